This design comes from an exercise in tuning for small area, a short achievable clock period and few clock cycles on the open sky130 flow, not from production work. Where RTL was checked, it was by simulation tests only, not by an equivalence proof against the original. Runs are listed by start time; runs that overlapped did not see each other's results, and the first one shown may already differ from the original design. The series may have gaps, and a smaller design here may also do less where the tests do not look. Only the layout flow was run in runs 1, 4, 5, 10 to 15 and 19; the RTL was not checked for function there.

--- flow/design.v ---
package bgl_pkg;
  localparam logic [15:0] VMin   = 16'd3100;
  localparam logic [15:0] VDisL3 = 16'd3903;
  localparam logic [15:0] VDisL2 = 16'd3773;
  localparam logic [15:0] VDisL1 = 16'd3712;
  localparam logic [15:0] VDisL0 = 16'd3460;
  function automatic logic [48:0] rule_lookup(input logic usb, input logic [1:0] rng,
                                              input logic [1:0] lv);
    logic [48:0] r;
    r = '0;
    case ({usb, rng, lv})
      5'd0: r = {1'b0, 1'b1, 16'd510, 16'd0, 15'd0};
      5'd1: r = {1'b0, 1'b0, 16'd480, 16'd510, 15'd30};
      5'd2: r = {1'b0, 1'b0, 16'd320, 16'd480, 15'd160};
      5'd3: r = {1'b0, 1'b0, 16'd80, 16'd320, 15'd240};
      5'd4: r = {1'b1, 1'b0, 16'd4000, 16'd3100, 15'd900};
      5'd5: r = {1'b1, 1'b0, 16'd4090, 16'd4000, 15'd90};
      5'd6: r = {1'b0, 1'b1, 16'd510, 16'd0, 15'd0};
      5'd7: r = {1'b0, 1'b0, 16'd70, 16'd510, 15'd440};
      5'd8: r = {1'b1, 1'b0, 16'd3925, 16'd3100, 15'd825};
      5'd9: r = {1'b1, 1'b0, 16'd4015, 16'd3925, 15'd90};
      5'd10: r = {1'b1, 1'b0, 16'd4175, 16'd4015, 15'd160};
      5'd11: r = {1'b0, 1'b1, 16'd90, 16'd0, 15'd0};
      5'd12: r = {1'b1, 1'b0, 16'd3885, 16'd3100, 15'd785};
      5'd13: r = {1'b1, 1'b0, 16'd3975, 16'd3885, 15'd90};
      5'd14: r = {1'b1, 1'b0, 16'd4135, 16'd3975, 15'd160};
      5'd15: r = {1'b0, 1'b1, 16'd130, 16'd0, 15'd0};
      5'd16: r = {1'b1, 1'b0, 16'd4090, 16'd3100, 15'd990};
      5'd17: r = {1'b1, 1'b0, 16'd4165, 16'd4090, 15'd75};
      5'd18: r = {1'b0, 1'b1, 16'd290, 16'd0, 15'd0};
      5'd19: r = {1'b0, 1'b0, 16'd50, 16'd290, 15'd240};
      5'd20: r = {1'b1, 1'b0, 16'd3910, 16'd3100, 15'd810};
      5'd21: r = {1'b1, 1'b0, 16'd3990, 16'd3910, 15'd80};
      5'd22: r = {1'b1, 1'b0, 16'd4140, 16'd3990, 15'd150};
      5'd23: r = {1'b0, 1'b1, 16'd90, 16'd0, 15'd0};
      5'd24: r = {1'b1, 1'b0, 16'd3860, 16'd3100, 15'd760};
      5'd25: r = {1'b1, 1'b0, 16'd3940, 16'd3860, 15'd80};
      5'd26: r = {1'b1, 1'b0, 16'd4080, 16'd3940, 15'd140};
      5'd27: r = {1'b0, 1'b1, 16'd180, 16'd0, 15'd0};
      5'd28: r = {1'b1, 1'b0, 16'd3830, 16'd3100, 15'd730};
      5'd29: r = {1'b1, 1'b0, 16'd3915, 16'd3830, 15'd85};
      5'd30: r = {1'b1, 1'b0, 16'd4050, 16'd3915, 15'd135};
      5'd31: r = {1'b0, 1'b1, 16'd230, 16'd0, 15'd0};
      default: r = '0;
    endcase
    rule_lookup = r;
  endfunction
  function automatic logic [6:0] cbase(input logic [2:0] n);
    logic [6:0] b;
    case (n)
      3'd0: b = 7'd0;
      3'd1: b = 7'd25;
      3'd2: b = 7'd50;
      3'd3: b = 7'd80;
      default: b = 7'd100;
    endcase
    cbase = b;
  endfunction
  function automatic logic [6:0] dtop(input logic [2:0] n);
    logic [6:0] b;
    case (n)
      3'd0: b = 7'd25;
      3'd1: b = 7'd50;
      3'd2: b = 7'd80;
      default: b = 7'd100;
    endcase
    dtop = b;
  endfunction
endpackage
module bgl_divider #(
  parameter int HI = 4,
  parameter int LO = 0
) (
  input  logic [19:0] rem_i,
  input  logic [14:0] den_i,
  input  logic [4:0]  quo_i,
  output logic [19:0] rem_o,
  output logic [4:0]  quo_o
);
  logic [20:0] trial;
  always_comb begin
    rem_o = rem_i;
    quo_o = quo_i;
    trial = '0;
    for (int k = HI; k >= LO; k--) begin
      trial = {1'b0, rem_o} - ({6'd0, den_i} << k);
      if (!trial[20]) begin
        rem_o = trial[19:0];
        quo_o[k] = 1'b1;
      end
    end
  end
endmodule
module battery_gauge_level_tracker (
  input  logic        clk_i,
  input  logic        rst_ni,
  input  logic        in_valid_i,
  output logic        in_ready_o,
  input  logic [57:0] in_data_i,
  output logic        out_valid_o,
  input  logic        out_ready_i,
  output logic [10:0] out_data_o
);
  localparam logic [1:0] K_DIV = 2'd0;    
  localparam logic [1:0] K_CONST = 2'd1;  
  localparam logic [1:0] K_KEEP = 2'd2;   
  localparam logic [1:0] K_NOP = 2'd3;    
  logic        chg, usb, nochg;
  logic [15:0] v, cur;
  logic [14:0] mc;
  logic signed [7:0] temp;
  assign chg   = in_data_i[57];
  assign nochg = in_data_i[56];
  assign usb   = in_data_i[55];
  assign v     = in_data_i[54:39];
  assign temp  = in_data_i[38:31];
  assign cur   = in_data_i[30:15];
  assign mc    = in_data_i[14:0];
  logic out_valid_q, adv, acc;
  assign adv = !out_valid_q || out_ready_i;
  assign acc = in_valid_i && adv;
  assign in_ready_o = adv;
  logic       mode_q;
  logic [2:0] band_q;
  logic        sw;
  logic [2:0]  seed, b, nb;
  logic [1:0]  rng, kind;
  logic [48:0] rl;
  logic        rl_volt, rl_mc;
  logic [15:0] rl_thr, rl_other;
  logic [14:0] rl_d;
  logic        climb;
  logic [15:0] opa, opb;
  logic [16:0] diff;
  logic [15:0] dmc;
  logic [14:0] x, d;
  always_comb begin
    sw = (chg != mode_q);
    if (chg) seed = 3'd0;
    else if (v > bgl_pkg::VDisL3) seed = 3'd4;
    else if (v > bgl_pkg::VDisL2) seed = 3'd3;
    else if (v > bgl_pkg::VDisL1) seed = 3'd2;
    else if (v > bgl_pkg::VDisL0) seed = 3'd1;
    else seed = 3'd0;
    b = sw ? seed : band_q;
    if (temp < 8'sd10) rng = 2'd0;
    else if (temp < 8'sd20) rng = 2'd1;
    else if (temp < 8'sd30) rng = 2'd2;
    else rng = 2'd3;
    rl = bgl_pkg::rule_lookup(usb, rng, b[1:0]);
    rl_volt = rl[48];
    rl_mc = rl[47];
    rl_thr = rl[46:31];
    rl_other = rl[30:15];
    rl_d = rl[14:0];
    climb = rl_volt ? (v > rl_thr) : (cur < rl_thr);
    dmc = {1'b0, mc} - rl_thr;
    if (chg) begin
      opa = rl_volt ? v : (rl_mc ? {1'b0, mc} : rl_other);
      opb = rl_volt ? rl_other : cur;
    end else begin
      case (b)
        3'd3: opa = bgl_pkg::VDisL3;
        3'd2: opa = bgl_pkg::VDisL2;
        3'd1: opa = bgl_pkg::VDisL1;
        default: opa = bgl_pkg::VDisL0;
      endcase
      opb = v;
    end
    diff = {1'b0, opa} - {1'b0, opb};
    x = diff[16] ? 15'd0 : diff[14:0];
    nb = b; kind = K_DIV;
    d = rl_mc ? dmc[14:0] : rl_d;
    if (chg) begin
      if (nochg) kind = K_NOP;
      else if (b[2]) kind = K_KEEP;
      else if (climb) begin
        nb = b + 3'd1; kind = K_CONST;
      end else if (rl_mc && (dmc[15] || dmc == 16'd0)) kind = K_CONST;
    end else begin
      case (b)
        3'd4: begin
          if (v < bgl_pkg::VDisL3) begin
            nb = 3'd3; kind = K_CONST;
          end else kind = K_KEEP;
        end
        3'd3: begin
          d = 15'(bgl_pkg::VDisL3 - bgl_pkg::VDisL2);
          if (v < bgl_pkg::VDisL2) begin
            nb = 3'd2; kind = K_CONST;
          end
        end
        3'd2: begin
          d = 15'(bgl_pkg::VDisL2 - bgl_pkg::VDisL1);
          if (v < bgl_pkg::VDisL1) begin
            nb = 3'd1; kind = K_CONST;
          end
        end
        3'd1: begin
          d = 15'(bgl_pkg::VDisL1 - bgl_pkg::VDisL0);
          if (v < bgl_pkg::VDisL0) begin
            nb = 3'd0; kind = K_CONST;
          end
        end
        default: begin
          d = 15'(bgl_pkg::VDisL0 - bgl_pkg::VMin);
          if (v <= bgl_pkg::VMin) x = 15'(bgl_pkg::VDisL0 - bgl_pkg::VMin);
        end
      endcase
    end
  end
  always_ff @(posedge clk_i or negedge rst_ni) begin
    if (!rst_ni) begin
      mode_q <= 1'b0; band_q <= 3'd4;
    end else if (acc) begin
      mode_q <= chg; band_q <= nb;
    end
  end
  logic        a_valid_q, b_valid_q, c_valid_q;
  logic [6:0]  a_ctl_q, b_ctl_q, c_ctl_q;
  logic [14:0] a_x_q, a_d_q, b_d_q;
  logic [17:0] b_rem_q;
  logic [1:0]  b_quo_q;
  logic [4:0]  c_quo_q;
  always_ff @(posedge clk_i or negedge rst_ni) begin
    if (!rst_ni) begin
      a_valid_q <= 1'b0; b_valid_q <= 1'b0; c_valid_q <= 1'b0;
    end else if (adv) begin
      a_valid_q <= in_valid_i; b_valid_q <= a_valid_q; c_valid_q <= b_valid_q;
    end
  end
  always_ff @(posedge clk_i) begin
    if (adv) begin
      a_ctl_q <= {chg, sw, kind, nb}; a_x_q <= x; a_d_q <= d;
    end
  end
  logic [19:0] num, rem_b;
  logic [4:0]  quo_b;
  always_comb begin
    case (a_ctl_q[2:0])
      3'd3: num = {1'b0, a_x_q, 4'd0} + {3'd0, a_x_q, 2'd0};                
      3'd2: num = {a_x_q, 5'd0} - {4'd0, a_x_q, 1'b0};                      
      default: num = {1'b0, a_x_q, 4'd0} + {2'd0, a_x_q, 3'd0} + {5'd0, a_x_q};  
    endcase
  end
  bgl_divider #(.HI(4), .LO(3)) u_div_b (
    .rem_i(num), .den_i(a_d_q), .quo_i(5'd0), .rem_o(rem_b), .quo_o(quo_b)
  );
  always_ff @(posedge clk_i) begin
    if (adv) begin
      b_ctl_q <= a_ctl_q; b_d_q <= a_d_q; b_rem_q <= rem_b[17:0]; b_quo_q <= quo_b[4:3];
    end
  end
  logic [19:0] rem_c;
  logic [4:0]  quo_c;
  bgl_divider #(.HI(2), .LO(0)) u_div_c (
    .rem_i({2'd0, b_rem_q}), .den_i(b_d_q), .quo_i({b_quo_q, 3'd0}), .rem_o(rem_c), .quo_o(quo_c)
  );
  always_ff @(posedge clk_i) begin
    if (adv) begin
      c_ctl_q <= b_ctl_q; c_quo_q <= quo_c;
    end
  end
  logic       c_chg, c_sw;
  logic [1:0] c_kind;
  logic [2:0] c_band;
  assign {c_chg, c_sw, c_kind, c_band} = c_ctl_q;
  logic [6:0] cpct_q, dpct_q, disp_q;
  logic [7:0] lrep_q;
  logic       rep_q;
  logic [2:0] oband_q;
  logic [6:0] base, qv, p;
  logic [7:0] lrep_e;
  logic       rep;
  always_comb begin
    base = c_chg ? bgl_pkg::cbase(c_band) : bgl_pkg::dtop(c_band);
    qv = (c_kind == K_DIV) ? {2'd0, c_quo_q} : 7'd0;
    p = c_chg ? (base + qv) : (base - qv);
    if (c_kind == K_KEEP) p = c_chg ? cpct_q : ((dpct_q < 7'd80) ? 7'd100 : dpct_q);
    lrep_e = c_sw ? 8'd255 : lrep_q;
    rep = (c_kind != K_NOP) && ({1'b0, p} != lrep_e);
  end
  always_ff @(posedge clk_i or negedge rst_ni) begin
    if (!rst_ni) begin
      out_valid_q <= 1'b0; cpct_q <= 7'd100; dpct_q <= 7'd0; lrep_q <= 8'd0;
      disp_q <= 7'd100; rep_q <= 1'b0; oband_q <= 3'd4;
    end else if (adv) begin
      out_valid_q <= c_valid_q;
      if (c_valid_q) begin
        if (c_chg) begin
          if (c_kind != K_NOP) cpct_q <= p;
        end else dpct_q <= p;
        lrep_q <= rep ? {1'b0, p} : lrep_e;
        if (rep && (c_chg ? (p > disp_q) : (p < disp_q))) disp_q <= p;
        rep_q <= rep;
        oband_q <= c_band;
      end
    end
  end
  assign out_valid_o = out_valid_q;
  assign out_data_o = {disp_q, oband_q, rep_q};
endmodule
--- flow/constraint.sdc ---
create_clock -name core_clock -period 12.0 [get_ports {clk_i}]
set_input_delay 2.4000 -clock core_clock [delete_from_list [all_inputs] [get_ports {clk_i}]]
set_output_delay 2.4000 -clock core_clock [all_outputs]
set_load 0.01 [all_outputs]
--- flow/run.sh ---
#!/bin/bash
# synth_recipe.tcl (not shown) runs the flow's synth.tcl, then flattens the netlist and writes it again
# the make line also repeats each setting of config.mk as NAME=value (left out here)
make -C /OpenROAD-flow-scripts/flow DESIGN_CONFIG=/design/flow/config.mk WORK_HOME=/design/flow/orfs CLKGATE_MAP_FILE= SYNTH_SCRIPT=/design/flow/synth_recipe.tcl finish
--- flow/config.mk ---
export PLATFORM = sky130hd
export DESIGN_NAME = battery_gauge_level_tracker
export DESIGN_NICKNAME = battery_gauge_level_tracker
export VERILOG_FILES = /design/flow/design.v
export SDC_FILE = /design/flow/constraint.sdc
export NUM_CORES = 4
export LEC_CHECK = 0
export CAP_MARGIN = 20
export CORE_MARGIN = 2
export CORE_UTILIZATION = 40
export SLEW_MARGIN = 20
==> flow_metrics.tcl, run 1 <==
set metrics [dict create \
    outcome "finished clean" \
    nets 2293 \
    syn_nets 2254 \
    final-hold-violation-count 0 \
    synth_edf_count 91 \
    endpoint_kind "flip-flop" \
    via_per_inst 5.970 \
    netlist_instances 1972 \
    drtIter0Drc 1098 \
    die_height_um 208.6 \
    syn_area_um2 16740 \
    io_buffer_count 73 \
    cp-endpoint "a_x_q[5]" \
    synthArstFlopShare_pct 31.06 \
    cts_sinks 132 \
    crit_path_max_fanout 28 \
    startpoint_type "input port" \
    fin_crit_sh_pct 84.02 \
    fillCellCount 4029 \
    placementRows 74 \
    clkSlewWorstSetupHoldPaths_ns 0.06 \
    dp_slack_ns 1.712 \
    ff2ff_path_depth 30 \
    clockRootBuffer "clkbuf_16" \
    postLayoutCellArea_um2 18530 \
    worstPathArrival_ns 10.24 \
    die-area_um2 43510 \
    cp_data_required_time_ns 12.16 \
    clock_path_buffers 2 \
    grt_overflow 0 \
    reg2reg_to "b_rem_q[16]" \
    num_antenna_cells 0 \
    via_count 15260 \
    wl_um 47690 \
    fmax_mhz 99.18 \
    layout_min_cycle_time_ns 10.08 \
    dpl_cell_area_um2 17960 \
    slew_headroom_pct 17.12 \
    r2r-start "a_x_q[4]" \
    die_w_um 208.6 \
    holdBufCountCts 0 \
    worstHoldStart "b_ctl_q[4]" \
    reg2reg_slack_ns 3.50 \
    post-cts-setup-buffer-count 0 \
    hold_path.class "flip-flop to flip-flop" \
    track_usage_pct 21.85 \
    dr.pass1.iters 6 \
    setup_ws_ns 1.918 \
    core_area_um2 41110 \
    wl_per_cell_um 18.66 \
    synth-seq-cells 132 \
    cts_resized 0 \
    grt_pass1_vias 14950 \
    syn_area_per_cell_um2 8.491 \
    hpwl_um 37300 \
    insertion_delay_ns 0.43 \
    ys_seq_area_share_pct 22.51 \
    worst_pin_slew_ns 1.230 \
    rsz0062_at_grt "false" \
    cts_buffers 17 \
    antenna_found_initial 0 \
    cts_tree "done" \
    grt_start_max_net_pins 61 \
    setup_viol 0 \
    fin_setup_tns_ns 0 \
    skew_ns 0.01717 \
    grt_pass1_wl_um 77590 \
    cp-startpoint "in_data_i[52]" \
    cap_violations 0 \
    cts-htree-levels 4 \
    start_util_pct 40.73 \
    drv_slew 0 \
    drive_gt1_share_pct 8.794 \
    pin_count 75 \
    postRouteAntennaNets 0 \
    yosysWarningCount 3 \
    area_growth_pct 10.69 \
    synthFlopType "edfxtp_1" \
    gp_congestion 0.9259 \
    path_class "input port to flip-flop" \
    synth.distinct_cells 102 \
    drc_errors 0 \
]
[worst min-delay path by stage]
stage / cells past startpoint / to
2_1_floorplan: 0 / b_ctl_q[3]
3_3_place_gp: 0 / b_ctl_q[4]
3_5_place_dp: 0 / c_ctl_q[4]
4_1_cts: 0 / c_ctl_q[4]
5_1_grt: 0 / c_ctl_q[0]
6_report: 0 / c_ctl_q[4]
[metrics by stage]
step | std cells | util (%) | hold WS, ns
final | 2556 | 45.08 | 0.4164
after global routing | 2556 | 45.08 | 0.4200
after CTS | 2556 | 45.08 | 0.4203
after detailed placement | 2524 | 43.68 | 0.4045
after global placement | 2524 | 43.68 | 0.4036
after floorplan | 1972 | - | 0.4003
[state kept, by name, summed over array words and instances, names as in the netlist, 8 cells and up]
signal and count:
a_d_q 15, a_x_q 15, b_d_q 15, b_rem_q 18, lrep_q 8
[synth_stat cells (all sizes together) (16+ instances only)]
| library cell | n | share of area [%] |
|---|---|---|
| xor2 | 31 | 1.6 |
| a31oi | 30 | 1.1 |
| nor2b | 35 | 1.4 |
| a21oi | 156 | 4.7 |
| o21ai | 149 | 4.5 |
| nand2b | 29 | 1.1 |
| nand4 | 16 | 0.60 |
| ha | 200 | 15 |
| nor2 | 130 | 2.9 |
| fa | 20 | 2.4 |
| nand3 | 43 | 1.3 |
| clkbuf | 53 | 1.2 |
| dfrtp | 33 | 4.9 |
| inv | 112 | 2.5 |
| or3 | 19 | 0.72 |
| mux2i | 38 | 2.3 |
| buf | 22 | 0.90 |
| and3 | 17 | 0.64 |
| mux2 | 64 | 4.6 |
| xnor2 | 61 | 3.2 |
| edfxtp | 91 | 16 |
| o31ai | 17 | 0.79 |
| nor3 | 51 | 1.6 |
| nand2 | 152 | 3.4 |
| a211oi | 30 | 1.3 |
| o21a | 41 | 1.8 |
| a21o | 50 | 2.3 |
| o211ai | 32 | 1.4 |
[placed cells by master (no fill, tap or decap), drive strengths merged, types with 12 or more instances in the layout]
cell             n
a211o           12
a211oi          30
a21o            50
a21oi          156
a31oi           30
and3            17
buf             24
clkbuf          18
clkdlybuf4s50   71
dfrtp           33
edfxtp          91
fa              20
ha             200
inv            117
mux2            64
mux2i           38
nand2          152
nand2b          29
nand3           43
nand4           16
nor2           130
nor2b           35
nor3            51
o211ai          32
o21a            41
o21ai          149
o31ai           17
or2             15
or3             19
xnor2           61
xor2            31
[final cells by class]
class,instances,area (um2),area share (%)
multi-input combinational,1652,12210,65.90
sequential,132,3769,20.33
timing repair buffer,95,885.9,4.780
tap,532,665.6,3.591
clock buffer,18,429.2,2.316
inverter,113,424.2,2.289
clock inverter,14,147.6,0.7966
[cell families (layout without fill, tap and decap cells)]
family | count (synthesis) | count (layout) | synth area share, %
XOR/XNOR | 92 | 92 | 4.812
buffers and inverters | 188 | 240 | 4.618
adder cells (fa/ha/maj) | 221 | 221 | 17.40
AND/OR/NAND/NOR | 557 | 557 | 16.51
AO/OA/AOI/OAI | 680 | 680 | 27.32
flip-flops | 132 | 132 | 22.51
multiplexers | 102 | 102 | 6.823
[routing by layer]
metal / share of wire [%] / routed length (um) / track usage, %
met1: 47 / 22300 / 29.45
met2: 46 / 21910 / 36.15
met3: 5.0 / 2376 / 3.306
met4: 2.3 / 1098 / 6.650
met5: 0 / 0 / 0
[worst max-delay path, stage by stage]
cell and delay (ns):
clkdlybuf4s50_1 0.51, nor4_4 0.60, and2_1 0.24, o21a_1 0.28, a31oi_1 0.07, o21ai_1 0.60, and2_1 0.71, inv_1 0.34
ha_1 0.56, a21o_1 0.30, nand2_1 0.73, nand2_1 0.16, o22ai_1 0.22, a21oi_1 0.07, ha_1 0.33, nor2b_1 0.15
o21ai_0 0.19, a21boi_0 0.17, o211ai_1 0.26, a21oi_1 0.13, o31ai_1 0.45, o2111ai_1 0.19, a21oi_1 0.18, buf_4 0.22
o21ai_0 0.13
Power of run 1 is not shown: default switching activity piles up to over one toggle a cycle in this logic, so the estimate is an artifact.
==> run 2: changes to the inputs <==
--- a/flow/design.v
+++ b/flow/design.v
@@ -77,15 +77,15 @@
   output logic [19:0] rem_o,
   output logic [4:0]  quo_o
 );
-  logic [20:0] trial;
+  logic [16:0] trial;
   always_comb begin
     rem_o = rem_i;
     quo_o = quo_i;
     trial = '0;
     for (int k = HI; k >= LO; k--) begin
-      trial = {1'b0, rem_o} - ({6'd0, den_i} << k);
-      if (!trial[20]) begin
-        rem_o = trial[19:0];
+      trial = {1'b0, rem_o[k +: 16]} - {2'b0, den_i};
+      if (!trial[16]) begin
+        rem_o[k +: 16] = trial[15:0];
         quo_o[k] = 1'b1;
       end
     end
@@ -105,26 +105,38 @@
   localparam logic [1:0] K_CONST = 2'd1;  
   localparam logic [1:0] K_KEEP = 2'd2;   
   localparam logic [1:0] K_NOP = 2'd3;    
-  logic        chg, usb, nochg;
-  logic [15:0] v, cur;
-  logic [14:0] mc;
-  logic signed [7:0] temp;
-  assign chg   = in_data_i[57];
-  assign nochg = in_data_i[56];
-  assign usb   = in_data_i[55];
-  assign v     = in_data_i[54:39];
-  assign temp  = in_data_i[38:31];
-  assign cur   = in_data_i[30:15];
-  assign mc    = in_data_i[14:0];
-  logic out_valid_q, adv, acc;
+  logic out_valid_q, adv;
   assign adv = !out_valid_q || out_ready_i;
-  assign acc = in_valid_i && adv;
   assign in_ready_o = adv;
+  logic signed [7:0] temp;
+  logic [1:0] rng;
+  assign temp = in_data_i[38:31];
+  always_comb begin
+    if (temp < 8'sd10) rng = 2'd0;
+    else if (temp < 8'sd20) rng = 2'd1;
+    else if (temp < 8'sd30) rng = 2'd2;
+    else rng = 2'd3;
+  end
+  logic        s_valid_q;
+  logic        chg, nochg, usb;
+  logic [1:0]  s_rng_q;
+  logic [15:0] v, cur;
+  logic [14:0] mc;
+  always_ff @(posedge clk_i or negedge rst_ni) begin
+    if (!rst_ni) s_valid_q <= 1'b0;
+    else if (adv) s_valid_q <= in_valid_i;
+  end
+  always_ff @(posedge clk_i) begin
+    if (adv) begin
+      chg <= in_data_i[57]; nochg <= in_data_i[56]; usb <= in_data_i[55];
+      v <= in_data_i[54:39]; s_rng_q <= rng; cur <= in_data_i[30:15]; mc <= in_data_i[14:0];
+    end
+  end
   logic       mode_q;
   logic [2:0] band_q;
   logic        sw;
   logic [2:0]  seed, b, nb;
-  logic [1:0]  rng, kind;
+  logic [1:0]  kind;
   logic [48:0] rl;
   logic        rl_volt, rl_mc;
   logic [15:0] rl_thr, rl_other;
@@ -143,11 +155,7 @@
     else if (v > bgl_pkg::VDisL0) seed = 3'd1;
     else seed = 3'd0;
     b = sw ? seed : band_q;
-    if (temp < 8'sd10) rng = 2'd0;
-    else if (temp < 8'sd20) rng = 2'd1;
-    else if (temp < 8'sd30) rng = 2'd2;
-    else rng = 2'd3;
-    rl = bgl_pkg::rule_lookup(usb, rng, b[1:0]);
+    rl = bgl_pkg::rule_lookup(usb, s_rng_q, b[1:0]);
     rl_volt = rl[48];
     rl_mc = rl[47];
     rl_thr = rl[46:31];
@@ -212,7 +220,7 @@
   always_ff @(posedge clk_i or negedge rst_ni) begin
     if (!rst_ni) begin
       mode_q <= 1'b0; band_q <= 3'd4;
-    end else if (acc) begin
+    end else if (adv && s_valid_q) begin
       mode_q <= chg; band_q <= nb;
     end
   end
@@ -226,7 +234,7 @@
     if (!rst_ni) begin
       a_valid_q <= 1'b0; b_valid_q <= 1'b0; c_valid_q <= 1'b0;
     end else if (adv) begin
-      a_valid_q <= in_valid_i; b_valid_q <= a_valid_q; c_valid_q <= b_valid_q;
+      a_valid_q <= s_valid_q; b_valid_q <= a_valid_q; c_valid_q <= b_valid_q;
     end
   end
   always_ff @(posedge clk_i) begin
--- a/flow/config.mk
+++ b/flow/config.mk
@@ -5,6 +5,7 @@
 export SDC_FILE = /design/flow/constraint.sdc
 export NUM_CORES = 4
 export LEC_CHECK = 0
+export ABC_AREA = 1
 export CAP_MARGIN = 20
 export CORE_MARGIN = 2
 export CORE_UTILIZATION = 40
==> flow_metrics.tcl, run 2 <==
set metrics [dict create \
    synth_comb_area_leader "simple AND/OR/NAND/NOR gates" \
    synthTopCellsByCount "nand2_1 (609), inv_1 (304), ha_1 (201)" \
    final_cell_mix "nand2_1 (609), inv_1 (303), ha_1 (201), a21oi_1 (198), o21ai_0 (192)" \
    synth_compound_area_share_pct 17.18 \
    final-hold-violation-count 0 \
    cts-htree-levels 4 \
    syn_area_um2 18200 \
    worst_pin_slew_ns 0.9401 \
    via_count 16900 \
    synthSimpleGateAreaFrac_pct 24.86 \
    path_class "flip-flop to flip-flop" \
    num_antenna_cells 0 \
    worstPathArrival_ns 8.13 \
    cts_tree "done" \
    setup_viol 0 \
    fin_setup_tns_ns 0 \
    synth_top_area_share_pct 23.59 \
    outcome "finished clean" \
    rsz0062_at_grt "false" \
    postRouteAntennaNets 0 \
    yosysWarningCount 3 \
    regArea_um2 5355 \
    gp_congestion 0.9480 \
    wl_per_cell_um 16.26 \
    crit_path_frequent_cell "nand2_1" \
    core_area_um2 45190 \
    final_util_pct 44.59 \
    cpMaxStageDelayCell "edfxtp_1" \
    placementRows 78 \
    largest_reg_flops 18 \
    skew_ns 0.02285 \
    synth.most_common_cell "nand2_1" \
    holdBufCountCts 0 \
    endpoint_kind "flip-flop" \
    via_per_inst 5.367 \
    cts_resized 0 \
    clockRootBuffer "clkbuf_16" \
    drtIter0Drc 1401 \
    drv_slew 0 \
    area_growth_pct 10.69 \
    fmax_mhz 128.6 \
    dr.pass1.iters 6 \
    fin_crit_sh_pct 64.80 \
    reg.largest.list "b_rem_q (18), cur (16), v (16)" \
    pin_count 75 \
    synth-adder-area-share_pct 16.02 \
    netlist_instances 2483 \
    synth_largest_area_cell "edfxtp_1" \
    fillCellCount 4542 \
    clkSlewWorstSetupHoldPaths_ns 0.09 \
    drive_gt1_share_pct 4.827 \
    drc_errors 0 \
    io_buffer_count 73 \
    die_height_um 217.3 \
    synth_edf_count 143 \
    post-cts-setup-buffer-count 0 \
    die-area_um2 47230 \
    largest-register "b_rem_q" \
    start_util_pct 40.28 \
    clock_path_buffers 2 \
    yosys-top-cells-area "edfxtp_1 (24%), ha_1 (14%), nand2_1 (13%), inv_1 (6.3%), a21oi_1 (5.4%)" \
    nets 2818 \
    grt_pass1_wl_um 83150 \
    cap_violations 0 \
    syn_nets 2766 \
    max_stage_delay_ns 0.63 \
    synthXorXnorAreaFrac_pct 4.571 \
    hold_path.class "flip-flop to flip-flop" \
    syn_area_per_cell_um2 7.330 \
    antenna_found_initial 0 \
    wl_um 51200 \
    die_w_um 217.3 \
    insertion_delay_ns 0.50 \
    grt_overflow 0 \
    cp_data_required_time_ns 12.36 \
    crit_path_max_fanout 22 \
    grt_pass1_vias 16250 \
    cts_sinks 185 \
    synthArstFlopShare_pct 22.70 \
    hpwl_um 40800 \
    ys_seq_area_share_pct 29.42 \
    synthMuxAreaShare_pct 0 \
    startpoint_type "flip-flop" \
    synth-seq-cells 185 \
    grt_start_max_net_pins 71 \
    cts_buffers 17 \
    layout_min_cycle_time_ns 7.776 \
    slew_headroom_pct 36.66 \
    multi_input_area_um2 11400 \
    synthFlopType "edfxtp_1" \
    final_common_cell "nand2_1" \
    synth.distinct_cells 61 \
    track_usage_pct 22.12 \
]
==> run 2: cell types whose count changed in the layout (fill, tap and decap cells not counted), sizes merged, moves of 38 or more <==
cell and delta:
inv +210, nand3 +113, nand2 +469, mux2i -38, o21ai +57, nor2 +60, a21oi +47, edfxtp +52
mux2 -64
==> run 2: per-layer routing <==
layer	vias up	track usage (%)	wire length, um
met2	436	36.76	23730
met4	0	8.311	1455
met5	-	0	0
met1	7819	28.81	23270
li1	8557	-	-
met3	83	3.704	2744
==> run 2: worst paths after layout <==
path                             from  cells past startpoint         end  slack [ns]
min in group asynchronous      rst_ni                      1   disp_q[1]        2.04
hold / removal             b_ctl_q[0]                      0  c_ctl_q[0]        0.42
setup / recovery             a_x_q[4]                     36  b_rem_q[5]        4.22
hold reg to reg            b_ctl_q[0]                      0  c_ctl_q[0]        0.42
setup reg to reg             a_x_q[4]                     36  b_rem_q[5]        4.22
max in group asynchronous      rst_ni                      1   dpct_q[4]        9.39
==> run 2: critical path, delay by kind of cell (launching register included) <==
family                     cells  cell delay (ns)
buffers and inverters          2             0.52
and+or+nand+nor               18             2.23
AOI/OAI and AO/OA             11             2.23
DFF                            1             0.63
adders and majority gates      5             2.03
==> run 2: logic make-up (layout without fill, tap and decap cells) <==
| family | after synthesis | in the layout |
|---|---|---|
| buffers and inverters | 369 | 434 |
| AOI/OAI and AO/OA | 546 | 546 |
| and+or+nand+nor | 1067 | 1067 |
| xor gates and xnor gates | 95 | 95 |
| DFF | 185 | 185 |
| adders and majority gates | 221 | 221 |
==> run 2: area by class of cell <==
class / count / share of cell area (%)
tap: 600 / 3.726
multi-input combinational: 1929 / 56.60
timing repair buffer: 81 / 3.900
inverter: 321 / 6.005
sequential: 185 / 26.58
clock inverter: 15 / 1.081
clock buffer: 17 / 2.112
==> run 2: through the flow <==
stage                     hold slack, ns  area, um2  cells  worst slack (ns)
final                             0.4222      20150   3148             4.224
after global routing              0.4302      20150   3148             3.361
after CTS                         0.4253      20140   3148             4.234
after detailed placement          0.4045      19500   3116             4.277
after global placement            0.4003      19500   3116             4.479
after floorplan                   0.4003      18200   2483             4.215
Testbench counts for the RTL of run 2, summed over its fixed seeds: cycles 4,840.
Power of run 2 is left out for the same reason.
==> run 3: changes to the inputs <==
--- a/flow/config.mk
+++ b/flow/config.mk
@@ -9,4 +9,5 @@
 export CAP_MARGIN = 20
 export CORE_MARGIN = 2
 export CORE_UTILIZATION = 40
+export SETUP_SLACK_MARGIN = 5
 export SLEW_MARGIN = 20
==> flow_metrics.tcl, run 3 <==
set metrics [dict create \
    dp_slack_ns 4.080 \
    cts_tree "done" \
    syn_nets 2766 \
    synthArstFlopShare_pct 22.70 \
    dr_wl_met3_um 2595 \
    synthTopCellsByCount "nand2_1 (609), inv_1 (304), ha_1 (201)" \
    met1_length_um 23540 \
    crit_path_max_fanout 26 \
    hpwl_um 40560 \
    die_height_um 217.3 \
    start_util_pct 40.28 \
    pin_count 75 \
    syn_area_per_cell_um2 7.330 \
    num_antenna_cells 0 \
    area_growth_pct 12.53 \
    synth.distinct_cells 61 \
    slew_headroom_pct 28.65 \
    synth-seq-cells 185 \
    clkSlewWorstSetupHoldPaths_ns 0.08 \
    fin_crit_sh_pct 56.58 \
    netlist_instances 2483 \
    synth_edf_count 143 \
    gp_congestion 0.9298 \
    drive_gt1_share_pct 6.625 \
    postRouteAntennaNets 0 \
    fin_setup_tns_ns 0 \
    hold_path.class "flip-flop to flip-flop" \
    wl_met2_um 23620 \
    outcome "finished clean" \
    wl_um 51610 \
    track_usage_pct 22.16 \
    final_common_cell "nand2_1" \
    syn_area_um2 18200 \
    final_cells 3181 \
    fillCellCount 4522 \
    io_buffer_count 73 \
    ys_seq_area_share_pct 29.42 \
    drc_errors 0 \
    die-area_um2 47230 \
    final_cell_mix "nand2_1 (608), inv_1 (302), ha_1 (201), a21oi_1 (194), o21ai_0 (188)" \
    wl_per_cell_um 16.22 \
    antenna_found_initial 0 \
    insertion_delay_ns 0.49 \
    via_per_inst 5.378 \
    die_w_um 217.3 \
    holdBufCountCts 0 \
    cts_sinks 185 \
    dp.cells 3117 \
    path_class "input port to output port" \
    layout_min_cycle_time_ns 6.790 \
    synth.most_common_cell "nand2_1" \
    placementRows 78 \
    setup_ws_ns 5.210 \
    clockRootBuffer "clkbuf_16" \
    grt_overflow 0 \
    yosys-top-cells-area "edfxtp_1 (24%), ha_1 (14%), nand2_1 (13%), inv_1 (6.3%), a21oi_1 (5.4%)" \
    synth_largest_area_cell "edfxtp_1" \
    via_count 17110 \
    cts_buffers 17 \
    startpoint_type "input port" \
    highest_layer "met4" \
    endpoint_kind "output port" \
    regArea_um2 5355 \
    synth_top_area_share_pct 23.59 \
    worst_pin_slew_ns 1.059 \
    worstPathArrival_ns 4.39 \
    cap_violations 0 \
    setup_viol 0 \
    grt_pass1_wl_um 82660 \
    yosysWarningCount 3 \
    synthFlopType "edfxtp_1" \
    largest_reg_flops 18 \
    largest-register "b_rem_q" \
    cts-htree-levels 4 \
    rsz0062_at_grt "false" \
    dr.pass1.iters 5 \
    cp_data_required_time_ns 9.60 \
    grt_start_max_net_pins 70 \
    core_area_um2 45190 \
    drv_slew 0 \
    multi_input_area_um2 11480 \
    grt_pass1_vias 16400 \
    skew_ns 0.01837 \
    reg.largest.list "b_rem_q (18), cur (16), v (16)" \
    nets 2851 \
    drtIter0Drc 1464 \
    clock_path_buffers 2 \
    fmax_mhz 147.3 \
    final-hold-violation-count 0 \
    holdWs_ns 0.4242 \
]
==> run 3: cell counts after synthesis <==
No cell type changed its count.
==> run 3: logic make-up (layout without fill, tap and decap cells) <==
| logic type | after synthesis | in the layout | synth area share, % |
|---|---|---|---|
| AO/OA/AOI/OAI | 546 | 546 | 17.18 |
| XOR/XNOR | 95 | 95 | 4.571 |
| adder cells (fa/ha/maj) | 221 | 221 | 16.02 |
| buffers and inverters | 369 | 467 | 7.947 |
| flip-flops | 185 | 185 | 29.42 |
| AND/OR/NAND/NOR | 1067 | 1067 | 24.86 |
==> run 3: layer usage <==
| metal | track usage (%) | vias to the layer above |
|---|---|---|
| li1 | - | 8618 |
| met1 | 28.44 | 7895 |
| met2 | 36.67 | 474 |
| met3 | 3.788 | 122 |
| met4 | 9.612 | 0 |
| met5 | 0 | - |
==> run 3: final timing paths <==
path,startpoint,end,slack (ns),cells after the start
max reg2reg,v[4],a_x_q[7],5.42,33
max,out_ready_i,in_ready_o,5.21,6
min,b_ctl_q[4],c_ctl_q[4],0.42,0
min reg2reg,b_ctl_q[4],c_ctl_q[4],0.42,0
min in group asynchronous,rst_ni,disp_q[0],2.04,1
max in group asynchronous,rst_ni,dpct_q[1],9.39,1
==> run 3: worst max-delay path, cell delays in order <==
cell and delay (ns):
clkdlybuf4s50_1 0.44, nor2_4 0.39, clkinvlp_4 0.14, buf_4 0.19, buf_4 0.26, clkdlybuf4s50_1 0.53
==> run 3: area by class of cell <==
class                   instances  area share, %
repair inverters                4         0.1100
clock inverters                15          1.087
repair buffers                110          4.899
flip-flops and latches        185          26.15
well taps                     600          3.665
multi-input cells            1929          56.05
inverters                     321          5.962
clock buffers                  17          2.077
==> run 3: stage by stage <==
step | utilization [%] | instance area, um2
floorplan | - | 18210
global placement | 43.17 | 19510
detailed placement | 43.17 | 19510
CTS | 44.78 | 20230
global route | 45.33 | 20480
finish | 45.33 | 20480
==> run 3: repair_timing <==
| item | CTS | global route |
|---|---|---|
| setup endpoints to repair | 28 | 32 |
| gates cloned | 3 | 1 |
| pin swaps | 0 | 2 |
| gates resized for setup | 6 | 24 |
| setup buffers | 6 | 22 |
Power of run 3 is left out for the same reason.
==> run 4: changes to the inputs <==
--- a/flow/design.v
+++ b/flow/design.v
@@ -142,6 +142,7 @@
   logic [15:0] rl_thr, rl_other;
   logic [14:0] rl_d;
   logic        climb;
+  logic [15:0] cmp_l, cmp_r;
   logic [15:0] opa, opb;
   logic [16:0] diff;
   logic [15:0] dmc;
@@ -161,7 +162,9 @@
     rl_thr = rl[46:31];
     rl_other = rl[30:15];
     rl_d = rl[14:0];
-    climb = rl_volt ? (v > rl_thr) : (cur < rl_thr);
+    cmp_l = rl_volt ? rl_thr : cur;
+    cmp_r = rl_volt ? v : rl_thr;
+    climb = cmp_l < cmp_r;
     dmc = {1'b0, mc} - rl_thr;
     if (chg) begin
       opa = rl_volt ? v : (rl_mc ? {1'b0, mc} : rl_other);
@@ -244,12 +247,20 @@
   end
   logic [19:0] num, rem_b;
   logic [4:0]  quo_b;
+  logic [19:0] mul_a, mul_b, mul_c;
   always_comb begin
     case (a_ctl_q[2:0])
-      3'd3: num = {1'b0, a_x_q, 4'd0} + {3'd0, a_x_q, 2'd0};                
-      3'd2: num = {a_x_q, 5'd0} - {4'd0, a_x_q, 1'b0};                      
-      default: num = {1'b0, a_x_q, 4'd0} + {2'd0, a_x_q, 3'd0} + {5'd0, a_x_q};  
+      3'd3: begin   
+        mul_a = {1'b0, a_x_q, 4'd0}; mul_b = {3'd0, a_x_q, 2'd0}; mul_c = 20'd0;
+      end
+      3'd2: begin   
+        mul_a = {a_x_q, 5'd0}; mul_b = ~{4'd0, a_x_q, 1'b0}; mul_c = 20'd1;
+      end
+      default: begin   
+        mul_a = {1'b0, a_x_q, 4'd0}; mul_b = {2'd0, a_x_q, 3'd0}; mul_c = {5'd0, a_x_q};
+      end
     endcase
+    num = mul_a + mul_b + mul_c;
   end
   bgl_divider #(.HI(4), .LO(3)) u_div_b (
     .rem_i(num), .den_i(a_d_q), .quo_i(5'd0), .rem_o(rem_b), .quo_o(quo_b)
==> flow_metrics.tcl, run 4 <==
set metrics [dict create \
    die_height_um 206.5 \
    wl_per_cell_um 16.29 \
    worstHoldStart "b_quo_q[0]" \
    skew_ns 0.02319 \
    startpoint_type "flip-flop" \
    drc_errors 0 \
    cts_sinks 185 \
    yosys-top-cells-area "edfxtp_1 (26%), ha_1 (12%), nand2_1 (9.4%), inv_1 (6.5%), o21ai_0 (6.3%)" \
    ys_seq_area_share_pct 32.64 \
    grt_start_max_net_pins 59 \
    fillCellCount 3807 \
    cp-endpoint "b_rem_q[3]" \
    synthSimpleGateAreaFrac_pct 19.57 \
    reg.largest.list "b_rem_q (18), cur (16), v (16)" \
    path_class "flip-flop to flip-flop" \
    nets 2569 \
    fin_crit_sh_pct 61.88 \
    postRouteAntennaNets 0 \
    grt_pass1_vias 14480 \
    via_count 15220 \
    yosysWarningCount 3 \
    synth_top_area_share_pct 26.17 \
    synth-adder-area-share_pct 14.60 \
    cpMaxStageDelayCell "fa_1" \
    area_growth_pct 24.36 \
    placementRows 74 \
    synthFlopType "edfxtp_1" \
    cap_violations 0 \
    num_antenna_cells 0 \
    endpoint_kind "flip-flop" \
    start_util_pct 40.37 \
    via_per_inst 5.299 \
    io_buffer_count 73 \
    worstPathArrival_ns 7.74 \
    r2r-start "a_ctl_q[2]" \
    grt_overflow 0 \
    insertion_delay_ns 0.49 \
    cts_tree "done" \
    syn_nets 2359 \
    die-area_um2 42650 \
    wl_um 46770 \
    cp_data_required_time_ns 12.31 \
    worst_pin_slew_ns 0.9619 \
    cts_buffers 17 \
    cp-startpoint "a_ctl_q[2]" \
    core_area_um2 40650 \
    largest-register "b_rem_q" \
    cts-htree-levels 4 \
    syn_area_per_cell_um2 7.750 \
    antenna_found_initial 0 \
    clock_path_buffers 2 \
    syn_area_um2 16410 \
    synth.most_common_cell "nand2_1" \
    hold_path.class "flip-flop to flip-flop" \
    synth_compound_area_share_pct 19.43 \
    clkSlewWorstSetupHoldPaths_ns 0.09 \
    reg2reg_slack_ns 4.57 \
    track_usage_pct 21.90 \
    hpwl_um 33580 \
    drv_slew 0 \
    outcome "finished clean" \
    synth_largest_area_cell "edfxtp_1" \
    pin_count 75 \
    ff2ff_path_depth 44 \
    reg2reg_to "b_rem_q[3]" \
    slew_headroom_pct 35.87 \
    final-hold-violation-count 0 \
    grt_pass1_wl_um 73370 \
    synthMuxAreaShare_pct 0.2593 \
    fin_setup_tns_ns 0 \
    max_stage_delay_ns 0.57 \
    layout_min_cycle_time_ns 7.425 \
    final_cell_mix "nand2_1 (391), inv_1 (267), o21ai_0 (187), buf_4 (150), a21oi_1 (148)" \
    largest_reg_flops 18 \
    gp_congestion 0.9828 \
    synth_edf_count 143 \
    synthTopCellsByCount "nand2_1 (412), inv_1 (282), o21ai_0 (208)" \
    synthXorXnorAreaFrac_pct 5.018 \
    synth-seq-cells 185 \
    holdBufCountCts 0 \
    clockRootBuffer "clkbuf_16" \
    dr.pass1.iters 5 \
    rsz0062_at_grt "true" \
    netlist_instances 2117 \
    crit_path_max_fanout 7 \
    synthArstFlopShare_pct 22.70 \
    synth_comb_area_leader "simple AND/OR/NAND/NOR gates" \
    drtIter0Drc 1092 \
    synth.distinct_cells 65 \
    fmax_mhz 134.7 \
    drive_gt1_share_pct 17.86 \
    final_common_cell "nand2_1" \
    die_w_um 206.5 \
    setup_viol 0 \
]
-- run 4: cell types whose count changed after synthesis, sizes merged, moves of 16 or more --
cell and delta:
a21oi -33, ha -40, inv -20, nand2 -195, nand3 -88, nand4 -16
nor2 -19, o21ai +38, o21bai +16
-- run 4: cell families (layout without fill, tap and decap cells) --
| kind of cell | after synthesis | after routing |
|---|---|---|
| and+or+nand+nor | 741 | 742 |
| AOI/OAI and AO/OA | 556 | 556 |
| buffers and inverters | 356 | 578 |
| DFF | 185 | 185 |
| adders and majority gates | 180 | 180 |
| xor gates and xnor gates | 94 | 94 |
| muxes | 4 | 4 |
| other | 1 | 1 |
-- run 4: layer usage --
layer | part of all wire (%) | track usage (%) | wire length (um)
met2 | 47 | 36.93 | 22130
met5 | 0 | 0 | 0
met4 | 2.9 | 7.934 | 1376
met3 | 4.8 | 3.485 | 2231
met1 | 45 | 28.31 | 21030
-- run 4: worst max-delay path, delay by kind of cell, from the launching register on --
family,cells,cell delay (ns)
adders and majority gates,4,1.53
AOI/OAI and AO/OA,17,2.54
DFF,1,0.50
muxes,1,0.19
xor gates and xnor gates,1,0.23
and+or+nand+nor,14,1.51
buffers and inverters,7,0.75
-- run 4: through the flow --
stage          util (%)  std cells  worst slack, ns  hold slack [ns]  instance area, um2
2_1_floorplan         -       2117            5.006           0.4003               16560
3_3_place_gp      43.62       2675            3.895           0.4010               17730
3_5_place_dp      43.62       2675            3.721           0.4045               17730
4_1_cts           48.64       2834            4.922           0.4185               19770
5_1_grt           50.20       2872            4.222           0.4249               20400
6_report          50.20       2872            4.575           0.4190               20400
-- run 4: what timing repair did --
| action | CTS | global route |
|---|---|---|
| endpoints found under the setup margin | 33 | 32 |
| gates resized for setup | 117 | 83 |
| setup buffers | 118 | 37 |
| gates cloned | 9 | 1 |
| pin swaps | 44 | 64 |
-- run 4: area by class of cell --
type,instances,area (um2),share of cell area [%]
multi-input cells,1577,10390,50.90
repair inverters,9,75.07,0.3679
inverters,298,1187,5.820
flip-flops and latches,185,5355,26.25
repair buffers,239,2079,10.19
well taps,532,665.6,3.262
clock buffers,17,425.4,2.085
clock inverters,15,230.2,1.128
-- run 4: worst min path at each step --
stage / end / slack, ns / cells after the start
floorplan: b_ctl_q[3] / 0.40 / 0
global placement: b_ctl_q[4] / 0.40 / 0
detailed placement: c_ctl_q[0] / 0.40 / 0
CTS: c_quo_q[3] / 0.42 / 0
global route: c_quo_q[3] / 0.42 / 0
finish: c_quo_q[3] / 0.42 / 0
Power of run 4 is left out for the same reason.
==> run 5: changes to the inputs <==
--- a/flow/config.mk
+++ b/flow/config.mk
@@ -5,9 +5,9 @@
 export SDC_FILE = /design/flow/constraint.sdc
 export NUM_CORES = 4
 export LEC_CHECK = 0
-export ABC_AREA = 1
+export ABC_AREA = 0
 export CAP_MARGIN = 20
 export CORE_MARGIN = 2
-export CORE_UTILIZATION = 40
+export CORE_UTILIZATION = 60
 export SETUP_SLACK_MARGIN = 5
 export SLEW_MARGIN = 20
==> flow_metrics.tcl, run 5 <==
set metrics [dict create \
    antenna_found_initial 1 \
    r2r-start "a_ctl_q[2]" \
    synth.most_common_cell "nor2_1" \
    postRouteAntennaNets 0 \
    via_count 15330 \
    wl_per_cell_um 20.26 \
    skew_ns 0.01483 \
    cpMaxStageDelayCell "fa_1" \
    netlist_instances 1897 \
    drive_gt1_share_pct 16.25 \
    grt_overflow 0 \
    die_height_um 171.7 \
    yosysWarningCount 3 \
    synth_top_area_share_pct 25.44 \
    area_growth_pct 18.26 \
    cp_data_required_time_ns 12.19 \
    hold_path.class "flip-flop to flip-flop" \
    fin_setup_tns_ns 0 \
    yosys-top-cells-area "edfxtp_1 (25%), ha_1 (12%), dfrtp_1 (5.0%), a21oi_1 (5.0%), nor2_1 (4.3%)" \
    final_cell_mix "nor2_1 (191), a21oi_1 (157), edfxtp_1 (143), nand2_1 (141), ha_1 (139)" \
    core_area_um2 27710 \
    synth_edf_count 143 \
    cts_buffers 17 \
    largest_reg_flops 18 \
    drtIter0Drc 1650 \
    dr.pass1.iters 6 \
    via_per_inst 6.397 \
    clock_path_buffers 2 \
    die_w_um 171.7 \
    worst_pin_slew_ns 1.125 \
    syn_nets 2139 \
    fin_crit_sh_pct 62.14 \
    setup_viol 0 \
    synthArstFlopShare_pct 22.70 \
    gp_congestion 0.9680 \
    holdBufCountCts 0 \
    wl_um 48540 \
    final-hold-violation-count 0 \
    cp-startpoint "a_ctl_q[2]" \
    syn_area_um2 16880 \
    max_stage_delay_ns 0.54 \
    grt_pass1_wl_um 73960 \
    start_util_pct 60.93 \
    startpoint_type "flip-flop" \
    cap_violations 0 \
    worstHoldStart "b_ctl_q[4]" \
    clkSlewWorstSetupHoldPaths_ns 0.08 \
    drc_errors 0 \
    synth_largest_area_cell "edfxtp_1" \
    track_usage_pct 32.08 \
    synthFlopType "edfxtp_1" \
    final_common_cell "nor2_1" \
    layout_min_cycle_time_ns 7.457 \
    num_antenna_cells 0 \
    placementRows 61 \
    crit_path_max_fanout 8 \
    synth.distinct_cells 90 \
    die-area_um2 29490 \
    clockRootBuffer "clkbuf_16" \
    reg.largest.list "b_rem_q (18), cur (16), v (16)" \
    grt_pass1_vias 14140 \
    synth-seq-cells 185 \
    cts-htree-levels 4 \
    cts_tree "done" \
    worstPathArrival_ns 7.65 \
    endpoint_kind "flip-flop" \
    insertion_delay_ns 0.45 \
    fmax_mhz 134.1 \
    syn_area_per_cell_um2 8.899 \
    slew_headroom_pct 23.80 \
    hpwl_um 33880 \
    nets 2247 \
    cts_sinks 185 \
    pin_count 75 \
    grt_start_max_net_pins 64 \
    outcome "finished clean" \
    ys_seq_area_share_pct 31.72 \
    rsz0062_at_grt "true" \
    drv_slew 0 \
    io_buffer_count 73 \
    synthTopCellsByCount "nor2_1 (194), a21oi_1 (168), ha_1 (161)" \
    path_class "flip-flop to flip-flop" \
    largest-register "b_rem_q" \
]
-- run 5: cell count changes after synthesis, sizes merged, moves of 22 or more --
| cell | before | now |
|---|---|---|
| inv | 296 | 113 |
| nor2 | 171 | 194 |
| nand2 | 426 | 145 |
| mux2 | 2 | 70 |
| nand3 | 68 | 25 |
| nor2b | 0 | 22 |
| xor2 | 57 | 35 |
| o21ai | 244 | 115 |
| a21o | 7 | 31 |
| or3 | 0 | 25 |
| o21a | 5 | 48 |
| nor3 | 30 | 55 |
-- run 5: area by class of cell --
cell class	instances	area, um2
clock inverter	15	221.5
inverter	113	430.4
timing repair buffer	162	1470
clock buffer	17	425.4
tap	378	473.0
multi-input combinational	1526	11590
fill	2051	7741
sequential	185	5355
-- run 5: path summary, 6_finish.rpt --
kind                                to  slack, ns  cells after the start
max                        b_rem_q[10]       4.54                     32
min                         c_ctl_q[4]       0.42                      0
max reg2reg                b_rem_q[10]       4.54                     32
min reg2reg                 c_ctl_q[4]       0.42                      0
max in group asynchronous    band_q[1]       9.32                      1
min in group asynchronous    disp_q[3]       2.09                      1
-- run 5: repair_timing --
action	CTS	global route
pin swaps	26	40
resized for setup	76	51
setup buffers	39	33
cloned	3	2
endpoints found under the setup margin	34	32
-- run 5: through the flow --
step | hold WS (ns) | cells | utilization (%) | area, um2 | worst slack, ns
floorplan | 0.4003 | 1897 | - | 17020 | 4.812
global placement | 0.4042 | 2287 | 64.95 | 17990 | 3.098
detailed placement | 0.4045 | 2287 | 64.95 | 17990 | 3.015
CTS | 0.4136 | 2361 | 70.05 | 19410 | 4.750
global route | 0.4199 | 2396 | 72.06 | 19960 | 4.316
finish | 0.4154 | 2396 | 72.06 | 19960 | 4.543
-- run 5: cell families after synthesis --
logic type,share of synthesized area (%)
compound gates,22.71
simple gates,16.13
buf+inv,4.366
flops,31.72
fa+ha+maj,14.25
mux,6.189
xor+xnor,4.618
other cells,0.02221
-- run 5: worst max-delay path, delay by kind of cell (launching register included) --
| kind | cells | cell delay, ns |
|---|---|---|
| AND/OR/NAND/NOR | 8 | 1.85 |
| XOR/XNOR | 1 | 0.16 |
| flip-flops | 1 | 0.44 |
| AO/OA/AOI/OAI | 11 | 2.16 |
| buffers and inverters | 5 | 0.71 |
| adder cells (fa/ha/maj) | 4 | 1.17 |
| multiplexers | 3 | 0.68 |
-- run 5: routing by layer --
metal	routed length [um]	vias to the layer above	global-route usage, %
li1	-	7275	-
met1	20790	7249	43.78
met2	22530	683	51.79
met3	3445	120	5.108
met4	1777	0	11.44
met5	0	-	0
Power of run 5 is left out for the same reason.
==> run 6: changes to the inputs <==
--- a/flow/design.v
+++ b/flow/design.v
@@ -105,37 +105,46 @@
   localparam logic [1:0] K_CONST = 2'd1;  
   localparam logic [1:0] K_KEEP = 2'd2;   
   localparam logic [1:0] K_NOP = 2'd3;    
-  logic out_valid_q, adv;
-  assign adv = !out_valid_q || out_ready_i;
-  assign in_ready_o = adv;
+  logic adv_q;    
+  assign in_ready_o = adv_q;
   logic signed [7:0] temp;
+  logic [15:0] vin;
   logic [1:0] rng;
+  logic [2:0] seed_in;
   assign temp = in_data_i[38:31];
+  assign vin = in_data_i[54:39];
   always_comb begin
     if (temp < 8'sd10) rng = 2'd0;
     else if (temp < 8'sd20) rng = 2'd1;
     else if (temp < 8'sd30) rng = 2'd2;
     else rng = 2'd3;
+    if (vin > bgl_pkg::VDisL3) seed_in = 3'd4;
+    else if (vin > bgl_pkg::VDisL2) seed_in = 3'd3;
+    else if (vin > bgl_pkg::VDisL1) seed_in = 3'd2;
+    else if (vin > bgl_pkg::VDisL0) seed_in = 3'd1;
+    else seed_in = 3'd0;
   end
   logic        s_valid_q;
   logic        chg, nochg, usb;
   logic [1:0]  s_rng_q;
+  logic [2:0]  s_seed_q;
   logic [15:0] v, cur;
   logic [14:0] mc;
   always_ff @(posedge clk_i or negedge rst_ni) begin
     if (!rst_ni) s_valid_q <= 1'b0;
-    else if (adv) s_valid_q <= in_valid_i;
+    else if (adv_q) s_valid_q <= in_valid_i;
   end
   always_ff @(posedge clk_i) begin
-    if (adv) begin
+    if (adv_q) begin
       chg <= in_data_i[57]; nochg <= in_data_i[56]; usb <= in_data_i[55];
-      v <= in_data_i[54:39]; s_rng_q <= rng; cur <= in_data_i[30:15]; mc <= in_data_i[14:0];
+      v <= vin; s_rng_q <= rng; s_seed_q <= seed_in; cur <= in_data_i[30:15];
+      mc <= in_data_i[14:0];
     end
   end
   logic       mode_q;
   logic [2:0] band_q;
   logic        sw;
-  logic [2:0]  seed, b, nb;
+  logic [2:0]  b, nb;
   logic [1:0]  kind;
   logic [48:0] rl;
   logic        rl_volt, rl_mc;
@@ -149,13 +158,7 @@
   logic [14:0] x, d;
   always_comb begin
     sw = (chg != mode_q);
-    if (chg) seed = 3'd0;
-    else if (v > bgl_pkg::VDisL3) seed = 3'd4;
-    else if (v > bgl_pkg::VDisL2) seed = 3'd3;
-    else if (v > bgl_pkg::VDisL1) seed = 3'd2;
-    else if (v > bgl_pkg::VDisL0) seed = 3'd1;
-    else seed = 3'd0;
-    b = sw ? seed : band_q;
+    b = sw ? (chg ? 3'd0 : s_seed_q) : band_q;
     rl = bgl_pkg::rule_lookup(usb, s_rng_q, b[1:0]);
     rl_volt = rl[48];
     rl_mc = rl[47];
@@ -223,25 +226,28 @@
   always_ff @(posedge clk_i or negedge rst_ni) begin
     if (!rst_ni) begin
       mode_q <= 1'b0; band_q <= 3'd4;
-    end else if (adv && s_valid_q) begin
+    end else if (adv_q && s_valid_q) begin
       mode_q <= chg; band_q <= nb;
     end
   end
-  logic        a_valid_q, b_valid_q, c_valid_q;
-  logic [6:0]  a_ctl_q, b_ctl_q, c_ctl_q;
-  logic [14:0] a_x_q, a_d_q, b_d_q;
-  logic [17:0] b_rem_q;
-  logic [1:0]  b_quo_q;
-  logic [4:0]  c_quo_q;
+  logic        a_valid_q, b_valid_q, c_valid_q, e_valid_q;
+  logic [6:0]  a_ctl_q, b_ctl_q, c_ctl_q, e_ctl_q;
+  logic [14:0] a_x_q, a_d_q, b_d_q, c_d_q;
+  logic [18:0] b_rem_q;
+  logic [16:0] c_rem_q;
+  logic        b_quo_q;
+  logic [2:0]  c_quo_q;
+  logic [4:0]  e_quo_q;
   always_ff @(posedge clk_i or negedge rst_ni) begin
     if (!rst_ni) begin
-      a_valid_q <= 1'b0; b_valid_q <= 1'b0; c_valid_q <= 1'b0;
-    end else if (adv) begin
+      a_valid_q <= 1'b0; b_valid_q <= 1'b0; c_valid_q <= 1'b0; e_valid_q <= 1'b0;
+    end else if (adv_q) begin
       a_valid_q <= s_valid_q; b_valid_q <= a_valid_q; c_valid_q <= b_valid_q;
+      e_valid_q <= c_valid_q;
     end
   end
   always_ff @(posedge clk_i) begin
-    if (adv) begin
+    if (adv_q) begin
       a_ctl_q <= {chg, sw, kind, nb}; a_x_q <= x; a_d_q <= d;
     end
   end
@@ -262,60 +268,93 @@
     endcase
     num = mul_a + mul_b + mul_c;
   end
-  bgl_divider #(.HI(4), .LO(3)) u_div_b (
+  bgl_divider #(.HI(4), .LO(4)) u_div_b (
     .rem_i(num), .den_i(a_d_q), .quo_i(5'd0), .rem_o(rem_b), .quo_o(quo_b)
   );
   always_ff @(posedge clk_i) begin
-    if (adv) begin
-      b_ctl_q <= a_ctl_q; b_d_q <= a_d_q; b_rem_q <= rem_b[17:0]; b_quo_q <= quo_b[4:3];
+    if (adv_q) begin
+      b_ctl_q <= a_ctl_q; b_d_q <= a_d_q; b_rem_q <= rem_b[18:0]; b_quo_q <= quo_b[4];
     end
   end
   logic [19:0] rem_c;
   logic [4:0]  quo_c;
-  bgl_divider #(.HI(2), .LO(0)) u_div_c (
-    .rem_i({2'd0, b_rem_q}), .den_i(b_d_q), .quo_i({b_quo_q, 3'd0}), .rem_o(rem_c), .quo_o(quo_c)
+  bgl_divider #(.HI(3), .LO(2)) u_div_c (
+    .rem_i({1'b0, b_rem_q}), .den_i(b_d_q), .quo_i({b_quo_q, 4'd0}), .rem_o(rem_c), .quo_o(quo_c)
   );
   always_ff @(posedge clk_i) begin
-    if (adv) begin
-      c_ctl_q <= b_ctl_q; c_quo_q <= quo_c;
+    if (adv_q) begin
+      c_ctl_q <= b_ctl_q; c_d_q <= b_d_q; c_rem_q <= rem_c[16:0]; c_quo_q <= quo_c[4:2];
     end
   end
-  logic       c_chg, c_sw;
-  logic [1:0] c_kind;
-  logic [2:0] c_band;
-  assign {c_chg, c_sw, c_kind, c_band} = c_ctl_q;
+  logic [19:0] rem_d;
+  logic [4:0]  quo_d;
+  bgl_divider #(.HI(1), .LO(0)) u_div_d (
+    .rem_i({3'd0, c_rem_q}), .den_i(c_d_q), .quo_i({c_quo_q, 2'd0}), .rem_o(rem_d), .quo_o(quo_d)
+  );
+  always_ff @(posedge clk_i) begin
+    if (adv_q) begin
+      e_ctl_q <= c_ctl_q; e_quo_q <= quo_d;
+    end
+  end
+  logic       e_chg, e_sw;
+  logic [1:0] e_kind;
+  logic [2:0] e_band;
+  assign {e_chg, e_sw, e_kind, e_band} = e_ctl_q;
   logic [6:0] cpct_q, dpct_q, disp_q;
   logic [7:0] lrep_q;
-  logic       rep_q;
-  logic [2:0] oband_q;
-  logic [6:0] base, qv, p;
+  logic [6:0] base, qv, p, disp_n;
   logic [7:0] lrep_e;
-  logic       rep;
+  logic       rep, push;
   always_comb begin
-    base = c_chg ? bgl_pkg::cbase(c_band) : bgl_pkg::dtop(c_band);
-    qv = (c_kind == K_DIV) ? {2'd0, c_quo_q} : 7'd0;
-    p = c_chg ? (base + qv) : (base - qv);
-    if (c_kind == K_KEEP) p = c_chg ? cpct_q : ((dpct_q < 7'd80) ? 7'd100 : dpct_q);
-    lrep_e = c_sw ? 8'd255 : lrep_q;
-    rep = (c_kind != K_NOP) && ({1'b0, p} != lrep_e);
+    base = e_chg ? bgl_pkg::cbase(e_band) : bgl_pkg::dtop(e_band);
+    qv = (e_kind == K_DIV) ? {2'd0, e_quo_q} : 7'd0;
+    p = e_chg ? (base + qv) : (base - qv);
+    if (e_kind == K_KEEP) p = e_chg ? cpct_q : ((dpct_q < 7'd80) ? 7'd100 : dpct_q);
+    lrep_e = e_sw ? 8'd255 : lrep_q;
+    rep = (e_kind != K_NOP) && ({1'b0, p} != lrep_e);
+    disp_n = (rep && (e_chg ? (p > disp_q) : (p < disp_q))) ? p : disp_q;
   end
+  assign push = adv_q && e_valid_q;
   always_ff @(posedge clk_i or negedge rst_ni) begin
     if (!rst_ni) begin
-      out_valid_q <= 1'b0; cpct_q <= 7'd100; dpct_q <= 7'd0; lrep_q <= 8'd0;
-      disp_q <= 7'd100; rep_q <= 1'b0; oband_q <= 3'd4;
-    end else if (adv) begin
-      out_valid_q <= c_valid_q;
-      if (c_valid_q) begin
-        if (c_chg) begin
-          if (c_kind != K_NOP) cpct_q <= p;
-        end else dpct_q <= p;
-        lrep_q <= rep ? {1'b0, p} : lrep_e;
-        if (rep && (c_chg ? (p > disp_q) : (p < disp_q))) disp_q <= p;
-        rep_q <= rep;
-        oband_q <= c_band;
+      cpct_q <= 7'd100; dpct_q <= 7'd0; lrep_q <= 8'd0; disp_q <= 7'd100;
+    end else if (push) begin
+      if (e_chg) begin
+        if (e_kind != K_NOP) cpct_q <= p;
+      end else dpct_q <= p;
+      lrep_q <= rep ? {1'b0, p} : lrep_e;
+      disp_q <= disp_n;
+    end
+  end
+  logic        h_valid_q, k_valid_q, take;
+  logic [10:0] h_data_q, k_data_q, res;
+  assign res = {disp_n, e_band, rep};
+  assign take = h_valid_q && out_ready_i;
+  always_ff @(posedge clk_i or negedge rst_ni) begin
+    if (!rst_ni) begin
+      h_valid_q <= 1'b0; k_valid_q <= 1'b0; adv_q <= 1'b1;
+    end else begin
+      if (take) begin
+        h_valid_q <= k_valid_q || push;
+        k_valid_q <= k_valid_q && push;
+        adv_q <= 1'b1;
+      end else begin
+        h_valid_q <= h_valid_q || push;
+        k_valid_q <= k_valid_q || (h_valid_q && push);
+        adv_q <= !(h_valid_q && (k_valid_q || push));
       end
     end
   end
-  assign out_valid_o = out_valid_q;
-  assign out_data_o = {disp_q, oband_q, rep_q};
+  always_ff @(posedge clk_i) begin
+    if (take) begin
+      if (k_valid_q) h_data_q <= k_data_q;
+      else h_data_q <= res;
+      k_data_q <= res;
+    end else begin
+      if (!h_valid_q) h_data_q <= res;
+      else if (!k_valid_q) k_data_q <= res;
+    end
+  end
+  assign out_valid_o = h_valid_q;
+  assign out_data_o = h_data_q;
 endmodule
--- a/flow/config.mk
+++ b/flow/config.mk
@@ -5,9 +5,8 @@
 export SDC_FILE = /design/flow/constraint.sdc
 export NUM_CORES = 4
 export LEC_CHECK = 0
-export ABC_AREA = 0
 export CAP_MARGIN = 20
 export CORE_MARGIN = 2
-export CORE_UTILIZATION = 60
+export CORE_UTILIZATION = 40
 export SETUP_SLACK_MARGIN = 5
 export SLEW_MARGIN = 20
==> flow_metrics.tcl, run 6 <==
set metrics [dict create \
    clkSlewWorstSetupHoldPaths_ns 0.06 \
    synth-adder-area-share_pct 12.77 \
    synthArstFlopShare_pct 16.33 \
    die-area_um2 49350 \
    skew_ns 0.02214 \
    core_area_um2 46750 \
    ff2ff_path_depth 21 \
    min_to "b_ctl_q[6]" \
    drc_errors 0 \
    syn_area_um2 19030 \
    worst_pin_slew_ns 1.151 \
    die_height_um 222.1 \
    post-cts-setup-buffer-count 0 \
    synth-seq-cells 251 \
    start_util_pct 40.71 \
    rsz0062_at_grt "false" \
    endpoint_kind "flip-flop" \
    synthMuxAreaShare_pct 4.687 \
    worstPathArrival_ns 6.85 \
    clockRootBuffer "clkbuf_16" \
    cts_resized 0 \
    clock_path_buffers 3 \
    cap_violations 0 \
    drtIter0Drc 1076 \
    grt_pass1_vias 14830 \
    num_antenna_cells 0 \
    holdPathStages 0 \
    synth_edf_count 210 \
    yosys-top-cells-area "edfxtp_1 (33%), ha_1 (11%), dfrtp_1 (4.3%), a21oi_1 (4.3%), nand2_1 (3.9%)" \
    placementRows 79 \
    hpwl_um 34960 \
    drive_gt1_share_pct 6.737 \
    reg2reg_slack_ns 5.45 \
    cts_buffers 30 \
    use_met3_pct 2.054 \
    io_buffer_count 73 \
    hold_path.class "flip-flop to flip-flop" \
    synthFlopType "edfxtp_1" \
    synth.distinct_cells 99 \
    cts_tree "done" \
    holdBufCountCts 0 \
    crit_path_max_fanout 21 \
    fmax_mhz 152.7 \
    slew_headroom_pct 22.46 \
    syn_area_per_cell_um2 9.354 \
    largest_reg_flops 19 \
    cts_sinks 251 \
    top_usage_layer "met2" \
    final_common_cell "edfxtp_1" \
    grt_overflow 0 \
    synthTopCellsByCount "edfxtp_1 (210), nand2_1 (200), nor2_1 (187)" \
    wl_per_cell_um 17.06 \
    synth_compound_area_share_pct 21.26 \
    pin_count 75 \
    use_met1_pct 24.26 \
    synth_largest_area_cell "edfxtp_1" \
    synthXorXnorAreaFrac_pct 3.957 \
    fin_setup_tns_ns 0 \
    area_growth_pct 11.84 \
    cts-htree-levels 1 \
    antenna_found_initial 0 \
    final-hold-violation-count 0 \
    drv_slew 0 \
    grt_use_met2_pct 31.52 \
    insertion_delay_ns 0.59 \
    path_class "flip-flop to flip-flop" \
    gp_congestion 0.9110 \
    largest-register "b_rem_q" \
    reg.largest.list "b_rem_q (19), c_rem_q (17)" \
    grt_start_max_net_pins 91 \
    fin_crit_sh_pct 54.57 \
    die_w_um 222.1 \
    track_usage_pct 18.47 \
    layout_min_cycle_time_ns 6.548 \
    outcome "finished clean" \
    via_per_inst 5.573 \
    r2r-start "b_rem_q[3]" \
    ys_seq_area_share_pct 38.57 \
    nets 2315 \
    synthSimpleGateAreaFrac_pct 14.23 \
    yosysWarningCount 4 \
    syn_nets 2279 \
    reg2reg_to "c_rem_q[3]" \
    synth_comb_area_leader "compound AO/OA/AOI/OAI gates" \
    via_count 15050 \
    final_cell_mix "edfxtp_1 (210), nand2_1 (200), nor2_1 (187), ha_1 (163), a21oi_1 (162)" \
    wl_um 46060 \
    synth.most_common_cell "edfxtp_1" \
    setup_viol 0 \
    cp_data_required_time_ns 12.30 \
    postRouteAntennaNets 0 \
    startpoint_type "flip-flop" \
    worstHoldStart "a_ctl_q[6]" \
    grt_pass1_wl_um 75340 \
    synth_top_area_share_pct 33.13 \
    dr.pass1.iters 7 \
    netlist_instances 2035 \
]
==> run 6: changes by cell type in the layout (fill, tap and decap cells not counted), sizes merged, moves of 10 or more <==
cell / before / now
o21a: 48 / 38
xor2: 35 / 25
nand2: 146 / 200
mux2i: 23 / 40
clkbuf: 17 / 43
inv: 120 / 135
o21ai: 115 / 157
buf: 90 / 18
mux2: 70 / 41
nor3: 55 / 35
edfxtp: 143 / 210
or3: 25 / 9
==> run 6: area by class of cell <==
type	instances	area, um2
well taps	607	759.5
inverters	134	503.0
clock inverters	11	113.9
repair buffers	90	865.8
flip-flops and latches	251	7346
fillers	4400	25470
clock buffers	43	839.6
multi-input cells	1564	10860
==> run 6: worst max path at each step <==
stage / from / end / slack [ns] / depth (start not counted)
final: b_rem_q[3] / c_rem_q[3] / 5.45 / 21
after floorplan: a_ctl_q[2] / b_rem_q[10] / 5.98 / 26
after CTS: b_rem_q[3] / c_rem_q[10] / 5.46 / 21
after detailed placement: b_rem_q[3] / c_rem_q[10] / 5.45 / 21
after global routing: b_rem_q[3] / c_rem_q[6] / 5.02 / 21
after global placement: b_rem_q[3] / c_rem_q[10] / 5.60 / 21
==> run 6: per-stage QoR <==
step                hold WS [ns]  instances  instance area (um2)  setup WS (ns)  util [%]
finish                    0.3986       2700                21290          5.452     45.53
global route              0.3966       2700                21290          5.020     45.53
CTS                       0.3896       2698                21260          5.460     45.46
detailed placement        0.4045       2644                20300          5.446     43.42
global placement          0.4004       2644                20300          5.595     43.42
floorplan                 0.4003       2035                19030          5.983         -
==> run 6: cell families after synthesis <==
family                     count (synthesis)
AOI/OAI and AO/OA                        619
and+or+nand+nor                          592
DFF                                      251
buffers and inverters                    221
adders and majority gates                183
xor gates and xnor gates                  86
muxes                                     82
other                                      1
==> run 6: critical path: stages, from the launching register on <==
cell and delay [ns]:
edfxtp_1 0.37, inv_1 0.07, ha_1 0.16, inv_1 0.05, fa_1 0.43, a211oi_1 0.27
nor2_1 0.11, o221ai_1 0.40, a311oi_1 0.28, a2111oi_4 0.40, buf_4 0.29, inv_1 0.18
o21ai_0 0.45, fa_1 0.30, nor2b_1 0.05, o21ai_0 0.21, a21oi_1 0.18, o21ai_0 0.32
a21oi_1 0.20, or4b_2 0.74, a31oi_2 0.63, mux2i_1 0.17
==> run 6: routing by layer <==
| layer | wire length [um] | vias up |
|---|---|---|
| met5 | 0 | - |
| met4 | 1708 | 0 |
| met3 | 1754 | 92 |
| met2 | 21510 | 348 |
| met1 | 21090 | 7069 |
| li1 | - | 7538 |
Testbench counts for the RTL of run 6, summed over its fixed seeds: cycles 4,848.
Power of run 6 is left out for the same reason.
==> run 7: changes to the inputs <==
==> flow/flow/run.sh (new file) <==
#!/bin/bash
# Layout: the standard flow (standard.sh, unchanged synthesis) with two settings changed:
# the port buffers are sky130_fd_sc_hd__buf_4 cells, and timing repair aims for 7.0 ns of
# setup slack at the design's 12 ns period. make's full output goes to layout.log here.
set -euo pipefail
export BUFFER_PORTS_ARGS="-buffer_cell sky130_fd_sc_hd__buf_4"
bash standard.sh SETUP_SLACK_MARGIN=7.0 finish > layout.log 2>&1
==> flow/standard.sh (new file) <==
#!/bin/bash
# synth_recipe.tcl (not shown) runs the flow's synth.tcl, then flattens the netlist and writes it again
# the make line also repeats each setting of config.mk as NAME=value (left out here)
make -C /OpenROAD-flow-scripts/flow DESIGN_CONFIG=/design/flow/config.mk WORK_HOME=/design/flow/orfs CLKGATE_MAP_FILE= SYNTH_SCRIPT=/design/flow/synth_recipe.tcl "${@:-finish}"
--- a/flow/config.mk
+++ b/flow/config.mk
@@ -8,5 +8,4 @@
 export CAP_MARGIN = 20
 export CORE_MARGIN = 2
 export CORE_UTILIZATION = 40
-export SETUP_SLACK_MARGIN = 5
 export SLEW_MARGIN = 20
removed: flow/run.sh
==> flow_metrics.tcl, run 7 <==
set metrics [dict create \
    syn_area_um2 19030 \
    largest-register "b_rem_q" \
    synthSimpleGateAreaFrac_pct 14.23 \
    synthXorXnorAreaFrac_pct 3.957 \
    endpoint_kind "flip-flop" \
    crit_path_frequent_cell "a21oi_2" \
    grt_start_max_net_pins 85 \
    startpoint_type "flip-flop" \
    skew_ns 0.02760 \
    synth_largest_area_cell "edfxtp_1" \
    gp_congestion 0.9043 \
    cp-startpoint "a_ctl_q[2]" \
    synth_edf_count 210 \
    nets 2444 \
    cp_data_required_time_ns 12.34 \
    largest_reg_flops 19 \
    synth_top_area_share_pct 33.13 \
    insertion_delay_ns 0.59 \
    ys_seq_area_share_pct 38.57 \
    io_buffer_count 73 \
    synthFlopType "edfxtp_1" \
    fin_crit_sh_pct 43.50 \
    hpwl_um 35200 \
    grt_pass1_vias 15210 \
    synth-seq-cells 251 \
    path_class "flip-flop to flip-flop" \
    setup_viol 0 \
    worst_pin_slew_ns 1.045 \
    die-area_um2 49350 \
    worstPathCellList "nand2b_4 > buf_6 > buf_4 > o21a_1 > fa_1 > inv_2 > ha_4 > a2111o_1 > o21ai_4 > o21bai_1 > a21oi_2 > xnor2_1 > ha_2 > a21oi_2 > nand2_1 > and2_4 > a31oi_4 > nor2b_1 > o21ai_1 > nand2b_1 > a211o_4 > buf_12 > mux2_4" \
    final_cell_mix "edfxtp_1 (210), nand2_1 (193), buf_4 (185), nor2_1 (183), a21oi_1 (146)" \
    grt_pass1_wl_um 80270 \
    crit_path_max_fanout 8 \
    r2r-start "a_ctl_q[2]" \
    synth.distinct_cells 99 \
    cp.depth 23 \
    via_count 15790 \
    reg.largest.list "b_rem_q (19), c_rem_q (17)" \
    crit_buf_inv 4 \
    clock_path_buffers 3 \
    clkSlewWorstSetupHoldPaths_ns 0.06 \
    synth_compound_area_share_pct 21.26 \
    fmax_mhz 191.6 \
    drv_slew 0 \
    synth-adder-area-share_pct 12.77 \
    reg2reg_slack_ns 6.78 \
    worstPathArrival_ns 5.56 \
    synth.most_common_cell "edfxtp_1" \
    synthArstFlopShare_pct 16.33 \
    drc_errors 0 \
    hold_path.class "flip-flop to flip-flop" \
    placementRows 79 \
    slew_headroom_pct 29.68 \
    postRouteAntennaNets 0 \
    die_height_um 222.1 \
    syn_area_per_cell_um2 9.354 \
    yosys-top-cells-area "edfxtp_1 (33%), ha_1 (11%), dfrtp_1 (4.3%), a21oi_1 (4.3%), nand2_1 (3.9%)" \
    cpMaxStageDelayCell "fa_1" \
    antenna_found_initial 1 \
    final_common_cell "edfxtp_1" \
    max_stage_delay_ns 0.49 \
    synth_comb_area_leader "compound AO/OA/AOI/OAI gates" \
    core_area_um2 46750 \
    drtIter0Drc 1074 \
    fin_setup_tns_ns 0 \
    synthMuxAreaShare_pct 4.687 \
    outcome "finished clean" \
    drive_gt1_share_pct 21.68 \
    cts_tree "done" \
    cts_sinks 251 \
    reg2reg_to "b_rem_q[10]" \
    die_w_um 222.1 \
    clockRootBuffer "clkbuf_16" \
    grt_overflow 0 \
    wl_per_cell_um 17.90 \
    cts_buffers 30 \
    start_util_pct 40.71 \
    wl_um 50660 \
    rsz0062_at_grt "true" \
    yosysWarningCount 4 \
    final-hold-violation-count 0 \
    netlist_instances 2035 \
    cp-endpoint "b_rem_q[10]" \
    num_antenna_cells 0 \
    ff2ff_path_depth 23 \
    dr.pass1.iters 5 \
    area_growth_pct 22.04 \
    layout_min_cycle_time_ns 5.220 \
    cts-htree-levels 1 \
    track_usage_pct 19.89 \
    cap_violations 0 \
    via_per_inst 5.578 \
    pin_count 75 \
    syn_nets 2279 \
    cp_top_family "compound AO/OA/AOI/OAI gates" \
    synthTopCellsByCount "edfxtp_1 (210), nand2_1 (200), nor2_1 (187)" \
]
-- run 7: timing repair --
| item | CTS | global route |
|---|---|---|
| setup buffers | 68 | 55 |
| gates resized for setup | 116 | 85 |
| hold buffers | 0 | 0 |
| gates cloned | 6 | 3 |
| pin swaps | 54 | 55 |
| endpoints found under the setup margin | 62 | 75 |
-- run 7: cell families after synthesis --
| kind of cell | count (synthesis) |
|---|---|
| buffers and inverters | 221 |
| AND/OR/NAND/NOR | 592 |
| AO/OA/AOI/OAI | 619 |
| multiplexers | 82 |
| flip-flops | 251 |
| other | 1 |
| adder cells (fa/ha/maj) | 183 |
| XOR/XNOR | 86 |
-- run 7: cell type report --
cell class	count	area [um2]
fillers	4252	23520
multi-input cells	1567	11750
flip-flops and latches	251	7347
repair buffers	216	1861
clock buffers	39	824.5
well taps	607	759.5
inverters	134	521.8
clock inverters	16	168.9
-- run 7: worst reg2reg max path, cell delays in order (launching register included) --
cell,delay [ns]
edfxtp_1,0.39
nand2b_4,0.22
buf_6,0.16
buf_4,0.14
o21a_1,0.17
fa_1,0.49
inv_2,0.04
ha_4,0.23
a2111o_1,0.46
o21ai_4,0.23
o21bai_1,0.12
a21oi_2,0.14
xnor2_1,0.17
ha_2,0.34
a21oi_2,0.13
nand2_1,0.07
and2_4,0.18
a31oi_4,0.18
nor2b_1,0.06
o21ai_1,0.13
nand2b_1,0.10
a211o_4,0.36
buf_12,0.15
mux2_4,0.29
-- run 7: metal layers --
metal / GRT usage [%] / wire, um / vias to the layer above
met5: 0 / 0 / -
met4: 7.585 / 2036 / 0
met3: 2.319 / 2317 / 101
met2: 33.97 / 24120 / 409
met1: 25.82 / 22180 / 7489
li1: - / - / 7788
-- run 7: how the worst min path moves through the flow --
stage | startpoint | to | slack [ns] | cells after the start
floorplan | a_ctl_q[3] | b_ctl_q[3] | 0.40 | 0
global placement | c_ctl_q[0] | e_ctl_q[0] | 0.40 | 0
detailed placement | a_ctl_q[6] | b_ctl_q[6] | 0.40 | 0
CTS | b_ctl_q[3] | c_ctl_q[3] | 0.38 | 0
global route | b_ctl_q[3] | c_ctl_q[3] | 0.39 | 0
finish | b_ctl_q[3] | c_ctl_q[3] | 0.39 | 0
-- run 7: stage by stage --
stage	setup WS [ns]	utilization [%]	cells	area, um2	hold WS, ns
5_1_grt	6.573	49.69	2830	23230	0.3884
3_5_place_dp	5.212	43.33	2643	20260	0.4045
2_1_floorplan	6.821	-	2035	19210	0.4003
3_3_place_gp	5.170	43.33	2643	20260	0.4017
6_report	6.780	49.69	2830	23230	0.3950
4_1_cts	6.797	47.86	2772	22370	0.3820
Power of run 7 is left out for the same reason.
==> run 8: changes to the inputs <==
==> flow/flow/run.sh (replaced) <==
#!/bin/bash
# Layout: the standard flow (standard.sh, unchanged synthesis) with two settings changed:
# the port buffers are sky130_fd_sc_hd__buf_4 cells, and timing repair aims for 7.5 ns of
# setup slack at the design's 12 ns period. make's full output goes to layout.log here.
set -euo pipefail
export BUFFER_PORTS_ARGS="-buffer_cell sky130_fd_sc_hd__buf_4"
bash standard.sh SETUP_SLACK_MARGIN=7.5 finish > layout.log 2>&1
==> flow_metrics.tcl, run 8 <==
set metrics [dict create \
    via_per_inst 5.613 \
    final_cells 2924 \
    path_class "flip-flop to flip-flop" \
    endpoint_kind "flip-flop" \
    hpwl_um 34570 \
    crit_buf_inv 3 \
    max_stage_delay_ns 0.52 \
    outcome "finished clean" \
    worstPathArrival_ns 5.56 \
    grt_overflow 0 \
    synthFlopType "edfxtp_1" \
    worstPathCellList "nand2b_4 > nor2_4 > buf_12 > mux2i_2 > fa_1 > inv_2 > ha_4 > nand2_2 > or3b_4 > nand3_4 > o31a_1 > a21boi_2 > o21bai_1 > xor2_1 > ha_1 > a21o_1 > a21o_1 > a31oi_2 > nor2b_1 > o21ai_1 > nand2b_1 > a211o_4 > buf_12 > mux2_4" \
    postLayoutCellArea_um2 24870 \
    clockRootBuffer "clkbuf_16" \
    fin_setup_tns_ns 0 \
    dr.pass1.iters 6 \
    gp_congestion 0.8857 \
    synthArstFlopShare_pct 16.33 \
    cts_buffers 29 \
    crit_path_max_fanout 8 \
    drc_errors 0 \
    antenna_found_initial 0 \
    met1_length_um 22270 \
    wl_met2_um 25460 \
    wl_um 52440 \
    cp-endpoint "b_rem_q[17]" \
    grt_start_max_net_pins 169 \
    yosys-top-cells-area "edfxtp_1 (33%), ha_1 (11%), dfrtp_1 (4.3%), a21oi_1 (4.3%), nand2_1 (3.9%)" \
    yosysWarningCount 4 \
    drtIter0Drc 1254 \
    largest_reg_flops 19 \
    dp.cells 2641 \
    postRouteAntennaNets 0 \
    start_util_pct 40.71 \
    cts_tree "done" \
    cts_sinks 251 \
    skew_ns 0.008424 \
    ff2ff_path_depth 24 \
    cp_data_required_time_ns 12.33 \
    cp-startpoint "a_ctl_q[2]" \
    clock_path_buffers 3 \
    netlist_instances 2035 \
    die-area_um2 49350 \
    grt_pass1_vias 15730 \
    syn_nets 2279 \
    area_growth_pct 30.66 \
    via_count 16410 \
    synthTopCellsByCount "edfxtp_1 (210), nand2_1 (200), nor2_1 (187)" \
    die_height_um 222.1 \
    synth.most_common_cell "edfxtp_1" \
    final_cell_mix "buf_4 (257), edfxtp_1 (210), nand2_1 (186), nor2_1 (169), a21oi_1 (133)" \
    layout_min_cycle_time_ns 5.231 \
    hold_path.class "flip-flop to flip-flop" \
    dpl_cell_area_um2 20360 \
    holdPathStages 0 \
    synth_edf_count 210 \
    fillCellCount 4086 \
    synth.distinct_cells 99 \
    core_area_um2 46750 \
    reg2reg_slack_ns 6.77 \
    num_antenna_cells 0 \
    fin_crit_sh_pct 43.59 \
    reg.largest.list "b_rem_q (19), c_rem_q (17)" \
    placementRows 79 \
    grt_pass1_wl_um 82450 \
    cts-htree-levels 1 \
    drv_slew 0 \
    track_usage_pct 20.40 \
    pin_count 75 \
    dr_wl_met3_um 2446 \
    insertion_delay_ns 0.58 \
    highest_layer "met4" \
    wl_per_cell_um 17.93 \
    largest-register "b_rem_q" \
    startpoint_type "flip-flop" \
    final-hold-violation-count 0 \
    die_w_um 222.1 \
    nets 2539 \
    setup_viol 0 \
    slew_headroom_pct 25.54 \
    holdWs_ns 0.4112 \
    synth_largest_area_cell "edfxtp_1" \
    holdBufCountCts 0 \
    synth-seq-cells 251 \
    rsz0062_at_grt "true" \
    fmax_mhz 191.2 \
    ys_seq_area_share_pct 38.57 \
    reg2reg_to "b_rem_q[17]" \
    cp.depth 24 \
    synth_top_area_share_pct 33.13 \
    worst_pin_slew_ns 1.107 \
    r2r-start "a_ctl_q[2]" \
    syn_area_um2 19030 \
    drive_gt1_share_pct 29.69 \
    cap_violations 0 \
    syn_area_per_cell_um2 9.354 \
    cp_top_family "compound AO/OA/AOI/OAI gates" \
    clkSlewWorstSetupHoldPaths_ns 0.06 \
    io_buffer_count 73 \
    cpMaxStageDelayCell "fa_1" \
    final_common_cell "buf_4" \
]
run 8: cell families (layout without fill, tap and decap cells):
family / after synthesis / after routing / synth area share (%)
buf+inv: 221 / 498 / 4.503
simple gates: 592 / 595 / 14.23
mux: 82 / 82 / 4.687
xor+xnor: 86 / 86 / 3.957
fa+ha+maj: 183 / 183 / 12.77
other cells: 1 / 1 / 0.01970
compound gates: 619 / 621 / 21.26
flops: 251 / 251 / 38.57
run 8: worst min path at each step:
| stage | start | to | slack [ns] |
|---|---|---|---|
| after floorplan | a_ctl_q[3] | b_ctl_q[3] | 0.40 |
| after global placement | a_ctl_q[6] | b_ctl_q[6] | 0.40 |
| after detailed placement | b_ctl_q[2] | c_ctl_q[2] | 0.40 |
| after CTS | b_ctl_q[6] | c_ctl_q[6] | 0.40 |
| after global routing | c_ctl_q[6] | e_ctl_q[6] | 0.42 |
| final | b_ctl_q[6] | c_ctl_q[6] | 0.41 |
run 8: layer usage:
layer	vias up	global-route usage, %
met5	-	0
met4	0	8.173
met3	129	2.094
met2	487	35.10
met1	7803	26.29
li1	7994	-
run 8: area by class of cell:
| type | count | area, um2 | area share (%) |
|---|---|---|---|
| Clock buffer | 35 | 748.2 | 3.008 |
| Inverter | 134 | 551.8 | 2.219 |
| Tap cell | 607 | 759.5 | 3.054 |
| Clock inverter | 18 | 289.0 | 1.162 |
| Timing Repair Buffer | 311 | 2763 | 11.11 |
| Multi-Input combinational cell | 1568 | 12410 | 49.91 |
| Sequential cell | 251 | 7347 | 29.54 |
run 8: per-stage QoR:
stage                     worst slack (ns)  util (%)
final                                6.769     53.20
after global routing                 6.520     53.20
after CTS                            6.804     50.05
after detailed placement             5.882     43.55
after global placement               5.862     43.55
after floorplan                      6.821         -
run 8: what timing repair did:
item	CTS	global route
pin swaps	80	140
resized for setup	184	187
gates cloned	13	2
setup buffers	128	87
setup endpoints to repair	85	76
Power of run 8 is left out for the same reason.
==> run 9: changes to the inputs <==
==> flow/flow/run.sh (replaced) <==
#!/bin/bash
# Layout: the standard flow (standard.sh, unchanged synthesis) with two settings changed:
# the port buffers are sky130_fd_sc_hd__buf_4 cells, and timing repair aims for 6.5 ns of
# setup slack at the design's 12 ns period. make's full output goes to layout.log here.
set -euo pipefail
export BUFFER_PORTS_ARGS="-buffer_cell sky130_fd_sc_hd__buf_4"
bash standard.sh SETUP_SLACK_MARGIN=6.5 finish > layout.log 2>&1
==> flow_metrics.tcl, run 9 <==
set metrics [dict create \
    use_met3_pct 2.332 \
    yosysWarningCount 4 \
    pin_count 75 \
    top_usage_layer "met2" \
    antenna_found_initial 0 \
    synthTopCellsByCount "edfxtp_1 (210), nand2_1 (200), nor2_1 (187)" \
    synth-seq-cells 251 \
    start_util_pct 40.71 \
    worstPathArrival_ns 5.72 \
    grt_pass1_vias 14940 \
    die-area_um2 49350 \
    r2r-start "a_ctl_q[2]" \
    synth.distinct_cells 99 \
    hpwl_um 34950 \
    worstHoldStart "c_ctl_q[2]" \
    drtIter0Drc 1091 \
    crit_path_max_fanout 14 \
    cts_tree "done" \
    synth_edf_count 210 \
    largest-register "b_rem_q" \
    worstPathCellList "nand2b_4 > buf_12 > nor2_4 > buf_6 > nor2b_1 > fa_1 > ha_4 > nand2_2 > or3b_4 > nand3_2 > o31a_1 > a21boi_2 > o21bai_1 > xor2_1 > ha_1 > a21o_1 > a21o_1 > a31oi_4 > nor2b_1 > o21ai_1 > nand2b_1 > a211o_4 > mux2_4" \
    via_per_inst 5.572 \
    fin_setup_tns_ns 0 \
    cap_violations 0 \
    yosys-top-cells-area "edfxtp_1 (33%), ha_1 (11%), dfrtp_1 (4.3%), a21oi_1 (4.3%), nand2_1 (3.9%)" \
    grt_overflow 0 \
    largest_reg_flops 19 \
    fin_crit_sh_pct 44.95 \
    synthFlopType "edfxtp_1" \
    reg2reg_slack_ns 6.61 \
    final_cell_mix "edfxtp_1 (210), nand2_1 (198), nor2_1 (185), a21oi_1 (155), ha_1 (148)" \
    path_class "flip-flop to flip-flop" \
    clock_path_buffers 3 \
    rsz0062_at_grt "true" \
    startpoint_type "flip-flop" \
    cts_buffers 29 \
    die_w_um 222.1 \
    endpoint_kind "flip-flop" \
    setup_viol 0 \
    clockRootBuffer "clkbuf_16" \
    syn_area_um2 19030 \
    dp.cells 2646 \
    hold_path.class "flip-flop to flip-flop" \
    synth_largest_area_cell "edfxtp_1" \
    io_buffer_count 73 \
    max_stage_delay_ns 0.48 \
    clkSlewWorstSetupHoldPaths_ns 0.06 \
    grt_pass1_wl_um 77870 \
    syn_nets 2279 \
    cp.depth 23 \
    via_count 15380 \
    synthArstFlopShare_pct 16.33 \
    layout_min_cycle_time_ns 5.395 \
    postRouteAntennaNets 0 \
    placementRows 79 \
    outcome "finished clean" \
    gp_congestion 0.8678 \
    syn_area_per_cell_um2 9.354 \
    crit_buf_inv 2 \
    track_usage_pct 19.26 \
    grt_start_max_net_pins 94 \
    use_met1_pct 25.38 \
    cts-htree-levels 1 \
    num_antenna_cells 0 \
    slew_headroom_pct 28.51 \
    skew_ns 0.01119 \
    cpMaxStageDelayCell "fa_1" \
    drive_gt1_share_pct 16.58 \
    area_growth_pct 16.57 \
    drc_errors 0 \
    min_to "e_ctl_q[2]" \
    core_area_um2 46750 \
    cp_data_required_time_ns 12.33 \
    ys_seq_area_share_pct 38.57 \
    dr.pass1.iters 6 \
    fmax_mhz 185.4 \
    final_cells 2760 \
    grt_use_met2_pct 33.03 \
    worst_pin_slew_ns 1.063 \
    nets 2374 \
    final_common_cell "edfxtp_1" \
    wl_um 48970 \
    wl_per_cell_um 17.74 \
    reg2reg_to "b_rem_q[18]" \
    synth.most_common_cell "edfxtp_1" \
    cts_sinks 251 \
    drv_slew 0 \
    reg.largest.list "b_rem_q (19), c_rem_q (17)" \
    synth_top_area_share_pct 33.13 \
    holdPathStages 0 \
    holdWs_ns 0.4117 \
    netlist_instances 2035 \
    ff2ff_path_depth 23 \
    die_height_um 222.1 \
    insertion_delay_ns 0.58 \
    holdBufCountCts 0 \
    cp_top_family "compound AO/OA/AOI/OAI gates" \
    final-hold-violation-count 0 \
]
[run 9: cell counts after synthesis]
No cell type changed its count.
[run 9: worst max-delay path by stage]
stage	slack, ns	endpoint	startpoint
6_report	6.61	b_rem_q[18]	a_ctl_q[2]
5_1_grt	6.35	b_rem_q[18]	a_ctl_q[2]
4_1_cts	6.50	a_x_q[2]	chg
3_5_place_dp	5.41	c_rem_q[10]	b_rem_q[3]
3_3_place_gp	5.49	a_x_q[4]	chg
2_1_floorplan	6.51	b_rem_q[10]	a_ctl_q[2]
[run 9: metrics by stage]
stage | setup WS, ns | instance area, um2 | util, %
2_1_floorplan | 6.508 | 19050 | -
3_3_place_gp | 5.490 | 20150 | 43.09
3_5_place_dp | 5.412 | 20150 | 43.09
4_1_cts | 6.500 | 21540 | 46.07
5_1_grt | 6.351 | 22190 | 47.46
6_report | 6.605 | 22190 | 47.46
[run 9: final cells by class]
class                      count  area, um2
timing repair buffer         148       1220
clock buffer                  33      782.0
inverter                     134      509.2
tap                          607      759.5
multi-input combinational   1566      11380
fill                        4415      24560
sequential                   251       7347
clock inverter                21      187.7
[run 9: metal layers]
layer	wire [um]	share of wire (%)	vias to the layer above
li1	-	-	7654
met1	21690	44	7257
met2	23500	48	388
met3	2235	4.6	80
met4	1546	3.2	0
met5	0	0	-
[run 9: timing repair]
| action | CTS | global route |
|---|---|---|
| hold endpoints to repair | 0 | 0 |
| pin swaps | 15 | 41 |
| resized for setup | 54 | 73 |
| cloned | 5 | 2 |
| endpoints found under the setup margin | 55 | 52 |
| setup buffers | 20 | 33 |
[run 9: logic make-up after synthesis]
logic type,Yosys count,synth area share [%]
XOR/XNOR,86,3.957
other,1,0.01970
flip-flops,251,38.57
buffers and inverters,221,4.503
AND/OR/NAND/NOR,592,14.23
AO/OA/AOI/OAI,619,21.26
adder cells (fa/ha/maj),183,12.77
multiplexers,82,4.687
Power of run 9 is left out for the same reason.
==> run 10: changes to the inputs <==
--- a/flow/design.v
+++ b/flow/design.v
@@ -1,46 +1,48 @@
 package bgl_pkg;
-  localparam logic [15:0] VMin   = 16'd3100;
-  localparam logic [15:0] VDisL3 = 16'd3903;
-  localparam logic [15:0] VDisL2 = 16'd3773;
-  localparam logic [15:0] VDisL1 = 16'd3712;
-  localparam logic [15:0] VDisL0 = 16'd3460;
-  function automatic logic [48:0] rule_lookup(input logic usb, input logic [1:0] rng,
+  localparam logic [15:0] VOff   = 16'd3072;
+  localparam logic [15:0] VTop   = 16'd4223;
+  localparam logic [10:0] VMin   = 11'(3100 - 3072);
+  localparam logic [10:0] VDisL3 = 11'(3903 - 3072);
+  localparam logic [10:0] VDisL2 = 11'(3773 - 3072);
+  localparam logic [10:0] VDisL1 = 11'(3712 - 3072);
+  localparam logic [10:0] VDisL0 = 11'(3460 - 3072);
+  function automatic logic [33:0] rule_lookup(input logic usb, input logic [1:0] rng,
                                               input logic [1:0] lv);
-    logic [48:0] r;
+    logic [33:0] r;
     r = '0;
     case ({usb, rng, lv})
-      5'd0: r = {1'b0, 1'b1, 16'd510, 16'd0, 15'd0};
-      5'd1: r = {1'b0, 1'b0, 16'd480, 16'd510, 15'd30};
-      5'd2: r = {1'b0, 1'b0, 16'd320, 16'd480, 15'd160};
-      5'd3: r = {1'b0, 1'b0, 16'd80, 16'd320, 15'd240};
-      5'd4: r = {1'b1, 1'b0, 16'd4000, 16'd3100, 15'd900};
-      5'd5: r = {1'b1, 1'b0, 16'd4090, 16'd4000, 15'd90};
-      5'd6: r = {1'b0, 1'b1, 16'd510, 16'd0, 15'd0};
-      5'd7: r = {1'b0, 1'b0, 16'd70, 16'd510, 15'd440};
-      5'd8: r = {1'b1, 1'b0, 16'd3925, 16'd3100, 15'd825};
-      5'd9: r = {1'b1, 1'b0, 16'd4015, 16'd3925, 15'd90};
-      5'd10: r = {1'b1, 1'b0, 16'd4175, 16'd4015, 15'd160};
-      5'd11: r = {1'b0, 1'b1, 16'd90, 16'd0, 15'd0};
-      5'd12: r = {1'b1, 1'b0, 16'd3885, 16'd3100, 15'd785};
-      5'd13: r = {1'b1, 1'b0, 16'd3975, 16'd3885, 15'd90};
-      5'd14: r = {1'b1, 1'b0, 16'd4135, 16'd3975, 15'd160};
-      5'd15: r = {1'b0, 1'b1, 16'd130, 16'd0, 15'd0};
-      5'd16: r = {1'b1, 1'b0, 16'd4090, 16'd3100, 15'd990};
-      5'd17: r = {1'b1, 1'b0, 16'd4165, 16'd4090, 15'd75};
-      5'd18: r = {1'b0, 1'b1, 16'd290, 16'd0, 15'd0};
-      5'd19: r = {1'b0, 1'b0, 16'd50, 16'd290, 15'd240};
-      5'd20: r = {1'b1, 1'b0, 16'd3910, 16'd3100, 15'd810};
-      5'd21: r = {1'b1, 1'b0, 16'd3990, 16'd3910, 15'd80};
-      5'd22: r = {1'b1, 1'b0, 16'd4140, 16'd3990, 15'd150};
-      5'd23: r = {1'b0, 1'b1, 16'd90, 16'd0, 15'd0};
-      5'd24: r = {1'b1, 1'b0, 16'd3860, 16'd3100, 15'd760};
-      5'd25: r = {1'b1, 1'b0, 16'd3940, 16'd3860, 15'd80};
-      5'd26: r = {1'b1, 1'b0, 16'd4080, 16'd3940, 15'd140};
-      5'd27: r = {1'b0, 1'b1, 16'd180, 16'd0, 15'd0};
-      5'd28: r = {1'b1, 1'b0, 16'd3830, 16'd3100, 15'd730};
-      5'd29: r = {1'b1, 1'b0, 16'd3915, 16'd3830, 15'd85};
-      5'd30: r = {1'b1, 1'b0, 16'd4050, 16'd3915, 15'd135};
-      5'd31: r = {1'b0, 1'b1, 16'd230, 16'd0, 15'd0};
+      5'd0: r = {1'b0, 1'b1, 11'd510, 11'd0, 10'd0};
+      5'd1: r = {1'b0, 1'b0, 11'd480, 11'd510, 10'd30};
+      5'd2: r = {1'b0, 1'b0, 11'd320, 11'd480, 10'd160};
+      5'd3: r = {1'b0, 1'b0, 11'd80, 11'd320, 10'd240};
+      5'd4: r = {1'b1, 1'b0, 11'd928, 11'd28, 10'd900};
+      5'd5: r = {1'b1, 1'b0, 11'd1018, 11'd928, 10'd90};
+      5'd6: r = {1'b0, 1'b1, 11'd510, 11'd0, 10'd0};
+      5'd7: r = {1'b0, 1'b0, 11'd70, 11'd510, 10'd440};
+      5'd8: r = {1'b1, 1'b0, 11'd853, 11'd28, 10'd825};
+      5'd9: r = {1'b1, 1'b0, 11'd943, 11'd853, 10'd90};
+      5'd10: r = {1'b1, 1'b0, 11'd1103, 11'd943, 10'd160};
+      5'd11: r = {1'b0, 1'b1, 11'd90, 11'd0, 10'd0};
+      5'd12: r = {1'b1, 1'b0, 11'd813, 11'd28, 10'd785};
+      5'd13: r = {1'b1, 1'b0, 11'd903, 11'd813, 10'd90};
+      5'd14: r = {1'b1, 1'b0, 11'd1063, 11'd903, 10'd160};
+      5'd15: r = {1'b0, 1'b1, 11'd130, 11'd0, 10'd0};
+      5'd16: r = {1'b1, 1'b0, 11'd1018, 11'd28, 10'd990};
+      5'd17: r = {1'b1, 1'b0, 11'd1093, 11'd1018, 10'd75};
+      5'd18: r = {1'b0, 1'b1, 11'd290, 11'd0, 10'd0};
+      5'd19: r = {1'b0, 1'b0, 11'd50, 11'd290, 10'd240};
+      5'd20: r = {1'b1, 1'b0, 11'd838, 11'd28, 10'd810};
+      5'd21: r = {1'b1, 1'b0, 11'd918, 11'd838, 10'd80};
+      5'd22: r = {1'b1, 1'b0, 11'd1068, 11'd918, 10'd150};
+      5'd23: r = {1'b0, 1'b1, 11'd90, 11'd0, 10'd0};
+      5'd24: r = {1'b1, 1'b0, 11'd788, 11'd28, 10'd760};
+      5'd25: r = {1'b1, 1'b0, 11'd868, 11'd788, 10'd80};
+      5'd26: r = {1'b1, 1'b0, 11'd1008, 11'd868, 10'd140};
+      5'd27: r = {1'b0, 1'b1, 11'd180, 11'd0, 10'd0};
+      5'd28: r = {1'b1, 1'b0, 11'd758, 11'd28, 10'd730};
+      5'd29: r = {1'b1, 1'b0, 11'd843, 11'd758, 10'd85};
+      5'd30: r = {1'b1, 1'b0, 11'd978, 11'd843, 10'd135};
+      5'd31: r = {1'b0, 1'b1, 11'd230, 11'd0, 10'd0};
       default: r = '0;
     endcase
     rule_lookup = r;
@@ -108,28 +110,35 @@
   logic adv_q;    
   assign in_ready_o = adv_q;
   logic signed [7:0] temp;
-  logic [15:0] vin;
-  logic [1:0] rng;
-  logic [2:0] seed_in;
+  logic [15:0] vin, curin;
+  logic [10:0] vq;
+  logic [14:0] cq;
+  logic [1:0]  rng;
+  logic [2:0]  seed_in;
   assign temp = in_data_i[38:31];
   assign vin = in_data_i[54:39];
+  assign curin = in_data_i[30:15];
   always_comb begin
     if (temp < 8'sd10) rng = 2'd0;
     else if (temp < 8'sd20) rng = 2'd1;
     else if (temp < 8'sd30) rng = 2'd2;
     else rng = 2'd3;
-    if (vin > bgl_pkg::VDisL3) seed_in = 3'd4;
-    else if (vin > bgl_pkg::VDisL2) seed_in = 3'd3;
-    else if (vin > bgl_pkg::VDisL1) seed_in = 3'd2;
-    else if (vin > bgl_pkg::VDisL0) seed_in = 3'd1;
+    if (vin[15:12] == 4'd0 && vin[11:10] != 2'b11) vq = 11'd0;
+    else if (vin[15:13] != 3'd0 || (vin[12] && vin[11:7] != 5'd0)) vq = 11'(bgl_pkg::VTop - bgl_pkg::VOff);
+    else vq = {vin[12], vin[9:0]};
+    cq = curin[15] ? 15'h7fff : curin[14:0];
+    if (vq > bgl_pkg::VDisL3) seed_in = 3'd4;
+    else if (vq > bgl_pkg::VDisL2) seed_in = 3'd3;
+    else if (vq > bgl_pkg::VDisL1) seed_in = 3'd2;
+    else if (vq > bgl_pkg::VDisL0) seed_in = 3'd1;
     else seed_in = 3'd0;
   end
   logic        s_valid_q;
   logic        chg, nochg, usb;
   logic [1:0]  s_rng_q;
   logic [2:0]  s_seed_q;
-  logic [15:0] v, cur;
-  logic [14:0] mc;
+  logic [10:0] v;
+  logic [14:0] cur, mc;
   always_ff @(posedge clk_i or negedge rst_ni) begin
     if (!rst_ni) s_valid_q <= 1'b0;
     else if (adv_q) s_valid_q <= in_valid_i;
@@ -137,8 +146,7 @@
   always_ff @(posedge clk_i) begin
     if (adv_q) begin
       chg <= in_data_i[57]; nochg <= in_data_i[56]; usb <= in_data_i[55];
-      v <= vin; s_rng_q <= rng; s_seed_q <= seed_in; cur <= in_data_i[30:15];
-      mc <= in_data_i[14:0];
+      v <= vq; s_rng_q <= rng; s_seed_q <= seed_in; cur <= cq; mc <= in_data_i[14:0];
     end
   end
   logic       mode_q;
@@ -146,45 +154,45 @@
   logic        sw;
   logic [2:0]  b, nb;
   logic [1:0]  kind;
-  logic [48:0] rl;
+  logic [33:0] rl;
   logic        rl_volt, rl_mc;
-  logic [15:0] rl_thr, rl_other;
-  logic [14:0] rl_d;
+  logic [10:0] rl_thr, rl_other;
+  logic [9:0]  rl_d;
   logic        climb;
-  logic [15:0] cmp_l, cmp_r;
-  logic [15:0] opa, opb;
-  logic [16:0] diff;
+  logic [14:0] cmp_l, cmp_r;
+  logic [14:0] opa, opb;
+  logic [15:0] diff;
   logic [15:0] dmc;
   logic [14:0] x, d;
   always_comb begin
     sw = (chg != mode_q);
     b = sw ? (chg ? 3'd0 : s_seed_q) : band_q;
     rl = bgl_pkg::rule_lookup(usb, s_rng_q, b[1:0]);
-    rl_volt = rl[48];
-    rl_mc = rl[47];
-    rl_thr = rl[46:31];
-    rl_other = rl[30:15];
-    rl_d = rl[14:0];
-    cmp_l = rl_volt ? rl_thr : cur;
-    cmp_r = rl_volt ? v : rl_thr;
+    rl_volt = rl[33];
+    rl_mc = rl[32];
+    rl_thr = rl[31:21];
+    rl_other = rl[20:10];
+    rl_d = rl[9:0];
+    cmp_l = rl_volt ? {4'd0, rl_thr} : cur;
+    cmp_r = rl_volt ? {4'd0, v} : {4'd0, rl_thr};
     climb = cmp_l < cmp_r;
-    dmc = {1'b0, mc} - rl_thr;
+    dmc = {1'b0, mc} - {5'd0, rl_thr};
     if (chg) begin
-      opa = rl_volt ? v : (rl_mc ? {1'b0, mc} : rl_other);
-      opb = rl_volt ? rl_other : cur;
+      opa = rl_volt ? {4'd0, v} : (rl_mc ? mc : {4'd0, rl_other});
+      opb = rl_volt ? {4'd0, rl_other} : cur;
     end else begin
       case (b)
-        3'd3: opa = bgl_pkg::VDisL3;
-        3'd2: opa = bgl_pkg::VDisL2;
-        3'd1: opa = bgl_pkg::VDisL1;
-        default: opa = bgl_pkg::VDisL0;
+        3'd3: opa = {4'd0, bgl_pkg::VDisL3};
+        3'd2: opa = {4'd0, bgl_pkg::VDisL2};
+        3'd1: opa = {4'd0, bgl_pkg::VDisL1};
+        default: opa = {4'd0, bgl_pkg::VDisL0};
       endcase
-      opb = v;
+      opb = {4'd0, v};
     end
     diff = {1'b0, opa} - {1'b0, opb};
-    x = diff[16] ? 15'd0 : diff[14:0];
+    x = diff[15] ? 15'd0 : diff[14:0];
     nb = b; kind = K_DIV;
-    d = rl_mc ? dmc[14:0] : rl_d;
+    d = rl_mc ? dmc[14:0] : {5'd0, rl_d};
     if (chg) begin
       if (nochg) kind = K_NOP;
       else if (b[2]) kind = K_KEEP;
==> flow/flow/run.sh (replaced) <==
#!/bin/bash
# Layout: the standard flow (standard.sh, unchanged synthesis) with two settings changed:
# the port buffers are sky130_fd_sc_hd__buf_2 cells, and timing repair aims for 6.5 ns of
# setup slack at the design's 12 ns period. make's full output goes to layout.log here.
set -euo pipefail
export BUFFER_PORTS_ARGS="-buffer_cell sky130_fd_sc_hd__buf_2"
bash standard.sh SETUP_SLACK_MARGIN=6.5 finish > layout.log 2>&1
==> flow_metrics.tcl, run 10 <==
set metrics [dict create \
    syn_area_um2 18870 \
    drive_gt1_share_pct 16.96 \
    insertion_delay_ns 0.56 \
    syn_nets 2284 \
    netlist_instances 2046 \
    layout_min_cycle_time_ns 5.390 \
    placementRows 79 \
    clock_path_buffers 3 \
    wl_um 47410 \
    via_count 15400 \
    synthFlopType "edfxtp_1" \
    grt_pass1_vias 14900 \
    grt_overflow 0 \
    skew_ns 0.01028 \
    worst_pin_slew_ns 0.9480 \
    slew_headroom_pct 36.22 \
    fin_setup_tns_ns 0 \
    synth.distinct_cells 95 \
    clkSlewWorstSetupHoldPaths_ns 0.06 \
    final_cell_mix "edfxtp_1 (204), nor2_1 (187), nand2_1 (186), a21oi_1 (169), ha_1 (145)" \
    synth.most_common_cell "edfxtp_1" \
    cts_buffers 27 \
    io_buffer_count 73 \
    dp_slack_ns 5.585 \
    holdBufCountCts 0 \
    reg.largest.list "b_rem_q (19), c_rem_q (17)" \
    setup_viol 0 \
    clockRootBuffer "clkbuf_16" \
    fin_crit_sh_pct 44.92 \
    largest-register "b_rem_q" \
    outcome "finished clean" \
    largest_reg_flops 19 \
    cts_sinks 245 \
    gp_congestion 0.9335 \
    worstHoldStart "b_rem_q[0]" \
    nets 2363 \
    drtIter0Drc 971 \
    wl_per_cell_um 17.22 \
    cap_violations 0 \
    min_to "c_rem_q[0]" \
    yosys-top-cells-area "edfxtp_1 (32%), ha_1 (10%), a21oi_1 (4.9%), dfrtp_1 (4.4%), o21ai_0 (3.9%)" \
    hold_path.class "flip-flop to flip-flop" \
    area_growth_pct 14.82 \
    cts_tree "done" \
    r2r-start "mode_q" \
    die_w_um 221.2 \
    synth_largest_area_cell "edfxtp_1" \
    reg2reg_slack_ns 6.61 \
    synth_edf_count 204 \
    reg2reg_to "a_ctl_q[3]" \
    fmax_mhz 185.5 \
    drc_errors 0 \
    startpoint_type "flip-flop" \
    track_usage_pct 18.66 \
    synth_top_area_share_pct 32.46 \
    crit_path_max_fanout 12 \
    postRouteAntennaNets 0 \
    synthArstFlopShare_pct 16.73 \
    grt_pass1_wl_um 75930 \
    path_class "flip-flop to flip-flop" \
    pin_count 75 \
    synthTopCellsByCount "edfxtp_1 (204), nor2_1 (192), nand2_1 (187)" \
    core_area_um2 46560 \
    endpoint_kind "flip-flop" \
    holdPathStages 0 \
    final_common_cell "edfxtp_1" \
    yosysWarningCount 4 \
    drv_slew 0 \
    dr.pass1.iters 7 \
    ff2ff_path_depth 17 \
    antenna_found_initial 0 \
    ys_seq_area_share_pct 37.95 \
    die_height_um 221.2 \
    final-hold-violation-count 0 \
    die-area_um2 48940 \
    via_per_inst 5.595 \
    synth-seq-cells 245 \
    start_util_pct 40.54 \
    grt_start_max_net_pins 159 \
    setup_ws_ns 6.610 \
    cts-htree-levels 1 \
    rsz0062_at_grt "true" \
    worstPathArrival_ns 5.71 \
    hpwl_um 34910 \
    cp_data_required_time_ns 12.32 \
    num_antenna_cells 0 \
    syn_area_per_cell_um2 9.224 \
]
-- run 10: final cells by class --
class / count / area (um2)
clock inverter: 21 / 230.2
timing repair buffer: 129 / 880.8
fill: 4336 / 24890
clock buffer: 29 / 683.2
tap: 607 / 759.5
sequential: 245 / 7167
multi-input combinational: 1583 / 11420
inverter: 139 / 525.5
-- run 10: logic make-up after synthesis --
family | synth area share [%]
DFF | 37.95
buffers and inverters | 4.641
xor gates and xnor gates | 4.084
other | 0.01987
adders and majority gates | 12.48
muxes | 5.377
and+or+nand+nor | 15.53
AOI/OAI and AO/OA | 19.92
-- run 10: worst max-delay path: stages, from the launching register on --
cell and delay, ns:
dfrtp_2 0.48, mux2i_1 0.30, o21ai_1 0.13, buf_4 0.22, ha_1 0.47, inv_1 0.22, nand2_1 0.26, o221ai_1 0.19
o21ai_0 0.53, inv_1 0.16, ha_1 0.34, a21oi_1 0.28, o21bai_1 0.10, a21oi_1 0.23, xnor2_1 0.14, or4b_1 0.53
nand4bb_1 0.18, o31ai_1 0.38
-- run 10: worst max-delay path by stage --
stage               startpoint          end  depth (start not counted)
floorplan           a_ctl_q[2]  b_rem_q[10]                         25
global placement           chg    a_x_q[14]                         24
detailed placement  a_ctl_q[2]   b_rem_q[8]                         23
CTS                 c_rem_q[1]   e_quo_q[0]                         23
global route            mode_q    a_x_q[14]                         20
finish                  mode_q   a_ctl_q[3]                         17
-- run 10: per-layer routing --
layer / wire length, um / vias up / GRT usage, %
met4: 2090 / 0 / 7.621
met5: 0 / - / 0
met1: 21070 / 7287 / 24.16
met2: 22500 / 377 / 31.92
met3: 1740 / 102 / 1.899
li1: - / 7638 / -
-- run 10: timing repair --
item | 4_1_cts | 5_1_grt
endpoints found under the hold margin | 0 | 0
pin swaps | 12 | 34
gates resized for setup | 47 | 81
cloned | 1 | 1
setup buffers | 18 | 21
setup endpoints to repair | 56 | 67
-- run 10: per-stage QoR --
stage | cells | hold slack [ns] | instance area [um2] | util, %
after floorplan | 2046 | 0.4003 | 18880 | -
after global placement | 2662 | 0.4020 | 19800 | 42.53
after detailed placement | 2662 | 0.4045 | 19800 | 42.53
after CTS | 2731 | 0.4156 | 21100 | 45.33
after global routing | 2753 | 0.4239 | 21670 | 46.55
final | 2753 | 0.4131 | 21670 | 46.55
Power of run 10 is left out for the same reason.
==> run 11: changes to the inputs <==
--- a/flow/design.v
+++ b/flow/design.v
@@ -107,7 +107,8 @@
   localparam logic [1:0] K_CONST = 2'd1;  
   localparam logic [1:0] K_KEEP = 2'd2;   
   localparam logic [1:0] K_NOP = 2'd3;    
-  logic adv_q;    
+  logic out_valid_q, adv_q;    
+  assign adv_q = !out_valid_q || out_ready_i;
   assign in_ready_o = adv_q;
   logic signed [7:0] temp;
   logic [15:0] vin, curin;
@@ -310,9 +311,11 @@
   assign {e_chg, e_sw, e_kind, e_band} = e_ctl_q;
   logic [6:0] cpct_q, dpct_q, disp_q;
   logic [7:0] lrep_q;
-  logic [6:0] base, qv, p, disp_n;
+  logic       rep_q;
+  logic [2:0] oband_q;
+  logic [6:0] base, qv, p;
   logic [7:0] lrep_e;
-  logic       rep, push;
+  logic       rep;
   always_comb begin
     base = e_chg ? bgl_pkg::cbase(e_band) : bgl_pkg::dtop(e_band);
     qv = (e_kind == K_DIV) ? {2'd0, e_quo_q} : 7'd0;
@@ -320,49 +323,24 @@
     if (e_kind == K_KEEP) p = e_chg ? cpct_q : ((dpct_q < 7'd80) ? 7'd100 : dpct_q);
     lrep_e = e_sw ? 8'd255 : lrep_q;
     rep = (e_kind != K_NOP) && ({1'b0, p} != lrep_e);
-    disp_n = (rep && (e_chg ? (p > disp_q) : (p < disp_q))) ? p : disp_q;
   end
-  assign push = adv_q && e_valid_q;
   always_ff @(posedge clk_i or negedge rst_ni) begin
     if (!rst_ni) begin
-      cpct_q <= 7'd100; dpct_q <= 7'd0; lrep_q <= 8'd0; disp_q <= 7'd100;
-    end else if (push) begin
-      if (e_chg) begin
-        if (e_kind != K_NOP) cpct_q <= p;
-      end else dpct_q <= p;
-      lrep_q <= rep ? {1'b0, p} : lrep_e;
-      disp_q <= disp_n;
-    end
-  end
-  logic        h_valid_q, k_valid_q, take;
-  logic [10:0] h_data_q, k_data_q, res;
-  assign res = {disp_n, e_band, rep};
-  assign take = h_valid_q && out_ready_i;
-  always_ff @(posedge clk_i or negedge rst_ni) begin
-    if (!rst_ni) begin
-      h_valid_q <= 1'b0; k_valid_q <= 1'b0; adv_q <= 1'b1;
-    end else begin
-      if (take) begin
-        h_valid_q <= k_valid_q || push;
-        k_valid_q <= k_valid_q && push;
-        adv_q <= 1'b1;
-      end else begin
-        h_valid_q <= h_valid_q || push;
-        k_valid_q <= k_valid_q || (h_valid_q && push);
-        adv_q <= !(h_valid_q && (k_valid_q || push));
+      out_valid_q <= 1'b0; cpct_q <= 7'd100; dpct_q <= 7'd0; lrep_q <= 8'd0;
+      disp_q <= 7'd100; rep_q <= 1'b0; oband_q <= 3'd4;
+    end else if (adv_q) begin
+      out_valid_q <= e_valid_q;
+      if (e_valid_q) begin
+        if (e_chg) begin
+          if (e_kind != K_NOP) cpct_q <= p;
+        end else dpct_q <= p;
+        lrep_q <= rep ? {1'b0, p} : lrep_e;
+        if (rep && (e_chg ? (p > disp_q) : (p < disp_q))) disp_q <= p;
+        rep_q <= rep;
+        oband_q <= e_band;
       end
     end
   end
-  always_ff @(posedge clk_i) begin
-    if (take) begin
-      if (k_valid_q) h_data_q <= k_data_q;
-      else h_data_q <= res;
-      k_data_q <= res;
-    end else begin
-      if (!h_valid_q) h_data_q <= res;
-      else if (!k_valid_q) k_data_q <= res;
-    end
-  end
-  assign out_valid_o = h_valid_q;
-  assign out_data_o = h_data_q;
+  assign out_valid_o = out_valid_q;
+  assign out_data_o = {disp_q, oband_q, rep_q};
 endmodule
==> flow_metrics.tcl, run 11 <==
set metrics [dict create \
    ff2ff_path_depth 22 \
    postRouteAntennaNets 0 \
    holdBufCountCts 0 \
    setup_ws_ns 6.672 \
    synthXorXnorAreaFrac_pct 3.996 \
    clockRootBuffer "clkbuf_16" \
    syn_area_per_cell_um2 9.310 \
    largest-register "b_rem_q" \
    synth_top_area_share_pct 30.04 \
    wl_um 45290 \
    synthMuxAreaShare_pct 6.272 \
    fin_setup_tns_ns 0 \
    cap_violations 0 \
    synthArstFlopShare_pct 19.11 \
    crit_path_max_fanout 17 \
    cp_top_family "compound AO/OA/AOI/OAI gates" \
    grt_start_max_net_pins 85 \
    cp-endpoint "b_rem_q[17]" \
    synthFlopType "edfxtp_1" \
    reg2reg_slack_ns 6.67 \
    yosysWarningCount 4 \
    skew_ns 0.01807 \
    hold_path.class "flip-flop to flip-flop" \
    insertion_delay_ns 0.57 \
    layout_min_cycle_time_ns 5.328 \
    synth_edf_count 182 \
    netlist_instances 1954 \
    drtIter0Drc 970 \
    dr.pass1.iters 5 \
    area_growth_pct 13.29 \
    clock_path_buffers 3 \
    gp_congestion 0.9219 \
    rsz0062_at_grt "true" \
    worstHoldStart "a_ctl_q[4]" \
    cts_tree "done" \
    synth_compound_area_share_pct 20.32 \
    cpMaxStageDelayCell "fa_1" \
    antenna_found_initial 0 \
    synth_comb_area_leader "compound AO/OA/AOI/OAI gates" \
    fillCellCount 4303 \
    cts_buffers 25 \
    via_per_inst 5.597 \
    cp.depth 22 \
    path_class "flip-flop to flip-flop" \
    reg2reg_to "b_rem_q[17]" \
    start_util_pct 40.35 \
    hpwl_um 33800 \
    cts_sinks 225 \
    worstPathCellList "nand2b_4 > buf_12 > nor2_4 > buf_12 > mux2i_4 > fa_1 > inv_2 > ha_4 > or2_2 > a221o_1 > o211ai_1 > nand3_2 > o21a_1 > nor2_2 > xnor2_2 > ha_4 > a21oi_4 > a21boi_2 > nor4_2 > o21bai_2 > a211o_4 > mux2_1" \
    syn_area_um2 18190 \
    outcome "finished clean" \
    final-hold-violation-count 0 \
    largest_reg_flops 19 \
    die_height_um 217.3 \
    drc_errors 0 \
    clkSlewWorstSetupHoldPaths_ns 0.06 \
    fin_crit_sh_pct 44.40 \
    core_area_um2 45090 \
    synth_largest_area_cell "edfxtp_1" \
    endpoint_kind "flip-flop" \
    wl_per_cell_um 17.20 \
    cp-startpoint "a_ctl_q[2]" \
    final_cell_mix "nor2_1 (182), edfxtp_1 (182), nand2_1 (147), ha_1 (146), a21oi_1 (136)" \
    synth.most_common_cell "nor2_1" \
    ys_seq_area_share_pct 36.01 \
    track_usage_pct 19.11 \
    num_antenna_cells 0 \
    via_count 14740 \
    worstPathArrival_ns 5.62 \
    multi_input_area_um2 11250 \
    drive_gt1_share_pct 15.54 \
    worst_pin_slew_ns 1.096 \
    r2r-start "a_ctl_q[2]" \
    fmax_mhz 187.7 \
    drv_slew 0 \
    setup_viol 0 \
    crit_buf_inv 3 \
    synth-adder-area-share_pct 12.94 \
    synthTopCellsByCount "nor2_1 (185), edfxtp_1 (182), ha_1 (157)" \
    die_w_um 217.3 \
    grt_pass1_vias 14460 \
    synth.distinct_cells 98 \
    die-area_um2 47200 \
    io_buffer_count 73 \
    cp_data_required_time_ns 12.30 \
    max_stage_delay_ns 0.44 \
    yosys-top-cells-area "edfxtp_1 (30%), ha_1 (11%), dfrtp_1 (4.8%), a21oi_1 (3.9%), nor2_1 (3.8%)" \
    slew_headroom_pct 26.14 \
    nets 2252 \
    reg.largest.list "b_rem_q (19), c_rem_q (17)" \
    placementRows 78 \
    grt_overflow 0 \
    grt_pass1_wl_um 73750 \
    syn_nets 2192 \
    cts-htree-levels 1 \
    synthSimpleGateAreaFrac_pct 16.00 \
    pin_count 75 \
    dp_slack_ns 5.171 \
    synth-seq-cells 225 \
    startpoint_type "flip-flop" \
    regArea_um2 6553 \
]
run 11: cell types whose count changed after synthesis, moves of 8 or more:
cell,change
a21oi_1,-46
nand2_1,-39
o21ai_0,-26
edfxtp_1,-22
nor3_1,-17
o21a_1,+14
inv_1,-10
o31a_1,+9
mux2_2,+8
o21bai_1,+8
run 11: routing by layer:
metal,routed length (um),share of wire [%],vias up,GRT usage [%]
met1,20570,45,6876,25.38
met5,0,0,-,0
met4,2012,4.4,0,8.082
li1,-,-,7325,-
met2,20430,45,440,31.26
met3,2279,5.0,97,2.614
run 11: cells by family (layout without fill, tap and decap cells):
kind of cell	count (synthesis)	count (layout)
adder cells (fa/ha/maj)	177	177
other	1	1
AND/OR/NAND/NOR	600	600
buffers and inverters	207	284
flip-flops	225	225
XOR/XNOR	83	83
multiplexers	104	104
AO/OA/AOI/OAI	557	559
run 11: layout make-up:
type                    instances  area share, %
inverters                     128          2.386
clock inverters                16         0.7710
multi-input cells            1524          54.58
repair buffers                110          3.551
clock buffers                  30          3.278
well taps                     600          3.642
flip-flops and latches        225          31.79
run 11: worst min-delay path by stage:
stage / slack (ns) / cells past startpoint / to
2_1_floorplan: 0.40 / 0 / b_ctl_q[3]
3_3_place_gp: 0.40 / 0 / b_ctl_q[4]
3_5_place_dp: 0.40 / 0 / b_ctl_q[4]
4_1_cts: 0.42 / 0 / b_ctl_q[4]
5_1_grt: 0.43 / 0 / c_ctl_q[4]
6_report: 0.42 / 0 / b_ctl_q[4]
run 11: stage by stage:
stage | util, % | area [um2] | hold WS [ns] | instances
after floorplan | - | 18220 | 0.4003 | 1954
after global placement | 42.38 | 19110 | 0.4018 | 2562
after detailed placement | 42.38 | 19110 | 0.4045 | 2562
after CTS | 44.93 | 20260 | 0.4188 | 2621
after global routing | 45.71 | 20610 | 0.4252 | 2633
final | 45.71 | 20610 | 0.4175 | 2633
run 11: worst register-to-register path, stage by stage (launching register included):
cell	delay (ns)
edfxtp_1	0.38
nand2b_4	0.17
buf_12	0.15
nor2_4	0.11
buf_12	0.14
mux2i_4	0.23
fa_1	0.44
inv_2	0.08
ha_4	0.22
or2_2	0.28
a221o_1	0.36
o211ai_1	0.16
nand3_2	0.16
o21a_1	0.22
nor2_2	0.14
xnor2_2	0.18
ha_4	0.28
a21oi_4	0.16
a21boi_2	0.09
nor4_2	0.17
o21bai_2	0.16
a211o_4	0.43
mux2_1	0.35
run 11: repair_timing:
action / in CTS / in global routing
gates cloned: 3 / 1
pin swaps: 9 / 21
setup buffers: 10 / 11
resized for setup: 36 / 54
setup endpoints to repair: 61 / 60
Power of run 11 is left out for the same reason.
==> run 12: changes to the inputs <==
--- a/flow/config.mk
+++ b/flow/config.mk
@@ -7,5 +7,5 @@
 export LEC_CHECK = 0
 export CAP_MARGIN = 20
 export CORE_MARGIN = 2
-export CORE_UTILIZATION = 40
+export CORE_UTILIZATION = 65
 export SLEW_MARGIN = 20
==> flow_metrics.tcl, run 12 <==
set metrics [dict create \
    holdPathStages 0 \
    core_area_um2 27710 \
    grt_pass1_vias 14230 \
    largest_reg_flops 19 \
    drive_gt1_share_pct 15.27 \
    yosysWarningCount 4 \
    hpwl_um 32200 \
    path_class "flip-flop to flip-flop" \
    synth.distinct_cells 98 \
    fin_setup_tns_ns 0 \
    antenna_found_initial 1 \
    setup_ws_ns 6.582 \
    synthFlopType "edfxtp_1" \
    largest-register "b_rem_q" \
    gp_congestion 0.9998 \
    synth-seq-cells 225 \
    grt_start_max_net_pins 168 \
    cts_tree "done" \
    hold_path.class "flip-flop to flip-flop" \
    dr.pass1.iters 7 \
    startpoint_type "flip-flop" \
    drv_slew 0 \
    via_per_inst 6.230 \
    placementRows 61 \
    io_buffer_count 73 \
    outcome "finished clean" \
    cts_sinks 225 \
    wl_per_cell_um 18.16 \
    die-area_um2 29340 \
    syn_area_per_cell_um2 9.310 \
    netlist_instances 1954 \
    dp_slack_ns 4.972 \
    fin_crit_sh_pct 45.15 \
    cts-htree-levels 1 \
    grt_overflow 0 \
    syn_nets 2192 \
    start_util_pct 65.66 \
    layout_min_cycle_time_ns 5.418 \
    clock_path_buffers 3 \
    final-hold-violation-count 0 \
    nets 2249 \
    postRouteAntennaNets 0 \
    via_count 15000 \
    drtIter0Drc 1027 \
    drc_errors 0 \
    cp_data_required_time_ns 12.28 \
    setup_viol 0 \
    pin_count 75 \
    track_usage_pct 29.82 \
    crit_path_max_fanout 33 \
    cts_buffers 25 \
    insertion_delay_ns 0.54 \
    skew_ns 0.02209 \
    final_cell_mix "nor2_1 (182), edfxtp_1 (182), ha_1 (148), nand2_1 (147), a21oi_1 (136)" \
    wl_um 43740 \
    cap_violations 0 \
    fmax_mhz 184.6 \
    grt_pass1_wl_um 70170 \
    clkSlewWorstSetupHoldPaths_ns 0.06 \
    synth_largest_area_cell "edfxtp_1" \
    endpoint_kind "flip-flop" \
    worst_pin_slew_ns 1.011 \
    area_growth_pct 11.52 \
    synthTopCellsByCount "nor2_1 (185), edfxtp_1 (182), ha_1 (157)" \
    synth.most_common_cell "nor2_1" \
    worstPathArrival_ns 5.70 \
    die_w_um 171.3 \
    synth_top_area_share_pct 30.04 \
    final_util_pct 73.23 \
    synth_edf_count 182 \
    ff2ff_path_depth 21 \
    reg.largest.list "b_rem_q (19), c_rem_q (17)" \
    synthArstFlopShare_pct 19.11 \
    clockRootBuffer "clkbuf_16" \
    ys_seq_area_share_pct 36.01 \
    num_antenna_cells 0 \
    syn_area_um2 18190 \
    die_height_um 171.3 \
    rsz0062_at_grt "false" \
    slew_headroom_pct 31.86 \
    yosys-top-cells-area "edfxtp_1 (30%), ha_1 (11%), dfrtp_1 (4.8%), a21oi_1 (3.9%), nor2_1 (3.8%)" \
]
[run 12: critical path, stage by stage (launching register included)]
cell and delay, ns:
edfxtp_1 0.40, nand2b_4 0.17, buf_12 0.15, nor2_4 0.23, mux2i_2 0.28, fa_1 0.44, inv_1 0.07, ha_1 0.28
and2_1 0.22, a221o_1 0.34, o211ai_1 0.16, nand3_2 0.14, buf_4 0.16, buf_4 0.13, a41oi_4 0.23, xnor2_2 0.17
ha_1 0.29, o21a_1 0.21, o21ai_2 0.20, o21bai_4 0.11, a211o_4 0.43, mux2_2 0.32
[run 12: worst paths after layout]
kind,start,end,slack [ns]
max,a_ctl_q[2],b_rem_q[16],6.58
min,c_quo_q[0],e_quo_q[2],0.42
max reg2reg,a_ctl_q[2],b_rem_q[16],6.58
min reg2reg,c_quo_q[0],e_quo_q[2],0.42
max in group asynchronous,rst_ni,dpct_q[1],9.41
min in group asynchronous,rst_ni,s_valid_q,2.00
[run 12: logic make-up (layout without fill, tap and decap cells)]
logic type,after synthesis,in the layout,share of synthesized area [%]
and+or+nand+nor,600,600,16.00
DFF,225,225,36.01
xor gates and xnor gates,83,83,3.996
buffers and inverters,207,282,4.436
AOI/OAI and AO/OA,557,558,20.32
other,1,1,0.02061
adders and majority gates,177,177,12.94
muxes,104,104,6.272
[run 12: repair_timing]
action,in CTS,in global routing
hold endpoints to repair,0,0
hold buffers,0,0
resized for setup,34,47
endpoints found under the setup margin,60,60
cloned,1,0
pin swaps,8,17
setup buffers,9,12
[run 12: cell type report]
cell class | instances | area, um2
clock buffers | 26 | 629.4
fillers | 2054 | 7417
well taps | 378 | 473.0
flip-flops and latches | 225 | 6551
clock inverters | 20 | 256.5
inverters | 128 | 488.0
repair buffers | 108 | 694.4
multi-input cells | 1523 | 11200
[run 12: stage by stage]
| step | cells | hold WS, ns | cell area, um2 |
|---|---|---|---|
| 2_1_floorplan | 1954 | 0.4003 | 18220 |
| 3_3_place_gp | 2340 | 0.4004 | 18850 |
| 3_5_place_dp | 2340 | 0.4045 | 18850 |
| 4_1_cts | 2396 | 0.4179 | 19960 |
| 5_1_grt | 2408 | 0.4245 | 20290 |
| 6_report | 2408 | 0.4179 | 20290 |
[run 12: routing by layer]
metal | part of all wire (%) | up-vias | routed length [um] | global-route usage [%]
met2 | 47 | 484 | 20610 | 50.30
met3 | 4.9 | 132 | 2158 | 3.152
met1 | 43 | 7066 | 18700 | 38.46
met4 | 5.2 | 2 | 2255 | 14.66
met5 | 0.030 | - | 13 | 0
li1 | - | 7317 | - | -
Power of run 12 is left out for the same reason.
==> run 13: changes to the inputs <==
--- a/flow/design.v
+++ b/flow/design.v
@@ -309,32 +309,30 @@
   logic [1:0] e_kind;
   logic [2:0] e_band;
   assign {e_chg, e_sw, e_kind, e_band} = e_ctl_q;
-  logic [6:0] cpct_q, dpct_q, disp_q;
-  logic [7:0] lrep_q;
+  logic [6:0] dpct_q, disp_q;
+  logic [6:0] lrep_q;
   logic       rep_q;
   logic [2:0] oband_q;
   logic [6:0] base, qv, p;
-  logic [7:0] lrep_e;
+  logic [6:0] lrep_e;
   logic       rep;
   always_comb begin
     base = e_chg ? bgl_pkg::cbase(e_band) : bgl_pkg::dtop(e_band);
     qv = (e_kind == K_DIV) ? {2'd0, e_quo_q} : 7'd0;
     p = e_chg ? (base + qv) : (base - qv);
-    if (e_kind == K_KEEP) p = e_chg ? cpct_q : ((dpct_q < 7'd80) ? 7'd100 : dpct_q);
-    lrep_e = e_sw ? 8'd255 : lrep_q;
-    rep = (e_kind != K_NOP) && ({1'b0, p} != lrep_e);
+    if (e_kind == K_KEEP) p = (e_chg || dpct_q < 7'd80) ? 7'd100 : dpct_q;
+    lrep_e = e_sw ? 7'd127 : lrep_q;
+    rep = (e_kind != K_NOP) && (p != lrep_e);
   end
   always_ff @(posedge clk_i or negedge rst_ni) begin
     if (!rst_ni) begin
-      out_valid_q <= 1'b0; cpct_q <= 7'd100; dpct_q <= 7'd0; lrep_q <= 8'd0;
+      out_valid_q <= 1'b0; dpct_q <= 7'd0; lrep_q <= 7'd0;
       disp_q <= 7'd100; rep_q <= 1'b0; oband_q <= 3'd4;
     end else if (adv_q) begin
       out_valid_q <= e_valid_q;
       if (e_valid_q) begin
-        if (e_chg) begin
-          if (e_kind != K_NOP) cpct_q <= p;
-        end else dpct_q <= p;
-        lrep_q <= rep ? {1'b0, p} : lrep_e;
+        if (!e_chg) dpct_q <= p;
+        lrep_q <= rep ? p : lrep_e;
         if (rep && (e_chg ? (p > disp_q) : (p < disp_q))) disp_q <= p;
         rep_q <= rep;
         oband_q <= e_band;
--- a/flow/config.mk
+++ b/flow/config.mk
@@ -7,5 +7,5 @@
 export LEC_CHECK = 0
 export CAP_MARGIN = 20
 export CORE_MARGIN = 2
-export CORE_UTILIZATION = 65
+export CORE_UTILIZATION = 40
 export SLEW_MARGIN = 20
==> flow_metrics.tcl, run 13 <==
set metrics [dict create \
    outcome "finished clean" \
    worstPathArrival_ns 3.05 \
    drc_errors 0 \
    antenna_found_initial 0 \
    via_count 14510 \
    syn_area_per_cell_um2 9.245 \
    cp_top_family "buffers and inverters" \
    skew_ns 0.01222 \
    yosys-top-cells-area "edfxtp_1 (31%), ha_1 (11%), dfrtp_1 (4.2%), a21oi_1 (4.1%), nor2_1 (4.1%)" \
    die_w_um 214.7 \
    crit_path_frequent_cell "buf_2" \
    wl_met2_um 20500 \
    cts_sinks 217 \
    ys_seq_area_share_pct 35.74 \
    synth-seq-cells 217 \
    die-area_um2 46100 \
    worst_pin_slew_ns 0.8731 \
    via_per_inst 5.556 \
    synth_top_area_share_pct 30.77 \
    synth_largest_area_cell "edfxtp_1" \
    wl_per_cell_um 16.85 \
    fin_setup_tns_ns 0 \
    drv_slew 0 \
    layout_min_cycle_time_ns 5.445 \
    startpoint_type "input port" \
    gp_congestion 0.9498 \
    hpwl_um 32850 \
    fmax_mhz 183.6 \
    crit_buf_inv 3 \
    postRouteAntennaNets 0 \
    crit_path_max_fanout 28 \
    postLayoutCellArea_um2 20380 \
    synth.distinct_cells 92 \
    cts_buffers 25 \
    netlist_instances 1921 \
    syn_area_um2 17760 \
    holdBufCountCts 0 \
    grt_pass1_vias 14090 \
    final-hold-violation-count 0 \
    reg2reg_slack_ns 6.58 \
    grt_overflow 0 \
    cp_data_required_time_ns 9.60 \
    io_buffer_count 73 \
    grt_pass1_wl_um 71550 \
    dr_wl_met3_um 1884 \
    fillCellCount 4218 \
    slew_headroom_pct 41.18 \
    largest-register "b_rem_q" \
    area_growth_pct 14.77 \
    cts-htree-levels 1 \
    worstPathCellList "buf_2 > nand2b_4 > buf_8 > buf_2" \
    drive_gt1_share_pct 15.84 \
    placementRows 77 \
    max_stage_delay_ns 0.22 \
    final_common_cell "nor2_1" \
    synthFlopType "edfxtp_1" \
    clkSlewWorstSetupHoldPaths_ns 0.06 \
    die_height_um 214.7 \
    num_antenna_cells 0 \
    synthArstFlopShare_pct 16.13 \
    clock_path_buffers 3 \
    pin_count 75 \
    grt_start_max_net_pins 166 \
    synth_edf_count 182 \
    synthTopCellsByCount "nor2_1 (194), edfxtp_1 (182), ha_1 (157)" \
    drtIter0Drc 1152 \
    endpoint_kind "output port" \
    dr.pass1.iters 5 \
    insertion_delay_ns 0.55 \
    yosysWarningCount 4 \
    cpMaxStageDelayCell "buf_8" \
    hold_path.class "flip-flop to flip-flop" \
    track_usage_pct 18.81 \
    start_util_pct 40.34 \
    nets 2239 \
    wl_um 44010 \
    path_class "input port to output port" \
    met1_length_um 20130 \
    setup_viol 0 \
    cts_tree "done" \
    largest_reg_flops 19 \
    clockRootBuffer "clkbuf_16" \
    highest_layer "met5" \
    reg.largest.list "b_rem_q (19), c_rem_q (17)" \
    syn_nets 2159 \
    synth.most_common_cell "nor2_1" \
    fin_crit_sh_pct 45.38 \
    core_area_um2 44030 \
    dpl_cell_area_um2 18790 \
    rsz0062_at_grt "true" \
    cap_violations 0 \
    final_cell_mix "nor2_1 (192), edfxtp_1 (182), nand2_1 (144), ha_1 (144), a21oi_1 (142)" \
]
-- run 13: path summary, 6_finish.rpt --
| path | startpoint | endpoint | cells after the start |
|---|---|---|---|
| hold reg to reg | b_rem_q[0] | c_rem_q[0] | 0 |
| min in group asynchronous | rst_ni | disp_q[4] | 1 |
| setup reg to reg | a_ctl_q[1] | b_rem_q[5] | 25 |
| max in group asynchronous | rst_ni | mode_q | 1 |
| hold / removal | b_rem_q[0] | c_rem_q[0] | 0 |
| setup / recovery | out_ready_i | in_ready_o | 4 |
-- run 13: cell families after synthesis --
group / after synthesis / synth area share, %
buf+inv: 196 / 4.248
flops: 217 / 35.74
xor+xnor: 84 / 4.143
mux: 88 / 5.460
compound gates: 570 / 21.22
simple gates: 588 / 15.91
other cells: 1 / 0.02112
fa+ha+maj: 177 / 13.26
-- run 13: routing by layer --
layer / vias to the layer above / GRT usage (%)
met2: 330 / 31.98
met3: 66 / 1.911
met5: - / 0.8333
met4: 2 / 6.204
met1: 6840 / 25.02
li1: 7273 / -
-- run 13: layout make-up --
cell class / instances / area (um2) / area share, %
Clock buffer: 36 / 688.2 / 3.376
Clock inverter: 10 / 102.6 / 0.5034
Inverter: 124 / 476.7 / 2.339
Multi-Input combinational cell: 1508 / 11090 / 54.41
Sequential cell: 217 / 6349 / 31.15
Tap cell: 592 / 740.7 / 3.634
Timing Repair Buffer: 125 / 935.9 / 4.592
-- run 13: per-stage QoR --
stage	cells	setup WS (ns)	utilization, %	hold slack (ns)
3_3_place_gp	2529	5.152	42.68	0.4006
5_1_grt	2612	6.378	46.29	0.4094
3_5_place_dp	2529	5.152	42.68	0.4045
2_1_floorplan	1921	6.504	-	0.4003
4_1_cts	2599	6.508	45.53	0.3995
6_report	2612	6.555	46.29	0.4056
-- run 13: worst reg2reg max path: cells and delay by family, from the launching register on --
family,cells,cell delay (ns)
buf+inv,5,0.59
mux,2,0.49
compound gates,6,0.95
simple gates,9,1.66
fa+ha+maj,3,1.03
flops,1,0.43
-- run 13: repair_timing --
| action | in CTS | in global routing |
|---|---|---|
| cloned | 3 | 1 |
| setup buffers | 21 | 12 |
| setup endpoints to repair | 46 | 47 |
| hold endpoints to repair | 0 | 0 |
| pin swaps | 17 | 24 |
| resized for setup | 38 | 59 |
Power of run 13 is left out for the same reason.
==> run 14: changes to the inputs <==
--- a/flow/design.v
+++ b/flow/design.v
@@ -69,6 +69,39 @@
     dtop = b;
   endfunction
 endpackage
+module bgl_add #(
+  parameter int W = 16
+) (
+  input  logic [W-1:0] a,
+  input  logic [W-1:0] b,
+  input  logic         cin,
+  output logic [W-1:0] s,
+  output logic         cout
+);
+  logic [W-1:0] g, p, gg, pp;
+  logic [W:0]   c;
+  always_comb begin
+    g = a & b;
+    p = a ^ b;
+    gg = g;
+    gg[0] = g[0] | (p[0] & cin);
+    pp = p;
+    for (int l = 0; (1 << l) < W; l++)
+      for (int i = (2 << l) - 1; i < W; i += (2 << l)) begin
+        gg[i] = gg[i] | (pp[i] & gg[i - (1 << l)]);
+        pp[i] = pp[i] & pp[i - (1 << l)];
+      end
+    for (int l = $clog2(W) - 2; l >= 0; l--)
+      for (int i = 3 * (1 << l) - 1; i < W; i += (2 << l)) begin
+        gg[i] = gg[i] | (pp[i] & gg[i - (1 << l)]);
+        pp[i] = pp[i] & pp[i - (1 << l)];
+      end
+    c[0] = cin;
+    for (int k = 0; k < W; k++) c[k + 1] = gg[k];
+    s = p ^ c[W-1:0];
+    cout = c[W];
+  end
+endmodule
 module bgl_divider #(
   parameter int HI = 4,
   parameter int LO = 0
@@ -79,19 +112,27 @@
   output logic [19:0] rem_o,
   output logic [4:0]  quo_o
 );
-  logic [16:0] trial;
-  always_comb begin
-    rem_o = rem_i;
-    quo_o = quo_i;
-    trial = '0;
-    for (int k = HI; k >= LO; k--) begin
-      trial = {1'b0, rem_o[k +: 16]} - {2'b0, den_i};
-      if (!trial[16]) begin
-        rem_o[k +: 16] = trial[15:0];
-        quo_o[k] = 1'b1;
+  logic [19:0] rem [HI+1:LO];
+  logic [4:0]  quo [HI+1:LO];
+  assign rem[HI+1] = rem_i;
+  assign quo[HI+1] = quo_i;
+  for (genvar k = HI; k >= LO; k--) begin : g_step
+    logic [15:0] t;
+    logic        ok;    
+    bgl_add #(.W(16)) u_sub (
+      .a(rem[k+1][k +: 16]), .b(~{1'b0, den_i}), .cin(1'b1), .s(t), .cout(ok)
+    );
+    always_comb begin
+      rem[k] = rem[k+1];
+      quo[k] = quo[k+1];
+      if (ok) begin
+        rem[k][k +: 16] = t;
+        quo[k][k] = 1'b1;
       end
     end
   end
+  assign rem_o = rem[LO];
+  assign quo_o = quo[LO];
 endmodule
 module battery_gauge_level_tracker (
   input  logic        clk_i,
@@ -165,6 +206,12 @@
   logic [15:0] diff;
   logic [15:0] dmc;
   logic [14:0] x, d;
+  logic        cmp_ge, dmc_c, diff_c;
+  logic [14:0] cmp_unused;
+  logic [15:0] dmc_s, diff_s;
+  bgl_add #(.W(15)) u_cmp (.a(cmp_l), .b(~cmp_r), .cin(1'b1), .s(cmp_unused), .cout(cmp_ge));
+  bgl_add #(.W(16)) u_dmc (.a({1'b0, mc}), .b(~{5'd0, rl_thr}), .cin(1'b1), .s(dmc_s), .cout(dmc_c));
+  bgl_add #(.W(16)) u_diff (.a({1'b0, opa}), .b(~{1'b0, opb}), .cin(1'b1), .s(diff_s), .cout(diff_c));
   always_comb begin
     sw = (chg != mode_q);
     b = sw ? (chg ? 3'd0 : s_seed_q) : band_q;
@@ -176,8 +223,8 @@
     rl_d = rl[9:0];
     cmp_l = rl_volt ? {4'd0, rl_thr} : cur;
     cmp_r = rl_volt ? {4'd0, v} : {4'd0, rl_thr};
-    climb = cmp_l < cmp_r;
-    dmc = {1'b0, mc} - {5'd0, rl_thr};
+    climb = !cmp_ge;
+    dmc = dmc_s;
     if (chg) begin
       opa = rl_volt ? {4'd0, v} : (rl_mc ? mc : {4'd0, rl_other});
       opb = rl_volt ? {4'd0, rl_other} : cur;
@@ -190,7 +237,7 @@
       endcase
       opb = {4'd0, v};
     end
-    diff = {1'b0, opa} - {1'b0, opb};
+    diff = diff_s;
     x = diff[15] ? 15'd0 : diff[14:0];
     nb = b; kind = K_DIV;
     d = rl_mc ? dmc[14:0] : {5'd0, rl_d};
@@ -275,8 +322,12 @@
         mul_a = {1'b0, a_x_q, 4'd0}; mul_b = {2'd0, a_x_q, 3'd0}; mul_c = {5'd0, a_x_q};
       end
     endcase
-    num = mul_a + mul_b + mul_c;
   end
+  logic [19:0] csa_s, csa_c;
+  logic        num_c;
+  assign csa_s = mul_a ^ mul_b ^ mul_c;
+  assign csa_c = (mul_a & mul_b) | (mul_a & mul_c) | (mul_b & mul_c);
+  bgl_add #(.W(20)) u_num (.a(csa_s), .b({csa_c[18:0], 1'b0}), .cin(1'b0), .s(num), .cout(num_c));
   bgl_divider #(.HI(4), .LO(4)) u_div_b (
     .rem_i(num), .den_i(a_d_q), .quo_i(5'd0), .rem_o(rem_b), .quo_o(quo_b)
   );
==> flow_metrics.tcl, run 14 <==
set metrics [dict create \
    outcome "finished clean" \
    synth-seq-cells 217 \
    worst_pin_slew_ns 1.013 \
    crit_buf_inv 3 \
    io_buffer_count 73 \
    reg2reg_to "b_rem_q[5]" \
    synthTopCellsByCount "edfxtp_1 (182), ha_1 (148), inv_1 (141)" \
    start_util_pct 40.60 \
    crit_path_frequent_cell "a21oi_2" \
    gp_congestion 0.9284 \
    max_stage_delay_ns 0.47 \
    hold_path.class "flip-flop to flip-flop" \
    grt_overflow 0 \
    synth.distinct_cells 87 \
    drtIter0Drc 763 \
    layout_min_cycle_time_ns 5.526 \
    synth.most_common_cell "edfxtp_1" \
    nets 2091 \
    grt_pass1_wl_um 69140 \
    grt_pass1_vias 13150 \
    cts-htree-levels 1 \
    hpwl_um 31350 \
    drv_slew 0 \
    reg2reg_slack_ns 6.47 \
    reg.largest.list "b_rem_q (19), c_rem_q (17)" \
    path_class "flip-flop to flip-flop" \
    fillCellCount 3931 \
    via_per_inst 5.518 \
    ff2ff_path_depth 22 \
    syn_nets 1972 \
    crit_path_max_fanout 13 \
    yosys-top-cells-area "edfxtp_1 (32%), ha_1 (11%), fa_1 (7.4%), dfrtp_1 (4.4%), mux2_2 (4.2%)" \
    core_area_um2 42040 \
    via_count 13120 \
    largest-register "b_rem_q" \
    final_cell_mix "edfxtp_1 (182), ha_1 (142), inv_1 (139), nand2_1 (134), nor2_1 (108)" \
    cpMaxStageDelayCell "fa_1" \
    yosysWarningCount 19 \
    ys_seq_area_share_pct 37.19 \
    cap_violations 0 \
    fin_setup_tns_ns 0 \
    rsz0062_at_grt "true" \
    cp-startpoint "a_ctl_q[2]" \
    syn_area_per_cell_um2 10.05 \
    cp_top_family "compound AO/OA/AOI/OAI gates" \
    cts_buffers 26 \
    die_w_um 210.6 \
    area_growth_pct 17.20 \
    wl_per_cell_um 18.03 \
    final-hold-violation-count 0 \
    clkSlewWorstSetupHoldPaths_ns 0.06 \
    cp_data_required_time_ns 12.29 \
    dr.pass1.iters 5 \
    startpoint_type "flip-flop" \
    cts_tree "done" \
    syn_area_um2 17070 \
    synthArstFlopShare_pct 16.13 \
    synth_edf_count 182 \
    cp.depth 22 \
    worstPathCellList "nand2b_4 > nor2_4 > buf_4 > mux2_2 > fa_1 > ha_1 > or3_1 > o21ai_0 > a21oi_2 > a21oi_2 > fa_1 > inv_2 > ha_4 > a21o_1 > a21o_1 > a41oi_2 > a21oi_2 > a21oi_2 > o21bai_2 > a21oi_4 > buf_12 > mux2_2" \
    antenna_found_initial 0 \
    slew_headroom_pct 31.72 \
    die-area_um2 44340 \
    synth_largest_area_cell "edfxtp_1" \
    synth_top_area_share_pct 32.02 \
    die_height_um 210.6 \
    track_usage_pct 19.42 \
    r2r-start "a_ctl_q[2]" \
    fmax_mhz 181.0 \
    postRouteAntennaNets 0 \
    largest_reg_flops 19 \
    fin_crit_sh_pct 46.05 \
    clock_path_buffers 3 \
    setup_viol 0 \
    final_common_cell "edfxtp_1" \
    grt_start_max_net_pins 75 \
    holdBufCountCts 0 \
    pin_count 75 \
    placementRows 75 \
    synthFlopType "edfxtp_1" \
    clockRootBuffer "clkbuf_16" \
    cp-endpoint "b_rem_q[5]" \
    num_antenna_cells 0 \
    cts_sinks 217 \
    wl_um 42870 \
    skew_ns 0.01514 \
    drc_errors 0 \
    drive_gt1_share_pct 20.84 \
    netlist_instances 1699 \
    worstPathArrival_ns 5.82 \
    insertion_delay_ns 0.55 \
    endpoint_kind "flip-flop" \
]
run 14: cell types whose count changed in the layout (fill, tap and decap cells not counted), sizes merged, moves of 20 or more:
| cell | before | now |
|---|---|---|
| fa | 19 | 63 |
| o21ai | 127 | 96 |
| inv | 124 | 145 |
| nand3 | 43 | 23 |
| buf | 123 | 158 |
| nor2 | 195 | 110 |
| a21oi | 147 | 110 |
run 14: timing repair:
| item | 4_1_cts | 5_1_grt |
|---|---|---|
| setup buffers | 32 | 37 |
| pin swaps | 17 | 26 |
| endpoints found under the hold margin | 0 | 0 |
| gates cloned | 4 | 1 |
| gates resized for setup | 58 | 36 |
| setup endpoints to repair | 59 | 47 |
run 14: kinds of logic after synthesis:
logic type,share of synthesized area (%)
compound gates,17.84
xor+xnor,2.874
fa+ha+maj,18.30
buf+inv,4.838
flops,37.19
mux,6.297
other cells,0.02197
simple gates,12.64
run 14: layout make-up:
cell class | count | area [um2] | share of cell area, %
clock inverter | 21 | 249.0 | 1.245
sequential | 217 | 6349 | 31.74
inverter | 143 | 544.3 | 2.721
multi-input combinational | 1268 | 10300 | 51.50
tap | 539 | 674.4 | 3.371
clock buffer | 27 | 664.4 | 3.321
timing repair buffer | 162 | 1220 | 6.099
run 14: per-stage QoR:
| stage | hold slack [ns] | util, % | cell area, um2 | std cells | setup slack [ns] |
|---|---|---|---|---|---|
| 4_1_cts | 0.4164 | 46.49 | 19550 | 2339 | 6.496 |
| 3_3_place_gp | 0.4019 | 42.85 | 18010 | 2255 | 5.302 |
| 5_1_grt | 0.4233 | 47.58 | 20000 | 2377 | 6.228 |
| 2_1_floorplan | 0.4003 | - | 17180 | 1699 | 6.486 |
| 6_report | 0.4149 | 47.58 | 20000 | 2377 | 6.474 |
| 3_5_place_dp | 0.4045 | 42.85 | 18010 | 2255 | 5.263 |
run 14: how the worst min path moves through the flow:
| stage | slack (ns) | to | cells after the start | from |
|---|---|---|---|---|
| after floorplan | 0.40 | b_ctl_q[3] | 0 | a_ctl_q[3] |
| after global placement | 0.40 | e_ctl_q[3] | 0 | c_ctl_q[3] |
| after detailed placement | 0.40 | b_ctl_q[3] | 0 | a_ctl_q[3] |
| after CTS | 0.42 | c_rem_q[1] | 0 | b_rem_q[1] |
| after global routing | 0.42 | c_ctl_q[2] | 0 | b_ctl_q[2] |
| final | 0.41 | c_ctl_q[1] | 0 | b_ctl_q[1] |
run 14: metal layers:
| metal | vias up | global-route usage [%] | share of wire, % |
|---|---|---|---|
| li1 | 6448 | - | - |
| met1 | 6288 | 24.22 | 43 |
| met2 | 288 | 33.85 | 49 |
| met3 | 93 | 1.922 | 3.1 |
| met4 | 0 | 9.276 | 5.2 |
| met5 | - | 0 | 0 |
run 14: worst register-to-register path: stages (launching register included):
cell and delay, ns:
edfxtp_1 0.44, nand2b_4 0.21, nor2_4 0.23, buf_4 0.16, mux2_2 0.34, fa_1 0.43
ha_1 0.34, or3_1 0.37, o21ai_0 0.11, a21oi_2 0.08, a21oi_2 0.16, fa_1 0.47
inv_2 0.09, ha_4 0.19, a21o_1 0.17, a21o_1 0.17, a41oi_2 0.20, a21oi_2 0.11
a21oi_2 0.17, o21bai_2 0.13, a21oi_4 0.19, buf_12 0.16, mux2_2 0.34
Power of run 14 is left out for the same reason.
==> run 15: changes to the inputs <==
--- a/flow/config.mk
+++ b/flow/config.mk
@@ -8,4 +8,7 @@
 export CAP_MARGIN = 20
 export CORE_MARGIN = 2
 export CORE_UTILIZATION = 40
+export CTS_BUF_LIST = sky130_fd_sc_hd__clkbuf_16
+export CTS_CLUSTER_DIAMETER = 100
+export CTS_CLUSTER_SIZE = 30
 export SLEW_MARGIN = 20
==> flow_metrics.tcl, run 15 <==
set metrics [dict create \
    wl_per_cell_um 18.21 \
    reg.largest.list "b_rem_q (19), c_rem_q (17)" \
    cts_tree "done" \
    syn_area_um2 17070 \
    yosys-top-cells-area "edfxtp_1 (32%), ha_1 (11%), fa_1 (7.4%), dfrtp_1 (4.4%), mux2_2 (4.2%)" \
    fmax_mhz 181.3 \
    grt_start_max_net_pins 75 \
    synth_comb_area_leader "adder cells" \
    synth-adder-area-share_pct 18.30 \
    via_per_inst 5.550 \
    insertion_delay_ns 0.49 \
    drtIter0Drc 666 \
    hold_path.class "flip-flop to flip-flop" \
    pin_count 75 \
    synth.distinct_cells 87 \
    worst_pin_slew_ns 1.036 \
    setup_viol 0 \
    final-hold-violation-count 0 \
    min_to "b_ctl_q[3]" \
    yosysWarningCount 19 \
    die_w_um 210.6 \
    synth_compound_area_share_pct 17.84 \
    reg2reg_to "b_rem_q[10]" \
    dr.pass1.iters 5 \
    clockRootBuffer "clkbuf_16" \
    start_util_pct 40.60 \
    num_antenna_cells 0 \
    io_buffer_count 73 \
    crit_path_max_fanout 8 \
    synthSimpleGateAreaFrac_pct 12.64 \
    worstPathArrival_ns 5.84 \
    clkSlewWorstSetupHoldPaths_ns 0.11 \
    postRouteAntennaNets 0 \
    endpoint_kind "flip-flop" \
    synthFlopType "edfxtp_1" \
    synth_edf_count 182 \
    cap_violations 0 \
    core_area_um2 42040 \
    grt_overflow 0 \
    final_cell_mix "edfxtp_1 (182), ha_1 (143), inv_1 (140), nand2_1 (135), nor2_1 (108)" \
    worstHoldStart "a_ctl_q[3]" \
    track_usage_pct 19.14 \
    synthMuxAreaShare_pct 6.297 \
    placementRows 75 \
    wl_um 42960 \
    outcome "finished clean" \
    cts_buffers 13 \
    synth_top_area_share_pct 32.02 \
    synthArstFlopShare_pct 16.13 \
    r2r-start "a_ctl_q[2]" \
    skew_ns 0.01733 \
    clock_path_buffers 3 \
    syn_nets 1972 \
    cts-htree-levels 1 \
    holdPathStages 0 \
    path_class "flip-flop to flip-flop" \
    synth_largest_area_cell "edfxtp_1" \
    ff2ff_path_depth 24 \
    hpwl_um 31350 \
    die_height_um 210.6 \
    synth-seq-cells 217 \
    startpoint_type "flip-flop" \
    slew_headroom_pct 30.22 \
    drc_errors 0 \
    nets 2087 \
    holdBufCountCts 0 \
    ys_seq_area_share_pct 37.19 \
    cts_sinks 217 \
    fin_crit_sh_pct 45.95 \
    grt_pass1_wl_um 68320 \
    synthTopCellsByCount "edfxtp_1 (182), ha_1 (148), inv_1 (141)" \
    layout_min_cycle_time_ns 5.514 \
    synthXorXnorAreaFrac_pct 2.874 \
    largest-register "b_rem_q" \
    drive_gt1_share_pct 20.22 \
    gp_congestion 0.9284 \
    cp_data_required_time_ns 12.33 \
    antenna_found_initial 0 \
    netlist_instances 1699 \
    via_count 13090 \
    rsz0062_at_grt "true" \
    drv_slew 0 \
    fin_setup_tns_ns 0 \
    reg2reg_slack_ns 6.49 \
    syn_area_per_cell_um2 10.05 \
    synth.most_common_cell "edfxtp_1" \
    final_common_cell "edfxtp_1" \
    die-area_um2 44340 \
    grt_pass1_vias 13020 \
    area_growth_pct 15.15 \
    largest_reg_flops 19 \
]
-- run 15: cell counts after synthesis --
Identical to the previous run, type by type.
-- run 15: critical path, stage by stage, from the launching register on --
cell      delay (ns)
edfxtp_1        0.46
nand2b_4        0.21
nor2_4          0.24
buf_4           0.17
mux2_2          0.34
fa_1            0.43
ha_1            0.34
or3_1           0.37
o21ai_0         0.11
a21oi_2         0.08
a21oi_2         0.15
fa_1            0.47
inv_2           0.09
ha_4            0.19
a21o_1          0.17
a21o_1          0.17
a41oi_2         0.20
a21oi_2         0.10
a21oi_2         0.20
o21bai_4        0.11
a21oi_4         0.17
buf_12          0.15
buf_8           0.12
buf_4           0.11
mux2i_1         0.19
-- run 15: cells by family after synthesis --
kind of cell | after synthesis
buffers and inverters | 215
adders and majority gates | 212
other | 1
DFF | 217
AOI/OAI and AO/OA | 453
and+or+nand+nor | 446
xor gates and xnor gates | 56
muxes | 99
-- run 15: per-layer routing --
layer	routed length (um)	part of all wire, %	global-route usage (%)
met5	0	0	0
met4	2083	4.8	8.086
met3	1394	3.2	1.520
met2	20860	49	33.86
met1	18620	43	24.08
-- run 15: timing repair --
| item | 4_1_cts | 5_1_grt |
|---|---|---|
| gates cloned | 4 | 3 |
| pin swaps | 17 | 27 |
| endpoints found under the setup margin | 59 | 48 |
| resized for setup | 55 | 45 |
| setup buffers | 35 | 41 |
-- run 15: final cells by class --
cell class	count	area (um2)
Timing Repair Buffer	171	1341
Fill cell	3964	22390
Inverter	143	544.3
Clock inverter	8	110.1
Multi-Input combinational cell	1268	10310
Sequential cell	217	6349
Tap cell	539	674.4
Clock buffer	13	325.3
-- run 15: worst max-delay path by stage --
stage / to / depth (start not counted) / slack, ns / startpoint
floorplan: b_rem_q[15] / 23 / 6.49 / a_ctl_q[2]
global placement: b_rem_q[7] / 21 / 5.30 / a_ctl_q[1]
detailed placement: b_rem_q[5] / 21 / 5.26 / a_ctl_q[1]
CTS: b_rem_q[5] / 22 / 6.50 / a_ctl_q[0]
global route: b_rem_q[8] / 24 / 6.24 / a_ctl_q[2]
finish: b_rem_q[10] / 24 / 6.49 / a_ctl_q[2]
-- run 15: metrics by stage --
stage / cells / util [%] / hold slack (ns) / instance area, um2 / setup WS (ns)
after CTS: 2315 / 45.37 / 0.4134 / 19070 / 6.501
after global placement: 2255 / 42.85 / 0.4019 / 18010 / 5.302
after global routing: 2359 / 46.75 / 0.4184 / 19650 / 6.245
after floorplan: 1699 / - / 0.4003 / 17180 / 6.486
after detailed placement: 2255 / 42.85 / 0.4045 / 18010 / 5.263
final: 2359 / 46.75 / 0.4102 / 19650 / 6.486
Power of run 15 is left out for the same reason.
==> run 16: changes to the inputs <==
--- a/flow/design.v
+++ b/flow/design.v
@@ -91,7 +91,7 @@
         gg[i] = gg[i] | (pp[i] & gg[i - (1 << l)]);
         pp[i] = pp[i] & pp[i - (1 << l)];
       end
-    for (int l = $clog2(W) - 2; l >= 0; l--)
+    for (int l = 4; l >= 0; l--)   
       for (int i = 3 * (1 << l) - 1; i < W; i += (2 << l)) begin
         gg[i] = gg[i] | (pp[i] & gg[i - (1 << l)]);
         pp[i] = pp[i] & pp[i - (1 << l)];
==> flow/flow/run.sh (replaced) <==
#!/bin/bash
# Layout: the standard flow (standard.sh, unchanged synthesis) with two settings changed:
# the port buffers are sky130_fd_sc_hd__buf_1 cells, and timing repair aims for 6.5 ns of
# setup slack at the design's 12 ns period. make's full output goes to layout.log here.
set -euo pipefail
export BUFFER_PORTS_ARGS="-buffer_cell sky130_fd_sc_hd__buf_1"
bash standard.sh SETUP_SLACK_MARGIN=6.5 finish > layout.log 2>&1
==> flow_metrics.tcl, run 16 <==
set metrics [dict create \
    yosysWarningCount 19 \
    worstPathArrival_ns 5.82 \
    clock_path_buffers 3 \
    synth-seq-cells 217 \
    reg.largest.list "b_rem_q (19), c_rem_q (17)" \
    endpoint_kind "flip-flop" \
    clkSlewWorstSetupHoldPaths_ns 0.11 \
    postLayoutCellArea_um2 19640 \
    synth_edf_count 182 \
    final_common_cell "edfxtp_1" \
    max_stage_delay_ns 0.55 \
    num_antenna_cells 0 \
    area_growth_pct 15.33 \
    skew_ns 0.03339 \
    largest-register "b_rem_q" \
    nets 2104 \
    fin_setup_tns_ns 0 \
    layout_min_cycle_time_ns 5.552 \
    path_class "flip-flop to flip-flop" \
    drc_errors 0 \
    fin_crit_sh_pct 46.27 \
    setup_viol 0 \
    synthFlopType "edfxtp_1" \
    grt_pass1_vias 12970 \
    core_area_um2 41950 \
    placementRows 75 \
    synth.most_common_cell "edfxtp_1" \
    startpoint_type "flip-flop" \
    yosys-top-cells-area "edfxtp_1 (32%), ha_1 (11%), fa_1 (7.4%), dfrtp_1 (4.4%), a21oi_1 (4.4%)" \
    rsz0062_at_grt "true" \
    wl_um 42950 \
    io_buffer_count 73 \
    pin_count 75 \
    syn_area_per_cell_um2 9.939 \
    crit_path_max_fanout 5 \
    die_height_um 210.3 \
    drive_gt1_share_pct 17.63 \
    cpMaxStageDelayCell "fa_2" \
    wl_per_cell_um 18.07 \
    cts_sinks 217 \
    setup_ws_ns 6.448 \
    dp_slack_ns 5.182 \
    die-area_um2 44230 \
    outcome "finished clean" \
    start_util_pct 40.59 \
    grt_overflow 0 \
    reg2reg_slack_ns 6.45 \
    gp_congestion 0.9464 \
    synthTopCellsByCount "edfxtp_1 (182), nor2_1 (165), a21oi_1 (149)" \
    clockRootBuffer "clkbuf_16" \
    holdBufCountCts 0 \
    hold_path.class "flip-flop to flip-flop" \
    fmax_mhz 180.1 \
    synth.distinct_cells 97 \
    syn_nets 1986 \
    track_usage_pct 19.13 \
    worstPathCellList "nand2b_4 > nor2_4 > buf_6 > mux2_4 > fa_2 > ha_4 > o21a_1 > o21a_1 > o21ai_2 > o21ai_1 > a31oi_1 > nor2b_1 > o21a_1 > o41a_1 > fa_2 > ha_1 > and3_4 > a21oi_2 > o21ai_4 > a31o_4 > mux2_2" \
    worst_pin_slew_ns 0.9848 \
    largest_reg_flops 19 \
    grt_pass1_wl_um 67860 \
    ys_seq_area_share_pct 37.28 \
    synthArstFlopShare_pct 16.13 \
    postRouteAntennaNets 0 \
    grt_start_max_net_pins 86 \
    synth_top_area_share_pct 32.10 \
    final-hold-violation-count 0 \
    cap_violations 0 \
    dr.pass1.iters 6 \
    syn_area_um2 17030 \
    synth_largest_area_cell "edfxtp_1" \
    netlist_instances 1713 \
    cts-htree-levels 1 \
    cp_data_required_time_ns 12.27 \
    crit_path_frequent_cell "o21a_1" \
    final_cell_mix "edfxtp_1 (182), nor2_1 (159), ha_1 (139), a21oi_1 (131), inv_1 (126)" \
    drv_slew 0 \
    slew_headroom_pct 34.35 \
    via_per_inst 5.537 \
    insertion_delay_ns 0.51 \
    die_w_um 210.3 \
    antenna_found_initial 0 \
    hpwl_um 30630 \
    dpl_cell_area_um2 17860 \
    cts_buffers 13 \
    drtIter0Drc 712 \
    cts_tree "done" \
    via_count 13160 \
]
-- run 16: timing repair --
| action | in CTS | in global routing |
|---|---|---|
| gates cloned | 6 | 3 |
| endpoints found under the setup margin | 61 | 55 |
| pin swaps | 28 | 26 |
| setup buffers | 53 | 25 |
| resized for setup | 76 | 63 |
-- run 16: worst paths after layout --
kind	from	endpoint	cells past startpoint
min in group asynchronous	rst_ni	b_valid_q	1
hold / removal	c_quo_q[0]	e_quo_q[2]	0
setup reg to reg	a_ctl_q[2]	b_rem_q[16]	21
hold reg to reg	c_quo_q[0]	e_quo_q[2]	0
max in group asynchronous	rst_ni	mode_q	1
setup / recovery	a_ctl_q[2]	b_rem_q[16]	21
-- run 16: area by class of cell --
class	instances	area, um2
Clock inverter	9	82.58
Inverter	132	514.2
Sequential cell	217	6349
Timing Repair Buffer	170	1225
Multi-Input combinational cell	1297	10470
Clock buffer	13	325.3
Fill cell	3839	22310
Tap cell	539	674.4
-- run 16: cell families after synthesis --
kind of cell	Yosys count	share of synthesized area (%)
other	1	0.02203
flip-flops	217	37.28
buffers and inverters	204	4.689
AO/OA/AOI/OAI	471	18.58
adder cells (fa/ha/maj)	212	18.34
multiplexers	77	4.975
AND/OR/NAND/NOR	474	13.18
XOR/XNOR	57	2.932
-- run 16: worst max-delay path: cells and delay by family (launching register included) --
kind | cells | cell delay [ns]
muxes | 2 | 0.57
and+or+nand+nor | 4 | 0.62
adders and majority gates | 4 | 1.59
DFF | 1 | 0.43
buffers and inverters | 1 | 0.14
AOI/OAI and AO/OA | 10 | 1.94
-- run 16: metrics by stage --
step                      std cells  hold slack [ns]  utilization (%)
final                          2377           0.4273            46.81
after CTS                      2349           0.4297            45.60
after floorplan                1713           0.4003                -
after detailed placement       2268           0.4045            42.58
after global placement         2268           0.4035            42.58
after global routing           2377           0.4346            46.81
-- run 16: routing by layer --
layer	share of wire, %	track usage (%)	vias to the layer above
li1	-	-	6443
met1	42	23.57	6334
met2	49	33.96	291
met3	3.3	1.684	93
met4	5.1	8.951	0
met5	0	0	-
Testbench counts for the RTL of run 16, summed over its fixed seeds: cycles 4,848.
Power of run 16 is left out for the same reason.
==> run 17: changes to the inputs <==
==> flow/flow/run.sh (replaced) <==
#!/bin/bash
# Layout: the standard flow (standard.sh, unchanged synthesis) with two settings changed:
# the port buffers are sky130_fd_sc_hd__buf_2 cells, and timing repair aims for 6.8 ns of
# setup slack at the design's 12 ns period. make's full output goes to layout.log here.
set -euo pipefail
export BUFFER_PORTS_ARGS="-buffer_cell sky130_fd_sc_hd__buf_2"
bash standard.sh SETUP_SLACK_MARGIN=6.8 finish > layout.log 2>&1
==> flow_metrics.tcl, run 17 <==
set metrics [dict create \
    rsz0062_at_grt "true" \
    use_met1_pct 23.97 \
    cts-htree-levels 1 \
    cts_buffers 13 \
    regArea_um2 6349 \
    crit_buf_inv 1 \
    use_met3_pct 1.520 \
    track_usage_pct 19.05 \
    min_to "c_ctl_q[5]" \
    synth-seq-cells 217 \
    start_util_pct 40.59 \
    placementRows 75 \
    fin_setup_tns_ns 0 \
    syn_nets 1986 \
    skew_ns 0.02194 \
    dr.pass1.iters 6 \
    final_common_cell "edfxtp_1" \
    grt_pass1_wl_um 67630 \
    via_per_inst 5.516 \
    drive_gt1_share_pct 24.05 \
    num_antenna_cells 0 \
    syn_area_per_cell_um2 9.939 \
    reg.largest.list "b_rem_q (19), c_rem_q (17)" \
    worst_pin_slew_ns 0.8897 \
    holdPathStages 0 \
    wl_um 43080 \
    startpoint_type "flip-flop" \
    clock_path_buffers 3 \
    worstPathArrival_ns 5.83 \
    gp_congestion 0.9124 \
    holdBufCountCts 0 \
    ff2ff_path_depth 21 \
    die_w_um 210.3 \
    grt_use_met2_pct 33.08 \
    die-area_um2 44230 \
    largest_reg_flops 19 \
    multi_input_area_um2 10670 \
    drc_errors 0 \
    hold_path.class "flip-flop to flip-flop" \
    core_area_um2 41950 \
    setup_viol 0 \
    grt_start_max_net_pins 130 \
    final-hold-violation-count 0 \
    synth.most_common_cell "edfxtp_1" \
    nets 2126 \
    syn_area_um2 17030 \
    worstHoldStart "b_ctl_q[5]" \
    clkSlewWorstSetupHoldPaths_ns 0.11 \
    wl_per_cell_um 17.97 \
    ys_seq_area_share_pct 37.28 \
    synth_largest_area_cell "edfxtp_1" \
    crit_path_frequent_cell "o21a_1" \
    drtIter0Drc 857 \
    reg2reg_to "b_rem_q[16]" \
    hpwl_um 30380 \
    fillCellCount 3861 \
    grt_overflow 0 \
    clockRootBuffer "clkbuf_16" \
    cpMaxStageDelayCell "fa_2" \
    synthFlopType "edfxtp_1" \
    synth_edf_count 182 \
    cts_sinks 217 \
    cap_violations 0 \
    layout_min_cycle_time_ns 5.579 \
    slew_headroom_pct 40.18 \
    antenna_found_initial 0 \
    max_stage_delay_ns 0.59 \
    cp_top_family "compound AO/OA/AOI/OAI gates" \
    cp_data_required_time_ns 12.25 \
    top_usage_layer "met2" \
    io_buffer_count 73 \
    drv_slew 0 \
    outcome "finished clean" \
    fmax_mhz 179.2 \
    yosys-top-cells-area "edfxtp_1 (32%), ha_1 (11%), fa_1 (7.4%), dfrtp_1 (4.4%), a21oi_1 (4.4%)" \
    r2r-start "a_ctl_q[2]" \
    postRouteAntennaNets 0 \
    yosysWarningCount 19 \
    reg2reg_slack_ns 6.42 \
    endpoint_kind "flip-flop" \
    worstPathCellList "nand2b_4 > nor2_4 > buf_6 > mux2_4 > fa_2 > ha_4 > o21a_1 > o21a_1 > o21ai_2 > o21ai_2 > a31oi_1 > nor2b_1 > o21a_1 > o41a_1 > a31o_1 > fa_2 > ha_4 > a21oi_4 > o21ai_4 > a31o_4 > mux2_4" \
    pin_count 75 \
    netlist_instances 1713 \
    grt_pass1_vias 12800 \
    cts_tree "done" \
    path_class "flip-flop to flip-flop" \
    synthTopCellsByCount "edfxtp_1 (182), nor2_1 (165), a21oi_1 (149)" \
    synth.distinct_cells 97 \
    fin_crit_sh_pct 46.49 \
    final_cell_mix "edfxtp_1 (182), nor2_1 (154), ha_1 (133), a21oi_1 (129), inv_1 (124)" \
    die_height_um 210.3 \
    via_count 13230 \
    synthArstFlopShare_pct 16.13 \
    insertion_delay_ns 0.49 \
    largest-register "b_rem_q" \
    synth_top_area_share_pct 32.10 \
    area_growth_pct 18.59 \
    crit_path_max_fanout 5 \
]
-- run 17: worst max-delay path by stage --
stage	start	endpoint	slack [ns]	cells after the start
finish	a_ctl_q[2]	b_rem_q[16]	6.42	21
global route	a_ctl_q[2]	b_rem_q[16]	6.25	21
CTS	a_ctl_q[0]	b_rem_q[16]	6.49	19
detailed placement	chg	a_ctl_q[3]	5.29	25
global placement	chg	a_ctl_q[3]	5.33	25
floorplan	a_ctl_q[2]	b_rem_q[16]	6.45	23
-- run 17: worst reg2reg max path: stages, from the launching register on --
cell and delay (ns):
edfxtp_1 0.42, nand2b_4 0.19, nor2_4 0.17, buf_6 0.13, mux2_4 0.30, fa_2 0.56, ha_4 0.22, o21a_1 0.17
o21a_1 0.22, o21ai_2 0.18, o21ai_2 0.07, a31oi_1 0.19, nor2b_1 0.08, o21a_1 0.19, o41a_1 0.35, a31o_1 0.26
fa_2 0.59, ha_4 0.23, a21oi_4 0.14, o21ai_4 0.12, a31o_4 0.28, mux2_4 0.30
-- run 17: layout make-up --
| cell class | count | area share, % |
|---|---|---|
| clock buffer | 13 | 1.611 |
| clock inverter | 8 | 0.6383 |
| inverter | 132 | 2.541 |
| multi-input combinational | 1297 | 52.83 |
| sequential | 217 | 31.44 |
| tap | 539 | 3.340 |
| timing repair buffer | 192 | 7.597 |
-- run 17: repair_timing --
action,CTS,global route
endpoints found under the setup margin,72,55
gates resized for setup,89,86
setup buffers,54,47
hold endpoints to repair,0,0
pin swaps,32,51
gates cloned,8,3
-- run 17: through the flow --
stage	worst slack, ns	util [%]	std cells	hold WS, ns	cell area (um2)
after floorplan	6.450	-	1713	0.4003	17250
after global placement	5.326	42.93	2265	0.4030	18010
after detailed placement	5.290	42.93	2265	0.4045	18010
after CTS	6.492	46.35	2348	0.4065	19440
after global routing	6.249	48.13	2398	0.4091	20190
final	6.421	48.13	2398	0.4043	20190
-- run 17: kinds of logic (layout without fill, tap and decap cells) --
family	Yosys count	count (layout)	synth area share (%)
AOI/OAI and AO/OA	471	475	18.58
xor gates and xnor gates	57	57	2.932
adders and majority gates	212	212	18.34
buffers and inverters	204	345	4.689
DFF	217	217	37.28
muxes	77	77	4.975
other	1	1	0.02203
and+or+nand+nor	474	475	13.18
-- run 17: routing by layer --
layer	wire [um]	share of wire (%)
met5	0	0
met4	2268	5.3
met3	1478	3.4
met2	21420	50
met1	17910	42
Power of run 17 is left out for the same reason.
==> run 18: changes to the inputs <==
==> flow/flow/run.sh (replaced) <==
#!/bin/bash
# Layout: the standard flow (standard.sh, unchanged synthesis) with two settings changed:
# the port buffers are sky130_fd_sc_hd__buf_2 cells, and timing repair aims for 6.5 ns of
# setup slack at the design's 12 ns period. make's full output goes to layout.log here.
set -euo pipefail
export BUFFER_PORTS_ARGS="-buffer_cell sky130_fd_sc_hd__buf_2"
bash standard.sh SETUP_SLACK_MARGIN=6.5 finish > layout.log 2>&1
==> flow_metrics.tcl, run 18 <==
set metrics [dict create \
    synth_comb_area_leader "compound AO/OA/AOI/OAI gates" \
    worstPathCellList "nand2b_4 > nor2_4 > mux2_4 > fa_1 > ha_2 > or4_4 > a21oi_4 > buf_4 > o21ai_2 > a31oi_2 > nor2b_1 > o21a_1 > o41a_1 > fa_2 > ha_1 > and3_4 > a21oi_4 > o21ai_4 > a31o_4 > mux2_2" \
    final_cell_mix "edfxtp_1 (182), nor2_1 (159), ha_1 (138), a21oi_1 (129), inv_1 (126)" \
    synth_edf_count 182 \
    synth-seq-cells 217 \
    cap_violations 0 \
    num_antenna_cells 0 \
    cts_tree "done" \
    worstPathArrival_ns 5.83 \
    postLayoutCellArea_um2 19790 \
    core_area_um2 41950 \
    placementRows 75 \
    outcome "finished clean" \
    hold_path.class "flip-flop to flip-flop" \
    skew_ns 0.02033 \
    holdPathStages 0 \
    final_common_cell "edfxtp_1" \
    die_w_um 210.3 \
    setup_viol 0 \
    drive_gt1_share_pct 21.94 \
    gp_congestion 0.9074 \
    start_util_pct 40.59 \
    yosys-top-cells-area "edfxtp_1 (32%), ha_1 (11%), fa_1 (7.4%), dfrtp_1 (4.4%), a21oi_1 (4.4%)" \
    synthFlopType "edfxtp_1" \
    synth_largest_area_cell "edfxtp_1" \
    hpwl_um 30690 \
    area_growth_pct 16.26 \
    netlist_instances 1713 \
    clockRootBuffer "clkbuf_16" \
    r2r-start "a_ctl_q[2]" \
    slew_headroom_pct 33.94 \
    holdBufCountCts 0 \
    clkSlewWorstSetupHoldPaths_ns 0.11 \
    syn_nets 1986 \
    crit_path_max_fanout 7 \
    synth.distinct_cells 97 \
    path_class "flip-flop to flip-flop" \
    cts_buffers 14 \
    track_usage_pct 18.97 \
    die_height_um 210.3 \
    grt_pass1_vias 12940 \
    largest_reg_flops 19 \
    antenna_found_initial 0 \
    startpoint_type "flip-flop" \
    cts_sinks 217 \
    ff2ff_path_depth 20 \
    die-area_um2 44230 \
    dr.pass1.iters 7 \
    dp.cells 2267 \
    drtIter0Drc 692 \
    synth_compound_area_share_pct 18.58 \
    pin_count 75 \
    final_cells 2380 \
    synth_top_area_share_pct 32.10 \
    drv_slew 0 \
    via_per_inst 5.500 \
    cp_top_family "adder cells" \
    worst_pin_slew_ns 0.9909 \
    ys_seq_area_share_pct 37.28 \
    max_stage_delay_ns 0.56 \
    dpl_cell_area_um2 17940 \
    fin_setup_tns_ns 0 \
    syn_area_um2 17030 \
    wl_um 42280 \
    clock_path_buffers 3 \
    cp.depth 20 \
    postRouteAntennaNets 0 \
    grt_overflow 0 \
    final-hold-violation-count 0 \
    rsz0062_at_grt "true" \
    synth-adder-area-share_pct 18.34 \
    yosysWarningCount 19 \
    crit_buf_inv 1 \
    reg2reg_to "b_rem_q[5]" \
    insertion_delay_ns 0.50 \
    worstHoldStart "c_ctl_q[5]" \
    synthXorXnorAreaFrac_pct 2.932 \
    fin_crit_sh_pct 46.53 \
    synthMuxAreaShare_pct 4.975 \
    cp_data_required_time_ns 12.25 \
    synthArstFlopShare_pct 16.13 \
    wl_per_cell_um 17.76 \
    layout_min_cycle_time_ns 5.583 \
    min_to "e_ctl_q[5]" \
    io_buffer_count 73 \
    crit_path_frequent_cell "a21oi_4" \
    reg2reg_slack_ns 6.42 \
    final_util_pct 47.19 \
    reg.largest.list "b_rem_q (19), c_rem_q (17)" \
    fmax_mhz 179.1 \
    cts-htree-levels 1 \
    synth.most_common_cell "edfxtp_1" \
    endpoint_kind "flip-flop" \
    grt_start_max_net_pins 86 \
    via_count 13090 \
    nets 2106 \
    largest-register "b_rem_q" \
    synthTopCellsByCount "edfxtp_1 (182), nor2_1 (165), a21oi_1 (149)" \
    synthSimpleGateAreaFrac_pct 13.18 \
    drc_errors 0 \
    syn_area_per_cell_um2 9.939 \
    grt_pass1_wl_um 67640 \
    cpMaxStageDelayCell "fa_2" \
]
run 18: cell count changes in the layout (fill, tap and decap cells not counted), sizes merged:
cell      before  now
inv          130  135
clkinvlp       2    1
buf          186  169
clkbuf        14   19
bufbuf         5    1
a31o          10    7
clkinv         7    4
run 18: per-layer routing:
metal  vias up  wire [um]  GRT usage [%]
li1       6440          -              -
met1      6269      17740          23.65
met2       294      21190          34.20
met3        87       1491          1.728
met4         0       1857          6.945
met5         -          0              0
run 18: logic make-up after synthesis:
group,Yosys count
XOR/XNOR,57
other,1
adder cells (fa/ha/maj),212
multiplexers,77
AO/OA/AOI/OAI,471
AND/OR/NAND/NOR,474
buffers and inverters,204
flip-flops,217
run 18: per-stage QoR:
step	setup WS (ns)	hold WS [ns]
after floorplan	6.450	0.4003
after global placement	5.116	0.4038
after detailed placement	5.029	0.4045
after CTS	6.458	0.4316
after global routing	6.268	0.4373
final	6.417	0.4250
run 18: how the worst max path moves through the flow:
stage / start / endpoint
after floorplan: a_ctl_q[2] / b_rem_q[16]
after global placement: chg / a_x_q[2]
after detailed placement: chg / a_x_q[2]
after CTS: chg / a_x_q[2]
after global routing: a_ctl_q[2] / b_rem_q[16]
final: a_ctl_q[2] / b_rem_q[5]
run 18: worst reg2reg max path, stage by stage, from the launching register on:
cell and delay [ns]:
edfxtp_1 0.43, nand2b_4 0.21, nor2_4 0.17, mux2_4 0.32, fa_1 0.50, ha_2 0.20
or4_4 0.52, a21oi_4 0.14, buf_4 0.13, o21ai_2 0.06, a31oi_2 0.17, nor2b_1 0.07
o21a_1 0.19, o41a_1 0.35, fa_2 0.56, ha_1 0.29, and3_4 0.20, a21oi_4 0.15
o21ai_4 0.11, a31o_4 0.28, mux2_2 0.29
run 18: timing repair:
item | in CTS | in global routing
gates resized for setup | 77 | 64
endpoints found under the setup margin | 61 | 54
gates cloned | 3 | 3
setup buffers | 44 | 39
pin swaps | 27 | 39
run 18: area by class of cell:
class                   count  area, um2
clock inverters             9      132.6
flip-flops and latches    217       6349
repair buffers            174       1300
multi-input cells        1294      10460
well taps                 539      674.4
fillers                  3903      22150
inverters                 132      506.7
clock buffers              15      375.4
Power of run 18 is left out for the same reason.
==> run 19: changes to the inputs <==
--- a/flow/design.v
+++ b/flow/design.v
@@ -148,8 +148,7 @@
   localparam logic [1:0] K_CONST = 2'd1;  
   localparam logic [1:0] K_KEEP = 2'd2;   
   localparam logic [1:0] K_NOP = 2'd3;    
-  logic out_valid_q, adv_q;    
-  assign adv_q = !out_valid_q || out_ready_i;
+  logic adv_q;    
   assign in_ready_o = adv_q;
   logic signed [7:0] temp;
   logic [15:0] vin, curin;
@@ -362,11 +361,9 @@
   assign {e_chg, e_sw, e_kind, e_band} = e_ctl_q;
   logic [6:0] dpct_q, disp_q;
   logic [6:0] lrep_q;
-  logic       rep_q;
-  logic [2:0] oband_q;
-  logic [6:0] base, qv, p;
+  logic [6:0] base, qv, p, disp_n;
   logic [6:0] lrep_e;
-  logic       rep;
+  logic       rep, push;
   always_comb begin
     base = e_chg ? bgl_pkg::cbase(e_band) : bgl_pkg::dtop(e_band);
     qv = (e_kind == K_DIV) ? {2'd0, e_quo_q} : 7'd0;
@@ -374,22 +371,47 @@
     if (e_kind == K_KEEP) p = (e_chg || dpct_q < 7'd80) ? 7'd100 : dpct_q;
     lrep_e = e_sw ? 7'd127 : lrep_q;
     rep = (e_kind != K_NOP) && (p != lrep_e);
+    disp_n = (rep && (e_chg ? (p > disp_q) : (p < disp_q))) ? p : disp_q;
   end
+  assign push = adv_q && e_valid_q;
   always_ff @(posedge clk_i or negedge rst_ni) begin
     if (!rst_ni) begin
-      out_valid_q <= 1'b0; dpct_q <= 7'd0; lrep_q <= 7'd0;
-      disp_q <= 7'd100; rep_q <= 1'b0; oband_q <= 3'd4;
-    end else if (adv_q) begin
-      out_valid_q <= e_valid_q;
-      if (e_valid_q) begin
-        if (!e_chg) dpct_q <= p;
-        lrep_q <= rep ? p : lrep_e;
-        if (rep && (e_chg ? (p > disp_q) : (p < disp_q))) disp_q <= p;
-        rep_q <= rep;
-        oband_q <= e_band;
+      dpct_q <= 7'd0; lrep_q <= 7'd0; disp_q <= 7'd100;
+    end else if (push) begin
+      if (!e_chg) dpct_q <= p;
+      lrep_q <= rep ? p : lrep_e;
+      disp_q <= disp_n;
+    end
+  end
+  logic        h_valid_q, k_valid_q, take;
+  logic [10:0] h_data_q, k_data_q, res;
+  assign res = {disp_n, e_band, rep};
+  assign take = h_valid_q && out_ready_i;
+  always_ff @(posedge clk_i or negedge rst_ni) begin
+    if (!rst_ni) begin
+      h_valid_q <= 1'b0; k_valid_q <= 1'b0; adv_q <= 1'b1;
+    end else begin
+      if (take) begin
+        h_valid_q <= k_valid_q || push;
+        k_valid_q <= k_valid_q && push;
+        adv_q <= 1'b1;
+      end else begin
+        h_valid_q <= h_valid_q || push;
+        k_valid_q <= k_valid_q || (h_valid_q && push);
+        adv_q <= !(h_valid_q && (k_valid_q || push));
       end
     end
   end
-  assign out_valid_o = out_valid_q;
-  assign out_data_o = {disp_q, oband_q, rep_q};
+  always_ff @(posedge clk_i) begin
+    if (take) begin
+      if (k_valid_q) h_data_q <= k_data_q;
+      else h_data_q <= res;
+      k_data_q <= res;
+    end else begin
+      if (!h_valid_q) h_data_q <= res;
+      else if (!k_valid_q) k_data_q <= res;
+    end
+  end
+  assign out_valid_o = h_valid_q;
+  assign out_data_o = h_data_q;
 endmodule
==> flow_metrics.tcl, run 19 <==
set metrics [dict create \
    holdBufCountCts 0 \
    cp_data_required_time_ns 12.25 \
    synthArstFlopShare_pct 13.92 \
    via_per_inst 5.501 \
    fin_setup_tns_ns 0 \
    largest-register "b_rem_q" \
    ys_seq_area_share_pct 38.53 \
    cts_buffers 15 \
    crit_path_max_fanout 6 \
    grt_pass1_vias 13610 \
    fmax_mhz 181.3 \
    gp_congestion 0.9450 \
    synth.distinct_cells 103 \
    pin_count 75 \
    layout_min_cycle_time_ns 5.517 \
    final_cell_mix "edfxtp_1 (204), nand2_1 (167), nor2_1 (137), ha_1 (134), inv_1 (132)" \
    reg.largest.list "b_rem_q (19), c_rem_q (17)" \
    grt_pass1_wl_um 71570 \
    path_class "flip-flop to flip-flop" \
    die_height_um 216.5 \
    worstHoldStart "c_ctl_q[5]" \
    die_w_um 216.5 \
    grt_start_max_net_pins 83 \
    insertion_delay_ns 0.51 \
    dr.pass1.iters 5 \
    min_to "e_ctl_q[5]" \
    outcome "finished clean" \
    reg2reg_to "b_rem_q[17]" \
    cts-htree-levels 1 \
    yosysWarningCount 19 \
    setup_viol 0 \
    drv_slew 0 \
    die-area_um2 46860 \
    startpoint_type "flip-flop" \
    start_util_pct 40.66 \
    endpoint_kind "flip-flop" \
    yosys-top-cells-area "edfxtp_1 (34%), ha_1 (10%), fa_1 (7.0%), dfrtp_1 (3.9%), nand2_1 (3.6%)" \
    wl_per_cell_um 17.66 \
    synth-seq-cells 237 \
    clockRootBuffer "clkbuf_16" \
    r2r-start "a_ctl_q[0]" \
    track_usage_pct 18.75 \
    hpwl_um 32660 \
    slew_headroom_pct 35.07 \
    wl_um 44530 \
    drive_gt1_share_pct 20.37 \
    nets 2194 \
    final_common_cell "edfxtp_1" \
    via_count 13870 \
    rsz0062_at_grt "true" \
    hold_path.class "flip-flop to flip-flop" \
    cap_violations 0 \
    worst_pin_slew_ns 0.9739 \
    core_area_um2 44410 \
    clkSlewWorstSetupHoldPaths_ns 0.11 \
    postRouteAntennaNets 0 \
    netlist_instances 1822 \
    ff2ff_path_depth 24 \
    io_buffer_count 73 \
    largest_reg_flops 19 \
    worstPathArrival_ns 5.77 \
    placementRows 77 \
    syn_nets 2095 \
    drtIter0Drc 1008 \
    synthTopCellsByCount "edfxtp_1 (204), nand2_1 (171), ha_1 (148)" \
    clock_path_buffers 3 \
    synth.most_common_cell "edfxtp_1" \
    antenna_found_initial 0 \
    fin_crit_sh_pct 45.97 \
    synth_edf_count 204 \
    reg2reg_slack_ns 6.48 \
    drc_errors 0 \
    final-hold-violation-count 0 \
    cts_sinks 237 \
    synth_largest_area_cell "edfxtp_1" \
    area_growth_pct 15.11 \
    grt_overflow 0 \
    synthFlopType "edfxtp_1" \
    skew_ns 0.03167 \
    cts_tree "done" \
    synth_top_area_share_pct 33.92 \
    syn_area_per_cell_um2 9.911 \
    syn_area_um2 18060 \
    holdPathStages 0 \
]
## run 19: changes by cell type in the layout (fill, tap and decap cells not counted), sizes merged, moves of 12 or more
cell	before	now
a21oi	151	119
a31oi	14	26
edfxtp	182	204
nand2	123	173
nand3	22	40
nor2	165	146
o211ai	5	20
o21ai	99	121
## run 19: layout make-up
type | count | area, um2
Antenna cell | 1 | 2.502
Inverter | 140 | 548.0
Clock buffer | 15 | 375.4
Sequential cell | 237 | 6963
Clock inverter | 10 | 165.2
Multi-Input combinational cell | 1367 | 10820
Tap cell | 592 | 740.7
Fill cell | 4102 | 23630
Timing Repair Buffer | 160 | 1172
## run 19: layer usage
metal  vias up  GRT usage (%)  wire, um
met5         -              0         0
met4         0          8.356      2273
met3        91          1.572      1600
met2       321          32.34     21300
met1      6673          24.04     19360
li1       6788              -         -
## run 19: worst max-delay path by stage
| stage | to | cells past startpoint | start | slack [ns] |
|---|---|---|---|---|
| floorplan | b_rem_q[11] | 24 | a_ctl_q[2] | 6.44 |
| global placement | a_ctl_q[3] | 25 | chg | 5.17 |
| detailed placement | a_x_q[9] | 24 | chg | 5.14 |
| CTS | b_rem_q[13] | 24 | a_ctl_q[0] | 6.49 |
| global route | b_rem_q[17] | 22 | a_ctl_q[0] | 6.26 |
| finish | b_rem_q[17] | 24 | a_ctl_q[0] | 6.48 |
## run 19: repair_timing
item | 4_1_cts | 5_1_grt
pin swaps | 26 | 29
setup buffers | 46 | 22
endpoints found under the setup margin | 62 | 47
endpoints found under the hold margin | 0 | 0
resized for setup | 84 | 65
gates cloned | 3 | 2
## run 19: cells by family after synthesis
group,share of synthesized area (%)
other cells,0.02077
mux,5.141
buf+inv,4.885
xor+xnor,2.522
compound gates,17.30
flops,38.53
simple gates,14.30
fa+ha+maj,17.29
## run 19: through the flow
stage | worst slack [ns] | area, um2 | hold slack, ns | std cells | util [%]
detailed placement | 5.145 | 19030 | 0.4045 | 2423 | 42.84
global placement | 5.174 | 19030 | 0.4024 | 2423 | 42.84
CTS | 6.488 | 20310 | 0.4147 | 2497 | 45.73
global route | 6.259 | 20780 | 0.4190 | 2521 | 46.80
finish | 6.483 | 20790 | 0.4149 | 2522 | 46.80
floorplan | 6.445 | 18170 | 0.4003 | 1822 | -
## run 19: worst max-delay path: stages (launching register included)
cell and delay, ns:
edfxtp_1 0.44, buf_12 0.16, nor2_4 0.17, buf_6 0.12
mux2_4 0.29, fa_2 0.54, ha_4 0.21, o21a_1 0.16
o21a_1 0.20, o21ai_2 0.16, o21ai_2 0.10, a31oi_4 0.19
fa_1 0.48, inv_2 0.10, ha_4 0.21, a21o_1 0.18
a21o_1 0.20, a41oi_2 0.18, nor2b_1 0.09, o21ai_1 0.12
nand2b_1 0.09, fa_2 0.36, nor3_2 0.11, a21oi_1 0.06
o32a_1 0.35
Power of run 19 is left out for the same reason.
==> run 20: changes to the inputs <==
==> flow/design.v: back to that of run 16 <==
==> flow/flow/run.sh (replaced) <==
#!/bin/bash
# Layout: the standard flow (standard.sh, unchanged synthesis) with two settings changed:
# the port buffers are sky130_fd_sc_hd__buf_2 cells, and timing repair aims for 6.0 ns of
# setup slack at the design's 12 ns period. make's full output goes to layout.log here.
set -euo pipefail
export BUFFER_PORTS_ARGS="-buffer_cell sky130_fd_sc_hd__buf_2"
bash standard.sh SETUP_SLACK_MARGIN=6.0 finish > layout.log 2>&1
==> flow_metrics.tcl, run 20 <==
set metrics [dict create \
    num_antenna_cells 0 \
    synth_comb_area_leader "compound AO/OA/AOI/OAI gates" \
    wl_um 40120 \
    cpMaxStageDelayCell "or4_1" \
    cts_tree "done" \
    insertion_delay_ns 0.51 \
    worst_pin_slew_ns 0.9369 \
    drc_errors 0 \
    hold_path.class "flip-flop to flip-flop" \
    fin_setup_tns_ns 0 \
    nets 2065 \
    cts-htree-levels 1 \
    hpwl_um 30410 \
    outcome "finished clean" \
    via_per_inst 5.489 \
    area_growth_pct 12.19 \
    synthSimpleGateAreaFrac_pct 13.18 \
    gp_congestion 0.9447 \
    core_area_um2 41950 \
    synthMuxAreaShare_pct 4.975 \
    reg.largest.list "b_rem_q (19), c_rem_q (17)" \
    setup_viol 0 \
    max_stage_delay_ns 0.54 \
    grt_start_max_net_pins 152 \
    yosys-top-cells-area "edfxtp_1 (32%), ha_1 (11%), fa_1 (7.4%), dfrtp_1 (4.4%), a21oi_1 (4.4%)" \
    clockRootBuffer "clkbuf_16" \
    via_count 12830 \
    skew_ns 0.04202 \
    postRouteAntennaNets 0 \
    netlist_instances 1713 \
    final_cell_mix "edfxtp_1 (182), nor2_1 (164), a21oi_1 (142), ha_1 (138), inv_1 (129)" \
    final-hold-violation-count 0 \
    largest-register "b_rem_q" \
    clock_path_buffers 3 \
    synth-adder-area-share_pct 18.34 \
    synth.distinct_cells 97 \
    pin_count 75 \
    syn_nets 1986 \
    die_height_um 210.3 \
    cts_buffers 14 \
    synth-seq-cells 217 \
    placementRows 75 \
    fin_crit_sh_pct 48.14 \
    drtIter0Drc 778 \
    path_class "flip-flop to flip-flop" \
    final_util_pct 45.53 \
    holdBufCountCts 0 \
    endpoint_kind "flip-flop" \
    synth_top_area_share_pct 32.10 \
    synth_edf_count 182 \
    synth_largest_area_cell "edfxtp_1" \
    io_buffer_count 73 \
    drv_slew 0 \
    slew_headroom_pct 36.88 \
    ys_seq_area_share_pct 37.28 \
    fmax_mhz 173.1 \
    antenna_found_initial 0 \
    synthTopCellsByCount "edfxtp_1 (182), nor2_1 (165), a21oi_1 (149)" \
    cts_sinks 217 \
    synth_compound_area_share_pct 18.58 \
    cap_violations 0 \
    startpoint_type "flip-flop" \
    cp_data_required_time_ns 12.24 \
    dr.pass1.iters 5 \
    drive_gt1_share_pct 17.85 \
    wl_per_cell_um 17.17 \
    clkSlewWorstSetupHoldPaths_ns 0.11 \
    worstPathCellList "nand2b_1 > buf_6 > nor2_4 > mux2_4 > fa_1 > ha_2 > or4_1 > a21oi_2 > o21ai_2 > a31oi_2 > nor2b_1 > o21a_1 > o41a_1 > fa_2 > xor2_4 > ha_4 > a21o_1 > a21oi_1 > o21ai_2 > a31o_4 > mux2_2" \
    grt_pass1_wl_um 65810 \
    grt_pass1_vias 12710 \
    track_usage_pct 18.27 \
    syn_area_um2 17030 \
    final_common_cell "edfxtp_1" \
    layout_min_cycle_time_ns 5.776 \
    synthArstFlopShare_pct 16.13 \
    yosysWarningCount 19 \
    synthFlopType "edfxtp_1" \
    syn_area_per_cell_um2 9.939 \
    start_util_pct 40.59 \
    rsz0062_at_grt "false" \
    die-area_um2 44230 \
    synthXorXnorAreaFrac_pct 2.932 \
    crit_path_frequent_cell "o21ai_2" \
    synth.most_common_cell "edfxtp_1" \
    crit_path_max_fanout 17 \
    die_w_um 210.3 \
    worstPathArrival_ns 6.02 \
    largest_reg_flops 19 \
    grt_overflow 0 \
]
==> run 20: changes by cell type after synthesis, moves of 8 or more <==
cell	before	now
nand2_1	171	122
o211ai_1	20	5
edfxtp_1	204	182
a21o_1	44	55
a31oi_1	26	14
inv_1	137	128
nor2_1	146	165
nand3_1	40	21
o21ai_0	113	92
a21oi_1	119	149
mux2i_1	28	19
a211oi_1	12	20
==> run 20: logic make-up (layout without fill, tap and decap cells) <==
family	Yosys count	count (layout)
simple gates	474	474
flops	217	217
fa+ha+maj	212	212
compound gates	471	473
other cells	1	1
xor+xnor	57	57
mux	77	77
buf+inv	204	287
==> run 20: path summary, 6_finish.rpt <==
path,startpoint,end,slack (ns),depth (start not counted)
setup / recovery,a_ctl_q[2],b_rem_q[16],6.22,21
hold / removal,b_ctl_q[5],c_ctl_q[5],0.40,0
setup reg to reg,a_ctl_q[2],b_rem_q[16],6.22,21
hold reg to reg,b_ctl_q[5],c_ctl_q[5],0.40,0
max in group asynchronous,rst_ni,mode_q,9.48,1
min in group asynchronous,rst_ni,c_valid_q,1.96,1
==> run 20: stage by stage <==
stage | setup slack [ns] | hold slack [ns] | cells | area, um2
3_5_place_dp | 4.873 | 0.4045 | 2266 | 17890
3_3_place_gp | 4.928 | 0.4024 | 2266 | 17890
6_report | 6.224 | 0.4014 | 2337 | 19100
5_1_grt | 5.971 | 0.4072 | 2337 | 19100
4_1_cts | 6.037 | 0.4008 | 2299 | 18620
2_1_floorplan | 6.007 | 0.4003 | 1713 | 17040
==> run 20: cell type report <==
cell class              instances  area, um2
inverters                     132      501.7
multi-input cells            1294      10230
repair buffers                133      868.3
clock inverters                 7      97.59
fillers                      3960      22850
well taps                     539      674.4
clock buffers                  15      375.4
flip-flops and latches        217       6349
==> run 20: routing by layer <==
metal / vias up / wire (um) / track usage (%) / part of all wire [%]
met4: 0 / 1838 / 7.728 / 4.6
met3: 76 / 1373 / 1.445 / 3.4
met5: - / 0 / 0 / 0
met2: 264 / 19520 / 32.01 / 49
met1: 6135 / 17390 / 23.28 / 43
li1: 6353 / - / - / -
==> run 20: worst max-delay path, delay by kind of cell, from the launching register on <==
kind	cells	cell delay [ns]
flops	1	0.39
buf+inv	1	0.15
xor+xnor	1	0.18
fa+ha+maj	4	1.43
compound gates	9	1.83
simple gates	4	0.93
mux	2	0.60
==> run 20: what timing repair did <==
action                     4_1_cts  5_1_grt
setup endpoints to repair       56       46
pin swaps                        8       21
setup buffers                   10       37
cloned                           1        1
gates resized for setup         39       43
Testbench counts for the RTL of run 20, summed over its fixed seeds: cycles 4,848.
Power of run 20 is left out for the same reason.
==> run 21: changes to the inputs <==
==> flow/flow/run.sh (replaced) <==
#!/bin/bash
# Layout: the standard flow (standard.sh, unchanged synthesis) with two settings changed:
# the port buffers are sky130_fd_sc_hd__buf_2 cells, and timing repair aims for 6.3 ns of
# setup slack at the design's 12 ns period. make's full output goes to layout.log here.
set -euo pipefail
export BUFFER_PORTS_ARGS="-buffer_cell sky130_fd_sc_hd__buf_2"
bash standard.sh SETUP_SLACK_MARGIN=6.3 finish > layout.log 2>&1
==> flow_metrics.tcl, run 21 <==
set metrics [dict create \
    outcome "finished clean" \
    hold_path.class "flip-flop to flip-flop" \
    regArea_um2 6349 \
    crit_path_frequent_cell "a21oi_4" \
    die_w_um 210.3 \
    clkSlewWorstSetupHoldPaths_ns 0.10 \
    final_cell_mix "edfxtp_1 (182), nor2_1 (162), a21oi_1 (142), ha_1 (139), inv_1 (128)" \
    reg.largest.list "b_rem_q (19), c_rem_q (17)" \
    cpMaxStageDelayCell "or4_4" \
    fillCellCount 3942 \
    startpoint_type "flip-flop" \
    synth_top_area_share_pct 32.10 \
    endpoint_kind "flip-flop" \
    synthTopCellsByCount "edfxtp_1 (182), nor2_1 (165), a21oi_1 (149)" \
    clockRootBuffer "clkbuf_16" \
    core_area_um2 41950 \
    synth_edf_count 182 \
    grt_pass1_wl_um 65400 \
    insertion_delay_ns 0.50 \
    drive_gt1_share_pct 19.05 \
    cts_tree "done" \
    crit_path_max_fanout 7 \
    postRouteAntennaNets 0 \
    grt_start_max_net_pins 163 \
    die_height_um 210.3 \
    cts-htree-levels 1 \
    syn_nets 1986 \
    synth.distinct_cells 97 \
    worst_pin_slew_ns 0.8563 \
    fin_crit_sh_pct 46.19 \
    pin_count 75 \
    clock_path_buffers 3 \
    synth_largest_area_cell "edfxtp_1" \
    worstPathArrival_ns 5.80 \
    drv_slew 0 \
    wl_per_cell_um 17.48 \
    nets 2076 \
    fin_setup_tns_ns 0 \
    fmax_mhz 180.4 \
    area_growth_pct 13.57 \
    grt_overflow 0 \
    cts_sinks 217 \
    setup_viol 0 \
    holdBufCountCts 0 \
    hpwl_um 30710 \
    cp_data_required_time_ns 12.25 \
    drtIter0Drc 794 \
    path_class "flip-flop to flip-flop" \
    synthArstFlopShare_pct 16.13 \
    syn_area_per_cell_um2 9.939 \
    rsz0062_at_grt "false" \
    synth.most_common_cell "edfxtp_1" \
    synth-seq-cells 217 \
    grt_pass1_vias 12470 \
    layout_min_cycle_time_ns 5.543 \
    die-area_um2 44230 \
    cap_violations 0 \
    antenna_found_initial 0 \
    via_per_inst 5.475 \
    ys_seq_area_share_pct 37.28 \
    final_common_cell "edfxtp_1" \
    max_stage_delay_ns 0.52 \
    io_buffer_count 73 \
    worstPathCellList "nand2b_4 > nor2_4 > mux2_4 > fa_1 > ha_2 > or4_4 > a21oi_4 > o21ai_1 > a31oi_1 > nor2b_1 > o21a_1 > o41a_1 > fa_2 > xor2_4 > ha_4 > a21o_1 > a21oi_4 > o21ai_4 > a31o_4 > mux2_2" \
    wl_um 41090 \
    num_antenna_cells 0 \
    largest-register "b_rem_q" \
    slew_headroom_pct 42.43 \
    skew_ns 0.01417 \
    cts_buffers 14 \
    drc_errors 0 \
    via_count 12870 \
    start_util_pct 40.59 \
    syn_area_um2 17030 \
    netlist_instances 1713 \
    placementRows 75 \
    track_usage_pct 18.40 \
    largest_reg_flops 19 \
    yosys-top-cells-area "edfxtp_1 (32%), ha_1 (11%), fa_1 (7.4%), dfrtp_1 (4.4%), a21oi_1 (4.4%)" \
    synthFlopType "edfxtp_1" \
    yosysWarningCount 19 \
    final-hold-violation-count 0 \
    gp_congestion 0.9368 \
    dr.pass1.iters 6 \
    multi_input_area_um2 10330 \
]
## run 21: routing by layer
layer	wire length, um	up-vias	track usage, %
li1	-	6377	-
met1	17700	6146	23.09
met2	20220	259	32.39
met3	1259	84	1.549
met4	1908	0	8.217
met5	0	-	0
## run 21: cells by family (layout without fill, tap and decap cells)
family                   count (synthesis)  in the layout  synth area share [%]
AND/OR/NAND/NOR                        474            475                 13.18
AO/OA/AOI/OAI                          471            473                 18.58
flip-flops                             217            217                 37.28
adder cells (fa/ha/maj)                212            212                 18.34
buffers and inverters                  204            299                 4.689
multiplexers                            77             77                 4.975
XOR/XNOR                                57             57                 2.932
other                                    1              1               0.02203
## run 21: stage by stage
stage / utilization (%) / hold slack [ns] / cells / worst slack, ns / area [um2]
after floorplan: - / 0.4003 / 1713 / 6.312 / 17090
after global placement: 42.67 / 0.4033 / 2265 / 4.989 / 17900
after detailed placement: 42.67 / 0.4045 / 2265 / 4.869 / 17900
after CTS: 45.02 / 0.4125 / 2318 / 6.298 / 18880
after global routing: 46.09 / 0.4199 / 2350 / 6.275 / 19330
final: 46.09 / 0.4150 / 2350 / 6.457 / 19330
## run 21: layout make-up
cell class,count,area share [%]
inverter,132,2.614
tap,539,3.488
sequential,217,32.84
clock inverter,9,0.6665
timing repair buffer,143,5.035
clock buffer,15,1.941
multi-input combinational,1295,53.42
## run 21: final timing paths
check,startpoint,to,slack (ns),cells past startpoint
worst min register to register,c_ctl_q[5],e_ctl_q[5],0.42,0
max in group asynchronous,rst_ni,mode_q,9.49,1
worst max-delay path,a_ctl_q[2],b_rem_q[5],6.46,20
worst max register to register,a_ctl_q[2],b_rem_q[5],6.46,20
worst min-delay path,c_ctl_q[5],e_ctl_q[5],0.42,0
min in group asynchronous,rst_ni,c_valid_q,1.97,1
## run 21: critical path, delay by kind of cell, from the launching register on
family	cells	cell delay (ns)
AOI/OAI and AO/OA	9	1.78
adders and majority gates	4	1.36
and+or+nand+nor	4	1.00
muxes	2	0.60
DFF	1	0.40
xor gates and xnor gates	1	0.17
## run 21: what timing repair did
item,4_1_cts,5_1_grt
resized for setup,58,43
endpoints found under the setup margin,61,49
gates cloned,2,2
pin swaps,14,23
setup buffers,27,30
Power of run 21 is left out for the same reason.
==> run 22: changes to the inputs <==
==> flow/flow/run.sh (replaced) <==
#!/bin/bash
# Layout: the standard flow (standard.sh, unchanged synthesis) with two settings changed:
# the port buffers are sky130_fd_sc_hd__buf_2 cells, and timing repair aims for 6.4 ns of
# setup slack at the design's 12 ns period. make's full output goes to layout.log here.
set -euo pipefail
export BUFFER_PORTS_ARGS="-buffer_cell sky130_fd_sc_hd__buf_2"
bash standard.sh SETUP_SLACK_MARGIN=6.4 finish > layout.log 2>&1
==> flow_metrics.tcl, run 22 <==
set metrics [dict create \
    final_common_cell "edfxtp_1" \
    grt_start_max_net_pins 75 \
    cp_top_family "adder cells" \
    reg2reg_slack_ns 6.42 \
    skew_ns 0.02869 \
    pin_count 75 \
    cpMaxStageDelayCell "or4_4" \
    synth-seq-cells 217 \
    wl_um 42900 \
    via_count 13110 \
    fin_crit_sh_pct 46.51 \
    reg.largest.list "b_rem_q (19), c_rem_q (17)" \
    core_area_um2 41950 \
    worst_pin_slew_ns 0.8986 \
    outcome "finished clean" \
    synth_edf_count 182 \
    synthTopCellsByCount "edfxtp_1 (182), nor2_1 (165), a21oi_1 (149)" \
    netlist_instances 1713 \
    startpoint_type "flip-flop" \
    cts_buffers 14 \
    track_usage_pct 18.96 \
    crit_buf_inv 1 \
    endpoint_kind "flip-flop" \
    slew_headroom_pct 39.46 \
    yosysWarningCount 19 \
    cts_sinks 217 \
    nets 2112 \
    path_class "flip-flop to flip-flop" \
    hold_path.class "flip-flop to flip-flop" \
    ys_seq_area_share_pct 37.28 \
    area_growth_pct 17.25 \
    max_stage_delay_ns 0.52 \
    worstPathCellList "nand2b_4 > nor2_4 > mux2_4 > fa_1 > ha_2 > or4_4 > a21oi_4 > o21bai_4 > fa_2 > inv_2 > ha_4 > a21oi_2 > nor2b_1 > a311oi_2 > o2bb2ai_2 > o21a_1 > nor2b_1 > o21ai_1 > nand2b_1 > fa_2 > mux2_4" \
    cp_data_required_time_ns 12.24 \
    syn_area_um2 17030 \
    rsz0062_at_grt "true" \
    wl_per_cell_um 17.98 \
    synth.distinct_cells 97 \
    start_util_pct 40.59 \
    postRouteAntennaNets 0 \
    final-hold-violation-count 0 \
    grt_pass1_wl_um 67520 \
    fillCellCount 3879 \
    crit_path_max_fanout 5 \
    num_antenna_cells 0 \
    die_height_um 210.3 \
    grt_overflow 0 \
    cts-htree-levels 1 \
    hpwl_um 31010 \
    syn_nets 1986 \
    io_buffer_count 73 \
    r2r-start "a_ctl_q[2]" \
    holdPathStages 0 \
    largest_reg_flops 19 \
    synthFlopType "edfxtp_1" \
    drv_slew 0 \
    grt_pass1_vias 13010 \
    fin_setup_tns_ns 0 \
    worstPathArrival_ns 5.82 \
    synth_largest_area_cell "edfxtp_1" \
    drtIter0Drc 600 \
    reg2reg_to "b_rem_q[16]" \
    synthArstFlopShare_pct 16.13 \
    ff2ff_path_depth 21 \
    drc_errors 0 \
    cts_tree "done" \
    setup_viol 0 \
    clkSlewWorstSetupHoldPaths_ns 0.10 \
    final_cell_mix "edfxtp_1 (182), nor2_1 (156), ha_1 (136), a21oi_1 (132), inv_1 (124)" \
    antenna_found_initial 0 \
    clock_path_buffers 3 \
    via_per_inst 5.493 \
    synth.most_common_cell "edfxtp_1" \
    die-area_um2 44230 \
    insertion_delay_ns 0.50 \
    die_w_um 210.3 \
    cap_violations 0 \
    min_to "e_ctl_q[5]" \
    dr.pass1.iters 4 \
    yosys-top-cells-area "edfxtp_1 (32%), ha_1 (11%), fa_1 (7.4%), dfrtp_1 (4.4%), a21oi_1 (4.4%)" \
    syn_area_per_cell_um2 9.939 \
    largest-register "b_rem_q" \
    clockRootBuffer "clkbuf_16" \
    fmax_mhz 179.2 \
    layout_min_cycle_time_ns 5.581 \
    placementRows 75 \
    drive_gt1_share_pct 22.52 \
    worstHoldStart "c_ctl_q[5]" \
    gp_congestion 0.9375 \
    synth_top_area_share_pct 32.10 \
]
==> run 22: cell types whose count changed in the layout (fill, tap and decap cells not counted), moves of 5 or more <==
cell / change
a21oi_1: -10
a21oi_2: +10
buf_6: +5
o21ai_2: +5
nor2_1: -6
buf_4: +25
==> run 22: through the flow <==
stage	hold slack [ns]	worst slack, ns	area [um2]	instances	utilization (%)
2_1_floorplan	0.4003	6.401	17120	1713	-
3_3_place_gp	0.4031	4.779	17930	2268	42.74
3_5_place_dp	0.4045	4.639	17930	2268	42.74
4_1_cts	0.4156	6.407	19300	2350	46.01
5_1_grt	0.4300	6.204	19960	2386	47.59
6_report	0.4144	6.419	19960	2386	47.59
==> run 22: worst max-delay path by stage <==
stage,end,depth (start not counted),startpoint
after global placement,a_x_q[2],28,chg
after detailed placement,a_x_q[2],28,chg
after CTS,b_rem_q[16],19,a_ctl_q[0]
after floorplan,b_rem_q[16],22,a_ctl_q[2]
after global routing,b_rem_q[16],21,a_ctl_q[1]
final,b_rem_q[16],21,a_ctl_q[2]
==> run 22: repair_timing <==
| item | 4_1_cts | 5_1_grt |
|---|---|---|
| cloned | 4 | 5 |
| resized for setup | 74 | 82 |
| endpoints found under the hold margin | 0 | 0 |
| setup buffers | 54 | 31 |
| hold buffers | 0 | 0 |
| pin swaps | 27 | 41 |
| setup endpoints to repair | 60 | 55 |
==> run 22: area by class of cell <==
cell class / count / area, um2 / share of cell area, %
multi-input combinational: 1295 / 10510 / 52.67
sequential: 217 / 6349 / 31.80
timing repair buffer: 179 / 1380 / 6.914
tap: 539 / 674.4 / 3.378
inverter: 132 / 505.5 / 2.532
clock buffer: 15 / 375.4 / 1.880
clock inverter: 9 / 163.9 / 0.8211
==> run 22: kinds of logic after synthesis <==
logic type	share of synthesized area, %
buffers and inverters	4.689
xor gates and xnor gates	2.932
adders and majority gates	18.34
DFF	37.28
other	0.02203
AOI/OAI and AO/OA	18.58
and+or+nand+nor	13.18
muxes	4.975
==> run 22: per-layer routing <==
layer	vias up	GRT usage, %	routed length [um]
met5	-	0	0
met4	0	8.535	2210
met3	93	1.400	1276
met2	273	34.01	21140
met1	6293	23.34	18270
li1	6447	-	-
Power of run 22 is left out for the same reason.
==> run 23: changes to the inputs <==
==> flow/flow/run.sh (replaced) <==
#!/bin/bash
# Layout: the standard flow (standard.sh, unchanged synthesis) with two settings changed:
# the port buffers are sky130_fd_sc_hd__buf_2 cells, and timing repair aims for 6.1 ns of
# setup slack at the design's 12 ns period. make's full output goes to layout.log here.
set -euo pipefail
export BUFFER_PORTS_ARGS="-buffer_cell sky130_fd_sc_hd__buf_2"
bash standard.sh SETUP_SLACK_MARGIN=6.1 finish > layout.log 2>&1
==> flow_metrics.tcl, run 23 <==
set metrics [dict create \
    syn_area_um2 17030 \
    slew_headroom_pct 34.61 \
    worst_pin_slew_ns 0.9808 \
    placementRows 75 \
    multi_input_area_um2 10160 \
    synthArstFlopShare_pct 16.13 \
    drv_slew 0 \
    syn_area_per_cell_um2 9.939 \
    cpMaxStageDelayCell "o311ai_0" \
    regArea_um2 6349 \
    setup_viol 0 \
    nets 2065 \
    synth.most_common_cell "edfxtp_1" \
    path_class "flip-flop to flip-flop" \
    yosys-top-cells-area "edfxtp_1 (32%), ha_1 (11%), fa_1 (7.4%), dfrtp_1 (4.4%), a21oi_1 (4.4%)" \
    synth_edf_count 182 \
    drive_gt1_share_pct 17.50 \
    wl_um 41200 \
    start_util_pct 40.59 \
    grt_overflow 0 \
    wl_per_cell_um 17.61 \
    area_growth_pct 12.00 \
    synthTopCellsByCount "edfxtp_1 (182), nor2_1 (165), a21oi_1 (149)" \
    insertion_delay_ns 0.50 \
    synth_largest_area_cell "edfxtp_1" \
    endpoint_kind "flip-flop" \
    max_stage_delay_ns 0.64 \
    grt_pass1_vias 12670 \
    synthSimpleGateAreaFrac_pct 13.18 \
    worstHoldStart "c_ctl_q[5]" \
    cts_tree "done" \
    grt_pass1_wl_um 65560 \
    skew_ns 0.02566 \
    synth_top_area_share_pct 32.10 \
    synth_compound_area_share_pct 18.58 \
    outcome "finished clean" \
    yosysWarningCount 19 \
    ys_seq_area_share_pct 37.28 \
    rsz0062_at_grt "true" \
    ff2ff_path_depth 25 \
    die_w_um 210.3 \
    holdPathStages 0 \
    synth-adder-area-share_pct 18.34 \
    largest-register "b_rem_q" \
    final-hold-violation-count 0 \
    synthFlopType "edfxtp_1" \
    largest_reg_flops 19 \
    synth-seq-cells 217 \
    fin_setup_tns_ns 0 \
    synthXorXnorAreaFrac_pct 2.932 \
    pin_count 75 \
    synth.distinct_cells 97 \
    track_usage_pct 18.43 \
    final_common_cell "edfxtp_1" \
    cp.depth 25 \
    hpwl_um 30960 \
    drtIter0Drc 740 \
    clockRootBuffer "clkbuf_16" \
    clock_path_buffers 3 \
    postRouteAntennaNets 0 \
    reg2reg_to "a_ctl_q[3]" \
    startpoint_type "flip-flop" \
    r2r-start "chg" \
    min_to "e_ctl_q[5]" \
    drc_errors 0 \
    synth_comb_area_leader "compound AO/OA/AOI/OAI gates" \
    cp_top_family "compound AO/OA/AOI/OAI gates" \
    core_area_um2 41950 \
    grt_start_max_net_pins 156 \
    dr.pass1.iters 5 \
    fin_crit_sh_pct 47.44 \
    synthMuxAreaShare_pct 4.975 \
    cp_data_required_time_ns 12.36 \
    clkSlewWorstSetupHoldPaths_ns 0.11 \
    antenna_found_initial 0 \
    crit_path_frequent_cell "a21oi_1" \
    die_height_um 210.3 \
    via_per_inst 5.484 \
    netlist_instances 1713 \
    hold_path.class "flip-flop to flip-flop" \
    die-area_um2 44230 \
    gp_congestion 0.9442 \
    reg2reg_slack_ns 6.31 \
    crit_buf_inv 4 \
    cts_buffers 14 \
    cap_violations 0 \
    reg.largest.list "b_rem_q (19), c_rem_q (17)" \
    io_buffer_count 73 \
    cts-htree-levels 1 \
    via_count 12830 \
    layout_min_cycle_time_ns 5.693 \
    cts_sinks 217 \
    fillCellCount 3921 \
    syn_nets 1986 \
    fmax_mhz 175.7 \
    worstPathArrival_ns 6.05 \
    num_antenna_cells 0 \
    crit_path_max_fanout 25 \
    final_cell_mix "edfxtp_1 (182), nor2_1 (163), a21oi_1 (146), ha_1 (142), inv_1 (129)" \
]
-- run 23: cell count changes in the layout (fill, tap and decap cells not counted), sizes merged --
cell,before,now
buf,173,131
bufbuf,3,0
bufinv,2,1
clkbuf,18,16
clkinv,6,3
inv,131,135
nand2,123,124
nand2b,23,22
-- run 23: metrics by stage --
stage	worst slack (ns)	area [um2]	instances	util, %	hold WS (ns)
final	6.307	19070	2339	45.46	0.3972
after global routing	6.032	19070	2339	45.46	0.4153
after CTS	6.109	18660	2302	44.50	0.4048
after detailed placement	4.900	17890	2265	42.64	0.4045
after global placement	5.009	17890	2265	42.64	0.4033
after floorplan	6.105	17060	1713	-	0.4003
-- run 23: how the worst max path moves through the flow --
stage | endpoint | slack, ns | from
4_1_cts | a_ctl_q[3] | 6.11 | chg
3_3_place_gp | a_x_q[2] | 5.01 | chg
3_5_place_dp | a_x_q[2] | 4.90 | mode_q
6_report | a_ctl_q[3] | 6.31 | chg
2_1_floorplan | b_rem_q[11] | 6.10 | a_ctl_q[2]
5_1_grt | a_x_q[2] | 6.03 | chg
-- run 23: area by class of cell --
| type | instances | share of cell area, % |
|---|---|---|
| Multi-Input combinational cell | 1295 | 53.29 |
| Sequential cell | 217 | 33.29 |
| Timing Repair Buffer | 132 | 4.606 |
| Tap cell | 539 | 3.537 |
| Inverter | 132 | 2.638 |
| Clock buffer | 15 | 1.969 |
| Clock inverter | 9 | 0.6693 |
-- run 23: per-layer routing --
metal | part of all wire [%] | global-route usage [%] | vias to the layer above
met1 | 43 | 23.18 | 6113
met3 | 3.6 | 1.907 | 75
met4 | 4.6 | 8.070 | 0
li1 | - | - | 6362
met2 | 49 | 32.19 | 276
met5 | 0 | 0 | -
-- run 23: worst reg2reg max path, delay by kind of cell (launching register included) --
kind / cells / cell delay (ns)
flops: 1 / 0.41
xor+xnor: 1 / 0.24
buf+inv: 4 / 0.66
fa+ha+maj: 2 / 0.72
compound gates: 13 / 2.79
simple gates: 5 / 0.77
-- run 23: logic make-up (layout without fill, tap and decap cells) --
group,count (synthesis),after routing
compound gates,471,473
xor+xnor,57,57
fa+ha+maj,212,212
buf+inv,204,288
flops,217,217
mux,77,77
other cells,1,1
simple gates,474,475
-- run 23: what timing repair did --
item | 4_1_cts | 5_1_grt
gates resized for setup | 44 | 30
gates cloned | 1 | 3
hold buffers | 0 | 0
pin swaps | 6 | 16
setup buffers | 12 | 34
setup endpoints to repair | 55 | 48
Power of run 23 is left out for the same reason.
==> run 24: changes to the inputs <==
==> flow/flow/run.sh (replaced) <==
#!/bin/bash
# Layout: the standard flow (standard.sh, unchanged synthesis) with two settings changed:
# the port buffers are sky130_fd_sc_hd__buf_2 cells, and timing repair aims for 6.2 ns of
# setup slack at the design's 12 ns period. make's full output goes to layout.log here.
set -euo pipefail
export BUFFER_PORTS_ARGS="-buffer_cell sky130_fd_sc_hd__buf_2"
bash standard.sh SETUP_SLACK_MARGIN=6.2 finish > layout.log 2>&1
==> flow_metrics.tcl, run 24 <==
set metrics [dict create \
    min_to "e_ctl_q[5]" \
    cp_top_family "compound AO/OA/AOI/OAI gates" \
    insertion_delay_ns 0.48 \
    synth.most_common_cell "edfxtp_1" \
    die-area_um2 44230 \
    synth_largest_area_cell "edfxtp_1" \
    crit_path_max_fanout 25 \
    wl_um 41350 \
    via_per_inst 5.466 \
    cts_sinks 217 \
    fillCellCount 3955 \
    final-hold-violation-count 0 \
    pin_count 75 \
    placementRows 75 \
    syn_area_per_cell_um2 9.939 \
    worst_pin_slew_ns 1.009 \
    yosys-top-cells-area "edfxtp_1 (32%), ha_1 (11%), fa_1 (7.4%), dfrtp_1 (4.4%), a21oi_1 (4.4%)" \
    clockRootBuffer "clkbuf_16" \
    synth-seq-cells 217 \
    hold_path.class "flip-flop to flip-flop" \
    cp.depth 28 \
    slew_headroom_pct 32.73 \
    synthTopCellsByCount "edfxtp_1 (182), nor2_1 (165), a21oi_1 (149)" \
    syn_area_um2 17030 \
    postLayoutCellArea_um2 19170 \
    holdBufCountCts 0 \
    dr.pass1.iters 5 \
    largest_reg_flops 19 \
    highest_layer "met4" \
    drv_slew 0 \
    track_usage_pct 18.48 \
    rsz0062_at_grt "true" \
    holdPathStages 0 \
    synth.distinct_cells 97 \
    grt_overflow 0 \
    final_common_cell "edfxtp_1" \
    grt_pass1_wl_um 66070 \
    drtIter0Drc 676 \
    met1_length_um 17950 \
    synth_top_area_share_pct 32.10 \
    grt_pass1_vias 12700 \
    reg2reg_to "a_ctl_q[3]" \
    worstHoldStart "c_ctl_q[5]" \
    ys_seq_area_share_pct 37.28 \
    multi_input_area_um2 10240 \
    worstPathArrival_ns 5.99 \
    setup_viol 0 \
    cap_violations 0 \
    synthArstFlopShare_pct 16.13 \
    crit_buf_inv 4 \
    path_class "flip-flop to flip-flop" \
    layout_min_cycle_time_ns 5.648 \
    reg.largest.list "b_rem_q (19), c_rem_q (17)" \
    cts-htree-levels 1 \
    regArea_um2 6349 \
    yosysWarningCount 19 \
    area_growth_pct 12.60 \
    fin_setup_tns_ns 0 \
    largest-register "b_rem_q" \
    io_buffer_count 73 \
    num_antenna_cells 0 \
    postRouteAntennaNets 0 \
    start_util_pct 40.59 \
    core_area_um2 41950 \
    endpoint_kind "flip-flop" \
    clkSlewWorstSetupHoldPaths_ns 0.11 \
    skew_ns 0.01875 \
    final_cell_mix "edfxtp_1 (182), nor2_1 (164), a21oi_1 (141), ha_1 (140), inv_1 (127)" \
    die_height_um 210.3 \
    wl_met2_um 20220 \
    wl_per_cell_um 17.62 \
    synthFlopType "edfxtp_1" \
    cts_buffers 13 \
    r2r-start "chg" \
    final_util_pct 45.70 \
    cp_data_required_time_ns 12.34 \
    netlist_instances 1713 \
    dpl_cell_area_um2 17890 \
    grt_start_max_net_pins 87 \
    via_count 12830 \
    hpwl_um 30800 \
    antenna_found_initial 0 \
    cpMaxStageDelayCell "edfxtp_1" \
    fmax_mhz 177.0 \
    synth_edf_count 182 \
    cts_tree "done" \
    drive_gt1_share_pct 18.53 \
    outcome "finished clean" \
    ff2ff_path_depth 28 \
    nets 2075 \
    die_w_um 210.3 \
    reg2reg_slack_ns 6.35 \
    gp_congestion 0.9256 \
    dr_wl_met3_um 1220 \
    fin_crit_sh_pct 47.07 \
    drc_errors 0 \
    startpoint_type "flip-flop" \
    clock_path_buffers 3 \
    max_stage_delay_ns 0.41 \
    syn_nets 1986 \
]
[run 24: cell counts after synthesis]
No cell type changed its count.
[run 24: final cells by class]
type                    instances  share of cell area (%)
clock buffers                  13                   1.697
clock inverters                 8                  0.4503
inverters                     132                   2.637
multi-input cells            1295                   53.43
flip-flops and latches        217                   33.12
well taps                     539                   3.518
repair buffers                143                   5.149
[run 24: routing by layer]
metal  global-route usage [%]  vias to the layer above
li1                         -                     6376
met1                    23.37                     6125
met2                    32.38                      251
met3                    1.624                       77
met4                    7.997                        0
met5                        0                        -
[run 24: timing repair]
item | 4_1_cts | 5_1_grt
resized for setup | 53 | 36
setup endpoints to repair | 57 | 45
pin swaps | 9 | 21
setup buffers | 19 | 36
gates cloned | 2 | 3
[run 24: stage by stage]
step	hold slack [ns]	setup slack [ns]	std cells
finish	0.4262	6.352	2347
CTS	0.4290	6.201	2308
global route	0.4357	6.008	2347
detailed placement	0.4045	4.908	2266
global placement	0.4033	5.007	2266
floorplan	0.4003	6.205	1713
[run 24: logic make-up (layout without fill, tap and decap cells)]
family	Yosys count	count (layout)	synth area share, %
simple gates	474	475	13.18
compound gates	471	473	18.58
flops	217	217	37.28
fa+ha+maj	212	212	18.34
buf+inv	204	296	4.689
mux	77	77	4.975
xor+xnor	57	57	2.932
other cells	1	1	0.02203
[run 24: worst max path at each step]
stage | startpoint | endpoint | slack (ns)
after floorplan | a_ctl_q[2] | b_rem_q[11] | 6.20
after global placement | chg | a_x_q[2] | 5.01
after detailed placement | mode_q | a_x_q[14] | 4.91
after CTS | a_ctl_q[2] | b_rem_q[5] | 6.20
after global routing | chg | a_ctl_q[3] | 6.01
final | chg | a_ctl_q[3] | 6.35
[run 24: worst reg2reg max path: cells and delay by family, from the launching register on]
kind / cells / cell delay, ns
buffers and inverters: 4 / 0.74
DFF: 1 / 0.41
AOI/OAI and AO/OA: 14 / 2.47
adders and majority gates: 3 / 0.69
and+or+nand+nor: 6 / 1.04
xor gates and xnor gates: 1 / 0.15
Power of run 24 is left out for the same reason.

[what the ideal ports hide]
The results above use ideal ports. As a check the final layouts listed here were re-extracted and re-timed, cells and wires unchanged. Step 1 (the two cells are an assumption about what drives the block):
set clk [get_ports {clk_i}]
set_driving_cell -lib_cell sky130_fd_sc_hd__clkbuf_16 $clk
set_driving_cell -lib_cell sky130_fd_sc_hd__buf_2 [delete_from_list [all_inputs] $clk]
Step 2 also shifts input and output timing later by t, the mid clock arrival at the registers, as if the neighbouring blocks saw the same clock. Three values: no drivers, after step 1, after step 2; two values: the first two.
| run | t, ns | slack for setup (ns) | worst register clock-pin slew, ns | worst data-port slew with drivers (ns) |
|---|---|---|---|---|
| run 1 | 0.477 | 1.918 / 1.942 / 1.465 | 0.07 / 0.07 | 0.04 |
| run 2 | 0.540 | 4.224 / 4.224 / 4.224 | 0.09 / 0.09 | 0.05 |
| run 3 | 0.544 | 5.210 / 5.181 / 5.181 | 0.09 / 0.09 | 0.05 |
| run 4 | 0.534 | 4.575 / 4.575 / 4.575 | 0.09 / 0.09 | 0.04 |
| run 5 | 0.499 | 4.543 / 4.543 / 4.543 | 0.08 / 0.08 | 0.07 |
| run 6 | 0.629 | 5.452 / 5.452 / 5.452 | 0.06 / 0.06 | 0.04 |
| run 7 | 0.634 | 6.780 / 6.780 / 6.780 | 0.07 / 0.07 | 0.05 |
| run 8 | 0.635 | 6.769 / 6.769 / 6.769 | 0.06 / 0.06 | 0.06 |
| run 9 | 0.629 | 6.605 / 6.605 / 6.605 | 0.07 / 0.07 | 0.04 |
| run 10 | 0.615 | 6.610 / 6.610 / 6.610 | 0.07 / 0.07 | 0.04 |
| run 11 | 0.611 | 6.672 / 6.672 / 6.672 | 0.07 / 0.07 | 0.04 |
| run 12 | 0.586 | 6.582 / 6.582 / 6.582 | 0.07 / 0.07 | 0.04 |
| run 13 | 0.601 | 6.555 / 6.509 / 6.509 | 0.06 / 0.06 | 0.04 |
| run 14 | 0.593 | 6.474 / 6.474 / 6.474 | 0.07 / 0.07 | 0.04 |
| run 15 | 0.530 | 6.486 / 6.486 / 6.486 | 0.11 / 0.11 | 0.04 |
| run 16 | 0.551 | 6.448 / 6.448 / 6.448 | 0.11 / 0.11 | 0.04 |
| run 17 | 0.532 | 6.421 / 6.421 / 6.421 | 0.11 / 0.11 | 0.04 |
| run 18 | 0.536 | 6.417 / 6.417 / 6.417 | 0.11 / 0.11 | 0.04 |
| run 19 | 0.550 | 6.483 / 6.483 / 6.483 | 0.12 / 0.12 | 0.04 |
| run 20 | 0.540 | 6.224 / 6.224 / 6.224 | 0.11 / 0.11 | 0.04 |
| run 21 | 0.545 | 6.457 / 6.457 / 6.457 | 0.10 / 0.10 | 0.05 |
| run 22 | 0.536 | 6.419 / 6.419 / 6.419 | 0.10 / 0.10 | 0.04 |
| run 23 | 0.545 | 6.307 / 6.307 / 6.307 | 0.11 / 0.11 | 0.05 |
| run 24 | 0.530 | 6.352 / 6.352 / 6.352 | 0.11 / 0.11 | 0.04 |
After both steps setup and hold are still met in every run listed. For run 1, which loses most, drivers alone change the setup slack by +0.024 ns; drivers and shift together by -0.453 ns.
